Context: an optimization exercise on an open-source flow, tuned for small area, a short achievable clock period and few clock cycles. The choices shown serve that exercise and are no tape-out recipe. The RTL was checked by simulation tests, not by an equivalence proof against the original design. Runs are listed by start time; runs that overlapped did not see each other's results, and the first one shown may already differ from the original design. The series may have gaps, and a smaller design here may also do less where the tests do not look. Power and IR drop assume default switching activity.

<file path="design/flow/run.sh">
#!/bin/bash
# synth_recipe.tcl (not shown) runs the flow's synth.tcl, then flattens the netlist and writes it again
# the make line also repeats each setting of config.mk as NAME=value (left out here)
make -C /OpenROAD-flow-scripts/flow DESIGN_CONFIG=/design/flow/config.mk WORK_HOME=/design/flow/orfs CLKGATE_MAP_FILE= SYNTH_SCRIPT=/design/flow/synth_recipe.tcl finish
</file>
<file path="design/flow/design.v">
package lineb_pkg;
    localparam int MIN_COL   = 2;
    localparam int MAX_COL   = 66;
    localparam int TAB_WIDTH = 5;
    localparam int TAB_MARGIN = 2;
    localparam int LINE_CAP  = 64;
    localparam int POS_W     = $clog2(LINE_CAP);
    localparam logic [7:0] SPACE_CHAR = 8'h20;
    localparam logic [3:0] KIND_INS   = 4'd0;
    localparam logic [3:0] KIND_BS    = 4'd1;
    localparam logic [3:0] KIND_DEL   = 4'd2;
    localparam logic [3:0] KIND_TAB   = 4'd3;
    localparam logic [3:0] KIND_LEFT  = 4'd4;
    localparam logic [3:0] KIND_RIGHT = 4'd5;
    localparam logic [3:0] KIND_HOME  = 4'd6;
    localparam logic [3:0] KIND_END   = 4'd7;
    localparam logic [3:0] KIND_ENTER = 4'd8;
    localparam logic [1:0] CELL_HOLD = 2'd0;
    localparam logic [1:0] CELL_INS  = 2'd1;
    localparam logic [1:0] CELL_DEL  = 2'd2;
    localparam logic [1:0] CELL_SHL  = 2'd3;
    typedef struct packed {
        logic [1:0]       op;
        logic [POS_W-1:0] pos;
        logic [7:0]       ch;
    } t_cell_ctl;
    typedef struct packed {
        logic        accepted;
        logic [6:0]  cursor_col;
        logic [6:0]  line_length;
        logic [15:0] line_number;
        logic        char_valid;
        logic [7:0]  char_out;
        logic        last;
    } t_res;
endpackage
module lineb_cell (
    input  logic                         i_clk,
    input  lineb_pkg::t_cell_ctl         i_ctl,
    input  logic [lineb_pkg::POS_W-1:0]  i_idx,
    input  logic [7:0]                   i_left,
    input  logic [7:0]                   i_right,
    output logic [7:0]                   o_data
);
    logic [7:0] r_data;
    logic [7:0] n_data;
    always_comb begin
        n_data = r_data;
        unique case (i_ctl.op)
            lineb_pkg::CELL_INS: begin
                if (i_idx > i_ctl.pos) begin
                    n_data = i_left;
                end else if (i_idx == i_ctl.pos) begin
                    n_data = i_ctl.ch;
                end
            end
            lineb_pkg::CELL_DEL: begin
                if (i_idx >= i_ctl.pos) begin
                    n_data = i_right;
                end
            end
            lineb_pkg::CELL_SHL: n_data = i_right;
            default:             n_data = r_data;
        endcase
    end
    always_ff @(posedge i_clk) begin
        r_data <= n_data;
    end
    assign o_data = r_data;
endmodule
module line_edit_buffer (
    input  logic               i_clk,
    input  logic               i_rst_n,
    input  logic               i_cmd_valid,
    output logic               o_cmd_ready,
    input  logic [3:0]         i_cmd_kind,
    input  logic [7:0]         i_cmd_char_in,
    output logic               o_res_valid,
    input  logic               i_res_ready,
    output logic               o_res_accepted,
    output logic [6:0]         o_res_cursor_col,
    output logic [6:0]         o_res_line_length,
    output logic [15:0]        o_res_line_number,
    output logic               o_res_char_valid,
    output logic [7:0]         o_res_char_out,
    output logic               o_res_last
);
    localparam logic [1:0] ST_IDLE  = 2'd0;
    localparam logic [1:0] ST_TAB   = 2'd1;
    localparam logic [1:0] ST_DRAIN = 2'd2;
    localparam logic [7:0] MIN_COL_8  = 8'(lineb_pkg::MIN_COL);
    localparam logic [7:0] MAX_COL_8  = 8'(lineb_pkg::MAX_COL);
    localparam logic [7:0] TAB_8      = 8'(lineb_pkg::TAB_WIDTH);
    localparam logic [7:0] CAP_8      = 8'(lineb_pkg::LINE_CAP);
    localparam logic [7:0] TAB_LIM_8  = 8'(lineb_pkg::MAX_COL - lineb_pkg::TAB_WIDTH);
    localparam logic [7:0] TAB_ROOM_8 = 8'(lineb_pkg::MAX_COL - lineb_pkg::TAB_MARGIN);
    localparam logic [6:0] MIN_COL_7  = 7'(lineb_pkg::MIN_COL);
    localparam logic [6:0] TAB_7      = 7'(lineb_pkg::TAB_WIDTH);
    localparam logic [7:0] SPACE_CHAR_W = lineb_pkg::SPACE_CHAR;
    logic [1:0]  r_state,  n_state;
    logic [6:0]  r_cursor, n_cursor;
    logic [6:0]  r_length, n_length;
    logic [15:0] r_lines,  n_lines;
    logic [6:0]  r_cnt,    n_cnt;
    lineb_pkg::t_res r_res, n_res;
    logic        r_res_valid;
    lineb_pkg::t_cell_ctl cell_ctl;
    logic [7:0]  cell_data [lineb_pkg::LINE_CAP];
    logic        out_free;
    logic        accept;
    logic        emit;
    logic        acc;
    logic        ch_valid;
    logic [7:0]  ch_out;
    logic        fin;
    logic [6:0]  pos;
    logic [7:0]  cur8;
    logic [7:0] len8;
    assign out_free    = !r_res_valid || i_res_ready;
    assign o_cmd_ready = (r_state == ST_IDLE) && out_free;
    assign accept      = i_cmd_valid && o_cmd_ready;
    assign pos  = r_cursor - MIN_COL_7;
    assign cur8 = {1'b0, r_cursor};
    assign len8 = {1'b0, r_length};
    always_comb begin
        n_state  = r_state;
        n_cursor = r_cursor;
        n_length = r_length;
        n_lines  = r_lines;
        n_cnt    = r_cnt;
        emit     = 1'b0;
        acc      = 1'b0;
        ch_valid = 1'b0;
        ch_out   = 8'd0;
        fin      = 1'b1;
        cell_ctl.op  = lineb_pkg::CELL_HOLD;
        cell_ctl.pos = pos[lineb_pkg::POS_W-1:0];
        cell_ctl.ch  = i_cmd_char_in;
        unique case (r_state)
            ST_IDLE: begin
                if (accept) begin
                    emit = 1'b1;
                    case (i_cmd_kind)
                        lineb_pkg::KIND_INS: begin
                            if (cur8 < MAX_COL_8 && len8 + MIN_COL_8 < MAX_COL_8
                                && len8 < CAP_8) begin
                                cell_ctl.op = lineb_pkg::CELL_INS;
                                n_length    = r_length + 7'd1;
                                n_cursor    = r_cursor + 7'd1;
                                acc         = 1'b1;
                            end
                        end
                        lineb_pkg::KIND_BS: begin
                            if (r_length != 7'd0 && r_cursor > MIN_COL_7) begin
                                cell_ctl.op  = lineb_pkg::CELL_DEL;
                                cell_ctl.pos = lineb_pkg::POS_W'(pos - 7'd1);
                                n_length     = r_length - 7'd1;
                                n_cursor     = r_cursor - 7'd1;
                                acc          = 1'b1;
                            end
                        end
                        lineb_pkg::KIND_DEL: begin
                            if (r_length != 7'd0 && cur8 < len8 + MIN_COL_8) begin
                                cell_ctl.op = lineb_pkg::CELL_DEL;
                                n_length    = r_length - 7'd1;
                                acc         = 1'b1;
                            end
                        end
                        lineb_pkg::KIND_TAB: begin
                            if (cur8 <= TAB_LIM_8 && len8 + TAB_8 <= TAB_ROOM_8
                                && len8 + TAB_8 <= CAP_8) begin
                                emit    = 1'b0;
                                n_state = ST_TAB;
                                n_cnt   = TAB_7;
                            end
                        end
                        lineb_pkg::KIND_LEFT: begin
                            if (r_cursor > MIN_COL_7) begin
                                n_cursor = r_cursor - 7'd1;
                                acc      = 1'b1;
                            end
                        end
                        lineb_pkg::KIND_RIGHT: begin
                            if (cur8 < len8 + MIN_COL_8) begin
                                n_cursor = r_cursor + 7'd1;
                                acc      = 1'b1;
                            end
                        end
                        lineb_pkg::KIND_HOME: begin
                            n_cursor = MIN_COL_7;
                            acc      = (r_cursor != MIN_COL_7);
                        end
                        lineb_pkg::KIND_END: begin
                            n_cursor = r_length + MIN_COL_7;
                            acc      = (r_cursor != n_cursor);
                        end
                        lineb_pkg::KIND_ENTER: begin
                            n_length = 7'd0;
                            n_cursor = MIN_COL_7;
                            n_lines  = r_lines + 16'd1;
                            acc      = 1'b1;
                            if (r_length != 7'd0) begin
                                emit    = 1'b0;
                                n_state = ST_DRAIN;
                                n_cnt   = r_length;
                            end
                        end
                        default: acc = 1'b0;
                    endcase
                end
            end
            ST_TAB: begin
                if (r_cnt != 7'd1 || out_free) begin
                    cell_ctl.op = lineb_pkg::CELL_INS;
                    cell_ctl.ch = SPACE_CHAR_W;
                    n_length    = r_length + 7'd1;
                    n_cursor    = r_cursor + 7'd1;
                    n_cnt       = r_cnt - 7'd1;
                    if (r_cnt == 7'd1) begin
                        emit    = 1'b1;
                        acc     = 1'b1;
                        n_state = ST_IDLE;
                    end
                end
            end
            ST_DRAIN: begin
                if (out_free) begin
                    cell_ctl.op = lineb_pkg::CELL_SHL;
                    emit        = 1'b1;
                    acc         = 1'b1;
                    ch_valid    = 1'b1;
                    ch_out      = cell_data[0];
                    fin         = (r_cnt == 7'd1);
                    n_cnt       = r_cnt - 7'd1;
                    if (r_cnt == 7'd1) begin
                        n_state = ST_IDLE;
                    end
                end
            end
            default: n_state = ST_IDLE;
        endcase
        n_res.accepted    = acc;
        n_res.cursor_col  = n_cursor;
        n_res.line_length = n_length;
        n_res.line_number = n_lines;
        n_res.char_valid  = ch_valid;
        n_res.char_out    = ch_out;
        n_res.last        = fin;
    end
    for (genvar g = 0; g < lineb_pkg::LINE_CAP; g++) begin : g_cell
        logic [7:0] left_d;
        logic [7:0] right_d;
        if (g == 0) begin : g_first
            assign left_d = 8'd0;
        end else begin : g_mid_l
            assign left_d = cell_data[g-1];
        end
        if (g == lineb_pkg::LINE_CAP - 1) begin : g_end
            assign right_d = 8'd0;
        end else begin : g_mid_r
            assign right_d = cell_data[g+1];
        end
        lineb_cell u_cell (
            .i_clk   (i_clk),
            .i_ctl   (cell_ctl),
            .i_idx   (lineb_pkg::POS_W'(g)),
            .i_left  (left_d),
            .i_right (right_d),
            .o_data  (cell_data[g])
        );
    end
    always_ff @(posedge i_clk) begin
        if (!i_rst_n) begin
            r_state     <= ST_IDLE;
            r_cursor    <= MIN_COL_7;
            r_length    <= 7'd0;
            r_lines     <= 16'd0;
            r_cnt       <= 7'd0;
            r_res_valid <= 1'b0;
        end else begin
            r_state  <= n_state;
            r_cursor <= n_cursor;
            r_length <= n_length;
            r_lines  <= n_lines;
            r_cnt    <= n_cnt;
            if (emit) begin
                r_res_valid <= 1'b1;
            end else if (i_res_ready) begin
                r_res_valid <= 1'b0;
            end
        end
    end
    always_ff @(posedge i_clk) begin
        if (emit) begin
            r_res <= n_res;
        end
    end
    assign o_res_valid       = r_res_valid;
    assign o_res_accepted    = r_res.accepted;
    assign o_res_cursor_col  = r_res.cursor_col;
    assign o_res_line_length = r_res.line_length;
    assign o_res_line_number = r_res.line_number;
    assign o_res_char_valid  = r_res.char_valid;
    assign o_res_char_out    = r_res.char_out;
    assign o_res_last        = r_res.last;
endmodule
</file>
<file path="design/flow/constraint.sdc">
create_clock -name core_clock -period 5.0 [get_ports {i_clk}]
set_input_delay 1.0000 -clock core_clock [delete_from_list [all_inputs] [get_ports {i_clk}]]
set_output_delay 1.0000 -clock core_clock [all_outputs]
set_load 0.01 [all_outputs]
</file>
<file path="design/flow/config.mk">
export PLATFORM = sky130hd
export DESIGN_NAME = line_edit_buffer
export DESIGN_NICKNAME = line_edit_buffer
export VERILOG_FILES = /design/flow/design.v
export SDC_FILE = /design/flow/constraint.sdc
export NUM_CORES = 4
export LEC_CHECK = 0
export CAP_MARGIN = 20
export CORE_MARGIN = 2
export CORE_UTILIZATION = 40
export SLEW_MARGIN = 20
</file>
==> results.txt, run 1 <==
| Parameter | Reported |
|---|---|
| Outcome | finished clean |
| CP bufs+invs | 2 |
| Initial Utilization | 0.403 |
| Die W | 291 µm |
| Worst min-delay path class | register to register |
| Top fanout value on the critical path | 18 |
| Die Ht | 291 µm |
| Cells after Synth | 3290 |
| Number of setup buffers added after CTS | 0 |
| # placed instances | 4314 |
| Insertion delay of the later-clocked pin in the worst-skew pair | 0.63 ns |
| Worst slew margin | 0.278 |
| Count of flip-flops with a built-in enable after synthesis | 553 |
| Post-detailed-route via-to-cell ratio | 5.60 |
| Post-DP HPWL | 62.8 mm |
| Relative area change from synthesis to final layout | 14.0% |
| Post-route ant nets | 0 |
| Final worst path period share | 0.927 |
| Flip-flop cell with the highest count after synthesis | sky130_fd_sc_hd__edfxtp_1 |
| Max-cap viol count | 0 |
| Net count reported at finish | 3361 |
| Vias in the first global route | 23900 |
| Initial antenna violation count | 0 |
| Hold-fix buffers at CTS | 0 |
| Setup repair after global routing missed its margin | no |
| Startpoint of the tightest hold check path | r_cnt[5] |
| Vias | 24900 |
| TritonCTS sink count | 593 |
| Count of placed standard cells in the final layout, fillers left out | 4437 |
| Total power after layout | 13900 µW |
| Setup crit start kind | register |
| Fraction of layout instances using a drive strength above 1 | 0.106 |
| Post-synthesis sequential element count | 593 |
| Root Buffer | sky130_fd_sc_hd__clkbuf_16 |
| Core Area | 0.0818 mm² |
| Power per standard cell area | 370 mW/mm² |
| Post-cts sizing count | 0 |
| Cell with the largest stage delay on the worst path | sky130_fd_sc_hd__a21oi_1 |
| Detailed Routing Iterations Pass 1 | 6 |
| IO Pins | 59 |
| Share of synthesized area occupied by flip-flops and latches | 0.527 |
| Async set-or-reset flop fraction in the synthesized netlist | 0 |
| Critical path's largest stage delay | 0.75 ns |
| Max Clock Freq | 216 MHz |
| Max Buffers Root-to-Sink | 3 |
| Antenna diode count | 0 |
| Crit path time final | 4.63 ns |
| Crit path capture type | register |
| Clock slew seen by the registers of the worst setup and hold paths | 0.06 ns |
| Count of pins over their slew limit | 0 |
| Number of warning messages in the yosys log | 3 |
| Cell seen most often among critical-path stages | sky130_fd_sc_hd__ha_1 |
| Post-Synthesis Cell Area | 0.0330 mm² |
| First DRT Iteration DRCs | 2423 |
| Wire length per cell after detailed routing | 20.7 µm |
| Die area | 0.0849 mm² |
| RD Place Congestion | 0.948 |
| Crit path max-delay family | compound AO/OA/AOI/OAI gates |
| Global-route wire length before repair | 143 mm |
| Data required, critical path | 5.24 ns |
| Worst setup path start | r_length[1] |
| Pin count of the biggest net entering global routing | 136 |
| Clock tree from TritonCTS | built |
| Reg2reg start | r_length[1] |
| Clock Skew | 0.0300 ns |
| Residual DRC | 0 |
| Worst vdd rail ir drop | 245 µV |
| Core Rows | 105 |
| Transition time at the pin with the least slew margin | 1.07 ns |
| Final sum of negative setup slack | 0 ns |
| Mean instance size in the synthesized netlist | 10.0 µm² |
| Worst-path cell chain | ha_1 > xor2_1 > inv_1 > ha_1 > and4b_1 > a211oi_1 > maj3_1 > nand4_1 > and2_0 > o21ai_0 > mux2i_4 > buf_12 > a21oi_1 |
| Global router's overall resource usage | 0.213 |
| Unique cell type count in the Yosys netlist | 102 |
| Number of buffers inserted by port buffering | 58 |
| Final setup violation count | 0 |
| Static leakage power | 0.0137 µW |
| Overflow after GRT | 0 |
| CP Class | register to register |
| Final hold violation count | 0 |
| Routed WL | 92.0 mm |
| Arrival time reported for the critical path endpoint | 4.87 ns |
| # H-tree levels | 3 |
| Inserted Clock Buffers | 69 |
-- final cells by class --
type                       instances  area, µm²
inverter                          47        176
fill                            7757      44200
clock buffer                      91       1910
clock inverter                    32        267
multi-input combinational       2362      14300
tap                             1070       1340
timing repair buffer             242       2270
sequential                       593      17400
-- sequential cells by signal, summed over array words and instances, names as in the netlist --
signal / count
r_cnt: 7
r_cursor: 7
g_cell.u_cell.r_data: 512
r_lines: 16
r_state: 2
r_res_valid: 1
r_length: 7
r_res: 41
-- power by group --
part	leakage (µW)	switching, µW	internal (µW)
logic	0.00721	1720	1080
registers	0.00541	180	6000
clock network	0.00107	2090	2860
total	0.0137	4000	9940
-- cells in the final DEF (no fill, tap or decap), types with 11 or more instances in the layout --
master	instances
sky130_fd_sc_hd__a21o_1	11
sky130_fd_sc_hd__nor2_1	210
sky130_fd_sc_hd__a21oi_1	188
sky130_fd_sc_hd__a211oi_1	17
sky130_fd_sc_hd__o21ai_0	218
sky130_fd_sc_hd__and2_1	31
sky130_fd_sc_hd__buf_12	25
sky130_fd_sc_hd__edfxtp_1	553
sky130_fd_sc_hd__buf_4	159
sky130_fd_sc_hd__ha_1	30
sky130_fd_sc_hd__clkdlybuf4s50_1	58
sky130_fd_sc_hd__nor3_1	43
sky130_fd_sc_hd__clkbuf_16	72
sky130_fd_sc_hd__xor2_1	17
sky130_fd_sc_hd__dfxtp_1	40
sky130_fd_sc_hd__o21ai_1	258
sky130_fd_sc_hd__maj3_1	15
sky130_fd_sc_hd__xnor2_1	21
sky130_fd_sc_hd__mux2i_1	389
sky130_fd_sc_hd__nand3_1	34
sky130_fd_sc_hd__clkinv_1	12
sky130_fd_sc_hd__inv_1	45
sky130_fd_sc_hd__clkinv_2	12
sky130_fd_sc_hd__clkbuf_1	15
sky130_fd_sc_hd__a31oi_1	58
sky130_fd_sc_hd__nand2_1	593
sky130_fd_sc_hd__o211ai_1	11
sky130_fd_sc_hd__and3_1	13
-- metal layers --
layer	track usage	up-vias	part of all wire
li1	-	11900	-
met1	0.312	12000	0.47
met2	0.328	770	0.45
met3	0.0291	122	0.060
met4	0.0594	0	0.021
met5	0	-	0
-- cell usage after synthesis (5+ instances only) --
| cell | number | area share |
|---|---|---|
| sky130_fd_sc_hd__a211oi_1 | 17 | 0.0039 |
| sky130_fd_sc_hd__a21o_1 | 12 | 0.0027 |
| sky130_fd_sc_hd__a21oi_1 | 190 | 0.029 |
| sky130_fd_sc_hd__a221oi_1 | 7 | 0.0019 |
| sky130_fd_sc_hd__a22oi_1 | 5 | 0.0011 |
| sky130_fd_sc_hd__a31oi_1 | 58 | 0.011 |
| sky130_fd_sc_hd__and2_1 | 38 | 0.0072 |
| sky130_fd_sc_hd__and3_1 | 13 | 0.0025 |
| sky130_fd_sc_hd__buf_1 | 12 | 0.0014 |
| sky130_fd_sc_hd__buf_2 | 46 | 0.0070 |
| sky130_fd_sc_hd__buf_4 | 19 | 0.0043 |
| sky130_fd_sc_hd__buf_6 | 5 | 0.0017 |
| sky130_fd_sc_hd__clkbuf_1 | 206 | 0.023 |
| sky130_fd_sc_hd__dfxtp_1 | 40 | 0.024 |
| sky130_fd_sc_hd__edfxtp_1 | 553 | 0.50 |
| sky130_fd_sc_hd__ha_1 | 30 | 0.011 |
| sky130_fd_sc_hd__inv_1 | 45 | 0.0051 |
| sky130_fd_sc_hd__maj3_1 | 15 | 0.0045 |
| sky130_fd_sc_hd__mux2i_1 | 390 | 0.12 |
| sky130_fd_sc_hd__nand2_1 | 593 | 0.067 |
| sky130_fd_sc_hd__nand2_2 | 5 | 0.00095 |
| sky130_fd_sc_hd__nand2b_1 | 9 | 0.0017 |
| sky130_fd_sc_hd__nand3_1 | 34 | 0.0052 |
| sky130_fd_sc_hd__nand4_1 | 9 | 0.0017 |
| sky130_fd_sc_hd__nor2_1 | 213 | 0.024 |
| sky130_fd_sc_hd__nor2_4 | 7 | 0.0024 |
| sky130_fd_sc_hd__nor2b_1 | 8 | 0.0015 |
| sky130_fd_sc_hd__nor3_1 | 43 | 0.0065 |
| sky130_fd_sc_hd__nor4_1 | 6 | 0.0011 |
| sky130_fd_sc_hd__o211ai_1 | 11 | 0.0025 |
| sky130_fd_sc_hd__o21ai_0 | 221 | 0.033 |
| sky130_fd_sc_hd__o21ai_1 | 255 | 0.039 |
| sky130_fd_sc_hd__o22ai_1 | 8 | 0.0015 |
| sky130_fd_sc_hd__xnor2_1 | 21 | 0.0056 |
| sky130_fd_sc_hd__xor2_1 | 18 | 0.0048 |
-- worst paths after layout --
path	to	slack [ns]	depth (start not counted)
worst max-delay path	g_cell[41].u_cell.r_data[2]	0.37	13
worst min-delay path	r_cnt[5]	0.47	2
worst max register to register	g_cell[41].u_cell.r_data[2]	0.37	13
worst min register to register	r_cnt[5]	0.47	2
-- through the flow --
step | worst slack (ns) | util | hold slack [ns] | area (µm²)
CTS | 0.376 | 0.460 | 0.476 | 37700
floorplan | 0.437 | - | 0.439 | 33000
global route | 0.118 | 0.460 | 0.503 | 37700
global placement | 0.0766 | 0.433 | 0.450 | 35500
detailed placement | 0.0102 | 0.433 | 0.468 | 35500
finish | 0.366 | 0.460 | 0.473 | 37700
-- kinds of logic (layout without fill, tap and decap cells) --
group / count (synthesis) / count (layout) / synth area share
AO/OA/AOI/OAI: 863 / 863 / 0.149
flip-flops: 593 / 593 / 0.527
AND/OR/NAND/NOR: 1022 / 1022 / 0.135
buffers and inverters: 335 / 412 / 0.0431
multiplexers: 391 / 391 / 0.119
adder cells (fa/ha/maj): 46 / 46 / 0.0163
XOR/XNOR: 40 / 40 / 0.0108
-- worst min-delay path, cell delays in order, from the launching register on --
cell and delay, ns:
sky130_fd_sc_hd__dfxtp_1 0.31, sky130_fd_sc_hd__nand2_1 0.06, sky130_fd_sc_hd__o32ai_1 0.06
Testbench counts, summed over its fixed seeds: cycles 25,734.
==> run 2: changes to the inputs <==
==> design/flow/design.v (replaced) <==
package lineb_pkg;
    localparam int MIN_COL   = 2;
    localparam int MAX_COL   = 66;
    localparam int TAB_WIDTH = 5;
    localparam int LINE_CAP  = 64;
    localparam logic [7:0] SPACE_CHAR = 8'h20;
    localparam logic [3:0] KIND_INS   = 4'd0;
    localparam logic [3:0] KIND_BS    = 4'd1;
    localparam logic [3:0] KIND_DEL   = 4'd2;
    localparam logic [3:0] KIND_TAB   = 4'd3;
    localparam logic [3:0] KIND_LEFT  = 4'd4;
    localparam logic [3:0] KIND_RIGHT = 4'd5;
    localparam logic [3:0] KIND_HOME  = 4'd6;
    localparam logic [3:0] KIND_END   = 4'd7;
    localparam logic [3:0] KIND_ENTER = 4'd8;
endpackage
module lineb_cell (
    input  logic       i_clk,
    input  logic       i_sel_l1,    
    input  logic       i_sel_l5,    
    input  logic       i_sel_r1,    
    input  logic       i_sel_bus,   
    input  logic [7:0] i_left1,
    input  logic [7:0] i_left5,
    input  logic [7:0] i_right1,
    input  logic [7:0] i_bus,
    output logic [7:0] o_next,
    output logic [7:0] o_data
);
    logic [7:0] r_data;
    logic       hold;
    assign hold   = !(i_sel_l1 || i_sel_l5 || i_sel_r1 || i_sel_bus);
    assign o_next = ({8{i_sel_l1}}  & i_left1)
                  | ({8{i_sel_l5}}  & i_left5)
                  | ({8{i_sel_r1}}  & i_right1)
                  | ({8{i_sel_bus}} & i_bus)
                  | ({8{hold}}      & r_data);
    always_ff @(posedge i_clk) begin
        r_data <= o_next;
    end
    assign o_data = r_data;
endmodule
module line_edit_buffer (
    input  logic               i_clk,
    input  logic               i_rst_n,
    input  logic               i_cmd_valid,
    output logic               o_cmd_ready,
    input  logic [3:0]         i_cmd_kind,
    input  logic [7:0]         i_cmd_char_in,
    output logic               o_res_valid,
    input  logic               i_res_ready,
    output logic               o_res_accepted,
    output logic [6:0]         o_res_cursor_col,
    output logic [6:0]         o_res_line_length,
    output logic [15:0]        o_res_line_number,
    output logic               o_res_char_valid,
    output logic [7:0]         o_res_char_out,
    output logic               o_res_last
);
    localparam int CAP = lineb_pkg::LINE_CAP;
    logic       r_a_v, r_b_v;
    logic [3:0] r_a_kind, r_b_kind;
    logic [7:0] r_a_ch, r_b_ch;
    logic       take_in;
    logic       fire;        
    assign o_cmd_ready = !r_b_v;
    assign take_in     = i_cmd_valid && !r_b_v;
    always_ff @(posedge i_clk) begin
        if (!i_rst_n) begin
            r_a_v <= 1'b0;
            r_b_v <= 1'b0;
        end else begin
            if (!r_a_v || fire) begin
                r_a_v <= r_b_v || take_in;
                r_b_v <= 1'b0;
            end else if (take_in) begin
                r_b_v <= 1'b1;
            end
        end
    end
    always_ff @(posedge i_clk) begin
        if (!r_a_v || fire) begin
            if (r_b_v) begin
                r_a_kind <= r_b_kind;
                r_a_ch   <= r_b_ch;
            end else begin
                r_a_kind <= i_cmd_kind;
                r_a_ch   <= i_cmd_char_in;
            end
        end
        if (!r_b_v) begin
            r_b_kind <= i_cmd_kind;
            r_b_ch   <= i_cmd_char_in;
        end
    end
    logic [6:0]  r_col, r_len;
    logic [15:0] r_lines;
    logic [6:0]  r_dcnt;           
    logic        r_rv, r_acc, r_cv, r_last;
    logic [7:0]  r_char;
    logic        r_op_ins, r_op_tab, r_op_rm, r_op_shl;
    logic [7:0]  r_bus;
    logic        out_free, draining, dfire;
    logic [6:0]  n_col, n_len;
    logic        acc, is_tab, is_ins, is_rm, is_enter, enter_chars;
    logic        at_home, at_end;
    logic [7:0]  cell0_next;
    assign out_free = !r_rv || i_res_ready;
    assign draining = (r_dcnt != 7'd0);
    assign fire     = r_a_v && out_free && !draining;
    assign dfire    = draining && out_free;
    assign at_home = (r_col == 7'd2);
    assign at_end  = (r_col == r_len + 7'd2);
    always_comb begin
        n_col    = r_col;
        n_len    = r_len;
        acc      = 1'b0;
        is_tab   = 1'b0;
        is_ins   = 1'b0;
        is_rm    = 1'b0;
        is_enter = 1'b0;
        case (r_a_kind)
            lineb_pkg::KIND_INS: if (!r_len[6]) begin
                is_ins = 1'b1;
                n_col  = r_col + 7'd1;
                n_len  = r_len + 7'd1;
            end
            lineb_pkg::KIND_BS: if (!at_home) begin
                is_rm = 1'b1;
                n_col = r_col - 7'd1;
                n_len = r_len - 7'd1;
            end
            lineb_pkg::KIND_DEL: if (!at_end) begin
                is_rm = 1'b1;
                n_len = r_len - 7'd1;
            end
            lineb_pkg::KIND_TAB: if (r_len <= 7'd59) begin
                is_tab = 1'b1;
                n_col  = r_col + 7'd5;
                n_len  = r_len + 7'd5;
            end
            lineb_pkg::KIND_LEFT: if (!at_home) begin
                acc   = 1'b1;
                n_col = r_col - 7'd1;
            end
            lineb_pkg::KIND_RIGHT: if (!at_end) begin
                acc   = 1'b1;
                n_col = r_col + 7'd1;
            end
            lineb_pkg::KIND_HOME: begin
                acc   = !at_home;
                n_col = 7'd2;
            end
            lineb_pkg::KIND_END: begin
                acc   = !at_end;
                n_col = r_len + 7'd2;
            end
            lineb_pkg::KIND_ENTER: begin
                is_enter = 1'b1;
                n_col    = 7'd2;
                n_len    = 7'd0;
            end
            default: ;
        endcase
    end
    assign enter_chars = is_enter && (r_len != 7'd0);
    always_ff @(posedge i_clk) begin
        if (!i_rst_n) begin
            r_col    <= 7'd2;
            r_len    <= 7'd0;
            r_lines  <= 16'd0;
            r_dcnt   <= 7'd0;
            r_rv     <= 1'b0;
            r_op_ins <= 1'b0;
            r_op_tab <= 1'b0;
            r_op_rm  <= 1'b0;
            r_op_shl <= 1'b0;
        end else begin
            r_op_ins <= fire && is_ins;
            r_op_tab <= fire && is_tab;
            r_op_rm  <= fire && is_rm;
            r_op_shl <= dfire || (fire && enter_chars);
            if (fire) begin
                r_col <= n_col;
                r_len <= n_len;
                if (is_enter) begin
                    r_lines <= r_lines + 16'd1;
                    r_dcnt  <= enter_chars ? r_len - 7'd1 : 7'd0;
                end
            end else if (dfire) begin
                r_dcnt <= r_dcnt - 7'd1;
            end
            if (fire || dfire) begin
                r_rv <= 1'b1;
            end else if (i_res_ready) begin
                r_rv <= 1'b0;
            end
        end
    end
    always_ff @(posedge i_clk) begin
        if (fire) begin
            r_acc  <= acc || is_ins || is_rm || is_tab || is_enter;
            r_cv   <= enter_chars;
            r_last <= !is_enter || (r_len <= 7'd1);
            r_char <= enter_chars ? cell0_next : 8'd0;
            r_bus  <= is_tab ? lineb_pkg::SPACE_CHAR : r_a_ch;
        end else if (dfire) begin
            r_acc  <= 1'b1;
            r_cv   <= 1'b1;
            r_last <= (r_dcnt == 7'd1);
            r_char <= cell0_next;
        end
    end
    logic [CAP+5:0] ge;
    logic [7:0]     cell_q    [CAP];
    logic [7:0]     cell_next [CAP];
    for (genvar g = 0; g < CAP + 6; g++) begin : g_ge
        if (g >= CAP) begin : g_hi
            assign ge[g] = 1'b1;
        end else begin : g_cmp
            assign ge[g] = (7'(g + 2) >= r_col);
        end
    end
    for (genvar g = 0; g < CAP; g++) begin : g_cell
        logic [7:0] l1, l5, r1;
        logic       s_l1, s_l5, s_r1, s_bus;
        if (g >= 1) begin : g_l1
            assign l1 = cell_q[g-1];
        end else begin : g_l1z
            assign l1 = 8'd0;
        end
        if (g >= 5) begin : g_l5
            assign l5 = cell_q[g-5];
        end else begin : g_l5z
            assign l5 = 8'd0;
        end
        if (g < CAP - 1) begin : g_r1
            assign r1 = cell_q[g+1];
        end else begin : g_r1z
            assign r1 = 8'd0;
        end
        assign s_l1  = r_op_ins && ge[g];
        assign s_l5  = r_op_tab && ge[g];
        assign s_r1  = (r_op_rm && ge[g]) || r_op_shl;
        assign s_bus = !ge[g] && ((r_op_ins && ge[g+1]) || (r_op_tab && ge[g+5]));
        lineb_cell u_cell (
            .i_clk     (i_clk),
            .i_sel_l1  (s_l1),
            .i_sel_l5  (s_l5),
            .i_sel_r1  (s_r1),
            .i_sel_bus (s_bus),
            .i_left1   (l1),
            .i_left5   (l5),
            .i_right1  (r1),
            .i_bus     (r_bus),
            .o_next    (cell_next[g]),
            .o_data    (cell_q[g])
        );
    end
    assign cell0_next = cell_next[0];
    assign o_res_valid       = r_rv;
    assign o_res_accepted    = r_acc;
    assign o_res_cursor_col  = r_col;
    assign o_res_line_length = r_len;
    assign o_res_line_number = r_lines;
    assign o_res_char_valid  = r_cv;
    assign o_res_char_out    = r_char;
    assign o_res_last        = r_last;
endmodule
==> results.txt, run 2 <==
| Parameter | Reported | Delta |
|---|---|---|
| Antenna diode count | 0 | unchanged |
| Top post-synthesis cells by count | sky130_fd_sc_hd__nand2_1, sky130_fd_sc_hd__dfxtp_1, sky130_fd_sc_hd__a222oi_1 |  |
| Number of warning messages in the yosys log | 4 | +1 |
| Setup WS post-layout | 1.42 ns | +1.05 ns |
| Clock tree from TritonCTS | built |  |
| RD Place Congestion | 0.956 | +0.87% |
| Capture instance of the worst register-to-register path | g_cell[35].u_cell.r_data[7] |  |
| Worst setup path start | r_op_ins |  |
| Crit path time final | 3.58 ns | -1.05 ns |
| Number of gates on the worst path with buffers counted | 6 | -7 |
| Most instantiated library cell after synthesis | sky130_fd_sc_hd__nand2_1 |  |
| Die W | 284 µm | -2.4% |
| Leading cell types by total area after synthesis | sky130_fd_sc_hd__dfxtp_1, sky130_fd_sc_hd__a222oi_1, sky130_fd_sc_hd__nand2_1 |  |
| Max Clock Freq | 279 MHz | +29% |
| Met2 Wirelength | 56.8 mm | +38% |
| Post-placement setup slack | 1.60 ns | +1.59 ns |
| Inserted Clock Buffers | 70 | +1.4% |
| Number of cells traversed by the worst register-to-register path | 6 | -7 |
| Residual DRC | 0 | unchanged |
| Post-DP HPWL | 91.8 mm | +46% |
| Overflow after GRT | 0 | unchanged |
| Routed length on met1 | 51.0 mm | +17% |
| Hold-fix buffers at CTS | 0 | unchanged |
| Pin count of the biggest net entering global routing | 63 | -54% |
| Number of flip-flops under the largest register name | 512 | unchanged |
| Critical path's largest stage delay | 0.92 ns | +0.17 ns |
| Core Area | 0.0776 mm² | -5.2% |
| Data required, critical path | 5.56 ns | +0.32 ns |
| Transition time at the pin with the least slew margin | 1.19 ns | +0.122 ns |
| Post-Synthesis Cell Area | 0.0314 mm² | -4.8% |
| Arrival time reported for the critical path endpoint | 4.15 ns | -0.72 ns |
| TritonCTS sink count | 599 | +1.0% |
| Final hold violation count | 0 | unchanged |
| Worst vdd rail ir drop | 338 µV | +38% |
| Most frequent cells in the layout | sky130_fd_sc_hd__nand2_1, sky130_fd_sc_hd__dfxtp_1, sky130_fd_sc_hd__a222oi_1 |  |
| Global-route wire length before repair | 195 mm | +37% |
| Async set-or-reset flop fraction in the synthesized netlist | 0 | unchanged |
| Power per standard cell area | 531 mW/mm² | +44% |
| Clock Skew | 0.0328 ns | +0.00279 ns |
| R2R setup slack | 1.42 ns | +1.05 ns |
| Count of flip-flops with a built-in enable after synthesis | 31 | -94% |
| Vias | 32100 | +29% |
| Crit path max-delay family | simple AND/OR/NAND/NOR gates |  |
| Outcome | finished clean |  |
| Relative area change from synthesis to final layout | 11.1% |  |
| Root Buffer | sky130_fd_sc_hd__clkbuf_16 |  |
| Biggest area consumer among synthesized cells | sky130_fd_sc_hd__dfxtp_1 |  |
| Worst min-delay path class | register to register |  |
| Post-route ant nets | 0 | unchanged |
| Fraction of post-synthesis cell area in the top cell type by area | 0.362 | -0.141 |
| Unique cell type count in the Yosys netlist | 101 | -0.98% |
| Die area | 0.0808 mm² | -4.8% |
| Reg2reg start | r_op_ins |  |
| Net count reported at finish | 3520 | +4.7% |
| Clock slew seen by the registers of the worst setup and hold paths | 0.06 ns | about the same |
| Max-cap viol count | 0 | unchanged |
| Cells after Synth | 3558 | +8.1% |
| Routed WL | 127 mm | +38% |
| Number of buffers inserted by port buffering | 58 | unchanged |
| Worst slew margin | 0.205 | -0.0723 |
| CP Class | register to register |  |
| Highest layer used for signal routing | met4 |  |
| Post-synthesis sequential element count | 599 | +1.0% |
| Setup crit start kind | register |  |
| Cell with the largest stage delay on the worst path | sky130_fd_sc_hd__a211oi_2 |  |
| Insertion delay of the later-clocked pin in the worst-skew pair | 0.64 ns | about the same |
| Post-cts sizing count | 0 | unchanged |
| Final setup violation count | 0 | unchanged |
| Number of inserted filler cells in the final layout | 7681 | -0.98% |
| Post-detailed-route via-to-cell ratio | 6.99 | +25% |
| Count of pins over their slew limit | 0 | unchanged |
| Crit path capture type | register |  |
| IO Pins | 59 | unchanged |
| Final worst path period share | 0.716 | -0.211 |
| Routed wl met3 | 14.7 mm | +170% |
| Wire length per cell after detailed routing | 27.8 µm | +34% |
| Die Ht | 284 µm | -2.4% |
| Setup repair after global routing missed its margin | no |  |
| Static leakage power | 0.0141 µW | +2.6% |
| Share of synthesized area occupied by flip-flops and latches | 0.391 | -0.136 |
| Flip-flop cell with the highest count after synthesis | sky130_fd_sc_hd__dfxtp_1 |  |
| Global router's overall resource usage | 0.305 | +0.0919 |
| First DRT Iteration DRCs | 7005 | +190% |
| Fraction of layout instances using a drive strength above 1 | 0.0926 | -0.0131 |
| Mean instance size in the synthesized netlist | 8.83 µm² | -12% |
| Number of setup buffers added after CTS | 0 | unchanged |
| Leading cell type in the layout, fill and taps excluded | sky130_fd_sc_hd__nand2_1 |  |
| Termination of the worst setup path | g_cell[35].u_cell.r_data[7] |  |
| Initial antenna violation count | 0 | unchanged |
| Max Buffers Root-to-Sink | 3 | unchanged |
| CP bufs+invs | 0 | -2 |
| Vias in the first global route | 30100 | +26% |
| Final sum of negative setup slack | 0 ns | unchanged |
| Initial Utilization | 0.405 | +0.00152 |
| Detailed Routing Iterations Pass 1 | 14 | +8 |
| # H-tree levels | 3 | unchanged |
| Worst-path cell chain | nand2b_1 > a211oi_2 > o21a_1 > nor2b_1 > nand2_1 > nand3_1 |  |
| Core Rows | 102 | -2.9% |
| Top fanout value on the critical path | 54 | +36 |
| Largest registers | g_cell.u_cell.r_data x512, r_lines x16 |  |
| Biggest register | g_cell.u_cell.r_data |  |
run 2: changes by cell type after synthesis, moves of 162 or more:
| cell | change |
|---|---|
| sky130_fd_sc_hd__nand3_1 | +162 |
| sky130_fd_sc_hd__a222oi_1 | +410 |
| sky130_fd_sc_hd__edfxtp_1 | -522 |
| sky130_fd_sc_hd__a221o_1 | +228 |
| sky130_fd_sc_hd__dfxtp_1 | +528 |
| sky130_fd_sc_hd__mux2i_1 | -387 |
| sky130_fd_sc_hd__o21ai_1 | -234 |
run 2: worst min-delay path by stage:
stage / from / end / slack [ns] / depth (start not counted)
after floorplan: r_dcnt[3] / r_dcnt[3] / 0.44 / 2
after global placement: r_b_kind[2] / r_b_kind[2] / 0.45 / 1
after detailed placement: r_b_ch[5] / r_b_ch[5] / 0.46 / 1
after CTS: r_b_ch[5] / r_b_ch[5] / 0.47 / 1
after global routing: r_b_kind[2] / r_b_kind[2] / 0.48 / 1
final: r_b_ch[5] / r_b_ch[5] / 0.47 / 1
run 2: logic make-up after synthesis:
logic type	count (synthesis)	share of synthesized area
simple gates	1224	0.183
compound gates	1208	0.340
flops	599	0.391
buf+inv	460	0.0632
xor+xnor	34	0.0104
fa+ha+maj	17	0.00693
mux	16	0.00561
run 2: cell type report:
| type | count | area [µm²] | area share |
|---|---|---|---|
| timing repair buffer | 113 | 993 | 0.0285 |
| sequential | 599 | 12300 | 0.353 |
| tap | 1040 | 1300 | 0.0373 |
| clock buffer | 93 | 2030 | 0.0582 |
| multi-input combinational | 2499 | 17200 | 0.492 |
| inverter | 205 | 769 | 0.0220 |
| clock inverter | 33 | 313 | 0.00896 |
run 2: where the power goes:
part	leakage [µW]	total (µW)	switching, µW	internal [µW]
combinational	0.00796	4780	3120	1660
sequential	0.00492	8480	2290	6180
clock	0.00117	5290	2180	3110
run 2: per-stage QoR:
stage	cells	cell area [µm²]	hold WS (ns)	util	total power, µW
final	4582	34900	0.469	0.450	18500
after global routing	4582	34900	0.485	0.450	19200
after CTS	4582	34900	0.471	0.450	18300
after detailed placement	4456	32500	0.459	0.419	13000
after global placement	4456	32500	0.454	0.419	13100
after floorplan	3558	31400	0.444	-	10700
run 2: per-layer routing:
layer | track usage | vias up
li1 | - | 14000
met1 | 0.417 | 15400
met2 | 0.475 | 2296
met3 | 0.0578 | 425
met4 | 0.111 | 0
met5 | 0 | -
Testbench counts for the RTL of run 2, summed over its fixed seeds: cycles 21,059.
==> run 3: changes to the inputs <==
--- a/design/flow/design.v
+++ b/design/flow/design.v
@@ -16,6 +16,7 @@
 endpackage
 module lineb_cell (
     input  logic       i_clk,
+    input  logic       i_sel_hold,  
     input  logic       i_sel_l1,    
     input  logic       i_sel_l5,    
     input  logic       i_sel_r1,    
@@ -28,17 +29,41 @@
     output logic [7:0] o_data
 );
     logic [7:0] r_data;
-    logic       hold;
-    assign hold   = !(i_sel_l1 || i_sel_l5 || i_sel_r1 || i_sel_bus);
-    assign o_next = ({8{i_sel_l1}}  & i_left1)
-                  | ({8{i_sel_l5}}  & i_left5)
-                  | ({8{i_sel_r1}}  & i_right1)
-                  | ({8{i_sel_bus}} & i_bus)
-                  | ({8{hold}}      & r_data);
+    for (genvar b = 0; b < 8; b++) begin : g_bit
+        lineb_bit u_bit (
+            .i_sel_hold (i_sel_hold),
+            .i_sel_l1   (i_sel_l1),
+            .i_sel_l5   (i_sel_l5),
+            .i_sel_r1   (i_sel_r1),
+            .i_sel_bus  (i_sel_bus),
+            .i_self     (r_data[b]),
+            .i_left1    (i_left1[b]),
+            .i_left5    (i_left5[b]),
+            .i_right1   (i_right1[b]),
+            .i_bus      (i_bus[b]),
+            .o_next     (o_next[b])
+        );
+    end
     always_ff @(posedge i_clk) begin
         r_data <= o_next;
     end
     assign o_data = r_data;
+endmodule
+module lineb_bit (
+    input  logic i_sel_hold,
+    input  logic i_sel_l1,
+    input  logic i_sel_l5,
+    input  logic i_sel_r1,
+    input  logic i_sel_bus,
+    input  logic i_self,
+    input  logic i_left1,
+    input  logic i_left5,
+    input  logic i_right1,
+    input  logic i_bus,
+    output logic o_next
+);
+    assign o_next = (i_sel_hold && i_self) || (i_sel_l1 && i_left1) || (i_sel_l5 && i_left5)
+                 || (i_sel_r1 && i_right1) || (i_sel_bus && i_bus);
 endmodule
 module line_edit_buffer (
     input  logic               i_clk,
@@ -58,29 +83,37 @@
     output logic               o_res_last
 );
     localparam int CAP = lineb_pkg::LINE_CAP;
-    logic       r_a_v, r_b_v;
+    logic       r_a_v, b_v;
     logic [3:0] r_a_kind, r_b_kind;
     logic [7:0] r_a_ch, r_b_ch;
     logic       take_in;
     logic       fire;        
-    assign o_cmd_ready = !r_b_v;
-    assign take_in     = i_cmd_valid && !r_b_v;
+    logic       r_rdy, n_a_v, n_b_v;
+    assign b_v         = !r_rdy;
+    assign o_cmd_ready = r_rdy;
+    assign take_in     = i_cmd_valid && r_rdy;
+    always_comb begin
+        n_a_v = r_a_v;
+        n_b_v = b_v;
+        if (!r_a_v || fire) begin
+            n_a_v = b_v || take_in;
+            n_b_v = 1'b0;
+        end else if (take_in) begin
+            n_b_v = 1'b1;
+        end
+    end
     always_ff @(posedge i_clk) begin
         if (!i_rst_n) begin
             r_a_v <= 1'b0;
-            r_b_v <= 1'b0;
+            r_rdy <= 1'b1;
         end else begin
-            if (!r_a_v || fire) begin
-                r_a_v <= r_b_v || take_in;
-                r_b_v <= 1'b0;
-            end else if (take_in) begin
-                r_b_v <= 1'b1;
-            end
+            r_a_v <= n_a_v;
+            r_rdy <= !n_b_v;
         end
     end
     always_ff @(posedge i_clk) begin
         if (!r_a_v || fire) begin
-            if (r_b_v) begin
+            if (b_v) begin
                 r_a_kind <= r_b_kind;
                 r_a_ch   <= r_b_ch;
             end else begin
@@ -88,7 +121,7 @@
                 r_a_ch   <= i_cmd_char_in;
             end
         end
-        if (!r_b_v) begin
+        if (r_rdy) begin
             r_b_kind <= i_cmd_kind;
             r_b_ch   <= i_cmd_char_in;
         end
@@ -244,7 +277,8 @@
         assign s_r1  = (r_op_rm && ge[g]) || r_op_shl;
         assign s_bus = !ge[g] && ((r_op_ins && ge[g+1]) || (r_op_tab && ge[g+5]));
         lineb_cell u_cell (
-            .i_clk     (i_clk),
+            .i_clk      (i_clk),
+            .i_sel_hold (!(s_l1 || s_l5 || s_r1 || s_bus)),
             .i_sel_l1  (s_l1),
             .i_sel_l5  (s_l5),
             .i_sel_r1  (s_r1),
--- a/design/flow/config.mk
+++ b/design/flow/config.mk
@@ -7,5 +7,9 @@
 export LEC_CHECK = 0
 export CAP_MARGIN = 20
 export CORE_MARGIN = 2
-export CORE_UTILIZATION = 40
+export CORE_UTILIZATION = 35
+export CTS_CLUSTER_DIAMETER = 100
+export CTS_CLUSTER_SIZE = 30
+export SETUP_SLACK_MARGIN = 2.4
 export SLEW_MARGIN = 20
+export SYNTH_HIERARCHICAL = 1
==> results.txt, run 3 <==
| Parameter | Reported | Delta |
|---|---|---|
| Worst-path cell chain | dlygate4sd2_1 |  |
| Worst setup path start | r_col[3] |  |
| Static leakage power | 0.0141 µW | +0.34% |
| Cell with the largest stage delay on the worst path | sky130_fd_sc_hd__dfxtp_4 |  |
| Total power after layout | 19100 µW | +3.1% |
| Critical path's largest stage delay | 0.54 ns | -0.38 ns |
| Final worst path period share | 0.520 | -0.196 |
| Most instantiated library cell after synthesis | sky130_fd_sc_hd__nand2_1 |  |
| Internal cell power | 10500 µW | -3.9% |
| Initial antenna violation count | 1 | +1 |
| Clock slew seen by the registers of the worst setup and hold paths | 0.09 ns | +0.03 ns |
| Top fanout value on the critical path | 20 | -63% |
| CP Class | register to output pin |  |
| Fraction of post-synthesis cell area in the top cell type by area | 0.394 | +0.0324 |
| Termination of the worst setup path | o_res_cursor_col[3] |  |
| Root Buffer | sky130_fd_sc_hd__clkbuf_16 |  |
| Net count reported at finish | 3356 | -4.7% |
| Die W | 291 µm | +2.4% |
| Number of gates on the worst path with buffers counted | 1 | -5 |
| Biggest register | g_cell.u_cell.r_data |  |
| CP bufs+invs | 1 | +1 |
| Relative area change from synthesis to final layout | 20.4% |  |
| Mean instance size in the synthesized netlist | 9.30 µm² | +5.3% |
| Leading cell type in the layout, fill and taps excluded | sky130_fd_sc_hd__nand2_1 |  |
| Adder-cell share of the synthesized area | 0.00720 | +0.000274 |
| Crit path time final | 2.60 ns | -0.982 ns |
| Vias | 31100 | -3.0% |
| Max Clock Freq | 385 MHz | +38% |
| Cells after Synth | 3101 | -13% |
| Antenna diode count | 0 | unchanged |
| Setup crit start kind | register |  |
| Multiplexer share of the synthesized area | 0.00503 | -0.000582 |
| RD Place Congestion | 0.926 | -3.1% |
| Global-route wire length before repair | 183 mm | -6.1% |
| Pin count of the biggest net entering global routing | 65 | +3.2% |
| Net switching power figure | 8590 µW | +13% |
| Max Buffers Root-to-Sink | 3 | unchanged |
| Crit path max-delay family | flip-flops |  |
| Post-route ant nets | 0 | unchanged |
| TritonCTS sink count | 599 | unchanged |
| R2R setup slack | 2.41 ns | +0.99 ns |
| Capture instance of the worst register-to-register path | r_char[6] |  |
| First DRT Iteration DRCs | 7743 | +11% |
| Clock Skew | 0.0305 ns | -0.00232 ns |
| Post-detailed-route via-to-cell ratio | 7.05 | +0.85% |
| Async set-or-reset flop fraction in the synthesized netlist | 0 | unchanged |
| Share of synthesized area occupied by flip-flops and latches | 0.427 | +0.0351 |
| Clock tree from TritonCTS | built |  |
| Biggest area consumer among synthesized cells | sky130_fd_sc_hd__dfxtp_1 |  |
| Count of pins over their slew limit | 0 | unchanged |
| Combinational share of power | 0.371 | +0.113 |
| Max-cap viol count | 0 | unchanged |
| Sequential standard cell area | 0.0124 mm² | +0.51% |
| Data required, critical path | 4.00 ns | -1.56 ns |
| Count of flip-flops with a built-in enable after synthesis | 31 | unchanged |
| Residual DRC | 0 | unchanged |
| Final sum of negative setup slack | 0 ns | unchanged |
| Power per standard cell area | 551 mW/mm² | +3.6% |
| Outcome | finished clean |  |
| Number of buffers inserted by port buffering | 58 | unchanged |
| Leading cell types by total area after synthesis | sky130_fd_sc_hd__dfxtp_1, sky130_fd_sc_hd__a222oi_1, sky130_fd_sc_hd__a22oi_1 |  |
| Top post-synthesis cells by count | sky130_fd_sc_hd__nand2_1, sky130_fd_sc_hd__dfxtp_1, sky130_fd_sc_hd__a22oi_1 |  |
| Final hold violation count | 0 | unchanged |
| Reg2reg start | r_col[5] |  |
| Crit path capture type | output pin |  |
| Number of flip-flops under the largest register name | 512 | unchanged |
| Arrival time reported for the critical path endpoint | 1.60 ns | -2.55 ns |
| Die area | 0.0847 mm² | +4.8% |
| Hold slack | 0.479 ns | +0.0102 ns |
| Post-Synthesis Cell Area | 0.0288 mm² | -8.2% |
| Vias in the first global route | 28800 | -4.4% |
| # H-tree levels | 1 | -2 |
| Number of cells traversed by the worst register-to-register path | 12 | +6 |
| Global router's overall resource usage | 0.270 | -0.0348 |
| Largest registers | g_cell.u_cell.r_data x512, r_lines x16 |  |
| Core Rows | 105 | +2.9% |
| Hold-fix buffers at CTS | 0 | unchanged |
| Die Ht | 291 µm | +2.4% |
| Post-synthesis sequential element count | 599 | unchanged |
| Worst slew margin | 0.336 | +0.131 |
| Setup repair after global routing missed its margin | yes |  |
| Most frequent cells in the layout | sky130_fd_sc_hd__nand2_1, sky130_fd_sc_hd__dfxtp_1, sky130_fd_sc_hd__a22oi_1 |  |
| Routed WL | 121 mm | -5.2% |
| Fraction of layout instances using a drive strength above 1 | 0.166 | +0.0737 |
| Number of inserted filler cells in the final layout | 7996 | +4.1% |
| Post-DP HPWL | 86.3 mm | -5.9% |
| Unique cell type count in the Yosys netlist | 78 | -23% |
| Switching power as a share of total power | 0.449 | +0.0400 |
| Flip-flop cell with the highest count after synthesis | sky130_fd_sc_hd__dfxtp_1 |  |
| Final setup violation count | 0 | unchanged |
| Post-synthesis share of cell area spent on xor and xnor gates | 0.0113 | +0.000971 |
| Compound-gate portion of the synthesized area | 0.382 | +0.0423 |
| Worst vdd rail ir drop | 292 µV | -14% |
| Overflow after GRT | 0 | unchanged |
| Transition time at the pin with the least slew margin | 0.996 ns | -0.196 ns |
| Number of warning messages in the yosys log | 10 | +6 |
| Combinational family with the most area after synthesis | compound AO/OA/AOI/OAI gates |  |
| Part of the total power dissipated in sequential elements | 0.475 | +0.018 |
| Insertion delay of the later-clocked pin in the worst-skew pair | 0.64 ns | about the same |
| IO Pins | 59 | unchanged |
| Core Area | 0.0818 mm² | +5.5% |
| Simple logic cell fraction of the synthesized area | 0.151 | -0.0311 |
| Multi-input combinational cell area | 0.0180 mm² | +4.8% |
| Detailed Routing Iterations Pass 1 | 14 | unchanged |
| Initial Utilization | 0.352 | -0.0526 |
| Clk network pwr share | 0.154 | -0.131 |
| Wire length per cell after detailed routing | 27.4 µm | -1.5% |
| Worst min-delay path class | register to register |  |
| Inserted Clock Buffers | 28 | -60% |
[run 3: cell count changes after synthesis, sizes merged, moves of 41 or more]
cell / delta
a221o: -230
a222oi: +101
a22o: -48
a22oi: +383
and2: +41
buf: -103
clkbuf: -83
inv: -156
nand2: -44
nand3: -175
o21ai: -46
[run 3: power by group through the flow]
stage	combinational (µW)	sequential, µW	clock (µW)
detailed placement	5940	9120	0
floorplan	4210	8020	0
global placement	5870	9150	0
finish	7090	9090	2940
global route	7640	9200	3130
CTS	6450	8960	2960
[run 3: worst min-delay path by stage]
stage / from / to / slack, ns / cells after the start
2_1_floorplan: r_b_ch[7] / r_b_ch[7] / 0.45 / 1
3_3_place_gp: r_b_ch[6] / r_b_ch[6] / 0.46 / 1
3_5_place_dp: r_b_ch[7] / r_b_ch[7] / 0.46 / 1
4_1_cts: r_b_ch[5] / r_b_ch[5] / 0.48 / 1
5_1_grt: r_b_ch[5] / r_b_ch[5] / 0.50 / 1
6_report: r_b_ch[5] / r_b_ch[5] / 0.48 / 1
[run 3: cells by family (layout without fill, tap and decap cells)]
family                   count (synthesis)  in the layout
adder cells (fa/ha/maj)                 16             16
AO/OA/AOI/OAI                         1323           1324
XOR/XNOR                                34             34
flip-flops                             599            599
buffers and inverters                  118            298
AND/OR/NAND/NOR                        997            998
other                                    1             56
multiplexers                            13             13
[run 3: per-module statistics from Yosys, one instance, submodules excluded]
module / area, µm² / copies in the design / cells inside
line_edit_buffer: 7700 / 1 / 1053
lineb_bit: 21.3 / 512 / 3
lineb_cell: 160 / 64 / 8
[run 3: area by class of cell]
cell class | count | area share
multi-input combinational | 2441 | 0.518
sequential | 599 | 0.357
timing repair buffer | 205 | 0.0528
tap | 1070 | 0.0386
clock buffer | 32 | 0.0215
inverter | 49 | 0.00674
clock inverter | 12 | 0.00530
[run 3: through the flow]
step | worst slack [ns] | utilization | cell area [µm²] | instances
6_report | 2.40 | 0.424 | 34700 | 4408
2_1_floorplan | 2.30 | - | 29200 | 3156
3_3_place_gp | 1.27 | 0.381 | 31200 | 4255
3_5_place_dp | 1.19 | 0.381 | 31200 | 4255
5_1_grt | 2.27 | 0.424 | 34700 | 4408
4_1_cts | 2.16 | 0.410 | 33600 | 4343
[run 3: repair_timing]
action / 4_1_cts / 5_1_grt
pin swaps: 18 / 34
gates resized for setup: 309 / 159
setup buffers: 44 / 63
endpoints found under the setup margin: 571 / 550
gates cloned: 0 / 2
[run 3: metal layers]
layer	routed length (µm)	GRT usage	share of wire
met2	54700	0.430	0.45
met3	12900	0.0329	0.11
met5	10	0	0.000083
met4	4170	0.0828	0.035
met1	49000	0.379	0.41
Testbench counts for the RTL of run 3, summed over its fixed seeds: cycles 21,059.
==> run 4: changes to the inputs <==
==> design/flow/design.v (replaced) <==
package lineb_pkg;
    localparam int MIN_COL   = 2;
    localparam int MAX_COL   = 66;
    localparam int TAB_WIDTH = 5;
    localparam int LINE_CAP  = 64;
    localparam logic [7:0] SPACE_CHAR = 8'h20;
    localparam logic [3:0] KIND_INS   = 4'd0;
    localparam logic [3:0] KIND_BS    = 4'd1;
    localparam logic [3:0] KIND_DEL   = 4'd2;
    localparam logic [3:0] KIND_TAB   = 4'd3;
    localparam logic [3:0] KIND_LEFT  = 4'd4;
    localparam logic [3:0] KIND_RIGHT = 4'd5;
    localparam logic [3:0] KIND_HOME  = 4'd6;
    localparam logic [3:0] KIND_END   = 4'd7;
    localparam logic [3:0] KIND_ENTER = 4'd8;
endpackage
module lineb_cell (
    input  logic       i_clk,
    input  logic       i_sel_hold,  
    input  logic       i_sel_l1,    
    input  logic       i_sel_l5,    
    input  logic       i_sel_r1,    
    input  logic       i_sel_bus,   
    input  logic [7:0] i_left1,
    input  logic [7:0] i_left5,
    input  logic [7:0] i_right1,
    input  logic [7:0] i_bus,
    output logic [7:0] o_next,
    output logic [7:0] o_data
);
    logic [7:0] r_data;
    for (genvar b = 0; b < 8; b++) begin : g_bit
        lineb_bit u_bit (
            .i_sel_hold (i_sel_hold),
            .i_sel_l1   (i_sel_l1),
            .i_sel_l5   (i_sel_l5),
            .i_sel_r1   (i_sel_r1),
            .i_sel_bus  (i_sel_bus),
            .i_self     (r_data[b]),
            .i_left1    (i_left1[b]),
            .i_left5    (i_left5[b]),
            .i_right1   (i_right1[b]),
            .i_bus      (i_bus[b]),
            .o_next     (o_next[b])
        );
    end
    always_ff @(posedge i_clk) begin
        r_data <= o_next;
    end
    assign o_data = r_data;
endmodule
module lineb_bit (
    input  logic i_sel_hold,
    input  logic i_sel_l1,
    input  logic i_sel_l5,
    input  logic i_sel_r1,
    input  logic i_sel_bus,
    input  logic i_self,
    input  logic i_left1,
    input  logic i_left5,
    input  logic i_right1,
    input  logic i_bus,
    output logic o_next
);
    assign o_next = (i_sel_hold && i_self) || (i_sel_l1 && i_left1) || (i_sel_l5 && i_left5)
                 || (i_sel_r1 && i_right1) || (i_sel_bus && i_bus);
endmodule
module lineb_sel (
    input  logic i_ge,        
    input  logic i_ge1,       
    input  logic i_ge5,       
    input  logic i_op_ins,
    input  logic i_op_tab,
    input  logic i_op_rm,
    input  logic i_op_shl,
    output logic o_sel_hold,
    output logic o_sel_l1,
    output logic o_sel_l5,
    output logic o_sel_r1,
    output logic o_sel_bus
);
    assign o_sel_l1   = i_op_ins && i_ge;
    assign o_sel_l5   = i_op_tab && i_ge;
    assign o_sel_r1   = (i_op_rm && i_ge) || i_op_shl;
    assign o_sel_bus  = !i_ge && ((i_op_ins && i_ge1) || (i_op_tab && i_ge5));
    assign o_sel_hold = !(o_sel_l1 || o_sel_l5 || o_sel_r1 || o_sel_bus);
endmodule
module line_edit_buffer (
    input  logic               i_clk,
    input  logic               i_rst_n,
    input  logic               i_cmd_valid,
    output logic               o_cmd_ready,
    input  logic [3:0]         i_cmd_kind,
    input  logic [7:0]         i_cmd_char_in,
    output logic               o_res_valid,
    input  logic               i_res_ready,
    output logic               o_res_accepted,
    output logic [6:0]         o_res_cursor_col,
    output logic [6:0]         o_res_line_length,
    output logic [15:0]        o_res_line_number,
    output logic               o_res_char_valid,
    output logic [7:0]         o_res_char_out,
    output logic               o_res_last
);
    localparam int CAP = lineb_pkg::LINE_CAP;
    localparam int NK = 9;
    logic          r_a_v, b_v, r_rdy, n_a_v, n_b_v;
    logic [NK-1:0] r_a_k, a_k_in;
    logic [3:0]    r_b_kind, a_kind_in;
    logic [7:0]    r_a_ch, r_b_ch;
    logic          take_in;
    logic          fire;        
    assign b_v         = !r_rdy;
    assign o_cmd_ready = r_rdy;
    assign take_in     = i_cmd_valid && r_rdy;
    always_comb begin
        n_a_v = r_a_v;
        n_b_v = b_v;
        if (!r_a_v || fire) begin
            n_a_v = b_v || take_in;
            n_b_v = 1'b0;
        end else if (take_in) begin
            n_b_v = 1'b1;
        end
    end
    assign a_kind_in = b_v ? r_b_kind : i_cmd_kind;
    for (genvar k = 0; k < NK; k++) begin : g_kdec
        assign a_k_in[k] = (a_kind_in == 4'(k));
    end
    always_ff @(posedge i_clk) begin
        if (!i_rst_n) begin
            r_a_v <= 1'b0;
            r_rdy <= 1'b1;
        end else begin
            r_a_v <= n_a_v;
            r_rdy <= !n_b_v;
        end
    end
    always_ff @(posedge i_clk) begin
        if (!r_a_v || fire) begin
            r_a_k  <= a_k_in;
            r_a_ch <= b_v ? r_b_ch : i_cmd_char_in;
        end
        if (r_rdy) begin
            r_b_kind <= i_cmd_kind;
            r_b_ch   <= i_cmd_char_in;
        end
    end
    logic k_ins, k_bs, k_del, k_tab, k_left, k_right, k_home, k_end, k_enter;
    assign k_ins   = r_a_k[lineb_pkg::KIND_INS];
    assign k_bs    = r_a_k[lineb_pkg::KIND_BS];
    assign k_del   = r_a_k[lineb_pkg::KIND_DEL];
    assign k_tab   = r_a_k[lineb_pkg::KIND_TAB];
    assign k_left  = r_a_k[lineb_pkg::KIND_LEFT];
    assign k_right = r_a_k[lineb_pkg::KIND_RIGHT];
    assign k_home  = r_a_k[lineb_pkg::KIND_HOME];
    assign k_end   = r_a_k[lineb_pkg::KIND_END];
    assign k_enter = r_a_k[lineb_pkg::KIND_ENTER];
    logic [6:0]  r_col, r_len;
    logic [15:0] r_lines;
    logic [6:0]  r_dcnt;           
    logic        r_drain;          
    logic        r_rv, r_acc, r_cv, r_last;
    logic [7:0]  r_char;
    logic        r_home, r_end;
    logic [7:0]  r_p_lt;
    logic [6:0]  r_p_le;
    logic        r_op_ins, r_op_tab, r_op_rm, r_op_shl;
    logic [7:0]  r_bus;
    logic        r_c0_r1, r_c0_bus;
    logic        out_free, dfire;
    logic        ok_ins, ok_bs, ok_del, ok_tab, ok_left, ok_right;
    logic        col_up1, col_dn1, is_rm, enter_chars;
    logic        col_is3, col_end1, len_zero;
    logic [6:0]  col_p1, col_m1, col_p5, len_p1, len_m1, len_p5, len_p2;
    logic [6:0]  n_col, n_len;
    logic        n_home, n_end, acc;
    logic [7:0]  n_p_lt, len_lt;
    logic [6:0]  n_p_le, len_le;
    logic [7:0]  lt_up1, lt_dn1;
    logic [6:0]  le_up1, le_dn1;
    logic [7:0]  lt_up5;
    logic [6:0]  le_up5;
    logic [7:0]  cell0_next;
    assign out_free = !r_rv || i_res_ready;
    assign fire     = r_a_v && out_free && !r_drain;
    assign dfire    = r_drain && out_free;
    assign col_is3  = (r_col == 7'd3);
    assign col_end1 = (r_col == r_len + 7'd1);
    assign len_zero = (r_len == 7'd0);
    assign ok_ins   = k_ins && !r_len[6];
    assign ok_bs    = k_bs && !r_home;
    assign ok_del   = k_del && !r_end;
    assign ok_tab   = k_tab && (r_len <= 7'd59);
    assign ok_left  = k_left && !r_home;
    assign ok_right = k_right && !r_end;
    assign col_up1  = ok_ins || ok_right;
    assign col_dn1  = ok_bs || ok_left;
    assign is_rm    = ok_bs || ok_del;
    assign enter_chars = k_enter && !len_zero;
    assign acc      = ok_ins || ok_bs || ok_del || ok_tab || ok_left || ok_right
                   || (k_home && !r_home) || (k_end && !r_end) || k_enter;
    assign col_p1 = r_col + 7'd1;
    assign col_m1 = r_col - 7'd1;
    assign col_p5 = r_col + 7'd5;
    assign len_p1 = r_len + 7'd1;
    assign len_m1 = r_len - 7'd1;
    assign len_p5 = r_len + 7'd5;
    assign len_p2 = r_len + 7'd2;
    assign n_col = ({7{col_up1}} & col_p1)
                 | ({7{col_dn1}} & col_m1)
                 | ({7{ok_tab}}  & col_p5)
                 | ({7{k_home || k_enter}} & 7'd2)
                 | ({7{k_end}}   & len_p2)
                 | ({7{!(col_up1 || col_dn1 || ok_tab || k_home || k_enter || k_end)}} & r_col);
    assign n_len = ({7{ok_ins}} & len_p1)
                 | ({7{is_rm}}  & len_m1)
                 | ({7{ok_tab}} & len_p5)
                 | ({7{!(ok_ins || is_rm || ok_tab || k_enter)}} & r_len);
    always_comb begin
        n_home = r_home;
        n_end  = r_end;
        if (ok_ins || ok_tab || ok_right) n_home = 1'b0;
        if (col_dn1)                      n_home = col_is3;
        if (k_home || k_enter)            n_home = 1'b1;
        if (k_end)                        n_home = len_zero;
        if (ok_left)                      n_end  = 1'b0;
        if (ok_del || ok_right)           n_end  = col_end1;
        if (k_end || k_enter)             n_end  = 1'b1;
        if (k_home)                       n_end  = len_zero;
    end
    assign lt_up1 = r_p_le[6] ? r_p_lt : {r_p_lt[6:0], 1'b0};
    assign le_up1 = r_p_le[6] ? {r_p_le[5:0], 1'b0} : 7'h7f;
    assign lt_dn1 = r_p_le[0] ? {1'b1, r_p_lt[7:1]} : r_p_lt;
    assign le_dn1 = r_p_le[0] ? 7'h00 : {1'b1, r_p_le[6:1]};
    assign lt_up5 = r_p_le[2] ? r_p_lt : {r_p_lt[6:0], 1'b0};
    assign le_up5 = r_p_le[2] ? {r_p_le[1:0], 5'b0} : {3'b111, r_p_le[6:3]};
    for (genvar a = 1; a <= 8; a++) begin : g_llt
        assign len_lt[a-1] = (r_len[6:3] < 4'(a));
    end
    for (genvar b = 0; b <= 6; b++) begin : g_lle
        assign len_le[b] = (r_len[2:0] <= 3'(b));
    end
    assign n_p_lt = ({8{col_up1}} & lt_up1)
                  | ({8{col_dn1}} & lt_dn1)
                  | ({8{ok_tab}}  & lt_up5)
                  | ({8{k_home || k_enter}})
                  | ({8{k_end}}   & len_lt)
                  | ({8{!(col_up1 || col_dn1 || ok_tab || k_home || k_enter || k_end)}} & r_p_lt);
    assign n_p_le = ({7{col_up1}} & le_up1)
                  | ({7{col_dn1}} & le_dn1)
                  | ({7{ok_tab}}  & le_up5)
                  | ({7{k_home || k_enter}})
                  | ({7{k_end}}   & len_le)
                  | ({7{!(col_up1 || col_dn1 || ok_tab || k_home || k_enter || k_end)}} & r_p_le);
    always_ff @(posedge i_clk) begin
        if (!i_rst_n) begin
            r_col    <= 7'd2;
            r_len    <= 7'd0;
            r_home   <= 1'b1;
            r_end    <= 1'b1;
            r_p_lt   <= '1;
            r_p_le   <= '1;
            r_lines  <= 16'd0;
            r_dcnt   <= 7'd0;
            r_drain  <= 1'b0;
            r_rv     <= 1'b0;
            r_op_ins <= 1'b0;
            r_op_tab <= 1'b0;
            r_op_rm  <= 1'b0;
            r_op_shl <= 1'b0;
            r_c0_r1  <= 1'b0;
            r_c0_bus <= 1'b0;
        end else begin
            r_op_ins <= fire && ok_ins;
            r_op_tab <= fire && ok_tab;
            r_op_rm  <= fire && is_rm;
            r_op_shl <= dfire || (fire && enter_chars);
            r_c0_r1  <= dfire || (fire && (enter_chars || (is_rm && n_home)));
            r_c0_bus <= fire && (ok_ins || ok_tab) && r_home;
            if (fire) begin
                r_col  <= n_col;
                r_len  <= n_len;
                r_home <= n_home;
                r_end  <= n_end;
                r_p_lt <= n_p_lt;
                r_p_le <= n_p_le;
                if (k_enter) begin
                    r_lines <= r_lines + 16'd1;
                    r_dcnt  <= len_m1;
                    r_drain <= (r_len > 7'd1);
                end
            end else if (dfire) begin
                r_dcnt  <= r_dcnt - 7'd1;
                r_drain <= (r_dcnt != 7'd1);
            end
            if (fire || dfire) begin
                r_rv <= 1'b1;
            end else if (i_res_ready) begin
                r_rv <= 1'b0;
            end
        end
    end
    always_ff @(posedge i_clk) begin
        if (fire) begin
            r_acc  <= acc;
            r_cv   <= enter_chars;
            r_last <= !k_enter || (r_len <= 7'd1);
            r_char <= enter_chars ? cell0_next : 8'd0;
            r_bus  <= k_tab ? lineb_pkg::SPACE_CHAR : r_a_ch;
        end else if (dfire) begin
            r_acc  <= 1'b1;
            r_cv   <= 1'b1;
            r_last <= (r_dcnt == 7'd1);
            r_char <= cell0_next;
        end
    end
    logic [CAP+5:0] ge;
    logic [9:0]     p_lt;
    logic [7:0]     p_le;
    logic [7:0]     cell_q    [CAP];
    logic [7:0]     cell_next [CAP];
    assign p_lt = {1'b1, r_p_lt, 1'b0};
    assign p_le = {1'b1, r_p_le};
    for (genvar g = 0; g < CAP + 6; g++) begin : g_ge
        if (g >= CAP) begin : g_hi
            assign ge[g] = 1'b1;
        end else begin : g_dec
            assign ge[g] = p_lt[g/8] || (p_lt[g/8+1] && p_le[g%8]);
        end
    end
    for (genvar g = 0; g < CAP; g++) begin : g_cell
        logic [7:0] l1, l5, r1;
        logic       s_hold, s_l1, s_l5, s_r1, s_bus;
        if (g >= 1) begin : g_l1
            assign l1 = cell_q[g-1];
        end else begin : g_l1z
            assign l1 = 8'd0;
        end
        if (g >= 5) begin : g_l5
            assign l5 = cell_q[g-5];
        end else begin : g_l5z
            assign l5 = 8'd0;
        end
        if (g < CAP - 1) begin : g_r1
            assign r1 = cell_q[g+1];
        end else begin : g_r1z
            assign r1 = 8'd0;
        end
        lineb_sel u_sel (
            .i_ge       (ge[g]),
            .i_ge1      (ge[g+1]),
            .i_ge5      (ge[g+5]),
            .i_op_ins   (r_op_ins),
            .i_op_tab   (r_op_tab),
            .i_op_rm    (r_op_rm),
            .i_op_shl   (r_op_shl),
            .o_sel_hold (s_hold),
            .o_sel_l1   (s_l1),
            .o_sel_l5   (s_l5),
            .o_sel_r1   (s_r1),
            .o_sel_bus  (s_bus)
        );
        lineb_cell u_cell (
            .i_clk      (i_clk),
            .i_sel_hold (s_hold),
            .i_sel_l1   (s_l1),
            .i_sel_l5   (s_l5),
            .i_sel_r1   (s_r1),
            .i_sel_bus  (s_bus),
            .i_left1    (l1),
            .i_left5    (l5),
            .i_right1   (r1),
            .i_bus      (r_bus),
            .o_next     (cell_next[g]),
            .o_data     (cell_q[g])
        );
    end
    assign cell0_next = r_c0_r1 ? cell_q[1] : (r_c0_bus ? r_bus : cell_q[0]);
    assign o_res_valid       = r_rv;
    assign o_res_accepted    = r_acc;
    assign o_res_cursor_col  = r_col;
    assign o_res_line_length = r_len;
    assign o_res_line_number = r_lines;
    assign o_res_char_valid  = r_cv;
    assign o_res_char_out    = r_char;
    assign o_res_last        = r_last;
endmodule
==> design/flow/flow/run.sh (new file) <==
#!/bin/bash
# The standard layout (standard.sh), with one change: the input and output ports are
# buffered with buf_2 cells. The default pick, clkdlybuf4s50_1, is a slow delay cell, and
# the platform's footprint-matched resizing cannot swap it for a faster buffer later.
# The whole make output goes to run_standard.log here; ORFS keeps each step's log under orfs/logs.
set -euo pipefail
export BUFFER_PORTS_ARGS="-buffer_cell sky130_fd_sc_hd__buf_2"
bash standard.sh > run_standard.log 2>&1
==> design/flow/standard.sh (new file) <==
#!/bin/bash
# synth_recipe.tcl (not shown) runs the flow's synth.tcl, then flattens the netlist and writes it again
# the make line also repeats each setting of config.mk as NAME=value (left out here)
make -C /OpenROAD-flow-scripts/flow DESIGN_CONFIG=/design/flow/config.mk WORK_HOME=/design/flow/orfs CLKGATE_MAP_FILE= SYNTH_SCRIPT=/design/flow/synth_recipe.tcl "${@:-finish}"
--- a/design/flow/config.mk
+++ b/design/flow/config.mk
@@ -8,8 +8,7 @@
 export CAP_MARGIN = 20
 export CORE_MARGIN = 2
 export CORE_UTILIZATION = 35
-export CTS_CLUSTER_DIAMETER = 100
-export CTS_CLUSTER_SIZE = 30
-export SETUP_SLACK_MARGIN = 2.4
+export CTS_CLUSTER_SIZE = 20
+export SETUP_SLACK_MARGIN = 2.7
 export SLEW_MARGIN = 20
 export SYNTH_HIERARCHICAL = 1
removed: design/flow/run.sh
==> results.txt, run 4 <==
| Parameter | Reported | Delta |
|---|---|---|
| Max Buffers Root-to-Sink | 3 | unchanged |
| Largest registers | g_cell.u_cell.r_data x512, r_lines x16, r_a_k x9 |  |
| Biggest area consumer among synthesized cells | sky130_fd_sc_hd__dfxtp_1 |  |
| Fraction of post-synthesis cell area in the top cell type by area | 0.377 | -0.0175 |
| Share of the core filled with cells in the final layout | 0.408 | -0.0162 |
| Root Buffer | sky130_fd_sc_hd__clkbuf_16 |  |
| Leading cell type in the layout, fill and taps excluded | sky130_fd_sc_hd__a22oi_1 |  |
| Vias in the first global route | 30000 | +4.1% |
| Cells after Synth | 3364 | +8.5% |
| Core Rows | 109 | +3.8% |
| Combinational share of power | 0.210 | -0.161 |
| Hold-fix buffers at CTS | 0 | unchanged |
| Clock slew seen by the registers of the worst setup and hold paths | 0.07 ns | -0.02 ns |
| Global router's overall resource usage | 0.248 | -0.0212 |
| Residual DRC | 0 | unchanged |
| Relative area change from synthesis to final layout | 15.4% |  |
| Top fanout value on the critical path | 9 | -55% |
| Count of flip-flops with a built-in enable after synthesis | 36 | +16% |
| Worst slew margin | 0.427 | +0.0914 |
| Final setup violation count | 0 | unchanged |
| Post-detailed-route via-to-cell ratio | 6.68 | -5.3% |
| Max-cap viol count | 0 | unchanged |
| Worst vdd rail ir drop | 312 µV | +6.8% |
| Post-synthesis sequential element count | 624 | +4.2% |
| IO Pins | 59 | unchanged |
| Part of the total power dissipated in sequential elements | 0.510 | +0.035 |
| Number of cells traversed by the worst register-to-register path | 6 | -6 |
| Final worst path period share | 0.457 | -0.0626 |
| Number of gates on the worst path with buffers counted | 1 | unchanged |
| Max Clock Freq | 437 MHz | +14% |
| Net switching power figure | 7070 µW | -18% |
| Power per standard cell area | 536 mW/mm² | -2.6% |
| Post-route ant nets | 0 | unchanged |
| Data required, critical path | 4.00 ns | about the same |
| Count of pins over their slew limit | 0 | unchanged |
| Vias | 31900 | +2.5% |
| Inserted Clock Buffers | 71 | +150% |
| Arrival time reported for the critical path endpoint | 1.29 ns | -0.31 ns |
| Crit path time final | 2.29 ns | -0.313 ns |
| CP Class | register to output pin |  |
| Cell with the largest stage delay on the worst path | sky130_fd_sc_hd__dfxtp_4 |  |
| Flip-flop cell with the highest count after synthesis | sky130_fd_sc_hd__dfxtp_1 |  |
| # H-tree levels | 3 | +2 |
| Initial Utilization | 0.354 | +0.00113 |
| Switching power as a share of total power | 0.366 | -0.0836 |
| Number of buffers inserted by port buffering | 58 | unchanged |
| Insertion delay of the later-clocked pin in the worst-skew pair | 0.63 ns | about the same |
| Initial antenna violation count | 0 | -1 |
| Setup repair after global routing missed its margin | no |  |
| TritonCTS sink count | 624 | +4.2% |
| Post-DP HPWL | 85.2 mm | -1.3% |
| Worst min-delay path class | register to register |  |
| Clock Skew | 0.0214 ns | -0.00906 ns |
| Core Area | 0.0884 mm² | +8.0% |
| Die area | 0.0917 mm² | +8.2% |
| Routed WL | 118 mm | -2.0% |
| Fraction of layout instances using a drive strength above 1 | 0.126 | -0.0406 |
| Worst setup path start | r_col[5] |  |
| Post-Synthesis Cell Area | 0.0312 mm² | +8.3% |
| Final sum of negative setup slack | 0 ns | unchanged |
| CP bufs+invs | 1 | unchanged |
| Critical path's largest stage delay | 0.43 ns | -0.11 ns |
| Pin count of the biggest net entering global routing | 83 | +28% |
| Number of flip-flops under the largest register name | 512 | unchanged |
| Setup crit start kind | register |  |
| Final hold violation count | 0 | unchanged |
| Die Ht | 303 µm | +4.0% |
| Net count reported at finish | 3578 | +6.6% |
| Most frequent cells in the layout | sky130_fd_sc_hd__a22oi_1, sky130_fd_sc_hd__nand2_1, sky130_fd_sc_hd__dfxtp_1 |  |
| Share of synthesized area occupied by flip-flops and latches | 0.411 | -0.0151 |
| Static leakage power | 0.0147 µW | +4.1% |
| Clk network pwr share | 0.280 | +0.126 |
| Detailed Routing Iterations Pass 1 | 13 | -1 |
| Leading cell types by total area after synthesis | sky130_fd_sc_hd__dfxtp_1, sky130_fd_sc_hd__a222oi_1, sky130_fd_sc_hd__a22oi_1 |  |
| Reg2reg start | r_p_le[6] |  |
| Wire length per cell after detailed routing | 24.8 µm | -9.4% |
| Die W | 303 µm | +4.0% |
| Crit path capture type | output pin |  |
| RD Place Congestion | 0.940 | +1.5% |
| Worst-path cell chain | buf_2 |  |
| Crit path max-delay family | flip-flops |  |
| Overflow after GRT | 0 | unchanged |
| Number of warning messages in the yosys log | 10 | unchanged |
| Clock tree from TritonCTS | built |  |
| Biggest register | g_cell.u_cell.r_data |  |
| Outcome | finished clean |  |
| Async set-or-reset flop fraction in the synthesized netlist | 0 | unchanged |
| First DRT Iteration DRCs | 5822 | -25% |
| Top post-synthesis cells by count | sky130_fd_sc_hd__dfxtp_1, sky130_fd_sc_hd__a22oi_1, sky130_fd_sc_hd__nand2_1 |  |
| Transition time at the pin with the least slew margin | 0.856 ns | -0.140 ns |
| Internal cell power | 12300 µW | +17% |
| Antenna diode count | 0 | unchanged |
| Global-route wire length before repair | 182 mm | -0.80% |
| Capture instance of the worst register-to-register path | g_cell[21].u_cell.r_data[0] |  |
| Mean instance size in the synthesized netlist | 9.29 µm² | -0.15% |
| Unique cell type count in the Yosys netlist | 76 | -2.6% |
| R2R setup slack | 2.82 ns | +0.41 ns |
| Termination of the worst setup path | o_res_cursor_col[5] |  |
| Hold Path Stages | 1 | unchanged |
| Most instantiated library cell after synthesis | sky130_fd_sc_hd__dfxtp_1 |  |
==> run 4: cell count changes after synthesis, moves of 16 or more <==
cell,before,now
sky130_fd_sc_hd__a21oi_1,95,117
sky130_fd_sc_hd__and3_1,20,4
sky130_fd_sc_hd__nor3_1,62,21
sky130_fd_sc_hd__o211a_1,0,64
sky130_fd_sc_hd__inv_1,48,88
sky130_fd_sc_hd__mux2i_1,1,30
sky130_fd_sc_hd__o21ai_0,35,95
sky130_fd_sc_hd__and2_1,86,8
sky130_fd_sc_hd__dfxtp_1,568,588
sky130_fd_sc_hd__and2_2,0,128
sky130_fd_sc_hd__a22oi_1,519,582
==> run 4: kinds of logic after synthesis <==
| kind of cell | share of synthesized area |
|---|---|
| other | 0.000240 |
| muxes | 0.0129 |
| AOI/OAI and AO/OA | 0.393 |
| adders and majority gates | 0.00641 |
| buffers and inverters | 0.0209 |
| and+or+nand+nor | 0.144 |
| DFF | 0.411 |
| xor gates and xnor gates | 0.0107 |
==> run 4: final cells by class <==
| class | instances | area (µm²) |
|---|---|---|
| flip-flops and latches | 624 | 12900 |
| clock buffers | 100 | 2070 |
| well taps | 1165 | 1460 |
| fillers | 8841 | 52300 |
| inverters | 90 | 350 |
| repair buffers | 119 | 862 |
| clock inverters | 32 | 343 |
| multi-input cells | 2640 | 18000 |
==> run 4: what timing repair did <==
item	CTS	global route
gates resized for setup	54	30
setup buffers	13	17
hold endpoints to repair	0	0
pin swaps	2	4
cloned	1	0
setup endpoints to repair	543	429
==> run 4: power by group through the flow <==
stage / Combinational [µW] / Sequential, µW / Clock, µW
after floorplan: 3200 / 8530 / 0
after global placement: 3830 / 9890 / 0
after detailed placement: 3900 / 9870 / 0
after CTS: 3980 / 9740 / 5500
after global routing: 4510 / 10000 / 5680
final: 4060 / 9860 / 5420
==> run 4: per-layer routing <==
layer,track usage,up-vias,share of wire
met2,0.403,1667,0.46
li1,-,14400,-
met5,0,-,0
met1,0.340,15600,0.42
met3,0.0327,235,0.086
met4,0.0856,0,0.028
==> run 4: worst min path at each step <==
stage | slack (ns) | endpoint | start
after floorplan | 0.44 | r_rdy | r_a_v
after global placement | 0.46 | r_b_ch[5] | r_b_ch[5]
after detailed placement | 0.47 | r_b_ch[7] | r_b_ch[7]
after CTS | 0.48 | r_b_ch[7] | r_b_ch[7]
after global routing | 0.49 | r_b_ch[7] | r_b_ch[7]
final | 0.47 | r_b_ch[4] | r_b_ch[4]
==> run 4: Yosys stat by module, one instance, submodules excluded <==
module / cells inside / copies in the design / flip-flops and latches / area, µm²
line_edit_buffer: 804 / 1 / 112 / 6900
lineb_bit: 3 / 512 / 0 / 21.3
lineb_cell: 8 / 64 / 8 / 160
lineb_sel: 8 / 64 / 0 / 50.0
==> run 4: per-stage QoR <==
stage               std cells  cell area (µm²)  total power (µW)  setup slack [ns]  hold WS, ns
global route             4770            36100             20200              2.70        0.489
floorplan                3424            31500             11700              2.66        0.441
CTS                      4752            35800             19200              2.70        0.481
finish                   4770            36100             19300              2.71        0.474
detailed placement       4606            33100             13800              1.85        0.467
global placement         4606            33100             13700              1.92        0.461
Testbench counts for the RTL of run 4, summed over its fixed seeds: cycles 21,059.
==> run 5: changes to the inputs <==
--- a/design/flow/design.v
+++ b/design/flow/design.v
@@ -66,24 +66,27 @@
                  || (i_sel_r1 && i_right1) || (i_sel_bus && i_bus);
 endmodule
 module lineb_sel (
-    input  logic i_ge,        
-    input  logic i_ge1,       
-    input  logic i_ge5,       
-    input  logic i_op_ins,
-    input  logic i_op_tab,
-    input  logic i_op_rm,
-    input  logic i_op_shl,
+    input  logic i_nge,       
+    input  logic i_nge1,      
+    input  logic i_nge5,      
+    input  logic i_nop_ins,
+    input  logic i_nop_tab,
+    input  logic i_nop_rm,
+    input  logic i_nop_shl,
+    input  logic i_nop_any,   
     output logic o_sel_hold,
     output logic o_sel_l1,
     output logic o_sel_l5,
     output logic o_sel_r1,
     output logic o_sel_bus
 );
-    assign o_sel_l1   = i_op_ins && i_ge;
-    assign o_sel_l5   = i_op_tab && i_ge;
-    assign o_sel_r1   = (i_op_rm && i_ge) || i_op_shl;
-    assign o_sel_bus  = !i_ge && ((i_op_ins && i_ge1) || (i_op_tab && i_ge5));
-    assign o_sel_hold = !(o_sel_l1 || o_sel_l5 || o_sel_r1 || o_sel_bus);
+    logic gap_end;    
+    assign gap_end    = !(i_nop_ins || i_nge1) || !(i_nop_tab || i_nge5);
+    assign o_sel_l1   = !(i_nop_ins || i_nge);
+    assign o_sel_l5   = !(i_nop_tab || i_nge);
+    assign o_sel_r1   = !(i_nop_shl && (i_nop_rm || i_nge));
+    assign o_sel_bus  = i_nge && gap_end;
+    assign o_sel_hold = i_nop_shl && (i_nge ? !gap_end : i_nop_any);
 endmodule
 module line_edit_buffer (
     input  logic               i_clk,
@@ -165,7 +168,8 @@
     logic        r_home, r_end;
     logic [7:0]  r_p_lt;
     logic [6:0]  r_p_le;
-    logic        r_op_ins, r_op_tab, r_op_rm, r_op_shl;
+    logic        r_nop_ins, r_nop_tab, r_nop_rm, r_nop_shl;    
+    logic        r_nop_any;    
     logic [7:0]  r_bus;
     logic        r_c0_r1, r_c0_bus;
     logic        out_free, dfire;
@@ -264,18 +268,20 @@
             r_lines  <= 16'd0;
             r_dcnt   <= 7'd0;
             r_drain  <= 1'b0;
-            r_rv     <= 1'b0;
-            r_op_ins <= 1'b0;
-            r_op_tab <= 1'b0;
-            r_op_rm  <= 1'b0;
-            r_op_shl <= 1'b0;
+            r_rv      <= 1'b0;
+            r_nop_ins <= 1'b1;
+            r_nop_tab <= 1'b1;
+            r_nop_rm  <= 1'b1;
+            r_nop_shl <= 1'b1;
+            r_nop_any <= 1'b1;
             r_c0_r1  <= 1'b0;
             r_c0_bus <= 1'b0;
         end else begin
-            r_op_ins <= fire && ok_ins;
-            r_op_tab <= fire && ok_tab;
-            r_op_rm  <= fire && is_rm;
-            r_op_shl <= dfire || (fire && enter_chars);
+            r_nop_ins <= !(fire && ok_ins);
+            r_nop_tab <= !(fire && ok_tab);
+            r_nop_rm  <= !(fire && is_rm);
+            r_nop_shl <= !(dfire || (fire && enter_chars));
+            r_nop_any <= !(fire && (ok_ins || ok_tab || is_rm));
             r_c0_r1  <= dfire || (fire && (enter_chars || (is_rm && n_home)));
             r_c0_bus <= fire && (ok_ins || ok_tab) && r_home;
             if (fire) begin
@@ -315,7 +321,7 @@
             r_char <= cell0_next;
         end
     end
-    logic [CAP+5:0] ge;
+    logic [CAP+5:0] nge;
     logic [9:0]     p_lt;
     logic [7:0]     p_le;
     logic [7:0]     cell_q    [CAP];
@@ -324,9 +330,9 @@
     assign p_le = {1'b1, r_p_le};
     for (genvar g = 0; g < CAP + 6; g++) begin : g_ge
         if (g >= CAP) begin : g_hi
-            assign ge[g] = 1'b1;
+            assign nge[g] = 1'b0;
         end else begin : g_dec
-            assign ge[g] = p_lt[g/8] || (p_lt[g/8+1] && p_le[g%8]);
+            assign nge[g] = !(p_lt[g/8] || (p_lt[g/8+1] && p_le[g%8]));
         end
     end
     for (genvar g = 0; g < CAP; g++) begin : g_cell
@@ -348,13 +354,14 @@
             assign r1 = 8'd0;
         end
         lineb_sel u_sel (
-            .i_ge       (ge[g]),
-            .i_ge1      (ge[g+1]),
-            .i_ge5      (ge[g+5]),
-            .i_op_ins   (r_op_ins),
-            .i_op_tab   (r_op_tab),
-            .i_op_rm    (r_op_rm),
-            .i_op_shl   (r_op_shl),
+            .i_nge      (nge[g]),
+            .i_nge1     (nge[g+1]),
+            .i_nge5     (nge[g+5]),
+            .i_nop_ins  (r_nop_ins),
+            .i_nop_tab  (r_nop_tab),
+            .i_nop_rm   (r_nop_rm),
+            .i_nop_shl  (r_nop_shl),
+            .i_nop_any  (r_nop_any),
             .o_sel_hold (s_hold),
             .o_sel_l1   (s_l1),
             .o_sel_l5   (s_l5),
--- a/design/flow/config.mk
+++ b/design/flow/config.mk
@@ -7,8 +7,7 @@
 export LEC_CHECK = 0
 export CAP_MARGIN = 20
 export CORE_MARGIN = 2
-export CORE_UTILIZATION = 35
-export CTS_CLUSTER_SIZE = 20
-export SETUP_SLACK_MARGIN = 2.7
+export CORE_UTILIZATION = 40
+export SETUP_SLACK_MARGIN = 2.65
 export SLEW_MARGIN = 20
 export SYNTH_HIERARCHICAL = 1
==> results.txt, run 5 <==
| Parameter | Reported | Delta |
|---|---|---|
| Wire length per cell after detailed routing | 26.5 µm | +6.9% |
| Residual DRC | 0 | unchanged |
| Root Buffer | sky130_fd_sc_hd__clkbuf_16 |  |
| Share of synthesized area occupied by flip-flops and latches | 0.427 | +0.0154 |
| Post-DP HPWL | 83.9 mm | -1.6% |
| Core Area | 0.0746 mm² | -16% |
| Mean instance size in the synthesized netlist | 9.12 µm² | -1.8% |
| Total cell area at the placement stage | 0.0319 mm² | -3.9% |
| R2R setup slack | 2.69 ns | -0.13 ns |
| Unique cell type count in the Yosys netlist | 71 | -6.6% |
| Post-Synthesis Cell Area | 0.0302 mm² | -3.5% |
| Die W | 279 µm | -8.0% |
| Final sum of negative setup slack | 0 ns | unchanged |
| Top post-synthesis cells by count | sky130_fd_sc_hd__dfxtp_1, sky130_fd_sc_hd__nand2_1, sky130_fd_sc_hd__a22oi_1 |  |
| Most instantiated library cell after synthesis | sky130_fd_sc_hd__dfxtp_1 |  |
| Async set-or-reset flop fraction in the synthesized netlist | 0 | unchanged |
| TritonCTS sink count | 625 | +0.16% |
| Count of placed standard cells in the final layout, fillers left out | 4497 | -5.7% |
| Initial Utilization | 0.404 | +0.0509 |
| Number of inserted filler cells in the final layout | 7258 | -18% |
| Vias | 31900 | -0.056% |
| Inserted Clock Buffers | 72 | +1.4% |
| Global router's overall resource usage | 0.294 | +0.0458 |
| Count of pins over their slew limit | 0 | unchanged |
| Initial antenna violation count | 0 | unchanged |
| Max-cap viol count | 0 | unchanged |
| Power per standard cell area | 524 mW/mm² | -2.3% |
| Die area | 0.0776 mm² | -15% |
| Transition time at the pin with the least slew margin | 1.10 ns | +0.241 ns |
| Routed WL | 119 mm | +0.78% |
| Setup crit start kind | register |  |
| # placed instances | 4353 | -5.5% |
| Max Buffers Root-to-Sink | 3 | unchanged |
| Outcome | finished clean |  |
| Worst vdd rail ir drop | 327 µV | +5.0% |
| Multi-input combinational cell area | 0.0175 mm² | -2.9% |
| Clock slew seen by the registers of the worst setup and hold paths | 0.07 ns | about the same |
| Static leakage power | 0.0143 µW | -2.8% |
| Leading cell type in the layout, fill and taps excluded | sky130_fd_sc_hd__nand2_1 |  |
| Die Ht | 279 µm | -8.0% |
| Number of warning messages in the yosys log | 10 | unchanged |
| Detailed Routing Iterations Pass 1 | 12 | -1 |
| Setup repair after global routing missed its margin | yes |  |
| Final worst path period share | 0.462 | +0.00503 |
| Post-route ant nets | 0 | unchanged |
| Finished layout cell area | 0.0350 mm² | -2.9% |
| Insertion delay of the later-clocked pin in the worst-skew pair | 0.63 ns | about the same |
| Reg2reg start | r_nop_ins |  |
| Fraction of post-synthesis cell area in the top cell type by area | 0.391 | +0.0142 |
| Crit path time final | 2.31 ns | +0.0252 ns |
| Hold-fix buffers at CTS | 0 | unchanged |
| Final setup violation count | 0 | unchanged |
| Worst min-delay path class | register to register |  |
| Relative area change from synthesis to final layout | 16.0% |  |
| Biggest area consumer among synthesized cells | sky130_fd_sc_hd__dfxtp_1 |  |
| Clock Skew | 0.0250 ns | +0.00359 ns |
| Number of flip-flops under the largest register name | 512 | unchanged |
| Overflow after GRT | 0 | unchanged |
| Sequential standard cell area | 0.0130 mm² | about the same |
| Top fanout value on the critical path | 72 | +63 |
| Data required, critical path | 5.56 ns | +1.56 ns |
| Antenna diode count | 0 | unchanged |
| Count of flip-flops with a built-in enable after synthesis | 36 | unchanged |
| Biggest register | g_cell.u_cell.r_data |  |
| Number of buffers inserted by port buffering | 58 | unchanged |
| Final hold violation count | 0 | unchanged |
| Clock tree from TritonCTS | built |  |
| CP Class | register to register |  |
| Worst slew margin | 0.261 | -0.166 |
| Fraction of layout instances using a drive strength above 1 | 0.108 | -0.0177 |
| RD Place Congestion | 0.925 | -1.6% |
| Core Rows | 100 | -8.3% |
| Flip-flop cell with the highest count after synthesis | sky130_fd_sc_hd__dfxtp_1 |  |
| Vias in the first global route | 29700 | -0.86% |
| Worst setup path start | r_nop_ins |  |
| Startpoint of the tightest hold check path | r_b_ch[2] |  |
| Pin count of the biggest net entering global routing | 73 | -12% |
| Most frequent cells in the layout | sky130_fd_sc_hd__nand2_1, sky130_fd_sc_hd__dfxtp_1, sky130_fd_sc_hd__a22oi_1 |  |
| IO Pins | 59 | unchanged |
| Hold slack | 0.475 ns | +0.000992 ns |
| Arrival time reported for the critical path endpoint | 2.87 ns | +1.58 ns |
| Leading cell types by total area after synthesis | sky130_fd_sc_hd__dfxtp_1, sky130_fd_sc_hd__a222oi_1, sky130_fd_sc_hd__a22oi_1 |  |
| Total power after layout | 18300 µW | -5.2% |
| Max Clock Freq | 433 MHz | -1.1% |
| First DRT Iteration DRCs | 6620 | +14% |
| Net count reported at finish | 3506 | -2.0% |
| Post-detailed-route via-to-cell ratio | 7.08 | +6.0% |
| Post-synthesis sequential element count | 625 | +0.16% |
| Global-route wire length before repair | 181 mm | about the same |
| Largest registers | g_cell.u_cell.r_data x512, r_lines x16, r_a_k x9 |  |
| # H-tree levels | 3 | unchanged |
| Cells after Synth | 3308 | -1.7% |
| Crit path capture type | register |  |
run 5: changes by cell type in the layout (fill, tap and decap cells not counted), moves of 66 or more:
cell                      before  now
sky130_fd_sc_hd__a21oi_2       0   95
sky130_fd_sc_hd__a22oi_1     582  516
sky130_fd_sc_hd__nor2_1      133  215
sky130_fd_sc_hd__o21ai_1      10  105
sky130_fd_sc_hd__o22ai_1       8   80
sky130_fd_sc_hd__and2_2      128    1
run 5: cell families after synthesis:
kind of cell,share of synthesized area
adder cells (fa/ha/maj),0.00664
XOR/XNOR,0.0102
AND/OR/NAND/NOR,0.137
AO/OA/AOI/OAI,0.392
other,0.000124
multiplexers,0.0150
buffers and inverters,0.0132
flip-flops,0.427
run 5: power breakdown:
group | internal (µW) | switching (µW)
logic | 1740 | 1680
registers | 6740 | 2610
clock network | 3310 | 2260
run 5: what timing repair did:
item / 4_1_cts / 5_1_grt
cloned: 0 / 1
pin swaps: 1 / 0
setup buffers: 6 / 9
setup endpoints to repair: 556 / 498
gates resized for setup: 76 / 109
endpoints found under the hold margin: 0 / 0
run 5: final cells by class:
type / count / area share
multi-input combinational: 2647 / 0.501
timing repair buffer: 102 / 0.0207
tap: 969 / 0.0346
clock inverter: 23 / 0.00819
inverter: 25 / 0.00315
sequential: 625 / 0.370
clock buffer: 105 / 0.0626
timing repair inverter: 1 / 0.000143
run 5: per-stage QoR:
stage | setup slack, ns | utilization
finish | 2.69 | 0.469
global route | 2.59 | 0.469
CTS | 2.65 | 0.464
detailed placement | 1.75 | 0.427
global placement | 1.78 | 0.427
floorplan | 2.65 | -
run 5: path summary, 6_finish.rpt:
path / end / depth (start not counted)
setup / recovery: g_cell[63].u_cell.r_data[2] / 5
hold / removal: r_b_ch[2] / 1
setup reg to reg: g_cell[63].u_cell.r_data[2] / 5
hold reg to reg: r_b_ch[2] / 1
run 5: per-layer routing:
metal / global-route usage / up-vias / part of all wire / wire length (µm)
met1: 0.402 / 15400 / 0.41 / 49100
met2: 0.477 / 1990 / 0.46 / 55000
met4: 0.0833 / 0 / 0.025 / 2960
li1: - / 14300 / - / -
met5: 0 / - / 0 / 0
met3: 0.0516 / 233 / 0.10 / 12300
run 5: modules after synthesis, one instance, submodules excluded:
module	flip-flops and latches	area, µm²	copies in the design	cells
lineb_cell	8	160	64	8
lineb_bit	0	21.3	512	3
lineb_sel	0	35.0	64	7
line_edit_buffer	113	6780	1	812
run 5: worst max-delay path, stage by stage, from the launching register on:
cell and delay [ns]:
sky130_fd_sc_hd__dfxtp_4 0.66, sky130_fd_sc_hd__buf_12 0.36, sky130_fd_sc_hd__o22ai_1 0.17, sky130_fd_sc_hd__a21oi_1 0.65, sky130_fd_sc_hd__a222oi_1 0.25, sky130_fd_sc_hd__nand2_1 0.13
Testbench counts for the RTL of run 5, summed over its fixed seeds: cycles 21,059.
==> run 6: changes to the inputs <==
--- a/design/flow/design.v
+++ b/design/flow/design.v
@@ -257,33 +257,58 @@
                   | ({7{k_home || k_enter}})
                   | ({7{k_end}}   & len_le)
                   | ({7{!(col_up1 || col_dn1 || ok_tab || k_home || k_enter || k_end)}} & r_p_le);
+    logic r_rst;
+    always_ff @(posedge i_clk) begin
+        r_rst <= !i_rst_n;
+    end
     always_ff @(posedge i_clk) begin
         if (!i_rst_n) begin
-            r_col    <= 7'd2;
-            r_len    <= 7'd0;
-            r_home   <= 1'b1;
-            r_end    <= 1'b1;
-            r_p_lt   <= '1;
-            r_p_le   <= '1;
-            r_lines  <= 16'd0;
-            r_dcnt   <= 7'd0;
-            r_drain  <= 1'b0;
-            r_rv      <= 1'b0;
+            r_drain <= 1'b0;
+            r_rv    <= 1'b0;
+        end else begin
+            if (fire && k_enter) begin
+                r_drain <= (r_len > 7'd1);
+            end else if (dfire) begin
+                r_drain <= (r_dcnt != 7'd1);
+            end
+            if (fire || dfire) begin
+                r_rv <= 1'b1;
+            end else if (i_res_ready) begin
+                r_rv <= 1'b0;
+            end
+        end
+    end
+    always_ff @(posedge i_clk) begin
+        if (fire && k_enter) begin
+            r_dcnt <= len_m1;
+        end else if (dfire) begin
+            r_dcnt <= r_dcnt - 7'd1;
+        end
+    end
+    always_ff @(posedge i_clk) begin
+        if (r_rst) begin
+            r_col     <= 7'd2;
+            r_len     <= 7'd0;
+            r_home    <= 1'b1;
+            r_end     <= 1'b1;
+            r_p_lt    <= '1;
+            r_p_le    <= '1;
+            r_lines   <= 16'd0;
             r_nop_ins <= 1'b1;
             r_nop_tab <= 1'b1;
             r_nop_rm  <= 1'b1;
             r_nop_shl <= 1'b1;
             r_nop_any <= 1'b1;
-            r_c0_r1  <= 1'b0;
-            r_c0_bus <= 1'b0;
+            r_c0_r1   <= 1'b0;
+            r_c0_bus  <= 1'b0;
         end else begin
             r_nop_ins <= !(fire && ok_ins);
             r_nop_tab <= !(fire && ok_tab);
             r_nop_rm  <= !(fire && is_rm);
             r_nop_shl <= !(dfire || (fire && enter_chars));
             r_nop_any <= !(fire && (ok_ins || ok_tab || is_rm));
-            r_c0_r1  <= dfire || (fire && (enter_chars || (is_rm && n_home)));
-            r_c0_bus <= fire && (ok_ins || ok_tab) && r_home;
+            r_c0_r1   <= dfire || (fire && (enter_chars || (is_rm && n_home)));
+            r_c0_bus  <= fire && (ok_ins || ok_tab) && r_home;
             if (fire) begin
                 r_col  <= n_col;
                 r_len  <= n_len;
@@ -293,17 +318,7 @@
                 r_p_le <= n_p_le;
                 if (k_enter) begin
                     r_lines <= r_lines + 16'd1;
-                    r_dcnt  <= len_m1;
-                    r_drain <= (r_len > 7'd1);
                 end
-            end else if (dfire) begin
-                r_dcnt  <= r_dcnt - 7'd1;
-                r_drain <= (r_dcnt != 7'd1);
-            end
-            if (fire || dfire) begin
-                r_rv <= 1'b1;
-            end else if (i_res_ready) begin
-                r_rv <= 1'b0;
             end
         end
     end
--- a/design/flow/config.mk
+++ b/design/flow/config.mk
@@ -7,7 +7,7 @@
 export LEC_CHECK = 0
 export CAP_MARGIN = 20
 export CORE_MARGIN = 2
-export CORE_UTILIZATION = 40
-export SETUP_SLACK_MARGIN = 2.65
+export CORE_UTILIZATION = 35
+export SETUP_SLACK_MARGIN = 2.75
 export SLEW_MARGIN = 20
 export SYNTH_HIERARCHICAL = 1
==> results.txt, run 6 <==
| Parameter | Reported | Delta |
|---|---|---|
| Outcome | finished clean |  |
| Top fanout value on the critical path | 4 | -94% |
| Final worst path period share | 0.446 | -0.0161 |
| Root Buffer | sky130_fd_sc_hd__clkbuf_16 |  |
| Number of cells traversed by the worst register-to-register path | 5 | unchanged |
| Critical path's largest stage delay | 0.39 ns | -0.27 ns |
| Inserted Clock Buffers | 70 | -2.8% |
| Part of the total power dissipated in sequential elements | 0.510 | about the same |
| Die Ht | 297 µm | +6.6% |
| Net count reported at finish | 3481 | -0.71% |
| Largest registers | g_cell.u_cell.r_data x512, r_lines x16, r_a_k x9 |  |
| IO Pins | 59 | unchanged |
| Mean instance size in the synthesized netlist | 9.23 µm² | +1.2% |
| Detailed Routing Iterations Pass 1 | 10 | -2 |
| Leading cell type in the layout, fill and taps excluded | sky130_fd_sc_hd__nand2_1 |  |
| Worst vdd rail ir drop | 291 µV | -11% |
| Global router's overall resource usage | 0.257 | -0.0370 |
| Top post-synthesis cells by count | sky130_fd_sc_hd__dfxtp_1, sky130_fd_sc_hd__nand2_1, sky130_fd_sc_hd__a22oi_1 |  |
| Combinational share of power | 0.224 | +0.037 |
| Reg2reg start | r_p_le[5] |  |
| Most instantiated library cell after synthesis | sky130_fd_sc_hd__dfxtp_1 |  |
| Internal cell power | 12200 µW | +3.8% |
| Grt met2 use | 0.409 | -0.0676 |
| Share of synthesized area occupied by flip-flops and latches | 0.431 | +0.00447 |
| Vias in the first global route | 29600 | -0.30% |
| Clock slew seen by the registers of the worst setup and hold paths | 0.07 ns | about the same |
| Flip-flop cell with the highest count after synthesis | sky130_fd_sc_hd__dfxtp_1 |  |
| Static leakage power | 0.0141 µW | -1.1% |
| Wire length per cell after detailed routing | 25.8 µm | -2.7% |
| Number of gates on the worst path with buffers counted | 1 | -4 |
| Hold-fix buffers at CTS | 0 | unchanged |
| Multi-input combinational cell area | 0.0174 mm² | -0.66% |
| Clock Skew | 0.0362 ns | +0.0112 ns |
| Worst slew margin | 0.284 | +0.0230 |
| Biggest register | g_cell.u_cell.r_data |  |
| Relative area change from synthesis to final layout | 17.2% |  |
| CP Class | register to output pin |  |
| Number of buffers inserted by port buffering | 58 | unchanged |
| Setup repair after global routing missed its margin | yes |  |
| Overflow after GRT | 0 | unchanged |
| Biggest area consumer among synthesized cells | sky130_fd_sc_hd__dfxtp_1 |  |
| Cells after Synth | 3258 | -1.5% |
| Net switching power figure | 7380 µW | +13% |
| Fraction of post-synthesis cell area in the top cell type by area | 0.388 | -0.00265 |
| Residual DRC | 0 | unchanged |
| Vias | 31600 | -0.71% |
| Setup crit start kind | register |  |
| Final hold violation count | 0 | unchanged |
| Routed WL | 120 mm | +0.54% |
| Worst-path cell chain | buf_2 |  |
| Count of flip-flops with a built-in enable after synthesis | 43 | +19% |
| Number of inserted filler cells in the final layout | 8602 | +19% |
| Crit path capture type | output pin |  |
| Number of warning messages in the yosys log | 10 | unchanged |
| RD Place Congestion | 0.920 | -0.49% |
| Sequential standard cell area | 0.0131 mm² | +0.98% |
| TritonCTS sink count | 626 | +0.16% |
| First DRT Iteration DRCs | 5995 | -9.4% |
| Global-route wire length before repair | 182 mm | +0.36% |
| Crit path time final | 2.23 ns | -0.0804 ns |
| Global routing met1 resource utilization | 0.353 | -0.0483 |
| Leading cell types by total area after synthesis | sky130_fd_sc_hd__dfxtp_1, sky130_fd_sc_hd__a222oi_1, sky130_fd_sc_hd__a22oi_1 |  |
| Pin count of the biggest net entering global routing | 66 | -9.6% |
| Number of flip-flops under the largest register name | 512 | unchanged |
| Die W | 297 µm | +6.6% |
| Clk network pwr share | 0.266 | -0.038 |
| Worst setup path start | r_len[2] |  |
| Clock tree from TritonCTS | built |  |
| Post-route ant nets | 0 | unchanged |
| Final setup violation count | 0 | unchanged |
| Count of pins over their slew limit | 0 | unchanged |
| Core Rows | 107 | +7.0% |
| Busiest layer in global routing | met2 |  |
| Cell with the largest stage delay on the worst path | sky130_fd_sc_hd__dfxtp_4 |  |
| Hold slack | 0.474 ns | -0.000933 ns |
| Fraction of layout instances using a drive strength above 1 | 0.120 | +0.0119 |
| Switching power as a share of total power | 0.376 | +0.0192 |
| Data required, critical path | 4.00 ns | -1.56 ns |
| Async set-or-reset flop fraction in the synthesized netlist | 0 | unchanged |
| Power per standard cell area | 557 mW/mm² | +6.4% |
| Crit path max-delay family | flip-flops |  |
| Unique cell type count in the Yosys netlist | 76 | +7.0% |
| Max-cap viol count | 0 | unchanged |
| Hold Path Stages | 1 | unchanged |
| Post-detailed-route via-to-cell ratio | 6.80 | -3.9% |
| Most frequent cells in the layout | sky130_fd_sc_hd__nand2_1, sky130_fd_sc_hd__dfxtp_1, sky130_fd_sc_hd__a22oi_1 |  |
| Worst min-delay path class | register to register |  |
| Startpoint of the tightest hold check path | r_b_ch[0] |  |
| Max Buffers Root-to-Sink | 3 | unchanged |
| Initial Utilization | 0.353 | -0.0515 |
| Post-Synthesis Cell Area | 0.0301 mm² | -0.34% |
| CP bufs+invs | 1 | unchanged |
| Die area | 0.0882 mm² | +14% |
| Arrival time reported for the critical path endpoint | 1.23 ns | -1.64 ns |
| Post-synthesis sequential element count | 626 | +0.16% |
| Met3 Track Usage GR | 0.0408 | -0.0108 |
| Insertion delay of the later-clocked pin in the worst-skew pair | 0.64 ns | about the same |
| Initial antenna violation count | 1 | +1 |
| # H-tree levels | 3 | unchanged |
| Max Clock Freq | 448 MHz | +3.6% |
| Transition time at the pin with the least slew margin | 1.06 ns | -0.0341 ns |
| Post-DP HPWL | 84.1 mm | +0.34% |
| Core Area | 0.0851 mm² | +14% |
| Final sum of negative setup slack | 0 ns | unchanged |
## run 6: cell count changes after synthesis, sizes merged, moves of 5 or more
cell	previous run	this run
dfxtp	589	583
o22ai	80	70
a21o	0	10
mux2i	34	21
a221o	5	13
nor2	217	199
xnor2	31	25
edfxtp	36	43
buf	26	21
xor2	4	16
a21oi	163	155
o21ai	162	170
nand3	29	18
## run 6: timing repair
item / in CTS / in global routing
hold endpoints to repair: 0 / 0
resized for setup: 130 / 104
pin swaps: 2 / 2
setup endpoints to repair: 563 / 470
setup buffers: 25 / 9
## run 6: stage by stage
step                      setup WS [ns]  area, µm²  utilization  power (µW)  std cells
after floorplan                    2.77      30300            -       11900       3319
final                              2.77      35200        0.414       19600       4648
after detailed placement           2.00      32000        0.376       14100       4485
after global placement             2.03      32000        0.376       14100       4485
after CTS                          2.66      34800        0.409       19400       4636
after global routing               2.72      35200        0.414       20500       4647
## run 6: worst paths after layout
| path | endpoint | slack (ns) |
|---|---|---|
| hold reg to reg | r_b_ch[0] | 0.47 |
| setup reg to reg | g_cell[4].u_cell.r_data[6] | 2.82 |
| hold / removal | r_b_ch[0] | 0.47 |
| setup / recovery | o_res_line_length[2] | 2.77 |
## run 6: power by group through the flow
stage          Clock (µW)  Combinational, µW  Sequential (µW)
6_report             5220               4400            10000
5_1_grt              5470               4880            10100
4_1_cts              5280               4280             9860
3_5_place_dp            0               4110            10000
3_3_place_gp            0               4040            10000
2_1_floorplan           0               3330             8590
## run 6: per-module statistics from Yosys (local to each module, per instance)
| module | cells | cell area (µm²) | copies in the design | flops+latches |
|---|---|---|---|---|
| lineb_sel | 7 | 35.0 | 64 | 0 |
| lineb_cell | 8 | 160 | 64 | 8 |
| line_edit_buffer | 762 | 6670 | 1 | 114 |
| lineb_bit | 3 | 21.3 | 512 | 0 |
## run 6: cells by family after synthesis
kind of cell / after synthesis / synth area share
compound gates: 1507 / 0.394
simple gates: 941 / 0.132
flops: 626 / 0.431
buf+inv: 91 / 0.0123
xor+xnor: 41 / 0.0119
mux: 35 / 0.0122
fa+ha+maj: 16 / 0.00666
other cells: 1 / 0.000125
## run 6: layout make-up
| class | instances | share of cell area |
|---|---|---|
| sequential | 626 | 0.371 |
| antenna | 1 | 0.0000711 |
| tap | 1144 | 0.0406 |
| inverter | 27 | 0.00306 |
| multi-input combinational | 2602 | 0.494 |
| timing repair buffer | 122 | 0.0259 |
| clock inverter | 18 | 0.00462 |
| clock buffer | 108 | 0.0601 |
## run 6: routing by layer
layer | part of all wire | wire length, µm
met1 | 0.41 | 49100
met2 | 0.46 | 54900
met3 | 0.10 | 12500
met4 | 0.029 | 3510
met5 | 0 | 0
Testbench counts for the RTL of run 6, summed over its fixed seeds: cycles 21,059.
==> run 7: changes to the inputs <==
==> design/flow/flow/run.sh (replaced) <==
#!/bin/bash
# The standard layout (standard.sh), with two changes:
# - the input and output ports are buffered with buf_2 cells. The default pick,
#   clkdlybuf4s50_1, is a slow delay cell, and the platform's footprint-matched resizing
#   cannot swap it for a faster buffer later.
# - clock tree synthesis clusters up to 20 sinks within 80 um per leaf buffer and adds no
#   dummy loads: about half the clock buffers of the default, with the same insertion delay
#   and flip-flop clock slews near 90 ps.
# The whole make output goes to run_standard.log here; ORFS keeps each step's log under orfs/logs.
set -euo pipefail
export BUFFER_PORTS_ARGS="-buffer_cell sky130_fd_sc_hd__buf_2"
export CTS_ARGS="-sink_clustering_enable -repair_clock_nets -sink_clustering_size 20 -sink_clustering_max_diameter 80 -dont_use_dummy_load"
bash standard.sh > run_standard.log 2>&1
--- a/design/flow/config.mk
+++ b/design/flow/config.mk
@@ -8,6 +8,6 @@
 export CAP_MARGIN = 20
 export CORE_MARGIN = 2
 export CORE_UTILIZATION = 35
-export SETUP_SLACK_MARGIN = 2.75
+export SETUP_SLACK_MARGIN = 2.7
 export SLEW_MARGIN = 20
 export SYNTH_HIERARCHICAL = 1
==> results.txt, run 7 <==
| Parameter | Reported | Delta |
|---|---|---|
| Vias in the first global route | 29700 | +0.33% |
| RD Place Congestion | 0.947 | +2.9% |
| Post-placement setup slack | 2.11 ns | +0.113 ns |
| Global-route wire length before repair | 182 mm | about the same |
| Worst setup path start | r_col[6] |  |
| Data required, critical path | 4.00 ns | about the same |
| Fraction of post-synthesis cell area in the top cell type by area | 0.388 | unchanged |
| Count of pins over their slew limit | 0 | unchanged |
| Fraction of layout instances using a drive strength above 1 | 0.0899 | -0.0300 |
| Async set-or-reset flop fraction in the synthesized netlist | 0 | unchanged |
| Routed WL | 121 mm | +0.63% |
| Net count reported at finish | 3438 | -1.2% |
| Number of gates on the worst path with buffers counted | 1 | unchanged |
| Capture instance of the worst register-to-register path | g_cell[41].u_cell.r_data[3] |  |
| Cell with the largest stage delay on the worst path | sky130_fd_sc_hd__dfxtp_1 |  |
| Cells after Synth | 3258 | unchanged |
| Hold-fix buffers at CTS | 0 | unchanged |
| Crit path capture type | output pin |  |
| Insertion delay of the later-clocked pin in the worst-skew pair | 0.61 ns | -0.03 ns |
| Setup crit start kind | register |  |
| Worst slew margin | 0.266 | -0.0178 |
| Max Buffers Root-to-Sink | 3 | unchanged |
| Flip-flop cell with the highest count after synthesis | sky130_fd_sc_hd__dfxtp_1 |  |
| Max Clock Freq | 436 MHz | -2.8% |
| Power per standard cell area | 525 mW/mm² | -5.9% |
| Biggest area consumer among synthesized cells | sky130_fd_sc_hd__dfxtp_1 |  |
| Termination of the worst setup path | o_res_cursor_col[6] |  |
| Arrival time reported for the critical path endpoint | 1.30 ns | +0.07 ns |
| Number of inserted filler cells in the final layout | 8734 | +1.5% |
| Crit path time final | 2.30 ns | +0.0645 ns |
| Number of flip-flops under the largest register name | 512 | unchanged |
| Final sum of negative setup slack | 0 ns | unchanged |
| Count of placed standard cells in the final layout, fillers left out | 4548 | -2.2% |
| Number of cells traversed by the worst register-to-register path | 4 | -1 |
| Die area | 0.0882 mm² | unchanged |
| Worst vdd rail ir drop | 255 µV | -12% |
| Initial antenna violation count | 0 | -1 |
| Top fanout value on the critical path | 7 | +3 |
| Outcome | finished clean |  |
| IO Pins | 59 | unchanged |
| Hold slack | 0.471 ns | -0.00274 ns |
| # placed instances | 4486 | +0.022% |
| Routed length on met1 | 49.0 mm | -0.14% |
| Detailed Routing Iterations Pass 1 | 13 | +3 |
| Critical path's largest stage delay | 0.47 ns | +0.08 ns |
| Die Ht | 297 µm | unchanged |
| Core Area | 0.0851 mm² | unchanged |
| Relative area change from synthesis to final layout | 12.0% |  |
| Met2 Wirelength | 55.0 mm | +0.21% |
| Most instantiated library cell after synthesis | sky130_fd_sc_hd__dfxtp_1 |  |
| Share of the core filled with cells in the final layout | 0.396 | -0.0180 |
| Final worst path period share | 0.459 | +0.0129 |
| Reg2reg start | r_nop_shl |  |
| Inserted Clock Buffers | 40 | -43% |
| Vias | 31700 | +0.16% |
| Transition time at the pin with the least slew margin | 1.09 ns | +0.0264 ns |
| Post-detailed-route via-to-cell ratio | 6.97 | +2.4% |
| Post-Synthesis Cell Area | 0.0301 mm² | unchanged |
| Leading cell type in the layout, fill and taps excluded | sky130_fd_sc_hd__nand2_1 |  |
| Leading cell types by total area after synthesis | sky130_fd_sc_hd__dfxtp_1, sky130_fd_sc_hd__a222oi_1, sky130_fd_sc_hd__a22oi_1 |  |
| Top post-synthesis cells by count | sky130_fd_sc_hd__dfxtp_1, sky130_fd_sc_hd__nand2_1, sky130_fd_sc_hd__a22oi_1 |  |
| TritonCTS sink count | 626 | unchanged |
| Clock slew seen by the registers of the worst setup and hold paths | 0.09 ns | +0.02 ns |
| Setup repair after global routing missed its margin | yes |  |
| Worst min-delay path class | register to register |  |
| Setup WS post-layout | 2.70 ns | -0.0645 ns |
| Biggest register | g_cell.u_cell.r_data |  |
| Post-synthesis sequential element count | 626 | unchanged |
| Post-route ant nets | 0 | unchanged |
| Highest layer used for signal routing | met4 |  |
| CP bufs+invs | 1 | unchanged |
| R2R setup slack | 2.74 ns | -0.08 ns |
| Post-DP HPWL | 84.6 mm | +0.52% |
| Number of warning messages in the yosys log | 10 | unchanged |
| Overflow after GRT | 0 | unchanged |
| First DRT Iteration DRCs | 6149 | +2.6% |
| Final setup violation count | 0 | unchanged |
| Core Rows | 107 | unchanged |
| Unique cell type count in the Yosys netlist | 76 | unchanged |
| Final hold violation count | 0 | unchanged |
| Worst-path cell chain | buf_2 |  |
| Largest registers | g_cell.u_cell.r_data x512, r_lines x16, r_a_k x9 |  |
| Clock tree from TritonCTS | built |  |
| Antenna diode count | 0 | -1 |
| Wire length per cell after detailed routing | 26.5 µm | +2.8% |
| Residual DRC | 0 | unchanged |
| Max-cap viol count | 0 | unchanged |
| Number of buffers inserted by port buffering | 58 | unchanged |
| # H-tree levels | 2 | -1 |
| Mean instance size in the synthesized netlist | 9.23 µm² | unchanged |
| Initial Utilization | 0.353 | unchanged |
| Root Buffer | sky130_fd_sc_hd__clkbuf_16 |  |
| Share of synthesized area occupied by flip-flops and latches | 0.431 | unchanged |
| Most frequent cells in the layout | sky130_fd_sc_hd__nand2_1, sky130_fd_sc_hd__dfxtp_1, sky130_fd_sc_hd__a22oi_1 |  |
| Static leakage power | 0.0134 µW | -5.1% |
| Pin count of the biggest net entering global routing | 67 | +1.5% |
| Crit path max-delay family | flip-flops |  |
| CP Class | register to output pin |  |
| Count of flip-flops with a built-in enable after synthesis | 43 | unchanged |
| Routed wl met3 | 13.4 mm | +7.1% |
| Die W | 297 µm | unchanged |
| Clock Skew | 0.0406 ns | +0.00446 ns |
| Global router's overall resource usage | 0.256 | -0.000872 |
==> run 7: stage by stage <==
| stage | cell area (µm²) | power, µW |
|---|---|---|
| floorplan | 30300 | 11900 |
| global placement | 32000 | 14200 |
| detailed placement | 32000 | 14200 |
| CTS | 33300 | 17400 |
| global route | 33700 | 18400 |
| finish | 33700 | 17700 |
==> run 7: area by class of cell <==
cell class | count | area [µm²] | share of cell area
clock buffers | 40 | 1000 | 0.0297
inverters | 27 | 104 | 0.00308
multi-input cells | 2602 | 17300 | 0.514
flip-flops and latches | 626 | 13100 | 0.388
well taps | 1144 | 1430 | 0.0425
repair buffers | 109 | 776 | 0.0230
==> run 7: per-module statistics from Yosys (local to each module, per instance) <==
module / area [µm²] / copies in the design / flip-flops and latches / cells inside
line_edit_buffer: 6670 / 1 / 114 / 762
lineb_cell: 160 / 64 / 8 / 8
lineb_sel: 35.0 / 64 / 0 / 7
lineb_bit: 21.3 / 512 / 0 / 3
==> run 7: where the power goes <==
group | internal [µW] | total (µW) | switching, µW
logic | 2160 | 4320 | 2170
clock network | 1420 | 3180 | 1760
registers | 7030 | 10200 | 3130
total | 10600 | 17700 | 7060
==> run 7: cell families after synthesis <==
| kind of cell | count (synthesis) | synth area share |
|---|---|---|
| and+or+nand+nor | 941 | 0.132 |
| other | 1 | 0.000125 |
| muxes | 35 | 0.0122 |
| DFF | 626 | 0.431 |
| AOI/OAI and AO/OA | 1507 | 0.394 |
| adders and majority gates | 16 | 0.00666 |
| xor gates and xnor gates | 41 | 0.0119 |
| buffers and inverters | 91 | 0.0123 |
==> run 7: worst min-delay path by stage <==
| stage | slack, ns | start | cells after the start | endpoint |
|---|---|---|---|---|
| finish | 0.47 | g_cell[63].u_cell.r_data[0] | 2 | g_cell[62].u_cell.r_data[0] |
| global route | 0.50 | r_b_ch[5] | 1 | r_b_ch[5] |
| CTS | 0.47 | g_cell[63].u_cell.r_data[0] | 2 | g_cell[62].u_cell.r_data[0] |
| detailed placement | 0.47 | r_b_ch[1] | 1 | r_b_ch[1] |
| global placement | 0.46 | r_b_ch[7] | 1 | r_b_ch[7] |
| floorplan | 0.43 | r_a_v | 1 | r_rdy |
==> run 7: metal layers <==
layer / track usage / vias to the layer above
met5: 0 / -
met4: 0.0861 / 0
met3: 0.0335 / 252
met2: 0.410 / 2084
met1: 0.356 / 15300
li1: - / 14000
==> run 7: timing repair <==
action | in CTS | in global routing
gates resized for setup | 97 | 79
cloned | 0 | 0
setup buffers | 15 | 7
setup endpoints to repair | 541 | 441
hold endpoints to repair | 0 | 0
pin swaps | 1 | 1
==> run 8: changes to the inputs <==
==> design/flow/flow/run.sh (replaced) <==
#!/bin/bash
# The standard layout (standard.sh), with two changes:
# - the input and output ports are buffered with buf_4 cells. The default pick,
#   clkdlybuf4s50_1, is a slow delay cell, and the platform's footprint-matched resizing
#   cannot swap it for a faster buffer later.
# - clock tree synthesis clusters up to 20 sinks within 80 um per leaf buffer and adds no
#   dummy loads: about half the clock buffers of the default, with the same insertion delay
#   and flip-flop clock slews near 90 ps.
# The whole make output goes to run_standard.log here; ORFS keeps each step's log under orfs/logs.
set -euo pipefail
export BUFFER_PORTS_ARGS="-buffer_cell sky130_fd_sc_hd__buf_4"
export CTS_ARGS="-sink_clustering_enable -repair_clock_nets -sink_clustering_size 20 -sink_clustering_max_diameter 80 -dont_use_dummy_load"
bash standard.sh > run_standard.log 2>&1
==> results.txt, run 8 <==
| Parameter | Reported | Delta |
|---|---|---|
| Power per standard cell area | 519 mW/mm² | -1.1% |
| TritonCTS sink count | 626 | unchanged |
| Worst min-delay path class | register to register |  |
| Crit path capture type | output pin |  |
| # H-tree levels | 2 | unchanged |
| Clock slew seen by the registers of the worst setup and hold paths | 0.08 ns | about the same |
| Reg2reg start | r_nop_any |  |
| Arrival time reported for the critical path endpoint | 1.27 ns | -0.03 ns |
| Cell with the largest stage delay on the worst path | sky130_fd_sc_hd__dfxtp_1 |  |
| Grt met2 use | 0.405 | -0.00495 |
| Finished layout cell area | 0.0339 mm² | +0.55% |
| Setup WS post-layout | 2.73 ns | +0.0268 ns |
| Insertion delay of the later-clocked pin in the worst-skew pair | 0.61 ns | about the same |
| Initial antenna violation count | 2 | +2 |
| Share of synthesized area occupied by flip-flops and latches | 0.431 | unchanged |
| Pin count of the biggest net entering global routing | 75 | +12% |
| Setup crit start kind | register |  |
| Number of buffers inserted by port buffering | 58 | unchanged |
| Flip-flop cell with the highest count after synthesis | sky130_fd_sc_hd__dfxtp_1 |  |
| Mean instance size in the synthesized netlist | 9.23 µm² | unchanged |
| Die W | 297 µm | unchanged |
| Hold slack | 0.477 ns | +0.00583 ns |
| Cells after Synth | 3258 | unchanged |
| Async set-or-reset flop fraction in the synthesized netlist | 0 | unchanged |
| Number of cells traversed by the worst register-to-register path | 5 | +1 |
| Critical path's largest stage delay | 0.47 ns | about the same |
| Global-route wire length before repair | 179 mm | -1.6% |
| Root Buffer | sky130_fd_sc_hd__clkbuf_16 |  |
| Capture instance of the worst register-to-register path | g_cell[25].u_cell.r_data[7] |  |
| Final setup violation count | 0 | unchanged |
| Vias | 31300 | -1.1% |
| Static leakage power | 0.0134 µW | about the same |
| Post-placement setup slack | 2.12 ns | +0.00121 ns |
| Overflow after GRT | 0 | unchanged |
| Biggest area consumer among synthesized cells | sky130_fd_sc_hd__dfxtp_1 |  |
| Final worst path period share | 0.454 | -0.00535 |
| R2R setup slack | 2.74 ns | about the same |
| Worst Hold End | r_b_ch[3] |  |
| Leading cell types by total area after synthesis | sky130_fd_sc_hd__dfxtp_1, sky130_fd_sc_hd__a222oi_1, sky130_fd_sc_hd__a22oi_1 |  |
| RD Place Congestion | 0.921 | -2.8% |
| Crit path max-delay family | flip-flops |  |
| Antenna diode count | 0 | unchanged |
| Top post-synthesis cells by count | sky130_fd_sc_hd__dfxtp_1, sky130_fd_sc_hd__nand2_1, sky130_fd_sc_hd__a22oi_1 |  |
| Leading cell type in the layout, fill and taps excluded | sky130_fd_sc_hd__nand2_1 |  |
| Final hold violation count | 0 | unchanged |
| Core Area | 0.0851 mm² | unchanged |
| Unique cell type count in the Yosys netlist | 76 | unchanged |
| Count of flip-flops with a built-in enable after synthesis | 43 | unchanged |
| Total power after layout | 17600 µW | -0.55% |
| IO Pins | 59 | unchanged |
| Relative area change from synthesis to final layout | 12.7% |  |
| Biggest register | g_cell.u_cell.r_data |  |
| Clock Skew | 0.0453 ns | +0.00470 ns |
| Met3 Track Usage GR | 0.0405 | +0.00694 |
| Vias in the first global route | 29200 | -1.9% |
| Post-synthesis sequential element count | 626 | unchanged |
| Busiest layer in global routing | met2 |  |
| Fraction of post-synthesis cell area in the top cell type by area | 0.388 | unchanged |
| CP bufs+invs | 1 | unchanged |
| Max-cap viol count | 0 | unchanged |
| Post-DP HPWL | 84.0 mm | -0.66% |
| Detailed Routing Iterations Pass 1 | 14 | +1 |
| Most instantiated library cell after synthesis | sky130_fd_sc_hd__dfxtp_1 |  |
| Hold Path Stages | 1 | -1 |
| Inserted Clock Buffers | 40 | unchanged |
| Data required, critical path | 4.00 ns | about the same |
| Wire length per cell after detailed routing | 26.1 µm | -1.6% |
| Setup repair after global routing missed its margin | yes |  |
| Outcome | finished clean |  |
| Die area | 0.0882 mm² | unchanged |
| Max Clock Freq | 441 MHz | +1.2% |
| Core Rows | 107 | unchanged |
| Transition time at the pin with the least slew margin | 1.06 ns | -0.0282 ns |
| CP Class | register to output pin |  |
| Fraction of layout instances using a drive strength above 1 | 0.0947 | +0.00484 |
| Residual DRC | 0 | unchanged |
| Die Ht | 297 µm | unchanged |
| Count of pins over their slew limit | 0 | unchanged |
| Most frequent cells in the layout | sky130_fd_sc_hd__nand2_1, sky130_fd_sc_hd__dfxtp_1, sky130_fd_sc_hd__a22oi_1 |  |
| Worst vdd rail ir drop | 232 µV | -9.3% |
| Number of warning messages in the yosys log | 10 | unchanged |
| Post-detailed-route via-to-cell ratio | 6.90 | -0.96% |
| Net count reported at finish | 3433 | -0.15% |
| Post-route ant nets | 0 | unchanged |
| Global router's overall resource usage | 0.252 | -0.00428 |
| Initial Utilization | 0.353 | unchanged |
| Worst-path cell chain | buf_4 |  |
| Routed WL | 119 mm | -1.7% |
| Startpoint of the tightest hold check path | r_b_ch[3] |  |
| Post-Synthesis Cell Area | 0.0301 mm² | unchanged |
| Largest registers | g_cell.u_cell.r_data x512, r_lines x16, r_a_k x9 |  |
| Final sum of negative setup slack | 0 ns | unchanged |
| Number of flip-flops under the largest register name | 512 | unchanged |
| Clock tree from TritonCTS | built |  |
| Top fanout value on the critical path | 7 | unchanged |
| Total cell area at the placement stage | 0.0321 mm² | +0.43% |
| Worst slew margin | 0.285 | +0.0190 |
| First DRT Iteration DRCs | 6081 | -1.1% |
| Global routing met1 resource utilization | 0.346 | -0.00992 |
| Max Buffers Root-to-Sink | 3 | unchanged |
| Crit path time final | 2.27 ns | -0.0268 ns |
run 8: changes by cell type in the layout (fill, tap and decap cells not counted), sizes merged:
cell	delta
clkinvlp	+1
inv	-1
buf	-5
run 8: logic make-up (layout without fill, tap and decap cells):
kind of cell / Yosys count / in the layout / share of synthesized area
other cells: 1 / 62 / 0.000125
simple gates: 941 / 941 / 0.132
buf+inv: 91 / 171 / 0.0123
flops: 626 / 626 / 0.431
mux: 35 / 35 / 0.0122
xor+xnor: 41 / 41 / 0.0119
fa+ha+maj: 16 / 16 / 0.00666
compound gates: 1507 / 1507 / 0.394
run 8: worst max path at each step:
stage / start / end / slack [ns] / cells after the start
floorplan: i_res_ready / r_dcnt[0] / 2.71 / 6
global placement: i_res_ready / r_p_lt[3] / 2.12 / 8
detailed placement: i_res_ready / r_p_lt[3] / 2.12 / 8
CTS: r_p_le[2] / g_cell[53].u_cell.r_data[3] / 2.69 / 5
global route: r_p_lt[7] / g_cell[58].u_cell.r_data[4] / 2.62 / 5
finish: r_col[6] / o_res_cursor_col[6] / 2.73 / 1
run 8: per-module statistics from Yosys, one instance, submodules excluded:
module	area (µm²)	cells
lineb_sel	35.0	7
lineb_bit	21.3	3
line_edit_buffer	6670	762
lineb_cell	160	8
run 8: timing repair:
| item | CTS | global route |
|---|---|---|
| setup buffers | 4 | 14 |
| cloned | 0 | 0 |
| hold buffers | 0 | 0 |
| gates resized for setup | 88 | 111 |
| endpoints found under the setup margin | 554 | 474 |
| pin swaps | 0 | 3 |
run 8: through the flow:
stage | util | instances
CTS | 0.392 | 4529
floorplan | - | 3319
global route | 0.398 | 4543
global placement | 0.377 | 4485
finish | 0.398 | 4543
detailed placement | 0.377 | 4485
run 8: report_power, final:
part           switching [µW]  leakage, µW  internal, µW
combinational            2110      0.00768          2160
sequential               3060      0.00522          7030
clock                    1780     0.000493          1430
run 8: cell type report:
cell class                 instances  area, µm²
multi-input combinational       2602      17400
clock buffer                      40       1000
tap                             1144       1430
fill                            8764      51300
timing repair buffer             104        876
inverter                          27        108
sequential                       626      13100
run 8: routing by layer:
layer,vias to the layer above,wire (µm)
li1,14000,-
met5,-,0
met4,0,3510
met1,15300,49200
met2,1848,54100
met3,262,11900
==> run 9: changes to the inputs <==
==> design/flow/flow/run.sh (replaced) <==
#!/bin/bash
# The standard layout (standard.sh), with two changes:
# - the input and output ports are buffered with buf_2 cells. The default pick,
#   clkdlybuf4s50_1, is a slow delay cell, and the platform's footprint-matched resizing
#   cannot swap it for a faster buffer later.
# - clock tree synthesis clusters up to 20 sinks within 80 um per leaf buffer and adds no
#   dummy loads: about half the clock buffers of the default, with the same insertion delay
#   and flip-flop clock slews near 90 ps.
# The whole make output goes to run_standard.log here; ORFS keeps each step's log under orfs/logs.
set -euo pipefail
export BUFFER_PORTS_ARGS="-buffer_cell sky130_fd_sc_hd__buf_2"
export CTS_ARGS="-sink_clustering_enable -repair_clock_nets -sink_clustering_size 20 -sink_clustering_max_diameter 80 -dont_use_dummy_load"
bash standard.sh > run_standard.log 2>&1
--- a/design/flow/config.mk
+++ b/design/flow/config.mk
@@ -8,6 +8,6 @@
 export CAP_MARGIN = 20
 export CORE_MARGIN = 2
 export CORE_UTILIZATION = 35
-export SETUP_SLACK_MARGIN = 2.7
+export SETUP_SLACK_MARGIN = 2.8
 export SLEW_MARGIN = 20
 export SYNTH_HIERARCHICAL = 1
==> results.txt, run 9 <==
| Parameter | Reported | Delta |
|---|---|---|
| Busiest layer in global routing | met2 |  |
| Crit path time final | 2.19 ns | -0.0752 ns |
| Startpoint of the tightest hold check path | r_a_v |  |
| Leading cell type in the layout, fill and taps excluded | sky130_fd_sc_hd__nand2_1 |  |
| Final hold violation count | 0 | unchanged |
| TritonCTS sink count | 626 | unchanged |
| Global-route wire length before repair | 179 mm | +0.11% |
| Core Area | 0.0851 mm² | unchanged |
| Transition time at the pin with the least slew margin | 1.07 ns | +0.0101 ns |
| Async set-or-reset flop fraction in the synthesized netlist | 0 | unchanged |
| Setup crit start kind | register |  |
| Detailed Routing Iterations Pass 1 | 12 | -2 |
| Share of synthesized area occupied by flip-flops and latches | 0.431 | unchanged |
| Total power after layout | 17600 µW | +0.17% |
| Residual DRC | 0 | unchanged |
| Crit path capture type | register |  |
| Leading cell types by total area after synthesis | sky130_fd_sc_hd__dfxtp_1, sky130_fd_sc_hd__a222oi_1, sky130_fd_sc_hd__a22oi_1 |  |
| Part of the total power dissipated in sequential elements | 0.569 | -0.005 |
| Core Rows | 107 | unchanged |
| Flip-flop cell with the highest count after synthesis | sky130_fd_sc_hd__dfxtp_1 |  |
| Top fanout value on the critical path | 72 | +65 |
| Cells after Synth | 3258 | unchanged |
| IO Pins | 59 | unchanged |
| Final setup violation count | 0 | unchanged |
| Combinational share of power | 0.249 | +0.006 |
| Count of flip-flops with a built-in enable after synthesis | 43 | unchanged |
| RD Place Congestion | 0.919 | -0.22% |
| Initial antenna violation count | 0 | -2 |
| Vias in the first global route | 29200 | unchanged |
| First DRT Iteration DRCs | 6252 | +2.8% |
| Internal cell power | 10600 µW | +0.22% |
| Max-cap viol count | 0 | unchanged |
| Top post-synthesis cells by count | sky130_fd_sc_hd__dfxtp_1, sky130_fd_sc_hd__nand2_1, sky130_fd_sc_hd__a22oi_1 |  |
| Arrival time reported for the critical path endpoint | 2.73 ns | +1.46 ns |
| Overflow after GRT | 0 | unchanged |
| Pin count of the biggest net entering global routing | 73 | -2.7% |
| Worst setup path start | r_nop_ins |  |
| Max Buffers Root-to-Sink | 3 | unchanged |
| Number of flip-flops under the largest register name | 512 | unchanged |
| Post-detailed-route via-to-cell ratio | 6.91 | +0.13% |
| Clock tree from TritonCTS | built |  |
| Mean instance size in the synthesized netlist | 9.23 µm² | unchanged |
| Wire length per cell after detailed routing | 26.1 µm | about the same |
| Number of buffers inserted by port buffering | 58 | unchanged |
| Number of inserted filler cells in the final layout | 8721 | -0.49% |
| Outcome | finished clean |  |
| Grt met2 use | 0.414 | +0.00879 |
| Static leakage power | 0.0135 µW | +0.96% |
| Unique cell type count in the Yosys netlist | 76 | unchanged |
| # H-tree levels | 2 | unchanged |
| Global router's overall resource usage | 0.253 | +0.000699 |
| CP Class | register to register |  |
| Clk network pwr share | 0.182 | about the same |
| Relative area change from synthesis to final layout | 13.2% |  |
| Most instantiated library cell after synthesis | sky130_fd_sc_hd__dfxtp_1 |  |
| Reg2reg start | r_nop_ins |  |
| Worst slew margin | 0.278 | -0.00678 |
| Initial Utilization | 0.353 | unchanged |
| Count of pins over their slew limit | 0 | unchanged |
| Switching power as a share of total power | 0.396 | about the same |
| Max Clock Freq | 456 MHz | +3.4% |
| Biggest register | g_cell.u_cell.r_data |  |
| Die W | 297 µm | unchanged |
| Clock slew seen by the registers of the worst setup and hold paths | 0.08 ns | about the same |
| Antenna diode count | 0 | unchanged |
| Largest registers | g_cell.u_cell.r_data x512, r_lines x16, r_a_k x9 |  |
| Setup repair after global routing missed its margin | yes |  |
| Post-route ant nets | 0 | unchanged |
| Post-Synthesis Cell Area | 0.0301 mm² | unchanged |
| Number of warning messages in the yosys log | 10 | unchanged |
| Biggest area consumer among synthesized cells | sky130_fd_sc_hd__dfxtp_1 |  |
| Most frequent cells in the layout | sky130_fd_sc_hd__nand2_1, sky130_fd_sc_hd__dfxtp_1, sky130_fd_sc_hd__a22oi_1 |  |
| Die area | 0.0882 mm² | unchanged |
| Inserted Clock Buffers | 40 | unchanged |
| Sequential standard cell area | 0.0131 mm² | +0.35% |
| Root Buffer | sky130_fd_sc_hd__clkbuf_16 |  |
| Post-synthesis sequential element count | 626 | unchanged |
| Power per standard cell area | 518 mW/mm² | -0.26% |
| Worst vdd rail ir drop | 208 µV | -10% |
| Routed WL | 119 mm | +0.58% |
| Global routing met1 resource utilization | 0.348 | +0.00199 |
| Insertion delay of the later-clocked pin in the worst-skew pair | 0.61 ns | about the same |
| Net switching power figure | 6960 µW | +0.10% |
| Vias | 31500 | +0.65% |
| Met3 Track Usage GR | 0.0352 | -0.00526 |
| Fraction of post-synthesis cell area in the top cell type by area | 0.388 | unchanged |
| Die Ht | 297 µm | unchanged |
| Post-DP HPWL | 84.4 mm | +0.45% |
| Final worst path period share | 0.439 | -0.0150 |
| Net count reported at finish | 3457 | +0.70% |
| Final sum of negative setup slack | 0 ns | unchanged |
| Data required, critical path | 5.53 ns | +1.53 ns |
| Worst min-delay path class | register to register |  |
| Clock Skew | 0.0394 ns | -0.00589 ns |
| Fraction of layout instances using a drive strength above 1 | 0.106 | +0.0113 |
| Multi-input combinational cell area | 0.0174 mm² | +0.12% |
[run 9: changes by cell type in the layout (fill, tap and decap cells not counted), moves of 3 or more]
cell	before	now
sky130_fd_sc_hd__buf_4	97	69
sky130_fd_sc_hd__dfxtp_1	550	537
sky130_fd_sc_hd__a21oi_2	103	106
sky130_fd_sc_hd__o21ai_0	67	50
sky130_fd_sc_hd__o21ai_1	103	120
sky130_fd_sc_hd__dfxtp_4	22	34
sky130_fd_sc_hd__a21oi_1	52	48
sky130_fd_sc_hd__buf_2	0	49
[run 9: path summary, 6_finish.rpt]
path / end / slack (ns) / cells past startpoint
setup / recovery: g_cell[60].u_cell.r_data[7] / 2.81 / 5
hold / removal: r_rdy / 0.48 / 1
setup reg to reg: g_cell[60].u_cell.r_data[7] / 2.81 / 5
hold reg to reg: r_rdy / 0.48 / 1
[run 9: critical path, cell delays in order (launching register included)]
cell                       delay (ns)
sky130_fd_sc_hd__dfxtp_4         0.58
sky130_fd_sc_hd__buf_12          0.35
sky130_fd_sc_hd__o22ai_1         0.16
sky130_fd_sc_hd__a21oi_1         0.66
sky130_fd_sc_hd__a222oi_1        0.24
sky130_fd_sc_hd__nand2_1         0.12
[run 9: what timing repair did]
item,in CTS,in global routing
gates resized for setup,169,84
pin swaps,1,3
setup buffers,22,20
endpoints found under the setup margin,566,489
hold buffers,0,0
[run 9: logic make-up after synthesis]
group                      after synthesis  synth area share
DFF                                    626             0.431
muxes                                   35            0.0122
buffers and inverters                   91            0.0123
other                                    1          0.000125
AOI/OAI and AO/OA                     1507             0.394
adders and majority gates               16           0.00666
and+or+nand+nor                        941             0.132
xor gates and xnor gates                41            0.0119
[run 9: metal layers]
| layer | share of wire | wire length [µm] |
|---|---|---|
| met3 | 0.099 | 11800 |
| met1 | 0.42 | 49600 |
| met5 | 0 | 0 |
| met2 | 0.46 | 55100 |
| met4 | 0.024 | 2860 |
[run 9: final cells by class]
class                   count  area share
inverters                  27     0.00313
repair buffers            128      0.0281
well taps                1144      0.0421
multi-input cells        2602       0.512
clock buffers              40      0.0294
flip-flops and latches    626       0.385
[run 9: power by group through the flow]
stage          clock network (µW)  logic (µW)  registers (µW)
6_report                     3200        4380           10000
5_1_grt                      3420        4850           10100
4_1_cts                      3260        4250            9860
3_5_place_dp                    0        4100           10000
3_3_place_gp                    0        4020           10000
2_1_floorplan                   0        3330            8590
[run 9: through the flow]
stage                     instance area, µm²  cells  worst slack (ns)  hold WS, ns  utilization
after floorplan                        30300   3319              2.82        0.429            -
after global placement                 32000   4484              2.07        0.456        0.376
after detailed placement               32000   4484              2.05        0.461        0.376
after CTS                              33600   4546              2.77        0.480        0.395
after global routing                   34000   4567              2.78        0.493        0.399
final                                  34000   4567              2.81        0.482        0.399
[run 9: modules after synthesis, one instance, submodules excluded]
| module | flops+latches | cells inside |
|---|---|---|
| lineb_cell | 8 | 8 |
| lineb_sel | 0 | 7 |
| line_edit_buffer | 114 | 762 |
| lineb_bit | 0 | 3 |
==> run 10: changes to the inputs <==
--- a/design/flow/config.mk
+++ b/design/flow/config.mk
@@ -8,6 +8,6 @@
 export CAP_MARGIN = 20
 export CORE_MARGIN = 2
 export CORE_UTILIZATION = 35
-export SETUP_SLACK_MARGIN = 2.8
+export SETUP_SLACK_MARGIN = 2.95
 export SLEW_MARGIN = 20
 export SYNTH_HIERARCHICAL = 1
==> results.txt, run 10 <==
| Parameter | Reported | Delta |
|---|---|---|
| Transition time at the pin with the least slew margin | 1.05 ns | -0.0222 ns |
| Cell with the largest stage delay on the worst path | sky130_fd_sc_hd__edfxtp_1 |  |
| Grt met2 use | 0.413 | -0.00134 |
| Capture instance of the worst register-to-register path | g_cell[2].u_cell.r_data[4] |  |
| Fraction of post-synthesis cell area in the top cell type by area | 0.388 | unchanged |
| Clock tree from TritonCTS | built |  |
| Mean instance size in the synthesized netlist | 9.23 µm² | unchanged |
| Final hold violation count | 0 | unchanged |
| Fraction of layout instances using a drive strength above 1 | 0.129 | +0.0234 |
| Post-Synthesis Cell Area | 0.0301 mm² | unchanged |
| Post-placement setup slack | 2.38 ns | +0.330 ns |
| Reg2reg start | r_p_le[3] |  |
| Arrival time reported for the critical path endpoint | 1.19 ns | -1.54 ns |
| # H-tree levels | 2 | unchanged |
| Biggest register | g_cell.u_cell.r_data |  |
| Post-synthesis share of cell area spent on xor and xnor gates | 0.0119 | unchanged |
| Top post-synthesis cells by count | sky130_fd_sc_hd__dfxtp_1, sky130_fd_sc_hd__nand2_1, sky130_fd_sc_hd__a22oi_1 |  |
| Final worst path period share | 0.438 | about the same |
| Number of buffers inserted by port buffering | 58 | unchanged |
| Crit path time final | 2.19 ns | -0.00168 ns |
| Hold slack | 0.481 ns | -0.000166 ns |
| Share of synthesized area occupied by flip-flops and latches | 0.431 | unchanged |
| Wire length per cell after detailed routing | 26.4 µm | +0.82% |
| Crit path capture type | output pin |  |
| Overflow after GRT | 0 | unchanged |
| Pin count of the biggest net entering global routing | 77 | +5.5% |
| Top fanout value on the critical path | 1 | -99% |
| Net count reported at finish | 3503 | +1.3% |
| Finished layout cell area | 0.0351 mm² | +3.1% |
| Clock Skew | 0.0325 ns | -0.00698 ns |
| Vias in the first global route | 29700 | +1.7% |
| Routed WL | 122 mm | +1.8% |
| Core Rows | 107 | unchanged |
| Number of cells traversed by the worst register-to-register path | 5 | unchanged |
| Internal cell power | 10700 µW | +0.63% |
| Adder-cell share of the synthesized area | 0.00666 | unchanged |
| Combinational family with the most area after synthesis | compound AO/OA/AOI/OAI gates |  |
| Initial antenna violation count | 0 | unchanged |
| Unique cell type count in the Yosys netlist | 76 | unchanged |
| Cells after Synth | 3258 | unchanged |
| Startpoint of the tightest hold check path | r_b_ch[5] |  |
| Critical path's largest stage delay | 0.43 ns | -0.23 ns |
| Worst Hold End | r_b_ch[5] |  |
| Flip-flop cell with the highest count after synthesis | sky130_fd_sc_hd__dfxtp_1 |  |
| Sequential standard cell area | 0.0131 mm² | +0.13% |
| Relative area change from synthesis to final layout | 16.7% |  |
| Total cell area at the placement stage | 0.0320 mm² | about the same |
| Post-synthesis sequential element count | 626 | unchanged |
| Hold Path Stages | 1 | unchanged |
| Number of inserted filler cells in the final layout | 8539 | -2.1% |
| Setup repair after global routing missed its margin | yes |  |
| Clock slew seen by the registers of the worst setup and hold paths | 0.08 ns | about the same |
| Die W | 297 µm | unchanged |
| Global router's overall resource usage | 0.257 | +0.00397 |
| Initial Utilization | 0.353 | unchanged |
| Vias | 31800 | +0.69% |
| Simple logic cell fraction of the synthesized area | 0.132 | unchanged |
| Worst min-delay path class | register to register |  |
| Power per standard cell area | 506 mW/mm² | -2.2% |
| Clk network pwr share | 0.177 | -0.005 |
| Biggest area consumer among synthesized cells | sky130_fd_sc_hd__dfxtp_1 |  |
| Post-detailed-route via-to-cell ratio | 6.89 | -0.31% |
| Final setup violation count | 0 | unchanged |
| Count of pins over their slew limit | 0 | unchanged |
| # placed instances | 4484 | unchanged |
| Detailed Routing Iterations Pass 1 | 12 | unchanged |
| TritonCTS sink count | 626 | unchanged |
| Hold-fix buffers at CTS | 0 | unchanged |
| Async set-or-reset flop fraction in the synthesized netlist | 0 | unchanged |
| Net switching power figure | 7040 µW | +1.2% |
| Global-route wire length before repair | 182 mm | +1.7% |
| Setup crit start kind | register |  |
| CP Class | register to output pin |  |
| Count of placed standard cells in the final layout, fillers left out | 4613 | +1.0% |
| Worst vdd rail ir drop | 242 µV | +16% |
| Die area | 0.0882 mm² | unchanged |
| Leading cell type in the layout, fill and taps excluded | sky130_fd_sc_hd__nand2_1 |  |
| IO Pins | 59 | unchanged |
| Outcome | finished clean |  |
| Root Buffer | sky130_fd_sc_hd__clkbuf_16 |  |
| RD Place Congestion | 0.946 | +3.0% |
| Busiest layer in global routing | met2 |  |
| Part of the total power dissipated in sequential elements | 0.564 | -0.005 |
| Crit path max-delay family | flip-flops |  |
| Leading cell types by total area after synthesis | sky130_fd_sc_hd__dfxtp_1, sky130_fd_sc_hd__a222oi_1, sky130_fd_sc_hd__a22oi_1 |  |
| Max Buffers Root-to-Sink | 3 | unchanged |
| Compound-gate portion of the synthesized area | 0.394 | unchanged |
| Residual DRC | 0 | unchanged |
| Worst-path cell chain | buf_2 |  |
| Post-route ant nets | 0 | unchanged |
| Multiplexer share of the synthesized area | 0.0122 | unchanged |
| Count of flip-flops with a built-in enable after synthesis | 43 | unchanged |
| CP bufs+invs | 1 | unchanged |
| Switching power as a share of total power | 0.397 | +0.00126 |
| Inserted Clock Buffers | 39 | -2.5% |
| Final sum of negative setup slack | 0 ns | unchanged |
| Most instantiated library cell after synthesis | sky130_fd_sc_hd__dfxtp_1 |  |
| Max-cap viol count | 0 | unchanged |
| Number of flip-flops under the largest register name | 512 | unchanged |
| Setup WS post-layout | 2.81 ns | +0.00168 ns |
| Most frequent cells in the layout | sky130_fd_sc_hd__nand2_1, sky130_fd_sc_hd__dfxtp_1, sky130_fd_sc_hd__a22oi_1 |  |
| Worst slew margin | 0.301 | +0.0223 |
| Combinational share of power | 0.259 | +0.010 |
| Post-DP HPWL | 83.6 mm | -1.0% |
| First DRT Iteration DRCs | 6621 | +5.9% |
| Max Clock Freq | 456 MHz | about the same |
| Core Area | 0.0851 mm² | unchanged |
| Data required, critical path | 4.00 ns | -1.53 ns |
| Largest registers | g_cell.u_cell.r_data x512, r_lines x16, r_a_k x9 |  |
| Number of warning messages in the yosys log | 10 | unchanged |
| Insertion delay of the later-clocked pin in the worst-skew pair | 0.60 ns | about the same |
| Die Ht | 297 µm | unchanged |
| Multi-input combinational cell area | 0.0178 mm² | +2.3% |
| Static leakage power | 0.0139 µW | +2.7% |
| Antenna diode count | 0 | unchanged |
| Met3 Track Usage GR | 0.0430 | +0.00781 |
| Worst setup path start | r_last |  |
| R2R setup slack | 2.98 ns | +0.17 ns |
| Global routing met1 resource utilization | 0.351 | +0.00313 |
## run 10: cell count changes in the layout (fill, tap and decap cells not counted), moves of 4 or more
cell                      previous run  this run
sky130_fd_sc_hd__a21oi_1            48        41
sky130_fd_sc_hd__a21oi_2           106        86
sky130_fd_sc_hd__a21oi_4             1        28
sky130_fd_sc_hd__buf_2              49        27
sky130_fd_sc_hd__buf_4              69        89
sky130_fd_sc_hd__buf_6               1        44
sky130_fd_sc_hd__dfxtp_1           537       531
sky130_fd_sc_hd__dfxtp_4            34        38
sky130_fd_sc_hd__nor2_1            194       190
sky130_fd_sc_hd__o21ai_0            50        38
sky130_fd_sc_hd__o21ai_1           120       129
## run 10: stage by stage
step,util,power [µW]
finish,0.412,17800
floorplan,-,11900
global placement,0.376,14100
detailed placement,0.376,14100
global route,0.412,18600
CTS,0.402,17400
## run 10: power by group through the flow
stage	combinational, µW	clock, µW	sequential (µW)
floorplan	3330	0	8590
global placement	4050	0	10100
detailed placement	4120	0	10000
CTS	4390	3180	9850
global route	5070	3370	10200
finish	4600	3140	10000
## run 10: logic make-up after synthesis
logic type                 count (synthesis)
other                                      1
DFF                                      626
AOI/OAI and AO/OA                       1507
adders and majority gates                 16
and+or+nand+nor                          941
muxes                                     35
buffers and inverters                     91
xor gates and xnor gates                  41
## run 10: routing by layer
metal / part of all wire / vias to the layer above
met5: 0 / -
met4: 0.027 / 0
met3: 0.11 / 259
met2: 0.46 / 2002
met1: 0.41 / 15400
li1: - / 14100
## run 10: what timing repair did
item                                    4_1_cts  5_1_grt
endpoints found under the setup margin      600      528
gates resized for setup                     273      114
cloned                                        0        1
pin swaps                                     8       10
setup buffers                                55       33
## run 10: how the worst max path moves through the flow
stage                                        to  slack (ns)  depth (start not counted)
floorplan                             r_a_ch[0]        2.92                          4
global placement    g_cell[42].u_cell.r_data[0]        2.39                          5
detailed placement                    r_p_lt[3]        2.38                          7
CTS                 g_cell[13].u_cell.r_data[5]        2.78                          5
global route                         o_res_last        2.79                          1
finish                               o_res_last        2.81                          1
## run 10: layout make-up
| class | count | share of cell area |
|---|---|---|
| Tap cell | 1144 | 0.0408 |
| Timing Repair Buffer | 175 | 0.0460 |
| Sequential cell | 626 | 0.374 |
| Inverter | 27 | 0.00339 |
| Multi-Input combinational cell | 2602 | 0.508 |
| Clock buffer | 39 | 0.0278 |
## run 10: per-module statistics from Yosys (local to each module, per instance)
| module | flip-flops and latches | cells |
|---|---|---|
| lineb_sel | 0 | 7 |
| lineb_bit | 0 | 3 |
| lineb_cell | 8 | 8 |
| line_edit_buffer | 114 | 762 |
==> run 11: changes to the inputs <==
--- a/design/flow/design.v
+++ b/design/flow/design.v
@@ -361,12 +361,12 @@
         if (g >= 5) begin : g_l5
             assign l5 = cell_q[g-5];
         end else begin : g_l5z
-            assign l5 = 8'd0;
+            assign l5 = cell_q[g];
         end
         if (g < CAP - 1) begin : g_r1
             assign r1 = cell_q[g+1];
         end else begin : g_r1z
-            assign r1 = 8'd0;
+            assign r1 = cell_q[g];
         end
         lineb_sel u_sel (
             .i_nge      (nge[g]),
--- a/design/flow/config.mk
+++ b/design/flow/config.mk
@@ -8,6 +8,6 @@
 export CAP_MARGIN = 20
 export CORE_MARGIN = 2
 export CORE_UTILIZATION = 35
-export SETUP_SLACK_MARGIN = 2.95
+export SETUP_SLACK_MARGIN = 2.8
 export SLEW_MARGIN = 20
 export SYNTH_HIERARCHICAL = 1
==> results.txt, run 11 <==
| Parameter | Reported | Delta |
|---|---|---|
| Outcome | finished clean |  |
| Residual DRC | 0 | unchanged |
| Worst setup path start | r_len[6] |  |
| Leading cell type in the layout, fill and taps excluded | sky130_fd_sc_hd__nand2_1 |  |
| Post-DP HPWL | 85.3 mm | +2.1% |
| Largest registers | g_cell.u_cell.r_data x512, r_lines x16, r_a_k x9 |  |
| Global-route wire length before repair | 184 mm | +0.64% |
| Switching power as a share of total power | 0.405 | +0.00821 |
| Worst min-delay path class | register to register |  |
| Pin count of the biggest net entering global routing | 65 | -16% |
| Root Buffer | sky130_fd_sc_hd__clkbuf_16 |  |
| Termination of the worst setup path | r_p_lt[3] |  |
| Biggest register | g_cell.u_cell.r_data |  |
| Detailed Routing Iterations Pass 1 | 13 | +1 |
| Worst slew margin | 0.250 | -0.0512 |
| RD Place Congestion | 0.929 | -1.9% |
| Number of flip-flops under the largest register name | 512 | unchanged |
| Hold slack | 0.477 ns | -0.00419 ns |
| Total power after layout | 17800 µW | about the same |
| Share of synthesized area occupied by flip-flops and latches | 0.431 | unchanged |
| Wire length per cell after detailed routing | 27.3 µm | +3.6% |
| Crit path time final | 2.19 ns | -0.00320 ns |
| Setup crit start kind | register |  |
| Core Rows | 107 | unchanged |
| Finished layout cell area | 0.0338 mm² | -3.7% |
| Number of buffers inserted by port buffering | 58 | unchanged |
| Count of flip-flops with a built-in enable after synthesis | 43 | unchanged |
| Max-cap viol count | 0 | unchanged |
| Transition time at the pin with the least slew margin | 1.11 ns | +0.0650 ns |
| Insertion delay of the later-clocked pin in the worst-skew pair | 0.61 ns | about the same |
| Cells after Synth | 3258 | unchanged |
| Number of inserted filler cells in the final layout | 8700 | +1.9% |
| Power per standard cell area | 526 mW/mm² | +3.8% |
| Setup repair after global routing missed its margin | yes |  |
| Top fanout value on the critical path | 12 | +11 |
| Post-Synthesis Cell Area | 0.0301 mm² | unchanged |
| Fraction of layout instances using a drive strength above 1 | 0.105 | -0.0246 |
| TritonCTS sink count | 626 | unchanged |
| Net count reported at finish | 3402 | -2.9% |
| Hold-fix buffers at CTS | 0 | unchanged |
| Antenna diode count | 0 | unchanged |
| Post-detailed-route via-to-cell ratio | 6.96 | +1.0% |
| Unique cell type count in the Yosys netlist | 76 | unchanged |
| Vias in the first global route | 29000 | -2.3% |
| Async set-or-reset flop fraction in the synthesized netlist | 0 | unchanged |
| Internal cell power | 10600 µW | -1.3% |
| Data required, critical path | 5.51 ns | +1.51 ns |
| IO Pins | 59 | unchanged |
| Arrival time reported for the critical path endpoint | 2.70 ns | +1.51 ns |
| Inserted Clock Buffers | 38 | -2.6% |
| Count of pins over their slew limit | 0 | unchanged |
| Capture instance of the worst register-to-register path | r_p_lt[3] |  |
| Share of the core filled with cells in the final layout | 0.397 | -0.0151 |
| Post-route ant nets | 0 | unchanged |
| Crit path capture type | register |  |
| Reg2reg start | r_len[6] |  |
| Number of warning messages in the yosys log | 10 | unchanged |
| Vias | 31400 | -1.2% |
| Worst vdd rail ir drop | 349 µV | +44% |
| Total cell area at the placement stage | 0.0318 mm² | -0.64% |
| Post-synthesis sequential element count | 626 | unchanged |
| Die W | 297 µm | unchanged |
| Routed WL | 123 mm | +1.3% |
| Final setup violation count | 0 | unchanged |
| Leading cell types by total area after synthesis | sky130_fd_sc_hd__dfxtp_1, sky130_fd_sc_hd__a222oi_1, sky130_fd_sc_hd__a22oi_1 |  |
| Combinational share of power | 0.247 | -0.012 |
| Mean instance size in the synthesized netlist | 9.23 µm² | unchanged |
| Core Area | 0.0851 mm² | unchanged |
| Number of cells traversed by the worst register-to-register path | 6 | +1 |
| Max Clock Freq | 457 MHz | +0.15% |
| Relative area change from synthesis to final layout | 12.4% |  |
| Max Buffers Root-to-Sink | 3 | unchanged |
| Clock Skew | 0.0587 ns | +0.0263 ns |
| Biggest area consumer among synthesized cells | sky130_fd_sc_hd__dfxtp_1 |  |
| Part of the total power dissipated in sequential elements | 0.578 | +0.014 |
| Final worst path period share | 0.438 | -0.000640 |
| R2R setup slack | 2.81 ns | -0.17 ns |
| Global router's overall resource usage | 0.261 | +0.00404 |
| Die Ht | 297 µm | unchanged |
| First DRT Iteration DRCs | 6333 | -4.3% |
| CP Class | register to register |  |
| Overflow after GRT | 0 | unchanged |
| Initial antenna violation count | 0 | unchanged |
| Final hold violation count | 0 | unchanged |
| Flip-flop cell with the highest count after synthesis | sky130_fd_sc_hd__dfxtp_1 |  |
| Static leakage power | 0.0134 µW | -3.5% |
| Most instantiated library cell after synthesis | sky130_fd_sc_hd__dfxtp_1 |  |
| Initial Utilization | 0.353 | unchanged |
| Net switching power figure | 7190 µW | +2.1% |
| Clock tree from TritonCTS | built |  |
| Clk network pwr share | 0.174 | -0.003 |
| Top post-synthesis cells by count | sky130_fd_sc_hd__dfxtp_1, sky130_fd_sc_hd__nand2_1, sky130_fd_sc_hd__a22oi_1 |  |
| Clock slew seen by the registers of the worst setup and hold paths | 0.08 ns | about the same |
| Fraction of post-synthesis cell area in the top cell type by area | 0.388 | unchanged |
| Die area | 0.0882 mm² | unchanged |
| Most frequent cells in the layout | sky130_fd_sc_hd__nand2_1, sky130_fd_sc_hd__dfxtp_1, sky130_fd_sc_hd__a22oi_1 |  |
| # H-tree levels | 2 | unchanged |
| Final sum of negative setup slack | 0 ns | unchanged |
## run 11: cell types whose count changed in the layout (fill, tap and decap cells not counted), moves of 4 or more
cell,delta
sky130_fd_sc_hd__dfxtp_4,-6
sky130_fd_sc_hd__conb_1,-48
sky130_fd_sc_hd__buf_4,-29
sky130_fd_sc_hd__dfxtp_1,+13
sky130_fd_sc_hd__a21oi_4,-27
sky130_fd_sc_hd__a21oi_1,+10
sky130_fd_sc_hd__buf_8,-4
sky130_fd_sc_hd__buf_2,+23
sky130_fd_sc_hd__a21oi_2,+17
sky130_fd_sc_hd__o21ai_0,+28
sky130_fd_sc_hd__buf_6,-42
sky130_fd_sc_hd__o21ai_1,-26
sky130_fd_sc_hd__dfxtp_2,-7
## run 11: logic make-up (layout without fill, tap and decap cells)
family,count (synthesis),after routing,share of synthesized area
buffers and inverters,91,188,0.0123
adder cells (fa/ha/maj),16,16,0.00666
other,1,14,0.000125
XOR/XNOR,41,41,0.0119
multiplexers,35,35,0.0122
flip-flops,626,626,0.431
AO/OA/AOI/OAI,1507,1507,0.394
AND/OR/NAND/NOR,941,941,0.132
## run 11: timing repair
item,4_1_cts,5_1_grt
setup buffers,22,16
cloned,0,0
resized for setup,144,90
pin swaps,0,4
setup endpoints to repair,567,481
## run 11: worst min-delay path by stage
stage                          from   endpoint  slack [ns]  cells after the start
final                     r_b_ch[6]  r_b_ch[6]        0.48                      1
after CTS                 r_b_ch[6]  r_b_ch[6]        0.48                      1
after floorplan               r_a_v      r_rdy        0.43                      1
after global placement        r_a_v      r_rdy        0.45                      1
after global routing      r_b_ch[6]  r_b_ch[6]        0.50                      1
after detailed placement  r_b_ch[6]  r_b_ch[6]        0.46                      1
## run 11: per-module statistics from Yosys, one instance, submodules excluded
module	area, µm²	cells inside	copies in the design	flip-flops and latches
lineb_sel	35.0	7	64	0
lineb_cell	160	8	64	8
lineb_bit	21.3	3	512	0
line_edit_buffer	6670	762	1	114
## run 11: area by class of cell
class / count / area [µm²] / area share
inverter: 27 / 110 / 0.00326
tap: 1144 / 1430 / 0.0424
multi-input combinational: 2554 / 17200 / 0.510
sequential: 626 / 13100 / 0.388
timing repair buffer: 123 / 953 / 0.0282
clock buffer: 38 / 951 / 0.0282
## run 11: power groups by stage
stage          registers [µW]  clock network (µW)  logic (µW)
2_1_floorplan            8640                   0        3300
3_3_place_gp            10200                   0        4030
3_5_place_dp            10200                   0        4090
4_1_cts                 10100                3140        4260
5_1_grt                 10400                3300        4850
6_report                10300                3090        4390
## run 11: critical path, cell delays in order, from the launching register on
cell and delay (ns):
sky130_fd_sc_hd__dfxtp_4 0.37, sky130_fd_sc_hd__buf_4 0.14, sky130_fd_sc_hd__nand2b_2 0.22, sky130_fd_sc_hd__nand2_2 0.25, sky130_fd_sc_hd__a2111oi_0 0.61, sky130_fd_sc_hd__o21ai_0 0.24, sky130_fd_sc_hd__a221o_1 0.29
## run 11: metal layers
| metal | vias to the layer above | part of all wire | wire (µm) | global-route usage |
|---|---|---|---|---|
| met5 | - | 0 | 0 | 0 |
| met4 | 0 | 0.031 | 3860 | 0.0820 |
| met3 | 291 | 0.10 | 12600 | 0.0416 |
| met2 | 2006 | 0.46 | 57000 | 0.425 |
| met1 | 15100 | 0.40 | 49700 | 0.354 |
| li1 | 14000 | - | - | - |
## run 11: stage by stage
step / setup slack (ns) / cells
floorplan: 2.82 / 3271
global placement: 2.09 / 4436
detailed placement: 2.07 / 4436
CTS: 2.78 / 4496
global route: 2.77 / 4512
finish: 2.81 / 4512
Testbench counts for the RTL of run 11, summed over its fixed seeds: cycles 21,059.
==> run 12: changes to the inputs <==
--- a/design/flow/design.v
+++ b/design/flow/design.v
@@ -324,11 +324,20 @@
     end
     always_ff @(posedge i_clk) begin
         if (fire) begin
+            r_bus <= k_tab ? lineb_pkg::SPACE_CHAR : r_a_ch;
+        end
+    end
+    always_ff @(posedge i_clk) begin
+        if (r_rst) begin
+            r_acc  <= 1'b0;
+            r_cv   <= 1'b0;
+            r_last <= 1'b0;
+            r_char <= 8'd0;
+        end else if (fire) begin
             r_acc  <= acc;
             r_cv   <= enter_chars;
             r_last <= !k_enter || (r_len <= 7'd1);
             r_char <= enter_chars ? cell0_next : 8'd0;
-            r_bus  <= k_tab ? lineb_pkg::SPACE_CHAR : r_a_ch;
         end else if (dfire) begin
             r_acc  <= 1'b1;
             r_cv   <= 1'b1;
--- a/design/flow/config.mk
+++ b/design/flow/config.mk
@@ -8,6 +8,6 @@
 export CAP_MARGIN = 20
 export CORE_MARGIN = 2
 export CORE_UTILIZATION = 35
-export SETUP_SLACK_MARGIN = 2.8
+export SETUP_SLACK_MARGIN = 2.9
 export SLEW_MARGIN = 20
 export SYNTH_HIERARCHICAL = 1
==> results.txt, run 12 <==
| Parameter | Reported | Delta |
|---|---|---|
| Crit path max-delay family | flip-flops |  |
| TritonCTS sink count | 626 | unchanged |
| Clock slew seen by the registers of the worst setup and hold paths | 0.09 ns | about the same |
| Vias | 31900 | +1.5% |
| Most instantiated library cell after synthesis | sky130_fd_sc_hd__dfxtp_1 |  |
| Initial antenna violation count | 1 | +1 |
| Net count reported at finish | 3475 | +2.1% |
| Post-Synthesis Cell Area | 0.0302 mm² | +0.37% |
| Count of flip-flops with a built-in enable after synthesis | 32 | -26% |
| Clock Skew | 0.0326 ns | -0.0261 ns |
| Critical path's largest stage delay | 0.41 ns | -0.20 ns |
| Number of flip-flops under the largest register name | 512 | unchanged |
| Insertion delay of the later-clocked pin in the worst-skew pair | 0.61 ns | about the same |
| Total cell area at the placement stage | 0.0320 mm² | +0.48% |
| Number of buffers inserted by port buffering | 58 | unchanged |
| Static leakage power | 0.0139 µW | +4.1% |
| Crit path time final | 2.14 ns | -0.0500 ns |
| Inserted Clock Buffers | 39 | +2.6% |
| Post-synthesis sequential element count | 626 | unchanged |
| Biggest register | g_cell.u_cell.r_data |  |
| Final worst path period share | 0.428 | -0.0100 |
| Core Area | 0.0853 mm² | +0.16% |
| Largest registers | g_cell.u_cell.r_data x512, r_lines x16, r_a_k x9 |  |
| Clock tree from TritonCTS | built |  |
| Biggest area consumer among synthesized cells | sky130_fd_sc_hd__dfxtp_1 |  |
| Top fanout value on the critical path | 5 | -7 |
| First DRT Iteration DRCs | 6691 | +5.7% |
| Crit path capture type | output pin |  |
| Most frequent cells in the layout | sky130_fd_sc_hd__nand2_1, sky130_fd_sc_hd__dfxtp_1, sky130_fd_sc_hd__a22oi_1 |  |
| CP bufs+invs | 1 | unchanged |
| Finished layout cell area | 0.0347 mm² | +2.6% |
| Worst-path cell chain | buf_6 |  |
| Residual DRC | 0 | unchanged |
| Post-DP HPWL | 84.5 mm | -0.92% |
| Power per standard cell area | 461 mW/mm² | -12% |
| Vias in the first global route | 30100 | +3.9% |
| Worst vdd rail ir drop | 311 µV | -11% |
| Routed length on met1 | 49.7 mm | about the same |
| Final setup violation count | 0 | unchanged |
| Final sum of negative setup slack | 0 ns | unchanged |
| Mean instance size in the synthesized netlist | 9.16 µm² | -0.66% |
| Hold-fix buffers at CTS | 0 | unchanged |
| Arrival time reported for the critical path endpoint | 1.14 ns | -1.56 ns |
| Post-detailed-route via-to-cell ratio | 6.95 | -0.12% |
| Global-route wire length before repair | 183 mm | -0.56% |
| Pin count of the biggest net entering global routing | 71 | +9.2% |
| Fraction of layout instances using a drive strength above 1 | 0.128 | +0.0234 |
| Wire length per cell after detailed routing | 26.5 µm | -3.1% |
| Initial Utilization | 0.354 | +0.000766 |
| Worst min-delay path class | register to register |  |
| Max-cap viol count | 0 | unchanged |
| Routed wl met3 | 11.8 mm | -6.7% |
| Leading cell type in the layout, fill and taps excluded | sky130_fd_sc_hd__nand2_1 |  |
| Max Clock Freq | 468 MHz | +2.3% |
| Async set-or-reset flop fraction in the synthesized netlist | 0 | unchanged |
| Overflow after GRT | 0 | unchanged |
| # H-tree levels | 2 | unchanged |
| Core Rows | 107 | unchanged |
| Detailed Routing Iterations Pass 1 | 14 | +1 |
| Transition time at the pin with the least slew margin | 1.06 ns | -0.0551 ns |
| Unique cell type count in the Yosys netlist | 74 | -2.6% |
| Cell with the largest stage delay on the worst path | sky130_fd_sc_hd__dfxtp_4 |  |
| Setup repair after global routing missed its margin | yes |  |
| Highest layer used for signal routing | met4 |  |
| Antenna diode count | 0 | unchanged |
| Met2 Wirelength | 56.0 mm | -1.7% |
| Die area | 0.0886 mm² | +0.37% |
| Post-route ant nets | 0 | unchanged |
| Count of pins over their slew limit | 0 | unchanged |
| Routed WL | 121 mm | -1.5% |
| CP Class | register to output pin |  |
| Fraction of post-synthesis cell area in the top cell type by area | 0.394 | +0.00585 |
| Data required, critical path | 4.00 ns | -1.51 ns |
| Die W | 298 µm | +0.19% |
| Share of the core filled with cells in the final layout | 0.407 | +0.00984 |
| Worst slew margin | 0.294 | +0.0445 |
| Top post-synthesis cells by count | sky130_fd_sc_hd__dfxtp_1, sky130_fd_sc_hd__nand2_1, sky130_fd_sc_hd__a22oi_1 |  |
| Final hold violation count | 0 | unchanged |
| Cells after Synth | 3292 | +1.0% |
| Outcome | finished clean |  |
| Global router's overall resource usage | 0.255 | -0.00533 |
| Leading cell types by total area after synthesis | sky130_fd_sc_hd__dfxtp_1, sky130_fd_sc_hd__a222oi_1, sky130_fd_sc_hd__a22oi_1 |  |
| Relative area change from synthesis to final layout | 14.9% |  |
| Max Buffers Root-to-Sink | 3 | unchanged |
| Flip-flop cell with the highest count after synthesis | sky130_fd_sc_hd__dfxtp_1 |  |
| Share of synthesized area occupied by flip-flops and latches | 0.426 | -0.00526 |
| RD Place Congestion | 0.948 | +2.1% |
| IO Pins | 59 | unchanged |
| Root Buffer | sky130_fd_sc_hd__clkbuf_16 |  |
| Hold slack | 0.444 ns | -0.0328 ns |
| Die Ht | 298 µm | +0.19% |
| Setup crit start kind | register |  |
| Number of warning messages in the yosys log | 10 | unchanged |
==> run 12: repair_timing <==
| item | 4_1_cts | 5_1_grt |
|---|---|---|
| cloned | 0 | 2 |
| setup endpoints to repair | 606 | 543 |
| hold endpoints to repair | 0 | 0 |
| pin swaps | 4 | 6 |
| resized for setup | 266 | 97 |
| setup buffers | 53 | 22 |
==> run 12: path summary, 6_finish.rpt <==
check,start,to,slack [ns],cells after the start
worst max-delay path,r_len[1],o_res_line_length[1],2.86,1
worst min-delay path,r_char[1],r_char[1],0.44,2
worst max register to register,r_len[1],r_acc,2.91,8
worst min register to register,r_char[1],r_char[1],0.44,2
==> run 12: cell type report <==
class,instances,area (µm²)
fill,8604,50600
multi-input combinational,2582,17600
sequential,626,13000
timing repair buffer,164,1460
tap,1144,1430
clock buffer,39,976
inverter,30,128
==> run 12: logic make-up (layout without fill, tap and decap cells) <==
family          Yosys count  in the layout  share of synthesized area
compound gates         1509           1509                      0.394
simple gates            962            962                      0.135
flops                   626            626                      0.426
buf+inv                  97            233                     0.0130
mux                      46             46                     0.0158
xor+xnor                 35             35                     0.0102
fa+ha+maj                16             16                    0.00664
other cells               1             14                   0.000124
==> run 12: power breakdown <==
group	leakage, µW	total [µW]	switching (µW)	internal, µW
clock network	0.000481	3170	1780	1390
registers	0.00520	9320	2630	6690
logic	0.00827	3480	1700	1780
total	0.0139	16000	6110	9860
==> run 12: per-stage QoR <==
stage	total power, µW	setup WS [ns]	instances
after floorplan	10700	2.81	3305
after global placement	12500	1.82	4469
after detailed placement	12500	1.77	4469
after CTS	15700	2.80	4561
after global routing	16600	2.83	4585
final	16000	2.86	4585
==> run 12: modules after synthesis (local to each module, per instance) <==
| module | cell area, µm² | times used | flops+latches |
|---|---|---|---|
| line_edit_buffer | 6790 | 1 | 114 |
| lineb_cell | 160 | 64 | 8 |
| lineb_sel | 35.0 | 64 | 0 |
| lineb_bit | 21.3 | 512 | 0 |
==> run 12: routing by layer <==
metal,vias to the layer above,global-route usage
li1,14200,-
met2,1986,0.415
met1,15400,0.344
met3,289,0.0373
met4,0,0.0916
met5,-,0
Testbench counts for the RTL of run 12, summed over its fixed seeds: cycles 21,059.
==> run 13: changes to the inputs <==
--- a/design/flow/config.mk
+++ b/design/flow/config.mk
@@ -8,6 +8,6 @@
 export CAP_MARGIN = 20
 export CORE_MARGIN = 2
 export CORE_UTILIZATION = 35
-export SETUP_SLACK_MARGIN = 2.9
+export SETUP_SLACK_MARGIN = 3.0
 export SLEW_MARGIN = 20
 export SYNTH_HIERARCHICAL = 1
==> results.txt, run 13 <==
| Parameter | Reported | Delta |
|---|---|---|
| Outcome | finished clean |  |
| Number of flip-flops under the largest register name | 512 | unchanged |
| Most instantiated library cell after synthesis | sky130_fd_sc_hd__dfxtp_1 |  |
| Clock slew seen by the registers of the worst setup and hold paths | 0.08 ns | about the same |
| IO Pins | 59 | unchanged |
| Data required, critical path | 4.00 ns | about the same |
| Clock Skew | 0.0526 ns | +0.0199 ns |
| Worst vdd rail ir drop | 243 µV | -22% |
| Setup crit start kind | register |  |
| Arrival time reported for the critical path endpoint | 1.13 ns | about the same |
| Count of placed standard cells in the final layout, fillers left out | 4657 | +1.6% |
| Leading cell type in the layout, fill and taps excluded | sky130_fd_sc_hd__nand2_1 |  |
| # H-tree levels | 2 | unchanged |
| Crit path capture type | output pin |  |
| Worst min-delay path class | register to register |  |
| Antenna diode count | 0 | unchanged |
| Initial Utilization | 0.354 | unchanged |
| Overflow after GRT | 0 | unchanged |
| First DRT Iteration DRCs | 6392 | -4.5% |
| Max Clock Freq | 469 MHz | +0.27% |
| Largest registers | g_cell.u_cell.r_data x512, r_lines x16, r_a_k x9 |  |
| Fraction of layout instances using a drive strength above 1 | 0.158 | +0.0301 |
| Post-detailed-route via-to-cell ratio | 6.94 | -0.11% |
| Post-synthesis sequential element count | 626 | unchanged |
| Global-route wire length before repair | 184 mm | +0.94% |
| Worst slew margin | 0.405 | +0.111 |
| Fraction of post-synthesis cell area in the top cell type by area | 0.394 | unchanged |
| Hold-fix buffers at CTS | 0 | unchanged |
| Final hold violation count | 0 | unchanged |
| Mean instance size in the synthesized netlist | 9.16 µm² | unchanged |
| Cells after Synth | 3292 | unchanged |
| Residual DRC | 0 | unchanged |
| Clock tree from TritonCTS | built |  |
| Wire length per cell after detailed routing | 26.7 µm | +1.1% |
| Power per standard cell area | 449 mW/mm² | -2.6% |
| Top fanout value on the critical path | 2 | -3 |
| Critical path's largest stage delay | 0.38 ns | -0.03 ns |
| CP bufs+invs | 1 | unchanged |
| Detailed Routing Iterations Pass 1 | 11 | -3 |
| Die Ht | 298 µm | unchanged |
| Max Buffers Root-to-Sink | 3 | unchanged |
| TritonCTS sink count | 626 | unchanged |
| # placed instances | 4468 | -0.022% |
| Number of inserted filler cells in the final layout | 8391 | -2.5% |
| Count of flip-flops with a built-in enable after synthesis | 32 | unchanged |
| Unique cell type count in the Yosys netlist | 74 | unchanged |
| Count of pins over their slew limit | 0 | unchanged |
| Async set-or-reset flop fraction in the synthesized netlist | 0 | unchanged |
| Top post-synthesis cells by count | sky130_fd_sc_hd__dfxtp_1, sky130_fd_sc_hd__nand2_1, sky130_fd_sc_hd__a22oi_1 |  |
| Final setup violation count | 0 | unchanged |
| Core Area | 0.0853 mm² | unchanged |
| Setup repair after global routing missed its margin | yes |  |
| Static leakage power | 0.0145 µW | +3.8% |
| Number of buffers inserted by port buffering | 58 | unchanged |
| Setup WS post-layout | 2.87 ns | +0.00569 ns |
| Share of synthesized area occupied by flip-flops and latches | 0.426 | unchanged |
| Flip-flop cell with the highest count after synthesis | sky130_fd_sc_hd__dfxtp_1 |  |
| Transition time at the pin with the least slew margin | 0.883 ns | -0.176 ns |
| Net count reported at finish | 3547 | +2.1% |
| Post-route ant nets | 0 | unchanged |
| Post-Synthesis Cell Area | 0.0302 mm² | unchanged |
| Pin count of the biggest net entering global routing | 65 | -8.5% |
| Core Rows | 107 | unchanged |
| Die W | 298 µm | unchanged |
| Insertion delay of the later-clocked pin in the worst-skew pair | 0.61 ns | about the same |
| Max-cap viol count | 0 | unchanged |
| Biggest register | g_cell.u_cell.r_data |  |
| Relative area change from synthesis to final layout | 19.5% |  |
| Vias | 32300 | +1.5% |
| Cell with the largest stage delay on the worst path | sky130_fd_sc_hd__dfxtp_4 |  |
| Global router's overall resource usage | 0.260 | +0.00434 |
| Final sum of negative setup slack | 0 ns | unchanged |
| Number of warning messages in the yosys log | 10 | unchanged |
| RD Place Congestion | 0.951 | +0.30% |
| Vias in the first global route | 29800 | -0.88% |
| Post-placement setup slack | 1.97 ns | +0.202 ns |
| Biggest area consumer among synthesized cells | sky130_fd_sc_hd__dfxtp_1 |  |
| Most frequent cells in the layout | sky130_fd_sc_hd__nand2_1, sky130_fd_sc_hd__dfxtp_1, sky130_fd_sc_hd__a22oi_1 |  |
| Routed WL | 125 mm | +2.7% |
| Final worst path period share | 0.427 | -0.00114 |
| Die area | 0.0886 mm² | unchanged |
| Leading cell types by total area after synthesis | sky130_fd_sc_hd__dfxtp_1, sky130_fd_sc_hd__a222oi_1, sky130_fd_sc_hd__a22oi_1 |  |
| Worst-path cell chain | buf_6 |  |
| Initial antenna violation count | 0 | -1 |
| Root Buffer | sky130_fd_sc_hd__clkbuf_16 |  |
| Crit path time final | 2.13 ns | -0.00569 ns |
| Inserted Clock Buffers | 40 | +2.6% |
| Crit path max-delay family | flip-flops |  |
| Post-DP HPWL | 85.2 mm | +0.86% |
| CP Class | register to output pin |  |
[run 13: path summary, 6_finish.rpt]
check / startpoint / endpoint / slack, ns / cells past startpoint
hold reg to reg: r_char[0] / r_char[0] / 0.46 / 2
hold / removal: r_char[0] / r_char[0] / 0.46 / 2
setup reg to reg: r_len[1] / r_col[2] / 2.94 / 11
setup / recovery: r_col[0] / o_res_cursor_col[0] / 2.87 / 1
[run 13: report_power, final]
part / switching (µW) / internal (µW)
Clock: 1750 / 1420
Combinational: 1810 / 1890
Sequential: 2610 / 6690
Total: 6170 / 10000
[run 13: worst min-delay path: cells and delay by family, from the launching register on]
kind | cells | cell delay (ns)
DFF | 1 | 0.34
AOI/OAI and AO/OA | 1 | 0.05
and+or+nand+nor | 1 | 0.04
[run 13: cells by family (layout without fill, tap and decap cells)]
kind of cell / after synthesis / in the layout / share of synthesized area
compound gates: 1509 / 1509 / 0.394
simple gates: 962 / 963 / 0.135
flops: 626 / 626 / 0.426
buf+inv: 97 / 304 / 0.0130
mux: 46 / 46 / 0.0158
xor+xnor: 35 / 35 / 0.0102
fa+ha+maj: 16 / 16 / 0.00664
other cells: 1 / 14 / 0.000124
[run 13: routing by layer]
layer / up-vias / GRT usage / wire length, µm
met2: 2043 / 0.419 / 56900
met1: 15600 / 0.350 / 49900
li1: 14400 / - / -
met4: 0 / 0.0958 / 4300
met5: - / 0 / 0
met3: 309 / 0.0400 / 13500
[run 13: repair_timing]
action | 4_1_cts | 5_1_grt
pin swaps | 9 | 32
endpoints found under the setup margin | 610 | 528
setup buffers | 72 | 73
cloned | 1 | 3
gates resized for setup | 342 | 135
[run 13: final cells by class]
class	count	area, µm²	area share
clock buffer	40	1000	0.0278
sequential	626	13000	0.362
multi-input combinational	2583	18200	0.504
timing repair buffer	234	2290	0.0634
inverter	30	136	0.00378
tap	1144	1430	0.0397
[run 13: Yosys stat by module, one instance, submodules excluded]
| module | copies in the design | flip-flops and latches | area (µm²) | cells inside |
|---|---|---|---|---|
| line_edit_buffer | 1 | 114 | 6790 | 796 |
| lineb_cell | 64 | 8 | 160 | 8 |
| lineb_sel | 64 | 0 | 35.0 | 7 |
| lineb_bit | 512 | 0 | 21.3 | 3 |
[run 13: through the flow]
step	util	instance area [µm²]	power (µW)	hold WS, ns
floorplan	-	30400	10700	0.447
global placement	0.375	32000	12500	0.442
detailed placement	0.375	32000	12600	0.445
CTS	0.407	34700	15800	0.469
global route	0.423	36000	16900	0.493
finish	0.423	36000	16200	0.459
==> run 14: changes to the inputs <==
--- a/design/flow/design.v
+++ b/design/flow/design.v
@@ -160,6 +160,7 @@
     assign k_end   = r_a_k[lineb_pkg::KIND_END];
     assign k_enter = r_a_k[lineb_pkg::KIND_ENTER];
     logic [6:0]  r_col, r_len;
+    logic [6:0]  r_ncol, r_nlen, col_i, len_i;
     logic [15:0] r_lines;
     logic [6:0]  r_dcnt;           
     logic        r_drain;          
@@ -189,13 +190,15 @@
     assign out_free = !r_rv || i_res_ready;
     assign fire     = r_a_v && out_free && !r_drain;
     assign dfire    = r_drain && out_free;
-    assign col_is3  = (r_col == 7'd3);
-    assign col_end1 = (r_col == r_len + 7'd1);
-    assign len_zero = (r_len == 7'd0);
-    assign ok_ins   = k_ins && !r_len[6];
+    assign col_i    = ~r_ncol;
+    assign len_i    = ~r_nlen;
+    assign col_is3  = (col_i == 7'd3);
+    assign col_end1 = (col_i == len_i + 7'd1);
+    assign len_zero = (len_i == 7'd0);
+    assign ok_ins   = k_ins && !len_i[6];
     assign ok_bs    = k_bs && !r_home;
     assign ok_del   = k_del && !r_end;
-    assign ok_tab   = k_tab && (r_len <= 7'd59);
+    assign ok_tab   = k_tab && (len_i <= 7'd59);
     assign ok_left  = k_left && !r_home;
     assign ok_right = k_right && !r_end;
     assign col_up1  = ok_ins || ok_right;
@@ -204,23 +207,23 @@
     assign enter_chars = k_enter && !len_zero;
     assign acc      = ok_ins || ok_bs || ok_del || ok_tab || ok_left || ok_right
                    || (k_home && !r_home) || (k_end && !r_end) || k_enter;
-    assign col_p1 = r_col + 7'd1;
-    assign col_m1 = r_col - 7'd1;
-    assign col_p5 = r_col + 7'd5;
-    assign len_p1 = r_len + 7'd1;
-    assign len_m1 = r_len - 7'd1;
-    assign len_p5 = r_len + 7'd5;
-    assign len_p2 = r_len + 7'd2;
+    assign col_p1 = col_i + 7'd1;
+    assign col_m1 = col_i - 7'd1;
+    assign col_p5 = col_i + 7'd5;
+    assign len_p1 = len_i + 7'd1;
+    assign len_m1 = len_i - 7'd1;
+    assign len_p5 = len_i + 7'd5;
+    assign len_p2 = len_i + 7'd2;
     assign n_col = ({7{col_up1}} & col_p1)
                  | ({7{col_dn1}} & col_m1)
                  | ({7{ok_tab}}  & col_p5)
                  | ({7{k_home || k_enter}} & 7'd2)
                  | ({7{k_end}}   & len_p2)
-                 | ({7{!(col_up1 || col_dn1 || ok_tab || k_home || k_enter || k_end)}} & r_col);
+                 | ({7{!(col_up1 || col_dn1 || ok_tab || k_home || k_enter || k_end)}} & col_i);
     assign n_len = ({7{ok_ins}} & len_p1)
                  | ({7{is_rm}}  & len_m1)
                  | ({7{ok_tab}} & len_p5)
-                 | ({7{!(ok_ins || is_rm || ok_tab || k_enter)}} & r_len);
+                 | ({7{!(ok_ins || is_rm || ok_tab || k_enter)}} & len_i);
     always_comb begin
         n_home = r_home;
         n_end  = r_end;
@@ -240,10 +243,10 @@
     assign lt_up5 = r_p_le[2] ? r_p_lt : {r_p_lt[6:0], 1'b0};
     assign le_up5 = r_p_le[2] ? {r_p_le[1:0], 5'b0} : {3'b111, r_p_le[6:3]};
     for (genvar a = 1; a <= 8; a++) begin : g_llt
-        assign len_lt[a-1] = (r_len[6:3] < 4'(a));
+        assign len_lt[a-1] = (len_i[6:3] < 4'(a));
     end
     for (genvar b = 0; b <= 6; b++) begin : g_lle
-        assign len_le[b] = (r_len[2:0] <= 3'(b));
+        assign len_le[b] = (len_i[2:0] <= 3'(b));
     end
     assign n_p_lt = ({8{col_up1}} & lt_up1)
                   | ({8{col_dn1}} & lt_dn1)
@@ -267,7 +270,7 @@
             r_rv    <= 1'b0;
         end else begin
             if (fire && k_enter) begin
-                r_drain <= (r_len > 7'd1);
+                r_drain <= (len_i > 7'd1);
             end else if (dfire) begin
                 r_drain <= (r_dcnt != 7'd1);
             end
@@ -289,6 +292,8 @@
         if (r_rst) begin
             r_col     <= 7'd2;
             r_len     <= 7'd0;
+            r_ncol    <= ~7'd2;
+            r_nlen    <= ~7'd0;
             r_home    <= 1'b1;
             r_end     <= 1'b1;
             r_p_lt    <= '1;
@@ -312,6 +317,8 @@
             if (fire) begin
                 r_col  <= n_col;
                 r_len  <= n_len;
+                r_ncol <= ~n_col;
+                r_nlen <= ~n_len;
                 r_home <= n_home;
                 r_end  <= n_end;
                 r_p_lt <= n_p_lt;
@@ -336,7 +343,7 @@
         end else if (fire) begin
             r_acc  <= acc;
             r_cv   <= enter_chars;
-            r_last <= !k_enter || (r_len <= 7'd1);
+            r_last <= !k_enter || (len_i <= 7'd1);
             r_char <= enter_chars ? cell0_next : 8'd0;
         end else if (dfire) begin
             r_acc  <= 1'b1;
--- a/design/flow/config.mk
+++ b/design/flow/config.mk
@@ -8,6 +8,6 @@
 export CAP_MARGIN = 20
 export CORE_MARGIN = 2
 export CORE_UTILIZATION = 35
-export SETUP_SLACK_MARGIN = 3.0
+export SETUP_SLACK_MARGIN = 2.9
 export SLEW_MARGIN = 20
 export SYNTH_HIERARCHICAL = 1
==> results.txt, run 14 <==
| Parameter | Reported | Delta |
|---|---|---|
| Outcome | finished clean |  |
| Worst vdd rail ir drop | 270 µV | +11% |
| Post-placement setup slack | 1.69 ns | -0.281 ns |
| Overflow after GRT | 0 | unchanged |
| Number of flip-flops under the largest register name | 512 | unchanged |
| Static leakage power | 0.0141 µW | -2.8% |
| Final hold violation count | 0 | unchanged |
| Most instantiated library cell after synthesis | sky130_fd_sc_hd__dfxtp_1 |  |
| Inserted Clock Buffers | 41 | +2.5% |
| Most frequent cells in the layout | sky130_fd_sc_hd__nand2_1, sky130_fd_sc_hd__dfxtp_1, sky130_fd_sc_hd__a22oi_1 |  |
| Cell with the largest stage delay on the worst path | sky130_fd_sc_hd__or4_4 |  |
| Clock slew seen by the registers of the worst setup and hold paths | 0.08 ns | about the same |
| Worst-path cell chain | inv_4 > ha_4 > nor4b_4 > a211o_4 > or4_4 > a31oi_4 > o31ai_2 > a21o_1 |  |
| Initial Utilization | 0.353 | -0.00113 |
| Worst min-delay path class | register to register |  |
| Arrival time reported for the critical path endpoint | 2.67 ns | +1.54 ns |
| Detailed Routing Iterations Pass 1 | 11 | unchanged |
| Critical path's largest stage delay | 0.50 ns | +0.12 ns |
| Max Buffers Root-to-Sink | 3 | unchanged |
| Residual DRC | 0 | unchanged |
| Final setup violation count | 0 | unchanged |
| Async set-or-reset flop fraction in the synthesized netlist | 0 | unchanged |
| # H-tree levels | 2 | unchanged |
| Mean instance size in the synthesized netlist | 9.14 µm² | -0.27% |
| Routed WL | 123 mm | -1.0% |
| Transition time at the pin with the least slew margin | 1.07 ns | +0.183 ns |
| Cells after Synth | 3342 | +1.5% |
| Flip-flop cell with the highest count after synthesis | sky130_fd_sc_hd__dfxtp_1 |  |
| Number of buffers inserted by port buffering | 58 | unchanged |
| Biggest register | g_cell.u_cell.r_data |  |
| Post-detailed-route via-to-cell ratio | 6.97 | +0.35% |
| CP Class | register to register |  |
| Power per standard cell area | 465 mW/mm² | +3.7% |
| Hold-fix buffers at CTS | 0 | unchanged |
| Fraction of post-synthesis cell area in the top cell type by area | 0.398 | +0.00433 |
| Wire length per cell after detailed routing | 26.6 µm | -0.58% |
| IO Pins | 59 | unchanged |
| Count of pins over their slew limit | 0 | unchanged |
| Biggest area consumer among synthesized cells | sky130_fd_sc_hd__dfxtp_1 |  |
| Total power after layout | 16400 µW | +1.1% |
| Number of warning messages in the yosys log | 10 | unchanged |
| Leading cell type in the layout, fill and taps excluded | sky130_fd_sc_hd__nand2_1 |  |
| Final sum of negative setup slack | 0 ns | unchanged |
| Net count reported at finish | 3515 | -0.90% |
| Final worst path period share | 0.436 | +0.00912 |
| Die area | 0.0896 mm² | +1.2% |
| Top post-synthesis cells by count | sky130_fd_sc_hd__dfxtp_1, sky130_fd_sc_hd__nand2_1, sky130_fd_sc_hd__a22oi_1 |  |
| Global router's overall resource usage | 0.258 | -0.00192 |
| Die W | 299 µm | +0.61% |
| First DRT Iteration DRCs | 6224 | -2.6% |
| Root Buffer | sky130_fd_sc_hd__clkbuf_16 |  |
| Top fanout value on the critical path | 5 | +3 |
| Relative area change from synthesis to final layout | 15.1% |  |
| RD Place Congestion | 0.921 | -3.2% |
| Post-synthesis sequential element count | 640 | +2.2% |
| Post-Synthesis Cell Area | 0.0305 mm² | +1.2% |
| Share of the core filled with cells in the final layout | 0.406 | -0.0169 |
| Setup crit start kind | register |  |
| Setup repair after global routing missed its margin | yes |  |
| Data required, critical path | 5.49 ns | +1.49 ns |
| Global-route wire length before repair | 185 mm | +0.24% |
| Pin count of the biggest net entering global routing | 71 | +9.2% |
| Fraction of layout instances using a drive strength above 1 | 0.131 | -0.0272 |
| Crit path capture type | register |  |
| TritonCTS sink count | 640 | +2.2% |
| Crit path max-delay family | compound AO/OA/AOI/OAI gates |  |
| Clock tree from TritonCTS | built |  |
| Largest registers | g_cell.u_cell.r_data x512, r_lines x16, r_a_k x9 |  |
| Crit path time final | 2.18 ns | +0.0456 ns |
| CP bufs+invs | 1 | unchanged |
| Share of synthesized area occupied by flip-flops and latches | 0.430 | +0.00394 |
| Clock Skew | 0.0345 ns | -0.0180 ns |
| Count of flip-flops with a built-in enable after synthesis | 32 | unchanged |
| Vias in the first global route | 30000 | +0.58% |
| Post-route ant nets | 0 | unchanged |
| Unique cell type count in the Yosys netlist | 66 | -11% |
| Max Clock Freq | 459 MHz | -2.1% |
| Post-DP HPWL | 84.7 mm | -0.65% |
| Max-cap viol count | 0 | unchanged |
| Worst slew margin | 0.289 | -0.116 |
| Core Rows | 108 | +0.93% |
| Insertion delay of the later-clocked pin in the worst-skew pair | 0.61 ns | about the same |
| Setup WS post-layout | 2.82 ns | -0.0456 ns |
| Core Area | 0.0866 mm² | +1.6% |
| Initial antenna violation count | 0 | unchanged |
| Die Ht | 299 µm | +0.61% |
| Vias | 32300 | -0.10% |
| Leading cell types by total area after synthesis | sky130_fd_sc_hd__dfxtp_1, sky130_fd_sc_hd__a222oi_1, sky130_fd_sc_hd__a22oi_1 |  |
## run 14: worst register-to-register path, cell delays in order, from the launching register on
cell and delay (ns):
sky130_fd_sc_hd__dfxtp_4 0.37, sky130_fd_sc_hd__inv_4 0.06, sky130_fd_sc_hd__ha_4 0.17, sky130_fd_sc_hd__nor4b_4 0.15
sky130_fd_sc_hd__a211o_4 0.37, sky130_fd_sc_hd__or4_4 0.51, sky130_fd_sc_hd__a31oi_4 0.21, sky130_fd_sc_hd__o31ai_2 0.11
sky130_fd_sc_hd__a21o_1 0.15
## run 14: metrics by stage
step / cells / cell area, µm² / hold slack (ns)
3_5_place_dp: 4524 / 32400 / 0.447
4_1_cts: 4604 / 34600 / 0.462
2_1_floorplan: 3355 / 30800 / 0.446
6_report: 4636 / 35200 / 0.456
5_1_grt: 4635 / 35200 / 0.468
3_3_place_gp: 4524 / 32400 / 0.439
## run 14: modules after synthesis, one instance, submodules excluded
module            times used  area [µm²]  cells  flip-flops and latches
lineb_bit                512        21.3      3                       0
line_edit_buffer           1        7160    846                     128
lineb_sel                 64        35.0      7                       0
lineb_cell                64         160      8                       8
## run 14: where the power goes
part	leakage, µW	switching (µW)	internal (µW)
combinational	0.00826	1820	1840
sequential	0.00530	2610	6810
clock	0.000505	1810	1460
total	0.0141	6240	10100
## run 14: logic make-up after synthesis
family,after synthesis,share of synthesized area
XOR/XNOR,36,0.0103
AND/OR/NAND/NOR,957,0.131
buffers and inverters,98,0.0123
other,1,0.000123
AO/OA/AOI/OAI,1550,0.394
adder cells (fa/ha/maj),18,0.00729
multiplexers,42,0.0142
flip-flops,640,0.430
## run 14: what timing repair did
| action | CTS | global route |
|---|---|---|
| endpoints found under the setup margin | 619 | 547 |
| setup buffers | 38 | 29 |
| cloned | 1 | 2 |
| resized for setup | 264 | 92 |
| pin swaps | 15 | 8 |
## run 14: worst paths after layout
path | slack (ns) | startpoint | depth (start not counted) | end
max | 2.82 | r_nlen[1] | 8 | r_ncol[6]
min | 0.46 | r_last | 2 | r_last
max reg2reg | 2.82 | r_nlen[1] | 8 | r_ncol[6]
min reg2reg | 0.46 | r_last | 2 | r_last
## run 14: area by class of cell
type | count | area, µm²
fill | 8763 | 51500
multi-input combinational | 2618 | 17900
sequential | 640 | 13300
tap | 1155 | 1450
timing repair buffer | 154 | 1300
clock buffer | 41 | 1030
inverter | 25 | 130
timing repair inverter | 2 | 17.5
antenna | 1 | 2.50
## run 14: routing by layer
metal  routed length, µm  vias up  global-route usage
met2               56000     1982               0.411
met4                4140        0              0.0925
met5                   0        -                   0
met3               12500      281              0.0355
met1               50600    15700               0.356
li1                    -    14300                   -
Testbench counts for the RTL of run 14, summed over its fixed seeds: cycles 21,059.
==> run 15: changes to the inputs <==
--- a/design/flow/config.mk
+++ b/design/flow/config.mk
@@ -8,6 +8,6 @@
 export CAP_MARGIN = 20
 export CORE_MARGIN = 2
 export CORE_UTILIZATION = 35
-export SETUP_SLACK_MARGIN = 2.9
+export SETUP_SLACK_MARGIN = 2.95
 export SLEW_MARGIN = 20
 export SYNTH_HIERARCHICAL = 1
==> results.txt, run 15 <==
| Parameter | Reported | Delta |
|---|---|---|
| Overflow after GRT | 0 | unchanged |
| CP bufs+invs | 2 | +1 |
| Inserted Clock Buffers | 40 | -2.4% |
| First DRT Iteration DRCs | 6545 | +5.2% |
| Setup repair after global routing missed its margin | yes |  |
| Global-route wire length before repair | 185 mm | +0.32% |
| Final worst path period share | 0.439 | +0.00325 |
| Vias | 32500 | +0.62% |
| Critical path's largest stage delay | 0.38 ns | -0.12 ns |
| Vias in the first global route | 30100 | +0.33% |
| Count of pins over their slew limit | 0 | unchanged |
| Initial antenna violation count | 0 | unchanged |
| Routed WL | 124 mm | +0.55% |
| Leading cell type in the layout, fill and taps excluded | sky130_fd_sc_hd__nand2_1 |  |
| Post-placement setup slack | 1.93 ns | +0.241 ns |
| Worst-path cell chain | inv_6 > ha_4 > nor4b_4 > buf_4 > o2111ai_4 > o21ai_4 > or4_4 > o22ai_4 > a211o_1 |  |
| Fraction of post-synthesis cell area in the top cell type by area | 0.398 | unchanged |
| Crit path max-delay family | compound AO/OA/AOI/OAI gates |  |
| Post-detailed-route via-to-cell ratio | 6.93 | -0.56% |
| IO Pins | 59 | unchanged |
| Largest registers | g_cell.u_cell.r_data x512, r_lines x16, r_a_k x9 |  |
| Data required, critical path | 5.49 ns | about the same |
| Hold-fix buffers at CTS | 0 | unchanged |
| Wire length per cell after detailed routing | 26.4 µm | -0.63% |
| Max-cap viol count | 0 | unchanged |
| Post-DP HPWL | 85.0 mm | +0.37% |
| Arrival time reported for the critical path endpoint | 2.68 ns | about the same |
| Number of warning messages in the yosys log | 10 | unchanged |
| Global router's overall resource usage | 0.258 | about the same |
| Root Buffer | sky130_fd_sc_hd__clkbuf_16 |  |
| Count of flip-flops with a built-in enable after synthesis | 32 | unchanged |
| Most frequent cells in the layout | sky130_fd_sc_hd__nand2_1, sky130_fd_sc_hd__dfxtp_1, sky130_fd_sc_hd__a22oi_1 |  |
| Fraction of layout instances using a drive strength above 1 | 0.150 | +0.0189 |
| Cells after Synth | 3342 | unchanged |
| Most instantiated library cell after synthesis | sky130_fd_sc_hd__dfxtp_1 |  |
| Number of flip-flops under the largest register name | 512 | unchanged |
| Detailed Routing Iterations Pass 1 | 11 | unchanged |
| Max Clock Freq | 456 MHz | -0.74% |
| Post-route ant nets | 0 | unchanged |
| Setup WS post-layout | 2.81 ns | -0.0162 ns |
| Crit path time final | 2.19 ns | +0.0162 ns |
| Cell with the largest stage delay on the worst path | sky130_fd_sc_hd__dfxtp_4 |  |
| Relative area change from synthesis to final layout | 18.2% |  |
| Power per standard cell area | 455 mW/mm² | -2.1% |
| Share of synthesized area occupied by flip-flops and latches | 0.430 | unchanged |
| Worst slew margin | 0.381 | +0.0914 |
| Final sum of negative setup slack | 0 ns | unchanged |
| Setup crit start kind | register |  |
| Clock tree from TritonCTS | built |  |
| Final hold violation count | 0 | unchanged |
| Max Buffers Root-to-Sink | 3 | unchanged |
| Count of placed standard cells in the final layout, fillers left out | 4691 | +1.2% |
| Leading cell types by total area after synthesis | sky130_fd_sc_hd__dfxtp_1, sky130_fd_sc_hd__a222oi_1, sky130_fd_sc_hd__a22oi_1 |  |
| Transition time at the pin with the least slew margin | 0.919 ns | -0.147 ns |
| Outcome | finished clean |  |
| Die W | 299 µm | unchanged |
| Antenna diode count | 0 | -1 |
| Top fanout value on the critical path | 5 | unchanged |
| Post-synthesis sequential element count | 640 | unchanged |
| Pin count of the biggest net entering global routing | 76 | +7.0% |
| Worst min-delay path class | register to register |  |
| Worst vdd rail ir drop | 246 µV | -9.0% |
| CP Class | register to register |  |
| Die area | 0.0896 mm² | unchanged |
| Static leakage power | 0.0144 µW | +2.4% |
| Final setup violation count | 0 | unchanged |
| Crit path capture type | register |  |
| Number of buffers inserted by port buffering | 58 | unchanged |
| Top post-synthesis cells by count | sky130_fd_sc_hd__dfxtp_1, sky130_fd_sc_hd__nand2_1, sky130_fd_sc_hd__a22oi_1 |  |
| Async set-or-reset flop fraction in the synthesized netlist | 0 | unchanged |
| Hold slack | 0.465 ns | +0.00980 ns |
| # H-tree levels | 2 | unchanged |
| Residual DRC | 0 | unchanged |
| Clock Skew | 0.0440 ns | +0.00950 ns |
| Biggest area consumer among synthesized cells | sky130_fd_sc_hd__dfxtp_1 |  |
| TritonCTS sink count | 640 | unchanged |
| Die Ht | 299 µm | unchanged |
| Flip-flop cell with the highest count after synthesis | sky130_fd_sc_hd__dfxtp_1 |  |
| Mean instance size in the synthesized netlist | 9.14 µm² | unchanged |
| # placed instances | 4526 | +0.044% |
| Post-Synthesis Cell Area | 0.0305 mm² | unchanged |
| Unique cell type count in the Yosys netlist | 66 | unchanged |
| Core Area | 0.0866 mm² | unchanged |
| Initial Utilization | 0.353 | unchanged |
| Clock slew seen by the registers of the worst setup and hold paths | 0.09 ns | about the same |
| Core Rows | 108 | unchanged |
| Biggest register | g_cell.u_cell.r_data |  |
| Insertion delay of the later-clocked pin in the worst-skew pair | 0.60 ns | about the same |
| RD Place Congestion | 0.928 | +0.74% |
| Total power after layout | 16400 µW | +0.51% |
| Net count reported at finish | 3571 | +1.6% |
[run 15: cells by family (layout without fill, tap and decap cells)]
kind of cell	count (synthesis)	after routing	share of synthesized area
AND/OR/NAND/NOR	957	957	0.131
XOR/XNOR	36	36	0.0103
AO/OA/AOI/OAI	1550	1551	0.394
flip-flops	640	640	0.430
multiplexers	42	42	0.0142
adder cells (fa/ha/maj)	18	18	0.00729
buffers and inverters	98	278	0.0123
other	1	14	0.000123
[run 15: final cells by class]
class / count / area (µm²)
clock buffers: 40 / 1000
fillers: 8535 / 50500
inverters: 25 / 133
multi-input cells: 2618 / 18100
flip-flops and latches: 640 / 13300
well taps: 1155 / 1450
repair buffers: 213 / 2040
[run 15: per-module statistics from Yosys (local to each module, per instance)]
| module | copies in the design | area [µm²] |
|---|---|---|
| lineb_bit | 512 | 21.3 |
| lineb_sel | 64 | 35.0 |
| lineb_cell | 64 | 160 |
| line_edit_buffer | 1 | 7160 |
[run 15: worst min-delay path, cell delays in order (launching register included)]
cell and delay [ns]:
sky130_fd_sc_hd__dfxtp_2 0.33, sky130_fd_sc_hd__nand2_1 0.05, sky130_fd_sc_hd__a21oi_1 0.05
[run 15: metrics by stage]
step | utilization | area [µm²]
3_5_place_dp | 0.374 | 32400
3_3_place_gp | 0.374 | 32400
4_1_cts | 0.403 | 34900
6_report | 0.417 | 36100
2_1_floorplan | - | 30800
5_1_grt | 0.417 | 36100
[run 15: path summary, 6_finish.rpt]
| path | startpoint | endpoint | slack (ns) | cells after the start |
|---|---|---|---|---|
| setup / recovery | r_nlen[1] | r_ncol[2] | 2.81 | 9 |
| hold / removal | r_last | r_last | 0.47 | 2 |
| hold reg to reg | r_last | r_last | 0.47 | 2 |
| setup reg to reg | r_nlen[1] | r_ncol[2] | 2.81 | 9 |
[run 15: metal layers]
layer	GRT usage	routed length (µm)
met5	0	0
met4	0.0887	4210
met3	0.0290	12100
met2	0.418	57000
met1	0.357	50700
[run 15: repair_timing]
action	CTS	global route
gates cloned	1	2
setup endpoints to repair	632	571
pin swaps	16	30
setup buffers	61	60
gates resized for setup	291	150
[run 15: where the power goes]
group | leakage [µW] | switching, µW | internal [µW]
Clock | 0.000493 | 1790 | 1430
Combinational | 0.00861 | 1870 | 1930
Sequential | 0.00531 | 2600 | 6810
Total | 0.0144 | 6270 | 10200
==> run 16: changes to the inputs <==
==> design/flow/design.v: back to that of run 12 <==
--- a/design/flow/config.mk
+++ b/design/flow/config.mk
@@ -7,7 +7,7 @@
 export LEC_CHECK = 0
 export CAP_MARGIN = 20
 export CORE_MARGIN = 2
-export CORE_UTILIZATION = 35
-export SETUP_SLACK_MARGIN = 2.95
+export CORE_UTILIZATION = 45
+export SETUP_SLACK_MARGIN = 2.9
 export SLEW_MARGIN = 20
 export SYNTH_HIERARCHICAL = 1
==> results.txt, run 16 <==
| Parameter | Reported | Delta |
|---|---|---|
| Critical path's largest stage delay | 0.40 ns | +0.02 ns |
| Wire length per cell after detailed routing | 31.9 µm | +21% |
| Post-route ant nets | 0 | unchanged |
| Insertion delay of the later-clocked pin in the worst-skew pair | 0.62 ns | +0.02 ns |
| Most frequent cells in the layout | sky130_fd_sc_hd__nand2_1, sky130_fd_sc_hd__dfxtp_1, sky130_fd_sc_hd__a22oi_1 |  |
| Clock Skew | 0.0445 ns | +0.000418 ns |
| Global router's overall resource usage | 0.372 | +0.113 |
| Flip-flop cell with the highest count after synthesis | sky130_fd_sc_hd__dfxtp_1 |  |
| Clock tree from TritonCTS | built |  |
| Post-Synthesis Cell Area | 0.0302 mm² | -1.2% |
| Crit path max-delay family | flip-flops |  |
| Top post-synthesis cells by count | sky130_fd_sc_hd__dfxtp_1, sky130_fd_sc_hd__nand2_1, sky130_fd_sc_hd__a22oi_1 |  |
| TritonCTS sink count | 626 | -2.2% |
| Residual DRC | 0 | unchanged |
| Number of buffers inserted by port buffering | 58 | unchanged |
| First DRT Iteration DRCs | 8038 | +23% |
| Top fanout value on the critical path | 5 | unchanged |
| Data required, critical path | 4.00 ns | -1.49 ns |
| Vias | 33700 | +3.6% |
| Vias in the first global route | 31300 | +4.1% |
| Max-cap viol count | 0 | unchanged |
| Global-route wire length before repair | 200 mm | +8.0% |
| Part of the total power dissipated in sequential elements | 0.586 | +0.013 |
| Net count reported at finish | 3478 | -2.6% |
| Worst vdd rail ir drop | 246 µV | about the same |
| Relative area change from synthesis to final layout | 14.2% |  |
| RD Place Congestion | 0.954 | +2.8% |
| Leading cell type in the layout, fill and taps excluded | sky130_fd_sc_hd__nand2_1 |  |
| Fraction of post-synthesis cell area in the top cell type by area | 0.394 | -0.00433 |
| Number of flip-flops under the largest register name | 512 | unchanged |
| Overflow after GRT | 0 | unchanged |
| Max Buffers Root-to-Sink | 3 | unchanged |
| Pin count of the biggest net entering global routing | 57 | -25% |
| Hold slack | 0.453 ns | -0.0119 ns |
| Fraction of layout instances using a drive strength above 1 | 0.126 | -0.0236 |
| Internal cell power | 9960 µW | -2.0% |
| Worst min-delay path class | register to register |  |
| Number of warning messages in the yosys log | 10 | unchanged |
| Crit path capture type | output pin |  |
| Switching power as a share of total power | 0.403 | +0.0219 |
| Routed WL | 137 mm | +11% |
| Worst slew margin | 0.376 | -0.00497 |
| Setup repair after global routing missed its margin | yes |  |
| IO Pins | 59 | unchanged |
| Biggest register | g_cell.u_cell.r_data |  |
| Async set-or-reset flop fraction in the synthesized netlist | 0 | unchanged |
| Initial antenna violation count | 1 | +1 |
| Post-synthesis sequential element count | 626 | -2.2% |
| Die area | 0.0691 mm² | -23% |
| Combinational share of power | 0.219 | -0.012 |
| Leading cell types by total area after synthesis | sky130_fd_sc_hd__dfxtp_1, sky130_fd_sc_hd__a222oi_1, sky130_fd_sc_hd__a22oi_1 |  |
| Mean instance size in the synthesized netlist | 9.16 µm² | +0.27% |
| Clk network pwr share | 0.196 | about the same |
| Initial Utilization | 0.456 | +0.104 |
| Power per standard cell area | 484 mW/mm² | +6.4% |
| Share of synthesized area occupied by flip-flops and latches | 0.426 | -0.00394 |
| Most instantiated library cell after synthesis | sky130_fd_sc_hd__dfxtp_1 |  |
| Count of pins over their slew limit | 0 | unchanged |
| Count of flip-flops with a built-in enable after synthesis | 32 | unchanged |
| Detailed Routing Iterations Pass 1 | 17 | +6 |
| Number of inserted filler cells in the final layout | 6153 | -28% |
| Final worst path period share | 0.428 | -0.0107 |
| Core Rows | 94 | -13% |
| Net switching power figure | 6730 µW | +7.4% |
| Transition time at the pin with the least slew margin | 0.926 ns | +0.00738 ns |
| Outcome | finished clean |  |
| CP bufs+invs | 1 | -1 |
| Unique cell type count in the Yosys netlist | 74 | +12% |
| Cells after Synth | 3292 | -1.5% |
| Final hold violation count | 0 | unchanged |
| Inserted Clock Buffers | 42 | +5.0% |
| Post-DP HPWL | 90.7 mm | +6.8% |
| Max Clock Freq | 467 MHz | +2.5% |
| Clock slew seen by the registers of the worst setup and hold paths | 0.07 ns | -0.02 ns |
| Post-detailed-route via-to-cell ratio | 7.82 | +13% |
| Final sum of negative setup slack | 0 ns | unchanged |
| Final setup violation count | 0 | unchanged |
| Core Area | 0.0661 mm² | -24% |
| Static leakage power | 0.0140 µW | -3.0% |
| Arrival time reported for the critical path endpoint | 1.14 ns | -1.54 ns |
| Root Buffer | sky130_fd_sc_hd__clkbuf_16 |  |
| Crit path time final | 2.14 ns | -0.0537 ns |
| CP Class | register to output pin |  |
| Die Ht | 263 µm | -12% |
| Setup crit start kind | register |  |
| # H-tree levels | 2 | unchanged |
| Die W | 263 µm | -12% |
| Biggest area consumer among synthesized cells | sky130_fd_sc_hd__dfxtp_1 |  |
| Cell with the largest stage delay on the worst path | sky130_fd_sc_hd__dfxtp_4 |  |
| Worst-path cell chain | buf_6 |  |
| Largest registers | g_cell.u_cell.r_data x512, r_lines x16, r_a_k x9 |  |
run 16: cell types whose count changed in the layout (fill, tap and decap cells not counted), moves of 10 or more:
cell,previous run,this run
sky130_fd_sc_hd__buf_4,121,79
sky130_fd_sc_hd__o21ai_0,66,49
sky130_fd_sc_hd__a21oi_2,86,76
sky130_fd_sc_hd__o21ai_1,129,110
sky130_fd_sc_hd__dfxtp_2,35,19
sky130_fd_sc_hd__buf_2,18,36
sky130_fd_sc_hd__buf_6,52,30
run 16: worst paths after layout:
kind | startpoint | endpoint | slack, ns | depth (start not counted)
max | r_len[1] | o_res_line_length[1] | 2.86 | 1
max reg2reg | r_nop_shl | g_cell[31].u_cell.r_data[3] | 2.88 | 4
min reg2reg | r_char[3] | r_char[3] | 0.45 | 2
min | r_char[3] | r_char[3] | 0.45 | 2
run 16: power groups by stage:
stage	Combinational (µW)	Sequential (µW)	Clock [µW]
final	3650	9780	3260
after global routing	3960	9750	3420
after CTS	3490	9520	3270
after detailed placement	3360	9650	0
after global placement	3290	9660	0
after floorplan	2630	8070	0
run 16: per-module statistics from Yosys (local to each module, per instance):
module	flip-flops and latches	cells inside	cell area, µm²
lineb_cell	8	8	160
lineb_bit	0	3	21.3
lineb_sel	0	7	35.0
line_edit_buffer	114	796	6790
run 16: cell type report:
type                            count  area [µm²]  share of cell area
Inverter                           30         128             0.00370
Clock buffer                       42        1050              0.0305
Tap cell                          864        1080              0.0314
Timing Repair Buffer              162        1450              0.0419
Multi-Input combinational cell   2584       17700               0.514
Antenna cell                        1        2.50           0.0000726
Sequential cell                   626       13000               0.378
run 16: kinds of logic after synthesis:
| kind of cell | count (synthesis) | share of synthesized area |
|---|---|---|
| compound gates | 1509 | 0.394 |
| simple gates | 962 | 0.135 |
| flops | 626 | 0.426 |
| buf+inv | 97 | 0.0130 |
| mux | 46 | 0.0158 |
| xor+xnor | 35 | 0.0102 |
| fa+ha+maj | 16 | 0.00664 |
| other cells | 1 | 0.000124 |
run 16: through the flow:
| step | worst slack [ns] | instance area (µm²) | cells | total power, µW | utilization |
|---|---|---|---|---|---|
| 3_5_place_dp | 1.76 | 31600 | 4191 | 13000 | 0.479 |
| 5_1_grt | 2.84 | 34500 | 4309 | 17100 | 0.521 |
| 6_report | 2.86 | 34500 | 4309 | 16700 | 0.521 |
| 2_1_floorplan | 2.81 | 30300 | 3305 | 10700 | - |
| 3_3_place_gp | 1.85 | 31600 | 4191 | 12900 | 0.479 |
| 4_1_cts | 2.86 | 33900 | 4289 | 16300 | 0.512 |
run 16: what timing repair did:
action | 4_1_cts | 5_1_grt
setup buffers | 55 | 18
pin swaps | 5 | 11
resized for setup | 233 | 120
gates cloned | 1 | 1
hold buffers | 0 | 0
setup endpoints to repair | 608 | 526
run 16: per-layer routing:
| metal | vias up | track usage | routed length [µm] |
|---|---|---|---|
| met5 | - | 0 | 0 |
| met4 | 0 | 0.185 | 7830 |
| met3 | 652 | 0.0724 | 18500 |
| met2 | 2832 | 0.577 | 59600 |
| met1 | 16000 | 0.493 | 51600 |
| li1 | 14200 | - | - |
run 16: worst reg2reg max path, cell delays in order (launching register included):
cell and delay (ns):
sky130_fd_sc_hd__dfxtp_4 0.64, sky130_fd_sc_hd__buf_6 0.34, sky130_fd_sc_hd__o21ai_0 0.35, sky130_fd_sc_hd__a222oi_1 0.56, sky130_fd_sc_hd__nand2_1 0.09
Testbench counts for the RTL of run 16, summed over its fixed seeds: cycles 21,059.

## static timing again, ports no longer ideal
The flow's constraints put no driver on any port. The routed layouts listed below were extracted and timed again, unchanged, in two steps.
Step 1 assumes that a clkbuf_16 drives the clock port and a buf_2 every other input.
Step 2 times the ports against the registers' clock, not the clock port: input delays grow and output delays shrink by t, the midpoint of the rising clock arrivals with the driver on.
a / b / c = ideal / step 1 / step 2; a / b = the first two.
run	t, ns	slack for setup (ns)	worst hold slack (ns)	worst register clock-pin slew, ns
run 1	0.679	0.366 / 0.366 / -0.017	0.473 / 0.473 / 0.473	0.06 / 0.06
run 2	0.691	1.418 / 1.418 / 1.418	0.469 / 0.469 / 0.469	0.06 / 0.06
run 3	0.692	2.401 / 2.335 / 1.910	0.479 / 0.479 / 0.479	0.12 / 0.12
run 4	0.694	2.714 / 2.645 / 2.168	0.474 / 0.474 / 0.474	0.07 / 0.07
run 5	0.688	2.689 / 2.621 / 2.221	0.475 / 0.475 / 0.475	0.07 / 0.07
run 6	0.694	2.769 / 2.696 / 2.212	0.474 / 0.474 / 0.474	0.07 / 0.07
run 7	0.659	2.704 / 2.632 / 2.288	0.471 / 0.471 / 0.471	0.09 / 0.09
run 8	0.650	2.731 / 2.668 / 2.363	0.477 / 0.477 / 0.477	0.10 / 0.10
run 9	0.662	2.806 / 2.756 / 2.261	0.482 / 0.482 / 0.482	0.10 / 0.10
run 10	0.653	2.808 / 2.740 / 2.508	0.481 / 0.481 / 0.481	0.09 / 0.09
run 11	0.653	2.811 / 2.744 / 2.315	0.477 / 0.477 / 0.477	0.09 / 0.09
run 12	0.663	2.861 / 2.795 / 2.420	0.444 / 0.444 / 0.444	0.09 / 0.09
run 13	0.653	2.867 / 2.797 / 2.507	0.459 / 0.459 / 0.459	0.09 / 0.09
run 14	0.660	2.821 / 2.817 / 2.340	0.456 / 0.456 / 0.456	0.10 / 0.10
run 15	0.641	2.805 / 2.805 / 2.349	0.465 / 0.465 / 0.465	0.09 / 0.09
run 16	0.661	2.859 / 2.792 / 2.519	0.453 / 0.453 / 0.453	0.09 / 0.09
Met with ideal ports but missed after step 2: setup timing in run 1. For run 6, which loses most, drivers alone change the setup slack by -0.073 ns; drivers and shift together by -0.557 ns.
